What follows belongs to an exercise in optimizing a design on an open flow for a short achievable clock period and few clock cycles per item; a production flow would make more cautious choices. Function was checked by simulation only, so behaviour that the tests miss may differ from the original. Runs are listed by start time; runs that overlapped did not see each other's results, and the first one shown may already differ from the original design. Some runs may be left out. An edit can pass the tests and still lose a function that they never use.

==> design/flow/run.sh <==
#!/bin/bash
# synth_recipe.tcl (not shown) runs the flow's synth.tcl, then flattens the netlist and writes it again
# the make line also repeats each setting of config.mk as NAME=value (left out here)
make -C /OpenROAD-flow-scripts/flow DESIGN_CONFIG=/design/flow/config.mk WORK_HOME=/design/flow/orfs CLKGATE_MAP_FILE= SYNTH_SCRIPT=/design/flow/synth_recipe.tcl finish
==> design/flow/config.mk <==
export PLATFORM = sky130hd
export DESIGN_NAME = armCore
export DESIGN_NICKNAME = armCore
export VERILOG_FILES = /design/flow/design.v
export SDC_FILE = /design/flow/constraint.sdc
export NUM_CORES = 4
export LEC_CHECK = 0
export CAP_MARGIN = 20
export CORE_MARGIN = 2
export CORE_UTILIZATION = 40
export SLEW_MARGIN = 20
==> design/flow/constraint.sdc <==
create_clock -name core_clock -period 9.0 [get_ports {clk}]
set_input_delay 1.8000 -clock core_clock [delete_from_list [all_inputs] [get_ports {clk}]]
set_output_delay 1.8000 -clock core_clock [all_outputs]
set_load 0.01 [all_outputs]
==> design/flow/design.v <==
`timescale 1ns/100ps
`default_nettype none
package corePkg;
  typedef enum logic [4:0] {
    AluAnd     = 5'd0,
    AluEor     = 5'd1,
    AluSub     = 5'd2,
    AluRsb     = 5'd3,
    AluAdd     = 5'd4,
    AluAdc     = 5'd5,
    AluSbc     = 5'd6,
    AluRsc     = 5'd7,
    AluTst     = 5'd8,
    AluTeq     = 5'd9,
    AluCmp     = 5'd10,
    AluCmn     = 5'd11,
    AluOrr     = 5'd12,
    AluMov     = 5'd13,
    AluBic     = 5'd14,
    AluMvn     = 5'd15,
    AluAddFour = 5'd16
  } aluOpE;
  typedef enum logic [1:0] {
    StFetch,
    StMemRead,
    StDecode,
    StExecute
  } microStateE;
  typedef enum logic [3:0] {
    CondEq, CondNe, CondCs, CondCc, CondMi, CondPl, CondVs, CondVc,
    CondHi, CondLs, CondGe, CondLt, CondGt, CondLe, CondAl
  } condCodeE;
  typedef struct packed {
    logic n;
    logic z;
    logic c;
    logic v;
  } flagsT;
endpackage
`default_nettype wire
`timescale 1ns/100ps
`default_nettype none
module aluUnit (
  input  wire logic [32-1:0] a,
  input  wire logic [32-1:0] b,
  input  wire logic [4:0]    op,
  input  wire logic [3:0]    inFlagsW,
  output logic [32-1:0]      result,
  output corePkg::flagsT              outFlags
);
  corePkg::flagsT inFlags;
  assign inFlags = inFlagsW;
  localparam logic [32-1:0] FetchStep = 4;
  logic [32-1:0] addX;
  logic [32-1:0] addY;
  logic                   addCin;
  logic                   arith;
  logic [32:0]   sum;
  always_comb
  begin
    addX   = a;
    addY   = b;
    addCin = 1'b0;
    arith  = 1'b1;
    case (op)
      corePkg::AluSub, corePkg::AluCmp:
      begin
        addY   = ~b;
        addCin = 1'b1;
      end
      corePkg::AluRsb:
      begin
        addX   = b;
        addY   = ~a;
        addCin = 1'b1;
      end
      corePkg::AluAdd, corePkg::AluCmn: addCin = 1'b0;
      corePkg::AluAdc: addCin = inFlags.c;
      corePkg::AluSbc:
      begin
        addY   = ~b;
        addCin = inFlags.c;
      end
      corePkg::AluRsc:
      begin
        addX   = b;
        addY   = ~a;
        addCin = inFlags.c;
      end
      corePkg::AluAddFour: addY = FetchStep;
      default: arith = 1'b0;
    endcase
  end
  assign sum = {1'b0, addX} + {1'b0, addY} + {{32{1'b0}}, addCin};
  always_comb
  begin
    case (op)
      corePkg::AluAnd, corePkg::AluTst: result = a & b;
      corePkg::AluEor, corePkg::AluTeq: result = a ^ b;
      corePkg::AluOrr: result = a | b;
      corePkg::AluMov: result = b;
      corePkg::AluBic: result = a & ~b;
      corePkg::AluMvn: result = ~b;
      default: result = sum[32-1:0];
    endcase
  end
  always_comb
  begin
    outFlags.n = result[32-1];
    outFlags.z = ~|result;
    outFlags.c = arith ? sum[32] : inFlags.c;
    outFlags.v = arith ? (addX[32-1] == addY[32-1]) &&
                         (sum[32-1] != addX[32-1])
                       : inFlags.v;
  end
endmodule
`default_nettype wire
`timescale 1ns/100ps
`default_nettype none
module regFile (
  input  wire logic                       clk,
  input  wire logic                       rstN,
  input  wire logic [4-1:0] rdAddr,
  output logic [32-1:0]          rdData,
  input  wire logic                       wrEn,
  input  wire logic [4-1:0] wrAddr,
  input  wire logic [32-1:0]     wrData
);
  logic [32-1:0] regs [16];
  always_ff @(posedge clk or negedge rstN)
  begin
    if (!rstN)
    begin
      for (int i = 0; i < 16; i++)
        regs[i] <= '0;
      regs[15] <= 32'h0000_0000;
    end
    else if (wrEn)
      regs[wrAddr] <= wrData;
  end
  assign rdData = regs[rdAddr];
endmodule
`default_nettype wire
`timescale 1ns/100ps
`default_nettype none
module dataPath (
  input  wire logic                       clk,
  input  wire logic                       rstN,
  input  wire logic                       ctrlASelPc,
  input  wire logic [4:0]        ctrlAluOp,
  input  wire logic                       ctrlDestPc,
  input  wire logic                       ctrlRfWrEn,
  input  wire logic                       ctrlMarEn,
  input  wire logic                       ctrlIrEn,
  input  wire logic                       ctrlFlagsEn,
  output logic [32-1:0]          ctrlInstr,
  output corePkg::flagsT                  ctrlFlags,
  output logic [32-1:0]          wbAdr,
  input  wire logic [32-1:0]     wbDatI,
  output logic                            retireValid,
  output logic [4-1:0]      retireReg,
  output logic [32-1:0]          retireData
);
  localparam logic [4-1:0] PcIdx = 15;
  logic [32-1:0]     instrQ;
  logic [32-1:0]     marQ;
  corePkg::flagsT                      flagsQ;
  logic [4-1:0] rdAddr;
  logic [4-1:0] wrAddr;
  logic [32-1:0]     rdData;
  logic [32-1:0]     aluResult;
  corePkg::flagsT                      aluFlags;
  logic [32-1:0]     immExt;
  logic [2*32-1:0]   immRot;
  logic [32-1:0]     immB;
  assign immExt = {{(32-8){1'b0}}, instrQ[7:0]};
  assign immRot = {immExt, immExt} >> {instrQ[11:8], 1'b0};
  assign immB   = immRot[32-1:0];
  assign rdAddr = ctrlASelPc ? PcIdx : instrQ[19:16];
  assign wrAddr = ctrlDestPc ? PcIdx : instrQ[15:12];
  regFile regFileInst (
    .clk    (clk),
    .rstN   (rstN),
    .rdAddr (rdAddr),
    .rdData (rdData),
    .wrEn   (ctrlRfWrEn),
    .wrAddr (wrAddr),
    .wrData (aluResult)
  );
  aluUnit aluInst (
    .a        (rdData),
    .b        (immB),
    .op       (ctrlAluOp),
    .inFlagsW (flagsQ),
    .result   (aluResult),
    .outFlags (aluFlags)
  );
  always_ff @(posedge clk)
  begin
    if (ctrlIrEn)
      instrQ <= wbDatI;
    if (ctrlMarEn)
      marQ <= rdData;
  end
  always_ff @(posedge clk or negedge rstN)
  begin
    if (!rstN)
      flagsQ <= '0;
    else if (ctrlFlagsEn)
      flagsQ <= aluFlags;
  end
  assign ctrlInstr = instrQ;
  assign ctrlFlags = flagsQ;
  assign wbAdr      = marQ;
  assign retireValid = ctrlRfWrEn && !ctrlDestPc;
  assign retireReg   = wrAddr;
  assign retireData  = aluResult;
endmodule
`default_nettype wire
`timescale 1ns/100ps
`default_nettype none
module microSequencer (
  input  wire logic     clk,
  input  wire logic     rstN,
  output logic          ctrlASelPc,
  output corePkg::aluOpE ctrlAluOp,
  output logic          ctrlDestPc,
  output logic          ctrlRfWrEn,
  output logic          ctrlMarEn,
  output logic          ctrlIrEn,
  output logic          ctrlFlagsEn,
  input  wire logic [31:0] ctrlInstr,
  input  wire logic [3:0] ctrlFlags,
  output logic          wbCyc,
  output logic          wbStb,
  input  wire logic     wbAck
);
  corePkg::microStateE state;
  corePkg::microStateE stateNext;
  corePkg::condCodeE   cond;
  corePkg::flagsT      f;
  logic       condPass;
  logic       writesRd;
  assign cond = corePkg::condCodeE'(ctrlInstr[31:28]);
  assign f    = ctrlFlags;
  always_comb
  begin
    case (cond)
      corePkg::CondEq: condPass = f.z;
      corePkg::CondNe: condPass = !f.z;
      corePkg::CondCs: condPass = f.c;
      corePkg::CondCc: condPass = !f.c;
      corePkg::CondMi: condPass = f.n;
      corePkg::CondPl: condPass = !f.n;
      corePkg::CondVs: condPass = f.v;
      corePkg::CondVc: condPass = !f.v;
      corePkg::CondHi: condPass = f.c && !f.z;
      corePkg::CondLs: condPass = !f.c || f.z;
      corePkg::CondGe: condPass = f.n == f.v;
      corePkg::CondLt: condPass = f.n != f.v;
      corePkg::CondGt: condPass = !f.z && (f.n == f.v);
      corePkg::CondLe: condPass = f.z || (f.n != f.v);
      corePkg::CondAl: condPass = 1'b1;
      default: condPass = 1'b0;
    endcase
  end
  assign writesRd = ctrlInstr[24:23] != 2'b10;
  always_comb
  begin
    stateNext = state;
    case (state)
      corePkg::StFetch: stateNext = corePkg::StMemRead;
      corePkg::StMemRead: if (wbAck) stateNext = corePkg::StDecode;
      corePkg::StDecode: stateNext = condPass ? corePkg::StExecute : corePkg::StFetch;
      corePkg::StExecute: stateNext = corePkg::StFetch;
      default: stateNext = corePkg::StFetch;
    endcase
  end
  always_ff @(posedge clk or negedge rstN)
  begin
    if (!rstN)
      state <= corePkg::StFetch;
    else
      state <= stateNext;
  end
  always_comb
  begin
    ctrlASelPc  = 1'b0;
    ctrlAluOp   = corePkg::AluAddFour;
    ctrlDestPc  = 1'b0;
    ctrlRfWrEn  = 1'b0;
    ctrlMarEn   = 1'b0;
    ctrlIrEn    = 1'b0;
    ctrlFlagsEn = 1'b0;
    case (state)
      corePkg::StFetch:
      begin
        ctrlASelPc = 1'b1;
        ctrlDestPc = 1'b1;
        ctrlRfWrEn = 1'b1;
        ctrlMarEn  = 1'b1;
      end
      corePkg::StMemRead: ctrlIrEn = wbAck;
      corePkg::StExecute:
      begin
        ctrlAluOp   = corePkg::aluOpE'({1'b0, ctrlInstr[24:21]});
        ctrlRfWrEn  = writesRd;
        ctrlFlagsEn = ctrlInstr[20];
      end
      default: ;
    endcase
  end
  assign wbCyc = state == corePkg::StMemRead;
  assign wbStb = state == corePkg::StMemRead;
endmodule
`default_nettype wire
`timescale 1ns/100ps
`default_nettype none
module armCore (
  input  wire logic                       clk,
  input  wire logic                       rstN,
  output logic                            wbCyc,
  output logic                            wbStb,
  output logic [32-1:0]          wbAdr,
  input  wire logic [32-1:0]     wbDatI,
  input  wire logic                       wbAck,
  output logic                            retireValid,
  output logic [4-1:0]      retireReg,
  output logic [32-1:0]          retireData,
  output corePkg::flagsT                  flags
);
  logic                   ctrlASelPc;
  corePkg::aluOpE                  ctrlAluOp;
  logic                   ctrlDestPc;
  logic                   ctrlRfWrEn;
  logic                   ctrlMarEn;
  logic                   ctrlIrEn;
  logic                   ctrlFlagsEn;
  logic [32-1:0] ctrlInstr;
  corePkg::flagsT                  ctrlFlags;
  microSequencer sequencerInst (
    .clk   (clk),
    .rstN  (rstN),
    .ctrlASelPc  (ctrlASelPc),
    .ctrlAluOp   (ctrlAluOp),
    .ctrlDestPc  (ctrlDestPc),
    .ctrlRfWrEn  (ctrlRfWrEn),
    .ctrlMarEn   (ctrlMarEn),
    .ctrlIrEn    (ctrlIrEn),
    .ctrlFlagsEn (ctrlFlagsEn),
    .ctrlInstr   (ctrlInstr),
    .ctrlFlags   (ctrlFlags),
    .wbCyc (wbCyc),
    .wbStb (wbStb),
    .wbAck (wbAck)
  );
  dataPath dataPathInst (
    .clk         (clk),
    .rstN        (rstN),
    .ctrlASelPc  (ctrlASelPc),
    .ctrlAluOp   (ctrlAluOp),
    .ctrlDestPc  (ctrlDestPc),
    .ctrlRfWrEn  (ctrlRfWrEn),
    .ctrlMarEn   (ctrlMarEn),
    .ctrlIrEn    (ctrlIrEn),
    .ctrlFlagsEn (ctrlFlagsEn),
    .ctrlInstr   (ctrlInstr),
    .ctrlFlags   (ctrlFlags),
    .wbAdr       (wbAdr),
    .wbDatI      (wbDatI),
    .retireValid (retireValid),
    .retireReg   (retireReg),
    .retireData  (retireData)
  );
  assign flags = ctrlFlags;
endmodule
`default_nettype wire
==> results.ini, run 1 <==
[global_route]
grt_max_degree = 161
grt_usage_pct = 28.24
antenna_found_initial = 0
grt_pass1_vias = 24190
grt_overflow = 0
grt_pass1_wl_mm = 162.9

[routing]
antenna_left = 0
firstDrtPassIters = 6
vias_per_cell = 5.912
wl_per_cell_um = 25.36
routed_wl_mm = 109.7
dr_total_vias = 25560
dr.first_iter.drc_count = 3193
drcViolationCount = 0

[clocking]
clkTransAtPathRegs_ns = 0.06
clockBufferDepth = 3
clock_sinks = 579
cts_hold_buf = 0
cts_buffers = 61
htreeDepth = 2
cts_root_buf = clkbuf_16
cts_tree = built
clk_latency_ns = 0.68

[critical_path]
r2r_end = dataPathInst.flagsQ[2]
setup.worst_path.start = sequencerInst.state[0]
worstSetupPathType = reg2out
crit_fanout = 19
cp-endpoint = retireData[26]
reg2regPathDepth = 23
arrival_ns = 6.90
worst_setup_path_start_kind = register
end_kind = output port
required_ns = 7.20
r2r_slack_ns = 1.52
r2r_start = sequencerInst.state[0]

[yosys]
ys.flop_type = dfrtp_1
ys_types = 86
synth_edf_count = 61
ys_ff_latch = 579
syn_area_um2 = 29680
ys_async_sr_fraction_pct = 89.46
netlist_instances = 3269
ys_warn_count = 5
synth_nets = 3373
seq_area_frac_synth_pct = 49.84
postSynthAreaPerCell_um2 = 9.080

[timing]
tightestPinTransition_ns = 1.205
setup_tns_ns = 0
max_freq_mhz = 114.9
finalClockSkew_ns = 0.04876
slew_viol_final = 0
relSlewSlack_pct = 19.47
rsz0062_at_grt = no
min_period_over_period_pct = 96.71
setup_viol = 0
hold_viol = 0
fin_crit_ns = 8.704

[floorplan]
ios = 110
initial_utilization_pct = 40.54
coreArea_um2 = 73210
dieArea_um2 = 76400
die-width_um = 276.4
rows = 99
die_height_um = 276.4

[final_layout]
drive_above_1_share_pct = 11.77
layout.nets = 3423
final_common_cell = nand2_1
area_delta_synth_final_pct = 15.20
diodes = 0
layout_common_cells = nand2_1 (808), dfrtp_1 (518), o21ai_0 (431), a22oi_1 (153), buf_4 (133)

[placed_design]
port_buffers = 106
place.gp.congestion = 0.9021
dp_hpwl_mm = 70.31

[run]
max_cap_viol_count = 0

[status]
status = finished clean

[hold_path]
hold_class = reg2reg

-- cells by family (layout without fill, tap and decap cells) --
family	Yosys count	in the layout	synth area share [%]
AO/OA/AOI/OAI	980	980	21.15
XOR/XNOR	29	29	0.8557
adder cells (fa/ha/maj)	69	69	2.959
buffers and inverters	339	435	4.624
flip-flops	579	579	49.84
multiplexers	108	108	3.975
AND/OR/NAND/NOR	1165	1165	16.60
-- registers in the layout, summed over array words and instances (netlist names) --
name	cells
dataPathInst.instrQ	29
sequencerInst.state	2
dataPathInst.flagsQ	4
dataPathInst.regFileInst.regs	512
dataPathInst.marQ	32
-- timing repair --
action | in CTS | in global routing
resized for setup | 3 | 15
setup buffers | 0 | 5
setup endpoints to repair | 3 | 12
-- cell usage after synthesis (15+ instances only) --
library cell | count | area (µm²)
nand2b_1 | 19 | 118.9
ha_1 | 67 | 838.3
edfxtp_1 | 61 | 1832
a21o_1 | 19 | 142.6
nand2_1 | 817 | 3067
o221ai_1 | 37 | 324.1
and2_1 | 16 | 100.1
o211ai_1 | 23 | 172.7
mux2_2 | 78 | 878.3
mux2i_1 | 29 | 290.3
o21ai_0 | 431 | 2157
dfrtp_1 | 518 | 12960
a22oi_1 | 153 | 1149
nand3_1 | 65 | 325.3
a21oi_1 | 109 | 545.5
and3_1 | 15 | 93.84
xnor2_1 | 16 | 140.1
nand4_1 | 26 | 162.7
o22ai_1 | 18 | 112.6
nor2_1 | 118 | 442.9
a221oi_1 | 30 | 262.8
buf_2 | 26 | 130.1
o22a_1 | 16 | 140.1
clkbuf_1 | 207 | 777.0
inv_1 | 77 | 289.0
o31ai_1 | 18 | 135.1
nor3_1 | 22 | 110.1
-- worst min path at each step --
stage                                           endpoint  cells past startpoint                                 start
floorplan            dataPathInst.regFileInst.regs[1][6]                      2   dataPathInst.regFileInst.regs[1][6]
global placement    dataPathInst.regFileInst.regs[8][21]                      2  dataPathInst.regFileInst.regs[8][21]
detailed placement   dataPathInst.regFileInst.regs[3][8]                      2   dataPathInst.regFileInst.regs[3][8]
CTS                  dataPathInst.regFileInst.regs[3][8]                      2   dataPathInst.regFileInst.regs[3][8]
global route         dataPathInst.regFileInst.regs[3][8]                      2   dataPathInst.regFileInst.regs[3][8]
finish               dataPathInst.regFileInst.regs[3][8]                      2   dataPathInst.regFileInst.regs[3][8]
-- layer usage --
metal	share of wire, %	routed length [µm]	GRT usage [%]
met1	42	46090	38.83
met2	46	49980	45.06
met3	8.7	9505	4.681
met4	3.7	4077	10.06
met5	0	0	0
-- stage by stage --
step                worst slack (ns)  std cells  utilization (%)  instance area [µm²]  hold WS [ns]
global placement              0.4833       4210            43.90                32140        0.4549
finish                        0.2958       4324            46.71                34190        0.4720
floorplan                     0.7740       3269                -                29680        0.4387
global route                 0.02056       4324            46.71                34190        0.4889
CTS                          0.02859       4319            46.52                34050        0.4728
detailed placement            0.5341       4210            43.90                32140        0.4576
-- area by class of cell --
| class | instances | area (µm²) |
|---|---|---|
| clock buffer | 89 | 1727 |
| clock inverter | 20 | 176.4 |
| fill | 6993 | 39010 |
| inverter | 80 | 300.3 |
| multi-input combinational | 2351 | 13810 |
| sequential | 579 | 14790 |
| tap | 959 | 1200 |
| timing repair buffer | 246 | 2187 |
-- critical path, stage by stage, from the launching register on --
cell,delay (ns)
dfrtp_1,0.42
inv_1,0.09
ha_2,0.31
or3b_1,0.54
nor2_2,0.15
buf_4,0.22
buf_4,0.42
a22oi_1,0.13
nand4_1,0.16
o22a_1,0.37
o221ai_1,0.16
ha_1,0.45
a21oi_1,0.17
nor3b_1,0.06
or4_1,0.51
a41o_1,0.30
a21oi_2,0.29
o21ai_0,0.21
xor2_1,0.19
a221oi_2,0.29
buf_4,0.25
inv_1,0.05
clkdlybuf4s50_1,0.47
Testbench counts, summed over its fixed seeds: cycles 44,637, instrs 9,600.
Power of run 1 is not shown: the default activity estimate is doubtful for this run.
==> inputs of run 2 (changes only) <==
==> design/flow/design.v (replaced) <==
`timescale 1ns/100ps
`default_nettype none
package corePkg;
  typedef enum logic [4:0] {
    AluAnd     = 5'd0,
    AluEor     = 5'd1,
    AluSub     = 5'd2,
    AluRsb     = 5'd3,
    AluAdd     = 5'd4,
    AluAdc     = 5'd5,
    AluSbc     = 5'd6,
    AluRsc     = 5'd7,
    AluTst     = 5'd8,
    AluTeq     = 5'd9,
    AluCmp     = 5'd10,
    AluCmn     = 5'd11,
    AluOrr     = 5'd12,
    AluMov     = 5'd13,
    AluBic     = 5'd14,
    AluMvn     = 5'd15,
    AluAddFour = 5'd16
  } aluOpE;
  typedef enum logic [1:0] {
    StFetch,
    StMemRead,
    StDecode,
    StExecute
  } microStateE;
  typedef enum logic [3:0] {
    CondEq, CondNe, CondCs, CondCc, CondMi, CondPl, CondVs, CondVc,
    CondHi, CondLs, CondGe, CondLt, CondGt, CondLe, CondAl
  } condCodeE;
  typedef struct packed {
    logic n;
    logic z;
    logic c;
    logic v;
  } flagsT;
endpackage
`default_nettype wire
`timescale 1ns/100ps
`default_nettype none
module armCore (
  input  wire logic        clk,
  input  wire logic        rstN,
  output logic             wbCyc,
  output logic             wbStb,
  output logic [31:0]      wbAdr,
  input  wire logic [31:0] wbDatI,
  input  wire logic        wbAck,
  output logic             retireValid,
  output logic [3:0]       retireReg,
  output logic [31:0]      retireData,
  output logic [3:0]       flags
);
  function automatic logic condOk(input logic [3:0] cc, input logic n, input logic z,
                                  input logic c, input logic v);
    case (cc)
      4'd0:  condOk = z;
      4'd1:  condOk = !z;
      4'd2:  condOk = c;
      4'd3:  condOk = !c;
      4'd4:  condOk = n;
      4'd5:  condOk = !n;
      4'd6:  condOk = v;
      4'd7:  condOk = !v;
      4'd8:  condOk = c && !z;
      4'd9:  condOk = !c || z;
      4'd10: condOk = n == v;
      4'd11: condOk = n != v;
      4'd12: condOk = !z && (n == v);
      4'd13: condOk = z || (n != v);
      4'd14: condOk = 1'b1;
      default: condOk = 1'b0;
    endcase
  endfunction
  logic        stbQ;
  logic        jwQ;       
  logic [31:0] adrQ;
  logic [31:0] adrInc;
  logic        fire;
  logic        potJ;
  assign fire   = stbQ & wbAck;
  assign adrInc = adrQ + 32'd4;
  assign potJ   = (wbDatI[15:12] == 4'hF) && (wbDatI[24:23] != 2'b10) &&
                  (wbDatI[31:28] != 4'hF);
  logic        irV;
  logic        irPJ;
  logic [31:0] irQ;
  logic [31:0] irPc4;
  logic        xV;
  logic        xPJ;
  logic [31:0] xX;
  logic [31:0] xY;
  logic [3:0]  xCond;
  logic        xS;
  logic        xWr;
  logic [3:0]  xRd;
  logic        xArith;
  logic [1:0]  xLsel;
  logic [1:0]  xCsel;
  logic [14:0][31:0] rf;
  logic        nQ;
  logic        cQ;
  logic        vQ;
  logic [31:0] zQ;
  logic        zf;
  logic        cin;
  logic [32:0] sum;
  logic [31:0] logicRes;
  logic [31:0] res;
  logic        ovf;
  logic        take;
  logic        resolve;
  assign zf   = ~|zQ;
  assign take = xV && condOk(xCond, nQ, zf, cQ, vQ);
  assign resolve = xV && xPJ;
  assign cin = xCsel[1] ? cQ : xCsel[0];
  assign sum = {1'b0, xX} + {1'b0, xY} + {32'b0, cin};
  assign ovf = (xX[31] == xY[31]) && (sum[31] != xX[31]);
  always_comb
  begin
    case (xLsel)
      2'd0: logicRes = xX & xY;
      2'd1: logicRes = xX ^ xY;
      2'd2: logicRes = xX | xY;
      default: logicRes = xY;
    endcase
  end
  assign res = xArith ? sum[31:0] : logicRes;
  logic [3:0]  op;
  logic [3:0]  rn;
  logic [63:0] immRot;
  logic [31:0] immB;
  logic [31:0] rfv;
  logic        fwd;
  logic [31:0] aVal;
  logic        swap;
  logic        invB;
  logic        arith;
  logic [1:0]  lsel;
  logic [1:0]  csel;
  assign op     = irQ[24:21];
  assign rn     = irQ[19:16];
  assign immRot = {24'b0, irQ[7:0], 24'b0, irQ[7:0]} >> {irQ[11:8], 1'b0};
  assign immB   = immRot[31:0];
  assign rfv    = (rn == 4'hF) ? irPc4 : rf[rn];
  assign fwd    = take && xWr && (xRd == rn);
  assign aVal   = fwd ? res : rfv;
  always_comb
  begin
    swap  = 1'b0;
    invB  = 1'b0;
    arith = 1'b1;
    lsel  = 2'd0;
    csel  = 2'd0;
    case (op)
      4'd0, 4'd8:  begin arith = 1'b0; lsel = 2'd0; end
      4'd1, 4'd9:  begin arith = 1'b0; lsel = 2'd1; end
      4'd2, 4'd10: begin invB = 1'b1; csel = 2'd1; end
      4'd3:        begin swap = 1'b1; csel = 2'd1; end
      4'd4, 4'd11: ;
      4'd5:        csel = 2'd2;
      4'd6:        begin invB = 1'b1; csel = 2'd2; end
      4'd7:        begin swap = 1'b1; csel = 2'd2; end
      4'd12:       begin arith = 1'b0; lsel = 2'd2; end
      4'd13:       begin arith = 1'b0; lsel = 2'd3; end
      4'd14:       begin arith = 1'b0; lsel = 2'd0; invB = 1'b1; end
      default:     begin arith = 1'b0; lsel = 2'd3; invB = 1'b1; end
    endcase
  end
  always_ff @(posedge clk or negedge rstN)
  begin
    if (!rstN)
    begin
      stbQ <= 1'b0;
      jwQ  <= 1'b0;
      adrQ <= 32'b0;
      irV  <= 1'b0;
      xV   <= 1'b0;
    end
    else
    begin
      if (fire)
        stbQ <= !potJ;
      else if (!jwQ || resolve)
        stbQ <= 1'b1;
      if (fire && potJ)
        jwQ <= 1'b1;
      else if (resolve)
        jwQ <= 1'b0;
      if (fire)
        adrQ <= adrInc;
      else if (resolve && take)
        adrQ <= res;
      irV <= fire;
      xV  <= irV;
    end
  end
  always_ff @(posedge clk)
  begin
    irQ   <= wbDatI;
    irPJ  <= potJ;
    irPc4 <= adrInc;
    xPJ    <= irPJ;
    xX     <= swap ? immB : aVal;
    xY     <= swap ? ~aVal : (invB ? ~immB : immB);
    xCond  <= irQ[31:28];
    xS     <= irQ[20];
    xWr    <= irQ[24:23] != 2'b10;
    xRd    <= irQ[15:12];
    xArith <= arith;
    xLsel  <= lsel;
    xCsel  <= csel;
  end
  always_ff @(posedge clk or negedge rstN)
  begin
    if (!rstN)
      rf <= '0;
    else if (take && xWr && xRd != 4'hF)
      rf[xRd] <= res;
  end
  always_ff @(posedge clk or negedge rstN)
  begin
    if (!rstN)
    begin
      nQ <= 1'b0;
      cQ <= 1'b0;
      vQ <= 1'b0;
      zQ <= 32'h1;
    end
    else if (take && xS)
    begin
      nQ <= res[31];
      zQ <= res;
      if (xArith)
      begin
        cQ <= sum[32];
        vQ <= ovf;
      end
    end
  end
  logic        retVQ;
  logic [3:0]  retRegQ;
  logic [31:0] retDataQ;
  logic [3:0]  flagsQ;
  always_ff @(posedge clk or negedge rstN)
  begin
    if (!rstN)
    begin
      retVQ  <= 1'b0;
      flagsQ <= 4'b0;
    end
    else
    begin
      retVQ  <= take && xWr;
      flagsQ <= {nQ, zf, cQ, vQ};
    end
  end
  always_ff @(posedge clk)
  begin
    retRegQ  <= xRd;
    retDataQ <= res;
  end
  assign wbStb       = stbQ;
  assign wbCyc       = stbQ;
  assign wbAdr       = adrQ;
  assign retireValid = retVQ;
  assign retireReg   = retRegQ;
  assign retireData  = retDataQ;
  assign flags       = flagsQ;
endmodule
`default_nettype wire
==> run 2 against run 1 <==
Compared with the run above: via count is 2.1% lower; clock skew fell by 0.022 ns; first-iteration DRC count down 37%; utilization decreased by 0.35 points; global-route usage decreased by 5.3 points; worst hold slack worse by 0.15 ns; critical endpoint is now rf[28]; count of clock-buffer cells in the layout grew 30.
==> results.ini, run 2 <==
[clocking]
cts_setup_buffers = 0  ; unchanged
clockBufferDepth = 3  ; unchanged
clkTransAtPathRegs_ns = 0.07  ; about the same
clock_sinks = 738  ; +27%
cts_repair_resize_count = 0  ; -3
cts_root_buf = clkbuf_16
cts_tree = built
cts_buffers = 82  ; +34%
clk_latency_ns = 0.63  ; -0.05 ns
cts_hold_buf = 0  ; unchanged
htreeDepth = 3  ; +1

[yosys]
synth_nets = 3405  ; +0.95%
netlist_instances = 3300  ; +0.95%
synth.most_common_cell = dfrtp_1
ys_types = 79  ; -8.1%
seq_area_frac_synth_pct = 50.74  ; +0.89 points
synth_compound_area_share_pct = 13.00  ; -8.1 points
synth_edf_count = 0  ; -100%
synthSimpleGateAreaFrac_pct = 11.22  ; -5.4 points
synth_fa_ha_area_share_pct = 2.575  ; -0.38 points
ys_warn_count = 1  ; -4
ys_ff_latch = 738  ; +27%
synth_area_leaders = dfrtp_1 (40%), mux4_2 (11%), dfxtp_1 (11%)
synth_comb_area_leader = multiplexers
synth_largest_area_cell = dfrtp_1
muxShareOfSynthArea_pct = 15.83  ; +12 points
ys_async_sr_fraction_pct = 75.20  ; -14 points
yosys.area.top_type_share_pct = 40.07  ; -3.6 points
syn_area_um2 = 34600  ; +17%
postSynthAreaPerCell_um2 = 10.48  ; +15%
ys.flop_type = dfrtp_1
synth-xor-area-share_pct = 2.076  ; +1.2 points
yosys-top-cells-count = dfrtp_1 (554), nand2_1 (375), nor2_1 (300)

[timing]
hold_viol = 0  ; unchanged
tightestPinTransition_ns = 1.112  ; -0.09312 ns
relSlewSlack_pct = 23.72  ; +4.3 points
finalClockSkew_ns = 0.02643  ; -0.02233 ns
setup_tns_ns = 0  ; unchanged
setup_viol = 0  ; unchanged
rsz0062_at_grt = no
min_period_over_period_pct = 54.30  ; -42 points
slew_viol_final = 0  ; unchanged
fin_crit_ns = 4.887  ; -3.817 ns
max_freq_mhz = 204.6  ; +78%

[floorplan]
die_height_um = 298.1  ; +7.8%
coreArea_um2 = 85410  ; +17%
rows = 107  ; +8.1%
initial_utilization_pct = 40.50  ; about the same
die-width_um = 298.1  ; +7.8%
dieArea_um2 = 88860  ; +16%
ios = 110  ; unchanged

[run]
max_cap_viol_count = 0  ; unchanged

[routing]
antenna_left = 0  ; unchanged
firstDrtPassIters = 5  ; -1
wl_per_cell_um = 22.63  ; -11%
routed_wl_mm = 101.9  ; -7.0%
dr_total_vias = 25020  ; -2.1%
vias_per_cell = 5.554  ; -6.0%
dr.first_iter.drc_count = 2017  ; -37%
drcViolationCount = 0  ; unchanged

[final_layout]
num-fill-cells = 7946  ; +14%
layout.nets = 3400  ; -0.67%
layout_common_cells = dfrtp_1 (554), nand2_1 (375), o21ai_0 (299), nor2_1 (297), a21oi_1 (292)
regArea_um2 = 17570  ; +19%
drive_above_1_share_pct = 15.39  ; +3.6 points
regMostFlops = rf
area_delta_synth_final_pct = 14.45
final_common_cell = dfrtp_1
largest_reg_flops = 480  ; -6.3%
multi_input_area_um2 = 15620  ; +13%

[placed_design]
port_buffers = 106  ; unchanged
dp_hpwl_mm = 64.12  ; -8.8%
place.gp.congestion = 0.9169  ; +1.6%

[global_route]
grt_max_degree = 137  ; -15%
grt_pass1_vias = 24600  ; +1.7%
antenna_found_initial = 2  ; +2
grt_overflow = 0  ; unchanged
grt_pass1_wl_mm = 155.2  ; -4.8%
grt_usage_pct = 22.97  ; -5.3 points

[critical_path]
slowest_delay_ns = 0.65  ; +0.11 ns
path_cells = mux2_2 > fa_1 > inv_1 > fa_1 > nor2b_1 > o2111ai_1 > nand2_1 > a21boi_0 > o21ai_0 > or3_1 > a31oi_4 > o21ai_0
required_ns = 9.46  ; +2.26 ns
worst_setup_path_start_kind = register
slowest_stage = a21boi_0
crit_fanout = 15  ; -4
worstSetupPathType = reg2reg
end_kind = register
arrival_ns = 5.34  ; -1.56 ns

[hold_path]
hold_class = reg2reg

[status]
status = finished clean

run 2: changes by cell type in the layout (fill, tap and decap cells not counted), sizes merged, moves of 147 or more:
cell   previous run  this run
nand2           817       375
a21oi           109       294
dfxtp             0       183
nor2            118       300
mux4              0       163
a22oi           154         7
run 2: critical path: cells and delay by family (launching register included):
| family | cells | cell delay (ns) |
|---|---|---|
| buf+inv | 1 | 0.09 |
| compound gates | 5 | 2.33 |
| fa+ha+maj | 2 | 0.60 |
| flops | 1 | 0.48 |
| simple gates | 3 | 0.84 |
| mux | 1 | 0.35 |
run 2: cell families (layout without fill, tap and decap cells):
| family | Yosys count | count (layout) |
|---|---|---|
| AND/OR/NAND/NOR | 893 | 893 |
| AO/OA/AOI/OAI | 784 | 784 |
| flip-flops | 738 | 738 |
| buffers and inverters | 402 | 462 |
| multiplexers | 331 | 331 |
| XOR/XNOR | 82 | 82 |
| adder cells (fa/ha/maj) | 70 | 70 |
| other | 0 | 1 |
run 2: worst paths after layout:
check | startpoint | endpoint | slack [ns] | cells past startpoint
max | cQ | rf[28] | 4.11 | 12
min | irQ[14] | xRd[2] | 0.33 | 0
max reg2reg | cQ | rf[28] | 4.11 | 12
min reg2reg | irQ[14] | xRd[2] | 0.33 | 0
max in group asynchronous | rstN | rf[86] | 6.36 | 2
min in group asynchronous | rstN | rf[51] | 1.20 | 1
run 2: per-stage QoR:
step | area [µm²] | cells | setup WS [ns] | utilization (%) | hold WS [ns]
after floorplan | 34600 | 3300 | 5.463 | - | 0.3096
after global placement | 36730 | 4355 | 3.978 | 43.00 | 0.3103
after detailed placement | 36750 | 4355 | 4.357 | 43.02 | 0.3120
after CTS | 39580 | 4504 | 4.286 | 46.33 | 0.3264
after global routing | 39590 | 4504 | 4.039 | 46.35 | 0.3286
final | 39600 | 4505 | 4.113 | 46.36 | 0.3258
run 2: final cells by class:
type,instances,share of cell area [%]
clock buffer,119,6.314
sequential,738,44.37
tap,1144,3.615
multi-input combinational,2160,39.45
clock inverter,30,0.8247
timing repair buffer,172,4.080
inverter,141,1.337
antenna,1,0.006320
run 2: per-layer routing:
| layer | track usage [%] | vias up | part of all wire, % |
|---|---|---|---|
| met5 | 0 | - | 0 |
| met4 | 8.327 | 0 | 3.7 |
| met3 | 3.223 | 179 | 5.3 |
| met2 | 37.67 | 714 | 47 |
| met1 | 31.10 | 12560 | 44 |
| li1 | - | 11570 | - |
Testbench counts for the RTL of run 2, summed over its fixed seeds: cycles 21,917, instrs 9,600.
Power of run 2 is not shown: the default activity estimate is doubtful for this run.
==> inputs of run 3 (changes only) <==
--- a/design/flow/design.v
+++ b/design/flow/design.v
@@ -84,10 +84,23 @@
   assign adrInc = adrQ + 32'd4;
   assign potJ   = (wbDatI[15:12] == 4'hF) && (wbDatI[24:23] != 2'b10) &&
                   (wbDatI[31:28] != 4'hF);
+  logic [15:0] immW;
+  logic [31:0] immF;
+  assign immW = {wbDatI[7:0], 8'b0} >> {wbDatI[9:8], 1'b0};
+  always_comb
+  begin
+    case (wbDatI[11:10])
+      2'd0: immF = {immW[7:0], 16'b0, immW[15:8]};
+      2'd1: immF = {immW[15:8], immW[7:0], 16'b0};
+      2'd2: immF = {8'b0, immW[15:8], immW[7:0], 8'b0};
+      default: immF = {16'b0, immW[15:8], immW[7:0]};
+    endcase
+  end
   logic        irV;
   logic        irPJ;
   logic [31:0] irQ;
   logic [31:0] irPc4;
+  logic [31:0] immB;
   logic        xV;
   logic        xPJ;
   logic [31:0] xX;
@@ -130,8 +143,6 @@
   assign res = xArith ? sum[31:0] : logicRes;
   logic [3:0]  op;
   logic [3:0]  rn;
-  logic [63:0] immRot;
-  logic [31:0] immB;
   logic [31:0] rfv;
   logic        fwd;
   logic [31:0] aVal;
@@ -142,8 +153,6 @@
   logic [1:0]  csel;
   assign op     = irQ[24:21];
   assign rn     = irQ[19:16];
-  assign immRot = {24'b0, irQ[7:0], 24'b0, irQ[7:0]} >> {irQ[11:8], 1'b0};
-  assign immB   = immRot[31:0];
   assign rfv    = (rn == 4'hF) ? irPc4 : rf[rn];
   assign fwd    = take && xWr && (xRd == rn);
   assign aVal   = fwd ? res : rfv;
@@ -169,6 +178,40 @@
       default:     begin arith = 1'b0; lsel = 2'd3; invB = 1'b1; end
     endcase
   end
+  logic        flagsStable;
+  logic        irCondOk;
+  logic        logicOp;
+  logic        simpleJ;
+  logic        early;
+  logic        earlyTake;
+  logic [31:0] jLogic;
+  logic [31:0] jTarget;
+  assign flagsStable = !(xV && xS) || irQ[31:28] == 4'hE;
+  assign irCondOk    = condOk(irQ[31:28], nQ, zf, cQ, vQ);
+  assign logicOp     = op[3:2] == 2'b11 || op[3:1] == 3'b000;
+  assign simpleJ     = (logicOp && (rn == 4'hF || !(xV && xWr && xRd == rn))) ||
+                       (rn == 4'hF && (op == 4'd4 || op == 4'd2));
+  assign early       = irV && irPJ && flagsStable && (simpleJ || !irCondOk);
+  assign earlyTake   = irCondOk && simpleJ;
+  always_comb
+  begin
+    case (op)
+      4'd0:    jLogic = rfv & immB;
+      4'd1:    jLogic = rfv ^ immB;
+      4'd12:   jLogic = rfv | immB;
+      4'd13:   jLogic = immB;
+      4'd14:   jLogic = rfv & ~immB;
+      default: jLogic = ~immB;
+    endcase
+  end
+  always_comb
+  begin
+    case (op)
+      4'd4:    jTarget = irPc4 + immB;
+      4'd2:    jTarget = irPc4 - immB;
+      default: jTarget = jLogic;
+    endcase
+  end
   always_ff @(posedge clk or negedge rstN)
   begin
     if (!rstN)
@@ -183,14 +226,16 @@
     begin
       if (fire)
         stbQ <= !potJ;
-      else if (!jwQ || resolve)
+      else if (!jwQ || resolve || early)
         stbQ <= 1'b1;
       if (fire && potJ)
         jwQ <= 1'b1;
-      else if (resolve)
+      else if (resolve || early)
         jwQ <= 1'b0;
       if (fire)
         adrQ <= adrInc;
+      else if (early && earlyTake)
+        adrQ <= jTarget;
       else if (resolve && take)
         adrQ <= res;
       irV <= fire;
@@ -202,7 +247,8 @@
     irQ   <= wbDatI;
     irPJ  <= potJ;
     irPc4 <= adrInc;
-    xPJ    <= irPJ;
+    immB  <= immF;
+    xPJ    <= irPJ && !early;
     xX     <= swap ? immB : aVal;
     xY     <= swap ? ~aVal : (invB ? ~immB : immB);
     xCond  <= irQ[31:28];
--- a/design/flow/config.mk
+++ b/design/flow/config.mk
@@ -5,7 +5,9 @@
 export SDC_FILE = /design/flow/constraint.sdc
 export NUM_CORES = 4
 export LEC_CHECK = 0
+export ABC_CLOCK_PERIOD_IN_PS = 2500
 export CAP_MARGIN = 20
 export CORE_MARGIN = 2
 export CORE_UTILIZATION = 40
+export SETUP_SLACK_MARGIN = 5
 export SLEW_MARGIN = 20
==> run 3 against run 2 <==
Compared with the run above: the layout now fails its checks (capacitance limit, slew limit); critical path depth grew 6; utilization grew 1.2 points; count of clock-buffer cells in the layout grew 9; sequential cell count grew 22; final area grew 19%; die area grew 15%.
==> results.ini, run 3 <==
[critical_path]
worst_setup_path_start_kind = register
slowest_stage = or4_4
path_cells = nor4_4 > buf_4 > nand4_1 > or4_4 > buf_6 > nor3_4 > nor2_2 > xnor2_2 > ha_1 > a21o_1 > a21o_1 > a21oi_2 > o21ai_4 > a21oi_2 > o41ai_4 > mux2i_1 > a211oi_2 > o41ai_2
worstSetupPathType = reg2reg
slowest_delay_ns = 0.61  ; -0.04 ns
end_kind = register
required_ns = 9.54  ; +0.08 ns
crit_fanout = 4  ; -11
arrival_ns = 4.59  ; -0.75 ns

[timing]
finalClockSkew_ns = 0.01954  ; -0.006892 ns
setup_tns_ns = 0  ; unchanged
rsz0062_at_grt = yes
min_period_over_period_pct = 44.99  ; -9.3 points
slew_viol_final = 9  ; +9
tightestPinTransition_ns = 1.550  ; +0.4376 ns
hold_viol = 0  ; unchanged
fin_crit_ns = 4.049  ; -0.8385 ns
max_freq_mhz = 247.0  ; +21%
relSlewSlack_pct = -4.122  ; -28 points
setup_viol = 0  ; unchanged

[floorplan]
die_height_um = 319.9  ; +7.3%
dieArea_um2 = 102300  ; +15%
rows = 115  ; +7.5%
initial_utilization_pct = 40.44  ; -0.065 points
coreArea_um2 = 98710  ; +16%
ios = 110  ; unchanged
die-width_um = 319.9  ; +7.3%

[yosys]
ys_ff_latch = 760  ; +3.0%
seq_area_frac_synth_pct = 45.08  ; -5.7 points
synth_largest_area_cell = dfrtp_1
ys.flop_type = dfrtp_1
ys_async_sr_fraction_pct = 73.03  ; -2.2 points
postSynthAreaPerCell_um2 = 9.529  ; -9.1%
yosys-top-cells-count = dfrtp_1 (554), nand2_1 (444), nor2_1 (430)
ys_warn_count = 1  ; unchanged
synth_nets = 4359  ; +28%
netlist_instances = 4189  ; +27%
syn_area_um2 = 39920  ; +15%
ys_types = 85  ; +7.6%
synth_area_leaders = dfrtp_1 (35%), dfxtp_1 (10%), mux4_2 (7.3%)
synth.most_common_cell = dfrtp_1
yosys.area.top_type_share_pct = 34.73  ; -5.3 points
synth_edf_count = 0  ; unchanged

[final_layout]
final_common_cell = dfrtp_1
drive_above_1_share_pct = 18.09  ; +2.7 points
regMostFlops = rf
layout.nets = 4404  ; +30%
largest_reg_flops = 480  ; unchanged
layout_common_cells = dfrtp_1 (553), nand2_1 (435), nor2_1 (422), a21oi_1 (386), o21ai_0 (372)
area_delta_synth_final_pct = 17.65

[routing]
drcViolationCount = 0  ; unchanged
antenna_left = 0  ; unchanged
wl_per_cell_um = 23.99  ; +6.0%
firstDrtPassIters = 5  ; unchanged
vias_per_cell = 5.817  ; +4.7%
routed_wl_mm = 134.2  ; +32%
dr_total_vias = 32540  ; +30%
dr.first_iter.drc_count = 3469  ; +72%

[clocking]
clk_latency_ns = 0.65  ; +0.02 ns
cts_root_buf = clkbuf_16
clockBufferDepth = 3  ; unchanged
htreeDepth = 3  ; unchanged
clock_sinks = 760  ; +3.0%
cts_tree = built
cts_buffers = 86  ; +4.9%
clkTransAtPathRegs_ns = 0.06  ; about the same

[global_route]
grt_max_degree = 124  ; -9.5%
grt_pass1_vias = 31130  ; +27%
antenna_found_initial = 7  ; +5
grt_usage_pct = 25.80  ; +2.8 points
grt_overflow = 0  ; unchanged
grt_pass1_wl_mm = 200.2  ; +29%

[status]
status = finished with violations
violations = capacitance limit, slew limit

[placed_design]
port_buffers = 106  ; unchanged
place.gp.congestion = 0.9959  ; +8.6%
dp_hpwl_mm = 86.74  ; +35%

[run]
max_cap_viol_count = 1  ; +1

[hold_path]
hold_class = reg2reg

-- run 3: cell count changes after synthesis, sizes merged, moves of 22 or more --
cell and delta:
mux2 +34, ha +64, mux4 -33, a211oi +25, nand2 +69, dfxtp +22
a21oi +108, xnor2 +25, clkbuf +46, xor2 +35, a31oi +22, nor2 +130
o21ai +90, inv +52
-- run 3: stage by stage --
stage | hold slack, ns | utilization (%) | setup WS, ns | area, µm² | std cells
after detailed placement | 0.3121 | 42.66 | 3.730 | 42110 | 5332
after CTS | 0.3258 | 46.72 | 4.899 | 46120 | 5540
after floorplan | 0.3096 | - | 5.018 | 39920 | 4189
after global routing | 0.3292 | 47.58 | 4.891 | 46960 | 5594
final | 0.3235 | 47.58 | 4.951 | 46960 | 5594
after global placement | 0.3111 | 42.63 | 3.803 | 42080 | 5332
-- run 3: worst paths after layout --
path / start / cells past startpoint / slack, ns / endpoint
max in group asynchronous: rstN / 3 / 5.93 / adrQ[30]
max: immB[7] / 18 / 4.95 / adrQ[31]
min: irQ[13] / 0 / 0.32 / xRd[1]
min reg2reg: irQ[13] / 0 / 0.32 / xRd[1]
min in group asynchronous: rstN / 1 / 1.17 / rf[57]
max reg2reg: immB[7] / 18 / 4.95 / adrQ[31]
-- run 3: per-layer routing --
metal	part of all wire, %	track usage [%]	vias to the layer above	wire, µm
met2	46	41.08	1286	61180
met3	7.2	3.616	232	9633
met5	0.0097	0	-	13
met1	44	36.10	16130	58770
li1	-	-	14890	-
met4	3.4	8.785	2	4601
-- run 3: cell families (layout without fill, tap and decap cells) --
| family | after synthesis | after routing | share of synthesized area (%) |
|---|---|---|---|
| AO/OA/AOI/OAI | 1155 | 1155 | 17.14 |
| AND/OR/NAND/NOR | 1137 | 1139 | 12.28 |
| flip-flops | 760 | 760 | 45.08 |
| buffers and inverters | 522 | 637 | 5.147 |
| multiplexers | 338 | 338 | 12.95 |
| XOR/XNOR | 142 | 142 | 3.116 |
| adder cells (fa/ha/maj) | 135 | 135 | 4.288 |
| other | 0 | 1 | 0 |
-- run 3: final cells by class --
class	count	area, µm²
sequential	760	18060
multi-input combinational	2909	20830
antenna	1	2.502
fill	9252	51740
inverter	194	740.7
clock inverter	32	369.1
timing repair buffer	283	2783
clock buffer	128	2572
tap	1287	1610
-- run 3: repair_timing --
| item | 4_1_cts | 5_1_grt |
|---|---|---|
| hold buffers | 0 | 0 |
| pin swaps | 29 | 36 |
| cloned | 4 | 1 |
| hold endpoints to repair | 0 | 0 |
| setup buffers | 44 | 52 |
| endpoints found under the setup margin | 574 | 64 |
| resized for setup | 135 | 83 |
-- run 3: worst max-delay path: cells and delay by family (launching register included) --
family	cells	cell delay (ns)
buf+inv	2	0.31
flops	1	0.38
xor+xnor	1	0.15
simple gates	5	1.29
compound gates	8	1.26
fa+ha+maj	1	0.33
mux	1	0.21
Testbench counts for the RTL of run 3, summed over its fixed seeds: cycles 19,800, instrs 9,600.
Power of run 3 is not shown: the default activity estimate is doubtful for this run.
==> inputs of run 4 (changes only) <==
==> design/flow/config.mk (replaced) <==
export PLATFORM = sky130hd
export DESIGN_NAME = armCore
export DESIGN_NICKNAME = armCore
export VERILOG_FILES = /design/flow/design.v
export SDC_FILE = /design/flow/constraint.sdc
export NUM_CORES = 4
export LEC_CHECK = 0
export ABC_CLOCK_PERIOD_IN_PS = 2000
export CAP_MARGIN = 20
export CORE_MARGIN = 2
export CORE_UTILIZATION = 60
export PLACE_DENSITY = 0.75
export SETUP_SLACK_MARGIN = 5
export SLEW_MARGIN = 20
==> run 4 against run 3 <==
Compared with the run above: the run now finishes clean; cell count is 8.3% lower; global-route usage is 11 points higher; via count is 2.4% higher; non-clock buffer count is 27 lower; area after synthesis stayed put; utilization is 22 points higher; die area is 33% lower; critical path type unchanged.
==> results.ini, run 4 <==
[floorplan]
dieArea_um2 = 68610  ; -33%
rows = 94  ; -18%
ios = 110  ; unchanged
die_height_um = 261.9  ; -18%
initial_utilization_pct = 60.61  ; +20 points
die-width_um = 261.9  ; -18%
coreArea_um2 = 65860  ; -33%

[yosys]
yosys-top-cells-count = dfrtp_1 (554), nand2_1 (444), nor2_1 (430)
ys.flop_type = dfrtp_1
ys_types = 85  ; unchanged
synth_compound_area_share_pct = 17.14  ; unchanged
yosys.area.top_type_share_pct = 34.73  ; unchanged
syn_area_um2 = 39920  ; unchanged
ys_ff_latch = 760  ; unchanged
synthSimpleGateAreaFrac_pct = 12.28  ; unchanged
synth_comb_area_leader = compound AO/OA/AOI/OAI gates
synth_edf_count = 0  ; unchanged
synth_fa_ha_area_share_pct = 4.288  ; unchanged
netlist_instances = 4189  ; unchanged
synth_largest_area_cell = dfrtp_1
synth.most_common_cell = dfrtp_1
synth-xor-area-share_pct = 3.116  ; unchanged
ys_async_sr_fraction_pct = 73.03  ; unchanged
synth_area_leaders = dfrtp_1 (35%), dfxtp_1 (10%), mux4_2 (7.3%)
seq_area_frac_synth_pct = 45.08  ; unchanged
muxShareOfSynthArea_pct = 12.95  ; unchanged
ys_warn_count = 1  ; unchanged
postSynthAreaPerCell_um2 = 9.529  ; unchanged
synth_nets = 4359  ; unchanged

[critical_path]
end_kind = register
r2r_end = adrQ[31]
r2r_start = immB[20]
worstSetupPathType = reg2reg
arrival_ns = 4.55  ; -0.04 ns
reg2regPathDepth = 16  ; -2
worst_setup_path_start_kind = register
crit_fanout = 5  ; +1
r2r_slack_ns = 4.99  ; +0.03 ns
required_ns = 9.53  ; about the same

[timing]
max_freq_mhz = 249.1  ; +0.86%
slew_viol_final = 0  ; -9
relSlewSlack_pct = 21.92  ; +26 points
finalClockSkew_ns = 0.02890  ; +0.009361 ns
min_period_over_period_pct = 44.60  ; -0.38 points
fin_crit_ns = 4.014  ; -0.03447 ns
hold_viol = 0  ; unchanged
tightestPinTransition_ns = 1.171  ; -0.3787 ns
setup_viol = 0  ; unchanged
rsz0062_at_grt = yes
setup_tns_ns = 0  ; unchanged

[routing]
antenna_left = 0  ; unchanged
dr.first_iter.drc_count = 3664  ; +5.6%
dr_total_vias = 33330  ; +2.4%
routed_wl_mm = 128.2  ; -4.5%
wl_per_cell_um = 24.99  ; +4.2%
firstDrtPassIters = 8  ; +3
vias_per_cell = 6.496  ; +12%
drcViolationCount = 0  ; unchanged

[run]
max_cap_viol_count = 0  ; -1

[clocking]
clkTransAtPathRegs_ns = 0.06  ; about the same
cts_tree = built
htreeDepth = 3  ; unchanged
cts_root_buf = clkbuf_16
clock_sinks = 760  ; unchanged
clockBufferDepth = 3  ; unchanged
clk_latency_ns = 0.66  ; about the same
cts_buffers = 80  ; -7.0%

[status]
status = finished clean

[placed_design]
dp_hpwl_mm = 82.17  ; -5.3%
port_buffers = 106  ; unchanged
place.gp.congestion = 1.047  ; +5.1%

[final_layout]
num-fill-cells = 5058  ; -45%
layout_common_cells = dfrtp_1 (553), nand2_1 (433), nor2_1 (424), a21oi_1 (392), o21ai_0 (370)
largest_reg_flops = 480  ; unchanged
area_delta_synth_final_pct = 14.71
layout.nets = 4369  ; -0.79%
finish.utilization_pct = 69.52  ; +22 points
regMostFlops = rf
final_common_cell = dfrtp_1
drive_above_1_share_pct = 16.82  ; -1.3 points

[hold_path]
hold_class = reg2reg
hold_depth = 0  ; unchanged
hp-start = arith
min_to = xArith

[global_route]
grt_max_degree = 103  ; -17%
grt_usage_pct = 37.23  ; +11 points
grt_pass1_vias = 31730  ; +1.9%
grt_overflow = 0  ; unchanged
grt_pass1_wl_mm = 191.5  ; -4.3%
antenna_found_initial = 6  ; -1

==> run 4: worst max path at each step <==
stage	start	end	slack, ns	cells past startpoint
after global placement	zQ[31]	rf[54]	3.85	9
after global routing	immB[8]	adrQ[31]	4.88	17
after floorplan	irQ[23]	adrQ[30]	5.02	18
after detailed placement	zQ[31]	rf[54]	3.80	9
final	immB[20]	adrQ[31]	4.99	16
after CTS	immB[5]	adrQ[31]	4.95	13
==> run 4: cells by family after synthesis <==
family / Yosys count
compound gates: 1155
buf+inv: 522
fa+ha+maj: 135
flops: 760
simple gates: 1137
mux: 338
xor+xnor: 142
==> run 4: metal layers <==
metal	track usage (%)	routed length [µm]	up-vias
met1	50.72	51590	16500
met5	0	23	-
met2	58.02	57920	1639
met3	6.250	11300	407
met4	18.91	7382	4
li1	-	-	14780
==> run 4: critical path, stage by stage (launching register included) <==
cell,delay [ns]
dfxtp_4,0.38
or4_4,0.52
or3_4,0.37
or3_4,0.45
nor3_4,0.16
nor2_2,0.06
xnor2_1,0.23
ha_1,0.32
a21o_1,0.18
a21o_1,0.19
a21oi_2,0.13
o21ai_2,0.10
a21oi_2,0.19
o41ai_4,0.12
mux2i_1,0.20
a211oi_2,0.10
o41ai_2,0.21
==> run 4: final cells by class <==
| class | instances | area [µm²] | share of cell area (%) |
|---|---|---|---|
| antenna | 2 | 5.005 | 0.01093 |
| clock buffer | 125 | 2392 | 5.225 |
| clock inverter | 22 | 356.6 | 0.7788 |
| inverter | 194 | 737.0 | 1.610 |
| multi-input combinational | 2907 | 20670 | 45.15 |
| sequential | 760 | 18050 | 39.42 |
| tap | 864 | 1081 | 2.361 |
| timing repair buffer | 256 | 2495 | 5.449 |
==> run 4: repair_timing <==
item / 4_1_cts / 5_1_grt
pin swaps: 24 / 45
hold buffers: 0 / 0
gates cloned: 1 / 0
setup buffers: 27 / 42
gates resized for setup: 122 / 82
setup endpoints to repair: 622 / 129
==> run 4: through the flow <==
step / area, µm² / hold slack, ns / instances / setup slack [ns]
2_1_floorplan: 39920 / 0.3096 / 4189 / 5.018
3_3_place_gp: 41520 / 0.3099 / 4911 / 3.852
3_5_place_dp: 41520 / 0.3135 / 4911 / 3.800
4_1_cts: 45080 / 0.3262 / 5086 / 4.945
5_1_grt: 45780 / 0.3294 / 5128 / 4.877
6_report: 45790 / 0.3261 / 5130 / 4.986
Power of run 4 is not shown: the default activity estimate is doubtful for this run.
==> inputs of run 5 (changes only) <==
==> design/flow/flow/run.sh (new file) <==
#!/bin/bash
set -euo pipefail
bash standard.sh SETUP_SLACK_MARGIN=${MARGIN:-6.3} finish > orfs_make.log 2>&1
==> design/flow/standard.sh (new file) <==
#!/bin/bash
# synth_recipe.tcl (not shown) runs the flow's synth.tcl, then flattens the netlist and writes it again
# the make line also repeats each setting of config.mk as NAME=value (left out here)
make -C /OpenROAD-flow-scripts/flow DESIGN_CONFIG=/design/flow/config.mk WORK_HOME=/design/flow/orfs CLKGATE_MAP_FILE= SYNTH_SCRIPT=/design/flow/synth_recipe.tcl "${@:-finish}"
--- a/design/flow/config.mk
+++ b/design/flow/config.mk
@@ -6,9 +6,8 @@
 export NUM_CORES = 4
 export LEC_CHECK = 0
 export ABC_CLOCK_PERIOD_IN_PS = 2000
-export CAP_MARGIN = 20
+export CAP_MARGIN = 30
 export CORE_MARGIN = 2
 export CORE_UTILIZATION = 60
 export PLACE_DENSITY = 0.75
-export SETUP_SLACK_MARGIN = 5
-export SLEW_MARGIN = 20
+export SLEW_MARGIN = 30
removed: design/flow/run.sh
==> run 5 against run 4 <==
Compared with the run above: the run now fails in global routing; area after synthesis unchanged; synthesized cell count unchanged.
==> results.ini, run 5 <==
[yosys]
seq_area_frac_synth_pct = 45.08  ; unchanged
synth_largest_area_cell = dfrtp_1
ys_async_sr_fraction_pct = 73.03  ; unchanged
synth_area_leaders = dfrtp_1 (35%), dfxtp_1 (10%), mux4_2 (7.3%)
postSynthAreaPerCell_um2 = 9.529  ; unchanged
synth_edf_count = 0  ; unchanged
yosys.area.top_type_share_pct = 34.73  ; unchanged
ys_ff_latch = 760  ; unchanged
ys_warn_count = 1  ; unchanged
syn_area_um2 = 39920  ; unchanged
synth_nets = 4359  ; unchanged
synth.most_common_cell = dfrtp_1
ys_types = 85  ; unchanged
netlist_instances = 4189  ; unchanged
ys.flop_type = dfrtp_1
yosys-top-cells-count = dfrtp_1 (554), nand2_1 (444), nor2_1 (430)

[global_route]
grt_pass1_vias = 47170
grt_overflow = 4
grt_pass1_wl_mm = 345.7
grt_max_degree = 166
grt_usage_pct = 71.30

[floorplan]
initial_utilization_pct = 60.61  ; unchanged
die_height_um = 261.9  ; unchanged
rows = 94  ; unchanged
die-width_um = 261.9  ; unchanged
ios = 110  ; unchanged

[clocking]
htreeDepth = 3  ; unchanged
cts_hold_buf = 0  ; unchanged
clock_sinks = 760  ; unchanged
cts_root_buf = clkbuf_16
cts_buffers = 81  ; +1.3%
clockBufferDepth = 3  ; unchanged

[status]
status = did not finish
error = [ERROR GRT-0116] Global routing finished with congestion. Check the congestion regions in the DRC Viewer.
haltStage = global routing

[placed_design]
dp_hpwl_mm = 84.47  ; +2.8%
place_ws_ns = 4.229  ; +0.4292 ns
place.gp.congestion = 1.044  ; -0.32%
dpl_cell_area_um2 = 42370  ; +2.0%
port_buffers = 106  ; unchanged

## run 5: cell counts after synthesis
Identical to the previous run, type by type.
## run 5: worst max-delay path by stage
stage	startpoint	endpoint	slack (ns)	cells after the start
detailed placement	irQ[16]	adrQ[27]	4.23	13
global placement	irQ[16]	adrQ[8]	4.18	10
floorplan	immB[20]	adrQ[31]	5.35	17
CTS	immB[2]	adrQ[26]	5.26	15
## run 5: stage by stage
stage          hold slack [ns]  cells
2_1_floorplan           0.3096   4189
3_3_place_gp            0.3109   4905
3_5_place_dp            0.3121   4906
4_1_cts                 0.3264   5557
## run 5: cells by family after synthesis
| group | count (synthesis) | share of synthesized area [%] |
|---|---|---|
| AOI/OAI and AO/OA | 1155 | 17.14 |
| xor gates and xnor gates | 142 | 3.116 |
| adders and majority gates | 135 | 4.288 |
| buffers and inverters | 522 | 5.147 |
| DFF | 760 | 45.08 |
| muxes | 338 | 12.95 |
| and+or+nand+nor | 1137 | 12.28 |
## run 5: routing by layer
metal | GRT overflow | track usage, %
met2 | 0 | 85.10
met1 | 0 | 72.11
met4 | 3 | 61.99
met3 | 1 | 62.07
met5 | 0 | 39.58
## run 5: what timing repair did
action / CTS
setup buffers: 376
gates cloned: 126
pin swaps: 289
resized for setup: 1671
setup endpoints to repair: 845
==> inputs of run 6 (changes only) <==
--- a/design/flow/design.v
+++ b/design/flow/design.v
@@ -74,6 +74,28 @@
       default: condOk = 1'b0;
     endcase
   endfunction
+  function automatic logic [32:0] ksAdd(input logic [31:0] a, input logic [31:0] b,
+                                        input logic ci);
+    logic [31:0] p;
+    logic [31:0] gg;
+    logic [31:0] pp;
+    logic [32:0] c;
+    p  = a ^ b;
+    gg = a & b;
+    pp = p;
+    for (int d = 1; d < 32; d = d * 2)
+      for (int i = 31; i >= d; i--)
+      begin
+        gg[i] = gg[i] | (pp[i] & gg[i-d]);
+        pp[i] = pp[i] & pp[i-d];
+      end
+    c = {gg | (pp & {32{ci}}), ci};
+    ksAdd = {c[32], p ^ c[31:0]};
+  endfunction
+  function automatic logic sumZero(input logic [31:0] a, input logic [31:0] b,
+                                   input logic ci);
+    sumZero = &(~(a ^ b ^ {a[30:0] | b[30:0], ci}));
+  endfunction
   logic        stbQ;
   logic        jwQ;       
   logic [31:0] adrQ;
@@ -86,6 +108,7 @@
                   (wbDatI[31:28] != 4'hF);
   logic [15:0] immW;
   logic [31:0] immF;
+  logic        subF;
   assign immW = {wbDatI[7:0], 8'b0} >> {wbDatI[9:8], 1'b0};
   always_comb
   begin
@@ -96,11 +119,14 @@
       default: immF = {16'b0, immW[15:8], immW[7:0]};
     endcase
   end
+  assign subF = wbDatI[24:21] == 4'd2;
   logic        irV;
   logic        irPJ;
   logic [31:0] irQ;
   logic [31:0] irPc4;
   logic [31:0] immB;
+  logic [31:0] jOp;       
+  logic        jCin;
   logic        xV;
   logic        xPJ;
   logic [31:0] xX;
@@ -113,11 +139,12 @@
   logic [1:0]  xLsel;
   logic [1:0]  xCsel;
   logic [14:0][31:0] rf;
+  logic [14:0] rfOk;
   logic        nQ;
   logic        cQ;
   logic        vQ;
-  logic [31:0] zQ;
   logic        zf;
+  logic        zNext;
   logic        cin;
   logic [32:0] sum;
   logic [31:0] logicRes;
@@ -125,11 +152,10 @@
   logic        ovf;
   logic        take;
   logic        resolve;
-  assign zf   = ~|zQ;
-  assign take = xV && condOk(xCond, nQ, zf, cQ, vQ);
+  assign take    = xV && condOk(xCond, nQ, zf, cQ, vQ);
   assign resolve = xV && xPJ;
   assign cin = xCsel[1] ? cQ : xCsel[0];
-  assign sum = {1'b0, xX} + {1'b0, xY} + {32'b0, cin};
+  assign sum = ksAdd(xX, xY, cin);
   assign ovf = (xX[31] == xY[31]) && (sum[31] != xX[31]);
   always_comb
   begin
@@ -141,21 +167,22 @@
     endcase
   end
   assign res = xArith ? sum[31:0] : logicRes;
+  assign zNext = xArith ? sumZero(xX, xY, cin) : ~|logicRes;
   logic [3:0]  op;
   logic [3:0]  rn;
   logic [31:0] rfv;
   logic        fwd;
-  logic [31:0] aVal;
   logic        swap;
   logic        invB;
   logic        arith;
   logic [1:0]  lsel;
   logic [1:0]  csel;
-  assign op     = irQ[24:21];
-  assign rn     = irQ[19:16];
-  assign rfv    = (rn == 4'hF) ? irPc4 : rf[rn];
-  assign fwd    = take && xWr && (xRd == rn);
-  assign aVal   = fwd ? res : rfv;
+  logic [31:0] otherX;
+  logic [31:0] otherY;
+  assign op  = irQ[24:21];
+  assign rn  = irQ[19:16];
+  assign rfv = (rn == 4'hF) ? irPc4 : (rfOk[rn] ? rf[rn] : 32'b0);
+  assign fwd = take && xWr && (xRd == rn);
   always_comb
   begin
     swap  = 1'b0;
@@ -178,21 +205,28 @@
       default:     begin arith = 1'b0; lsel = 2'd3; invB = 1'b1; end
     endcase
   end
+  assign otherX = swap ? immB : rfv;
+  assign otherY = swap ? ~rfv : (invB ? ~immB : immB);
   logic        flagsStable;
   logic        irCondOk;
   logic        logicOp;
+  logic        pcAddSub;
   logic        simpleJ;
   logic        early;
   logic        earlyTake;
   logic [31:0] jLogic;
+  logic [31:0] jSum;
   logic [31:0] jTarget;
+  logic [32:0] jAdd;
   assign flagsStable = !(xV && xS) || irQ[31:28] == 4'hE;
   assign irCondOk    = condOk(irQ[31:28], nQ, zf, cQ, vQ);
   assign logicOp     = op[3:2] == 2'b11 || op[3:1] == 3'b000;
-  assign simpleJ     = (logicOp && (rn == 4'hF || !(xV && xWr && xRd == rn))) ||
-                       (rn == 4'hF && (op == 4'd4 || op == 4'd2));
+  assign pcAddSub    = rn == 4'hF && (op == 4'd4 || op == 4'd2);
+  assign simpleJ     = (logicOp && (rn == 4'hF || !(xV && xWr && xRd == rn))) || pcAddSub;
   assign early       = irV && irPJ && flagsStable && (simpleJ || !irCondOk);
   assign earlyTake   = irCondOk && simpleJ;
+  assign jAdd        = ksAdd(irPc4, jOp, jCin);
+  assign jSum        = jAdd[31:0];
   always_comb
   begin
     case (op)
@@ -204,14 +238,7 @@
       default: jLogic = ~immB;
     endcase
   end
-  always_comb
-  begin
-    case (op)
-      4'd4:    jTarget = irPc4 + immB;
-      4'd2:    jTarget = irPc4 - immB;
-      default: jTarget = jLogic;
-    endcase
-  end
+  assign jTarget = logicOp ? jLogic : jSum;
   always_ff @(posedge clk or negedge rstN)
   begin
     if (!rstN)
@@ -248,9 +275,11 @@
     irPJ  <= potJ;
     irPc4 <= adrInc;
     immB  <= immF;
+    jOp   <= subF ? ~immF : immF;
+    jCin  <= subF;
     xPJ    <= irPJ && !early;
-    xX     <= swap ? immB : aVal;
-    xY     <= swap ? ~aVal : (invB ? ~immB : immB);
+    xX     <= (fwd && !swap) ? res : otherX;
+    xY     <= (fwd && swap) ? ~res : otherY;
     xCond  <= irQ[31:28];
     xS     <= irQ[20];
     xWr    <= irQ[24:23] != 2'b10;
@@ -259,12 +288,22 @@
     xLsel  <= lsel;
     xCsel  <= csel;
   end
+  logic rfWe;
+  assign rfWe = take && xWr && xRd != 4'hF;
+  for (genvar k = 0; k < 15; k++)
+  begin : gRf
+    always_ff @(posedge clk)
+    begin
+      if (rfWe && xRd == k)
+        rf[k] <= res;
+    end
+  end
   always_ff @(posedge clk or negedge rstN)
   begin
     if (!rstN)
-      rf <= '0;
-    else if (take && xWr && xRd != 4'hF)
-      rf[xRd] <= res;
+      rfOk <= '0;
+    else if (rfWe)
+      rfOk[xRd] <= 1'b1;
   end
   always_ff @(posedge clk or negedge rstN)
   begin
@@ -273,12 +312,12 @@
       nQ <= 1'b0;
       cQ <= 1'b0;
       vQ <= 1'b0;
-      zQ <= 32'h1;
+      zf <= 1'b0;
     end
     else if (take && xS)
     begin
       nQ <= res[31];
-      zQ <= res;
+      zf <= zNext;
       if (xArith)
       begin
         cQ <= sum[32];
==> design/flow/run.sh (new file) <==
#!/bin/bash
# synth_recipe.tcl (not shown) runs the flow's synth.tcl, then flattens the netlist and writes it again
# the make line also repeats each setting of config.mk as NAME=value (left out here)
make -C /OpenROAD-flow-scripts/flow DESIGN_CONFIG=/design/flow/config.mk WORK_HOME=/design/flow/orfs CLKGATE_MAP_FILE= SYNTH_SCRIPT=/design/flow/synth_recipe.tcl finish
--- a/design/flow/config.mk
+++ b/design/flow/config.mk
@@ -8,6 +8,6 @@
 export ABC_CLOCK_PERIOD_IN_PS = 2000
 export CAP_MARGIN = 30
 export CORE_MARGIN = 2
-export CORE_UTILIZATION = 60
-export PLACE_DENSITY = 0.75
+export CORE_UTILIZATION = 50
+export SETUP_SLACK_MARGIN = 5
 export SLEW_MARGIN = 30
removed: design/flow/flow/run.sh
removed: design/flow/standard.sh
==> run 6 against run 5 <==
Compared with the run above: the run now finishes clean; synthesized cell count shrank 26%; area after synthesis down 5.3%.
==> results.ini, run 6 <==
[status]
status = finished clean

[final_layout]
multi_input_area_um2 = 15980
regMostFlops = rf
num-fill-cells = 5995
layout_common_cells = edfxtp_1 (480), nand2_1 (254), dfxtp_1 (230), o21ai_0 (182), inv_1 (170)
layout.nets = 3358
area_delta_synth_final_pct = 15.22
regArea_um2 = 20700
drive_above_1_share_pct = 16.25
largest_reg_flops = 480
final_common_cell = edfxtp_1

[yosys]
ys.flop_type = edfxtp_1
synth_area_leaders = edfxtp_1 (38%), dfxtp_1 (13%), mux4_2 (9.5%)
synth_largest_area_cell = edfxtp_1
yosys.area.top_type_share_pct = 38.12  ; +3.4 points
synth_fa_ha_area_share_pct = 4.606  ; +0.32 points
synth.most_common_cell = edfxtp_1
seq_area_frac_synth_pct = 54.69  ; +9.6 points
postSynthAreaPerCell_um2 = 12.27  ; +29%
synth_compound_area_share_pct = 11.97  ; -5.2 points
synth_comb_area_leader = multiplexers
syn_area_um2 = 37810  ; -5.3%
ys_async_sr_fraction_pct = 7.712  ; -65 points
netlist_instances = 3081  ; -26%
synthSimpleGateAreaFrac_pct = 8.316  ; -4.0 points
ys_types = 94  ; +11%
synth_nets = 3254  ; -25%
ys_ff_latch = 778  ; +2.4%
yosys-top-cells-count = edfxtp_1 (480), nand2_1 (254), dfxtp_1 (238)
synth-xor-area-share_pct = 4.007  ; +0.89 points
synth_edf_count = 480  ; +480
ys_warn_count = 1  ; unchanged
muxShareOfSynthArea_pct = 12.49  ; -0.47 points

[timing]
max_freq_mhz = 253.9
min_period_over_period_pct = 43.76
relSlewSlack_pct = 26.71
setup_tns_ns = 0
finalClockSkew_ns = 0.03106
slew_viol_final = 0
rsz0062_at_grt = yes
hold_viol = 0
tightestPinTransition_ns = 1.078
fin_crit_ns = 3.939
setup_viol = 0

[clocking]
clk_latency_ns = 0.65
clockBufferDepth = 3  ; unchanged
clkTransAtPathRegs_ns = 0.06
cts_tree = built
cts_hold_buf = 0  ; unchanged
cts_buffers = 83  ; +2.5%
htreeDepth = 3  ; unchanged
clock_sinks = 778  ; +2.4%
cts_root_buf = clkbuf_16

[routing]
wl_per_cell_um = 29.75
drcViolationCount = 0
dr.first_iter.drc_count = 2605
routed_wl_mm = 125.8
antenna_left = 0
dr_total_vias = 26820
vias_per_cell = 6.345
firstDrtPassIters = 6

[floorplan]
die_height_um = 279.0  ; +6.5%
dieArea_um2 = 77840
ios = 110  ; unchanged
coreArea_um2 = 74700
rows = 100  ; +6.4%
initial_utilization_pct = 50.62  ; -10 points
die-width_um = 279.0  ; +6.5%

[global_route]
antenna_found_initial = 7
grt_pass1_wl_mm = 181.3
grt_pass1_vias = 26670
grt_max_degree = 73
grt_usage_pct = 32.29
grt_overflow = 0

[critical_path]
crit_fanout = 14
arrival_ns = 4.46
required_ns = 9.53
worst_setup_path_start_kind = register
slowest_stage = mux4_2
worstSetupPathType = reg2reg
end_kind = register
path_cells = buf_16 > buf_16 > mux4_2 > mux4_2 > a22o_1 > inv_1 > ha_1 > a2bb2oi_1 > o21ai_0 > a21oi_1 > o22ai_1 > a21oi_2 > a31oi_1 > a22o_1
slowest_delay_ns = 0.60

[placed_design]
place.gp.congestion = 0.9656  ; -7.5%
port_buffers = 106  ; unchanged
dp_hpwl_mm = 85.30  ; +0.98%

[run]
max_cap_viol_count = 0

[hold_path]
hold_class = reg2reg

## run 6: logic make-up (layout without fill, tap and decap cells)
family / count (synthesis) / count (layout)
xor+xnor: 173 / 173
buf+inv: 364 / 539
fa+ha+maj: 138 / 138
compound gates: 694 / 694
simple gates: 668 / 668
mux: 266 / 266
flops: 778 / 778
other cells: 0 / 2
## run 6: area by class of cell
class,instances,area share [%]
antenna,2,0.01149
sequential,778,47.52
clock inverter,45,1.479
inverter,173,1.499
timing repair buffer,210,4.854
multi-input combinational,1939,36.67
tap,969,2.783
clock buffer,111,5.187
## run 6: path summary, 6_finish.rpt
kind | start | endpoint | slack (ns) | cells past startpoint
worst min-delay path | lsel[0] | xLsel[0] | 0.33 | 0
worst max-delay path | irQ[16] | adrQ[20] | 5.06 | 14
min in group asynchronous | rstN | zf | 0.98 | 1
max in group asynchronous | rstN | adrQ[6] | 6.83 | 2
worst max register to register | irQ[16] | adrQ[20] | 5.06 | 14
worst min register to register | lsel[0] | xLsel[0] | 0.33 | 0
## run 6: metrics by stage
step | area (µm²) | utilization (%) | instances | hold slack (ns) | setup slack (ns)
2_1_floorplan | 37820 | - | 3081 | 0.3096 | 5.168
3_3_place_gp | 39920 | 53.44 | 4036 | 0.3112 | 3.815
3_5_place_dp | 39960 | 53.50 | 4037 | 0.3120 | 3.778
4_1_cts | 43290 | 57.95 | 4212 | 0.3259 | 4.872
5_1_grt | 43560 | 58.31 | 4225 | 0.3331 | 4.880
6_report | 43560 | 58.32 | 4227 | 0.3252 | 5.061
## run 6: critical path, delay by kind of cell (launching register included)
kind	cells	cell delay, ns
adders and majority gates	1	0.23
AOI/OAI and AO/OA	8	1.49
DFF	1	0.46
buffers and inverters	3	0.50
muxes	2	1.12
## run 6: timing repair
| item | CTS | global route |
|---|---|---|
| cloned | 3 | 3 |
| setup buffers | 16 | 10 |
| setup endpoints to repair | 47 | 62 |
| resized for setup | 41 | 24 |
| pin swaps | 6 | 9 |
## run 6: metal layers
metal / GRT usage, % / up-vias / part of all wire (%)
li1: - / 11780 / -
met1: 41.41 / 13560 / 40
met2: 54.12 / 1177 / 48
met3: 4.050 / 309 / 6.2
met4: 16.60 / 2 / 5.8
met5: 0 / - / 0.010
Testbench counts for the RTL of run 6, summed over its fixed seeds: cycles 19,800, instrs 9,600.
Power of run 6 is not shown: the default activity estimate is doubtful for this run.
==> inputs of run 7 (changes only) <==
==> design/flow/flow/run.sh (new file) <==
#!/bin/bash
set -euo pipefail
bash standard.sh SETUP_SLACK_MARGIN=${MARGIN:-6.0} finish > orfs_make.log 2>&1
==> design/flow/standard.sh (new file) <==
#!/bin/bash
# synth_recipe.tcl (not shown) runs the flow's synth.tcl, then flattens the netlist and writes it again
# the make line also repeats each setting of config.mk as NAME=value (left out here)
make -C /OpenROAD-flow-scripts/flow DESIGN_CONFIG=/design/flow/config.mk WORK_HOME=/design/flow/orfs CLKGATE_MAP_FILE= SYNTH_SCRIPT=/design/flow/synth_recipe.tcl "${@:-finish}"
--- a/design/flow/config.mk
+++ b/design/flow/config.mk
@@ -8,6 +8,5 @@
 export ABC_CLOCK_PERIOD_IN_PS = 2000
 export CAP_MARGIN = 30
 export CORE_MARGIN = 2
-export CORE_UTILIZATION = 50
-export SETUP_SLACK_MARGIN = 5
+export CORE_UTILIZATION = 45
 export SLEW_MARGIN = 30
removed: design/flow/run.sh
==> run 7 against run 6 <==
Compared with the run above: utilization is 0.56 points lower; critical path depth is 1 lower; non-clock buffer count is 227 higher; final area is 11% higher; clock skew is 0.0051 ns higher; first-iteration DRC count is 17% higher; worst hold slack hardly changed; count of clock-buffer cells in the layout is 1 higher; global-route usage is 2.2 points lower; sequential share of layout area is 4.4 points lower; die area is 11% higher; highest routed layer is now met4.
==> results.ini, run 7 <==
[critical_path]
path_cells = buf_12 > buf_16 > mux4_2 > mux4_2 > a22oi_2 > ha_1 > a2bb2oi_2 > o21ai_0 > a21oi_1 > o22ai_1 > and3_1 > a2111oi_2 > o211ai_1
required_ns = 9.47  ; -0.06 ns
reg2regPathDepth = 13  ; -1
r2r_start = irQ[16]
worst_setup_path_start_kind = register
crit_buf_inv = 2  ; -1
critical_path.top_delay_family = compound AO/OA/AOI/OAI gates
arrival_ns = 4.11  ; -0.35 ns
slowest_delay_ns = 0.59  ; about the same
r2r_slack_ns = 5.36  ; +0.30 ns
crit_fanout = 6  ; -8
worstSetupPathType = reg2reg
end_kind = register
r2r_end = adrQ[27]
slowest_stage = mux4_2
path_common_cell = mux4_2

[floorplan]
dieArea_um2 = 86360  ; +11%
initial_utilization_pct = 45.33  ; -5.3 points
die-width_um = 293.9  ; +5.3%
coreArea_um2 = 83420  ; +12%
die_height_um = 293.9  ; +5.3%
rows = 106  ; +6.0%
ios = 110  ; unchanged

[timing]
min_period_over_period_pct = 40.46  ; -3.3 points
setup_viol = 0  ; unchanged
setup_tns_ns = 0  ; unchanged
rsz0062_at_grt = yes
setup_ws_ns = 5.359  ; +0.2974 ns
max_freq_mhz = 274.6  ; +8.2%
slew_viol_final = 0  ; unchanged
hold_viol = 0  ; unchanged
finalClockSkew_ns = 0.03621  ; +0.005147 ns
fin_crit_ns = 3.641  ; -0.2974 ns
tightestPinTransition_ns = 1.115  ; +0.03649 ns
relSlewSlack_pct = 25.64  ; -1.1 points

[yosys]
synth_nets = 3254  ; unchanged
synth_largest_area_cell = edfxtp_1
yosys-top-cells-count = edfxtp_1 (480), nand2_1 (254), dfxtp_1 (238)
synth_edf_count = 480  ; unchanged
ys.flop_type = edfxtp_1
seq_area_frac_synth_pct = 54.69  ; unchanged
ys_types = 94  ; unchanged
synth_area_leaders = edfxtp_1 (38%), dfxtp_1 (13%), mux4_2 (9.5%)
syn_area_um2 = 37810  ; unchanged
ys_async_sr_fraction_pct = 7.712  ; unchanged
netlist_instances = 3081  ; unchanged
ys_ff_latch = 778  ; unchanged
yosys.area.top_type_share_pct = 38.12  ; unchanged
ys_warn_count = 1  ; unchanged
postSynthAreaPerCell_um2 = 12.27  ; unchanged
synth.most_common_cell = edfxtp_1

[routing]
vias_per_cell = 6.143  ; -3.2%
wl_per_cell_um = 29.42  ; -1.1%
firstDrtPassIters = 5  ; -1
drcViolationCount = 0  ; unchanged
dr_total_vias = 28060  ; +4.6%
dr.first_iter.drc_count = 3041  ; +17%
antenna_left = 0  ; unchanged
routed_wl_mm = 134.4  ; +6.9%

[placed_design]
place.gp.congestion = 0.9517  ; -1.4%
place_ws_ns = 4.115  ; +0.3367 ns
port_buffers = 106  ; unchanged
dp_hpwl_mm = 82.54  ; -3.2%

[final_layout]
num-fill-cells = 6592  ; +10%
drive_above_1_share_pct = 31.65  ; +15 points
final_common_cell = edfxtp_1
layout.nets = 3590  ; +6.9%
area_delta_synth_final_pct = 27.43
regMostFlops = rf
finish.utilization_pct = 57.76  ; -0.56 points
largest_reg_flops = 480  ; unchanged
layout_common_cells = edfxtp_1 (480), nand2_1 (247), dfxtp_1 (208), buf_4 (198), inv_1 (161)

[hold_path]
hp-start = csel[0]
min_to = xCsel[0]
hold_depth = 0  ; unchanged
hold_class = reg2reg

[global_route]
grt_overflow = 0  ; unchanged
grt_usage_pct = 30.13  ; -2.2 points
antenna_found_initial = 5  ; -2
grt_max_degree = 73  ; unchanged
grt_pass1_wl_mm = 188.1  ; +3.8%
grt_pass1_vias = 26910  ; +0.90%

[run]
max_cap_viol_count = 0  ; unchanged

[clocking]
clkTransAtPathRegs_ns = 0.06  ; about the same
cts_hold_buf = 0  ; unchanged
clockBufferDepth = 3  ; unchanged
cts_tree = built
clk_latency_ns = 0.65  ; about the same
cts_buffers = 82  ; -1.2%
clock_sinks = 778  ; unchanged
cts_root_buf = clkbuf_16
htreeDepth = 3  ; unchanged

[status]
status = finished clean

==> run 7: cell types whose count changed in the layout (fill, tap and decap cells not counted), moves of 30 or more <==
cell             delta
dfrtp_2            +30
dfrtp_1            -30
buf_6              +77
o21ai_0            -55
clkdlybuf4s50_1    -80
o21ai_1            +39
buf_4             +114
buf_12             +43
==> run 7: worst max path at each step <==
| stage | startpoint | end | slack [ns] | cells after the start |
|---|---|---|---|---|
| finish | irQ[16] | adrQ[27] | 5.36 | 13 |
| global route | irQ[16] | adrQ[27] | 5.23 | 13 |
| CTS | irQ[16] | adrQ[14] | 5.39 | 16 |
| detailed placement | irQ[17] | adrQ[27] | 4.11 | 12 |
| global placement | irQ[17] | adrQ[27] | 4.18 | 12 |
| floorplan | irQ[16] | adrQ[23] | 5.72 | 15 |
==> run 7: repair_timing <==
action	4_1_cts	5_1_grt
endpoints found under the setup margin	1045	667
setup buffers	161	80
pin swaps	107	110
resized for setup	692	205
cloned	27	10
hold endpoints to repair	0	0
==> run 7: final cells by class <==
| cell class | count | area, µm² | share of cell area [%] |
|---|---|---|---|
| Sequential cell | 778 | 20770 | 43.11 |
| Multi-Input combinational cell | 1945 | 17650 | 36.64 |
| Timing Repair Buffer | 437 | 4900 | 10.17 |
| Clock buffer | 112 | 2371 | 4.921 |
| Tap cell | 1080 | 1351 | 2.805 |
| Inverter | 173 | 668.1 | 1.387 |
| Clock inverter | 40 | 460.4 | 0.9556 |
| Antenna cell | 3 | 7.507 | 0.01558 |
==> run 7: stage by stage <==
step           hold slack, ns  instance area, µm²  std cells
3_3_place_gp           0.3127               40130       4135
4_1_cts                0.3264               46440       4475
5_1_grt                0.3328               48180       4566
3_5_place_dp           0.3121               40170       4135
2_1_floorplan          0.3096               38210       3081
6_report               0.3256               48180       4568
==> run 7: per-layer routing <==
metal  global-route usage [%]  routed length, µm  up-vias  share of wire (%)
li1                         -                  -    12240                  -
met1                    40.42              53990    14230                 40
met2                    48.80              62940     1303                 47
met3                    4.260              10320      295                7.7
met4                    13.55               7115        0                5.3
met5                        0                  0        -                  0
==> run 7: cells by family (layout without fill, tap and decap cells) <==
kind of cell | count (synthesis) | in the layout | synth area share (%)
fa+ha+maj | 138 | 138 | 4.606
other cells | 0 | 3 | 0
flops | 778 | 778 | 54.69
buf+inv | 364 | 762 | 3.918
compound gates | 694 | 697 | 11.97
xor+xnor | 173 | 173 | 4.007
mux | 266 | 266 | 12.49
simple gates | 668 | 671 | 8.316
==> run 7: worst reg2reg max path, cell delays in order, from the launching register on <==
cell and delay [ns]:
dfxtp_4 0.39, buf_12 0.17, buf_16 0.17, mux4_2 0.53, mux4_2 0.59, a22oi_2 0.23
ha_1 0.28, a2bb2oi_2 0.17, o21ai_0 0.10, a21oi_1 0.14, o22ai_1 0.09, and3_1 0.23
a2111oi_2 0.22, o211ai_1 0.16
Power of run 7 is not shown: the default activity estimate is doubtful for this run.
==> inputs of run 8 (changes only) <==
--- a/design/flow/design.v
+++ b/design/flow/design.v
@@ -125,6 +125,7 @@
   logic [31:0] irQ;
   logic [31:0] irPc4;
   logic [31:0] immB;
+  logic [15:0] rnSel;     
   logic [31:0] jOp;       
   logic        jCin;
   logic        xV;
@@ -181,7 +182,12 @@
   logic [31:0] otherY;
   assign op  = irQ[24:21];
   assign rn  = irQ[19:16];
-  assign rfv = (rn == 4'hF) ? irPc4 : (rfOk[rn] ? rf[rn] : 32'b0);
+  always_comb
+  begin
+    rfv = {32{rnSel[15]}} & irPc4;
+    for (int k = 0; k < 15; k++)
+      rfv = rfv | ({32{rnSel[k] & rfOk[k]}} & rf[k]);
+  end
   assign fwd = take && xWr && (xRd == rn);
   always_comb
   begin
@@ -275,6 +281,8 @@
     irPJ  <= potJ;
     irPc4 <= adrInc;
     immB  <= immF;
+    for (int k = 0; k < 16; k++)
+      rnSel[k] <= wbDatI[19:16] == k;
     jOp   <= subF ? ~immF : immF;
     jCin  <= subF;
     xPJ    <= irPJ && !early;
==> design/flow/flow/run.sh (replaced) <==
#!/bin/bash
set -euo pipefail
bash standard.sh SETUP_SLACK_MARGIN=${MARGIN:-6.2} finish > orfs_make.log 2>&1
==> run 8 against run 7 <==
Compared with the run above: still clean on timing, DRC and antenna; sequential share of layout area is 1.2 points higher; count of clock-buffer cells in the layout grew 8; via count grew 3.7%; global-route usage grew 1.2 points; area after synthesis fell by 3.6%.
==> results.ini, run 8 <==
[floorplan]
coreArea_um2 = 80420  ; -3.6%
dieArea_um2 = 83300  ; -3.5%
rows = 104  ; -1.9%
die_height_um = 288.6  ; -1.8%
die-width_um = 288.6  ; -1.8%
ios = 110  ; unchanged
initial_utilization_pct = 45.33  ; about the same

[timing]
setup_viol = 0  ; unchanged
rsz0062_at_grt = yes
finalClockSkew_ns = 0.02233  ; -0.01388 ns
relSlewSlack_pct = 37.06  ; +11 points
hold_viol = 0  ; unchanged
setup_tns_ns = 0  ; unchanged
min_period_over_period_pct = 35.12  ; -5.3 points
fin_crit_ns = 3.161  ; -0.4800 ns
tightestPinTransition_ns = 0.9441  ; -0.1704 ns
max_freq_mhz = 316.3  ; +15%
slew_viol_final = 0  ; unchanged
hold_slack_ns = 0.3258  ; +0.0002020 ns

[global_route]
use_met2_pct = 49.30  ; +0.51 points
grt_max_degree = 71  ; -2.7%
grt_pass1_vias = 27160  ; +0.92%
grt_usage_pct = 31.32  ; +1.2 points
met3_usage_pct = 7.425  ; +3.2 points
grt_overflow = 0  ; unchanged
antenna_found_initial = 8  ; +3
gr-usage-met1_pct = 41.10  ; +0.69 points
grt_pass1_wl_mm = 188.2  ; about the same
grt_busiest_layer = met2

[yosys]
synth_largest_area_cell = edfxtp_1
syn_area_um2 = 36450  ; -3.6%
yosys-top-cells-count = edfxtp_1 (480), dfxtp_1 (254), nand3_1 (194)
yosys.area.top_type_share_pct = 39.54  ; +1.4 points
ys.flop_type = edfxtp_1
seq_area_frac_synth_pct = 57.61  ; +2.9 points
ys_types = 90  ; -4.3%
synth_nets = 3271  ; +0.52%
postSynthAreaPerCell_um2 = 11.64  ; -5.2%
synth_area_leaders = edfxtp_1 (40%), dfxtp_1 (14%), dfrtp_1 (4.1%)
ys_ff_latch = 794  ; +2.1%
netlist_instances = 3132  ; +1.7%
synth.most_common_cell = edfxtp_1
ys_async_sr_fraction_pct = 7.557  ; -0.16 points
ys_warn_count = 1  ; unchanged
synth_edf_count = 480  ; unchanged

[final_layout]
finish.utilization_pct = 59.36  ; +1.6 points
num-fill-cells = 6385  ; -3.1%
drive_above_1_share_pct = 31.22  ; -0.43 points
layout.nets = 3641  ; +1.4%
finalInstanceArea_um2 = 47730  ; -0.93%
layout_common_cells = edfxtp_1 (480), buf_4 (215), nand3_1 (189), dfxtp_1 (187), nand2_1 (170)
largest_reg_flops = 480  ; unchanged
regMostFlops = rf
final_common_cell = edfxtp_1
area_delta_synth_final_pct = 30.95

[critical_path]
path_cells = inv_2 > ha_4 > a21oi_2 > a21boi_1 > a311o_2 > o211a_4 > nor4b_4 > o311ai_2 > a31oi_2 > bufinv_8 > a222oi_1 > o21ai_1
required_ns = 9.50  ; +0.03 ns
crit_fanout = 8  ; +2
slowest_stage = a311o_2
critical_path.top_delay_family = compound AO/OA/AOI/OAI gates
end_kind = register
worstSetupPathType = reg2reg
worst_setup_path_start_kind = register
crit_buf_inv = 2  ; unchanged
slowest_delay_ns = 0.45  ; -0.14 ns
arrival_ns = 3.66  ; -0.45 ns

[clocking]
cts_buffers = 84  ; +2.4%
clock_sinks = 794  ; +2.1%
clockBufferDepth = 3  ; unchanged
cts_hold_buf = 0  ; unchanged
clk_latency_ns = 0.64  ; about the same
clkTransAtPathRegs_ns = 0.06  ; about the same
cts_root_buf = clkbuf_16
htreeDepth = 3  ; unchanged
cts_tree = built

[placed_design]
dpl_cell_area_um2 = 39100  ; -2.7%
dp_hpwl_mm = 83.11  ; +0.69%
place.gp.congestion = 0.9671  ; +1.6%
port_buffers = 106  ; unchanged

[routing]
firstDrtPassIters = 6  ; +1
antenna_left = 0  ; unchanged
wl_per_cell_um = 30.22  ; +2.7%
routed_wl_mm = 140.1  ; +4.2%
dr.first_iter.drc_count = 3754  ; +23%
dr_total_vias = 29100  ; +3.7%
drcViolationCount = 0  ; unchanged
vias_per_cell = 6.279  ; +2.2%

[hold_path]
hold_class = reg2reg

[status]
status = finished clean

[run]
max_cap_viol_count = 0  ; unchanged

run 8: cell types whose count changed after synthesis, sizes merged, moves of 33 or more:
cell,delta
nand3,+136
mux4,-127
nand2,-74
o21ai,-53
a22oi,+51
nor3,+41
nand4,+38
mux2i,-36
ha,-34
nor2,-34
nor3b,+33
run 8: layout make-up:
| type | instances | area [µm²] | area share, % |
|---|---|---|---|
| inverter | 150 | 634.4 | 1.329 |
| timing repair inverter | 1 | 7.507 | 0.01573 |
| clock inverter | 36 | 367.9 | 0.7707 |
| sequential | 794 | 21160 | 44.33 |
| tap | 1060 | 1326 | 2.779 |
| antenna | 3 | 7.507 | 0.01573 |
| multi-input combinational | 1988 | 16360 | 34.27 |
| timing repair buffer | 483 | 5451 | 11.42 |
| clock buffer | 120 | 2424 | 5.077 |
run 8: repair_timing:
item,CTS,global route
gates resized for setup,773,329
pin swaps,80,120
setup buffers,145,116
endpoints found under the hold margin,0,0
cloned,6,31
setup endpoints to repair,1136,1047
run 8: path summary, 6_finish.rpt:
check                       start        to  slack, ns  depth (start not counted)
setup / recovery           xX[12]  adrQ[30]       5.84                         12
hold / removal              arith    xArith       0.33                          0
setup reg to reg           xX[12]  adrQ[30]       5.84                         12
hold reg to reg             arith    xArith       0.33                          0
max in group asynchronous    rstN  adrQ[25]       7.29                          1
min in group asynchronous    rstN   rfOk[4]       1.16                          1
run 8: through the flow:
step	setup slack, ns	std cells
5_1_grt	5.809	4633
4_1_cts	5.897	4485
3_5_place_dp	4.543	4178
2_1_floorplan	6.028	3132
6_report	5.839	4635
3_3_place_gp	4.568	4178
run 8: logic make-up (layout without fill, tap and decap cells):
| family | count (synthesis) | after routing | synth area share (%) |
|---|---|---|---|
| adder cells (fa/ha/maj) | 104 | 104 | 3.611 |
| AND/OR/NAND/NOR | 881 | 885 | 12.64 |
| flip-flops | 794 | 794 | 57.61 |
| other | 0 | 3 | 0 |
| multiplexers | 103 | 103 | 4.098 |
| XOR/XNOR | 190 | 190 | 4.586 |
| buffers and inverters | 354 | 790 | 3.841 |
| AO/OA/AOI/OAI | 706 | 706 | 13.62 |
run 8: layer usage:
| layer | routed length (µm) | vias to the layer above |
|---|---|---|
| met5 | 134 | - |
| met4 | 7456 | 14 |
| met3 | 14820 | 353 |
| met2 | 63740 | 1777 |
| met1 | 53900 | 14440 |
| li1 | - | 12520 |
run 8: worst reg2reg max path: cells and delay by family (launching register included):
| kind | cells | cell delay [ns] |
|---|---|---|
| buffers and inverters | 2 | 0.29 |
| DFF | 1 | 0.36 |
| and+or+nand+nor | 1 | 0.27 |
| AOI/OAI and AO/OA | 8 | 1.86 |
| adders and majority gates | 1 | 0.25 |
Testbench counts for the RTL of run 8, summed over its fixed seeds: cycles 19,800, instrs 9,600.
Power of run 8 is not shown: the default activity estimate is doubtful for this run.
==> inputs of run 9 (changes only) <==
--- a/design/flow/design.v
+++ b/design/flow/design.v
@@ -74,14 +74,11 @@
       default: condOk = 1'b0;
     endcase
   endfunction
-  function automatic logic [32:0] ksAdd(input logic [31:0] a, input logic [31:0] b,
-                                        input logic ci);
-    logic [31:0] p;
+  function automatic logic [32:0] ksCarry(input logic [31:0] g, input logic [31:0] p,
+                                          input logic ci);
     logic [31:0] gg;
     logic [31:0] pp;
-    logic [32:0] c;
-    p  = a ^ b;
-    gg = a & b;
+    gg = g;
     pp = p;
     for (int d = 1; d < 32; d = d * 2)
       for (int i = 31; i >= d; i--)
@@ -89,8 +86,13 @@
         gg[i] = gg[i] | (pp[i] & gg[i-d]);
         pp[i] = pp[i] & pp[i-d];
       end
-    c = {gg | (pp & {32{ci}}), ci};
-    ksAdd = {c[32], p ^ c[31:0]};
+    ksCarry = {gg | (pp & {32{ci}}), ci};
+  endfunction
+  function automatic logic [32:0] ksAdd(input logic [31:0] a, input logic [31:0] b,
+                                        input logic ci);
+    logic [32:0] c;
+    c = ksCarry(a & b, a ^ b, ci);
+    ksAdd = {c[32], a ^ b ^ c[31:0]};
   endfunction
   function automatic logic sumZero(input logic [31:0] a, input logic [31:0] b,
                                    input logic ci);
@@ -148,27 +150,34 @@
   logic        zNext;
   logic        cin;
   logic [32:0] sum;
-  logic [31:0] logicRes;
   logic [31:0] res;
   logic        ovf;
   logic        take;
   logic        resolve;
   assign take    = xV && condOk(xCond, nQ, zf, cQ, vQ);
   assign resolve = xV && xPJ;
+  logic [31:0] pl;
+  logic [32:0] carry;
   assign cin = xCsel[1] ? cQ : xCsel[0];
-  assign sum = ksAdd(xX, xY, cin);
-  assign ovf = (xX[31] == xY[31]) && (sum[31] != xX[31]);
   always_comb
   begin
-    case (xLsel)
-      2'd0: logicRes = xX & xY;
-      2'd1: logicRes = xX ^ xY;
-      2'd2: logicRes = xX | xY;
-      default: logicRes = xY;
-    endcase
+    if (xArith)
+      pl = xX ^ xY;
+    else
+    begin
+      case (xLsel)
+        2'd0: pl = xX & xY;
+        2'd1: pl = xX ^ xY;
+        2'd2: pl = xX | xY;
+        default: pl = xY;
+      endcase
+    end
   end
-  assign res = xArith ? sum[31:0] : logicRes;
-  assign zNext = xArith ? sumZero(xX, xY, cin) : ~|logicRes;
+  assign carry = ksCarry(xX & xY & {32{xArith}}, xX ^ xY, cin);
+  assign res   = pl ^ carry[31:0];
+  assign sum   = {carry[32], res};
+  assign ovf   = (xX[31] == xY[31]) && (res[31] != xX[31]);
+  assign zNext = xArith ? sumZero(xX, xY, cin) : ~|pl;
   logic [3:0]  op;
   logic [3:0]  rn;
   logic [31:0] rfv;
@@ -245,6 +254,45 @@
     endcase
   end
   assign jTarget = logicOp ? jLogic : jSum;
+  logic        stbNext;
+  logic [31:0] adrNext;
+  always_comb
+  begin
+    stbNext = stbQ;
+    if (fire)
+      stbNext = !potJ;
+    else if (!jwQ || resolve || early)
+      stbNext = 1'b1;
+    adrNext = adrQ;
+    if (fire)
+      adrNext = adrInc;
+    else if (early && earlyTake)
+      adrNext = jTarget;
+    else if (resolve && take)
+      adrNext = res;
+  end
+  logic        wbStbQ;
+  logic [31:0] wbAdrQ;
+  always_ff @(posedge clk or negedge rstN)
+  begin
+    if (!rstN)
+    begin
+      wbStbQ <= 1'b0;
+      wbAdrQ <= 32'b0;
+    end
+    else
+    begin
+      wbStbQ <= fire ? !potJ : (stbQ || !jwQ || resolve || early);
+      if (resolve && take)
+        wbAdrQ <= res;
+      else if (early && earlyTake)
+        wbAdrQ <= jTarget;
+      else if (fire)
+        wbAdrQ <= adrInc;
+      else
+        wbAdrQ <= adrQ;
+    end
+  end
   always_ff @(posedge clk or negedge rstN)
   begin
     if (!rstN)
@@ -257,20 +305,12 @@
     end
     else
     begin
-      if (fire)
-        stbQ <= !potJ;
-      else if (!jwQ || resolve || early)
-        stbQ <= 1'b1;
       if (fire && potJ)
         jwQ <= 1'b1;
       else if (resolve || early)
         jwQ <= 1'b0;
-      if (fire)
-        adrQ <= adrInc;
-      else if (early && earlyTake)
-        adrQ <= jTarget;
-      else if (resolve && take)
-        adrQ <= res;
+      adrQ <= adrNext;
+      stbQ <= stbNext;
       irV <= fire;
       xV  <= irV;
     end
@@ -355,9 +395,9 @@
     retRegQ  <= xRd;
     retDataQ <= res;
   end
-  assign wbStb       = stbQ;
-  assign wbCyc       = stbQ;
-  assign wbAdr       = adrQ;
+  assign wbStb       = wbStbQ;
+  assign wbCyc       = wbStbQ;
+  assign wbAdr       = wbAdrQ;
   assign retireValid = retVQ;
   assign retireReg   = retRegQ;
   assign retireData  = retDataQ;
==> run 9 against run 8 <==
Compared with the run above: global-route usage grew 2.6 points; wire length up 16%; via count rose by 9.7%; worst setup slack gained 0.072 ns; critical endpoint is now wbAdr[11]; area after synthesis rose by 5.1%; synthesized cell count up 7.8%; utilization is 2.2 points higher; register-to-register slack gained 0.11 ns; maximum frequency is 2.3% higher; critical path type is now reg2out; first-iteration DRC count rose by 17%; non-clock buffer count is 57 higher; worst hold slack about the same; still clean on timing, DRC and antenna.
==> results.ini, run 9 <==
[yosys]
netlist_instances = 3376  ; +7.8%
postSynthAreaPerCell_um2 = 11.35  ; -2.5%
seq_area_frac_synth_pct = 56.95  ; -0.66 points
yosys-top-cells-count = edfxtp_1 (480), dfxtp_1 (254), nand2_1 (220)
ys_ff_latch = 827  ; +4.2%
ys.flop_type = edfxtp_1
synth_largest_area_cell = edfxtp_1
ys_async_sr_fraction_pct = 11.25  ; +3.7 points
syn_area_um2 = 38330  ; +5.1%
synth_nets = 3515  ; +7.5%
synth.most_common_cell = edfxtp_1
synth_edf_count = 480  ; unchanged
yosys.area.top_type_share_pct = 37.61  ; -1.9 points
ys_warn_count = 1  ; unchanged
ys_types = 99  ; +10%
synth_area_leaders = edfxtp_1 (38%), dfxtp_1 (13%), dfrtp_1 (6.1%)

[hold_path]
hold_class = reg2reg

[final_layout]
finalInstanceArea_um2 = 52210  ; +9.4%
layout.nets = 3916  ; +7.6%
regMostFlops = rf
finish.utilization_pct = 61.61  ; +2.2 points
layout_common_cells = edfxtp_1 (480), buf_4 (209), nand2_1 (197), dfxtp_1 (191), nand3_1 (173)
num-fill-cells = 6398  ; +0.20%
drive_above_1_share_pct = 32.68  ; +1.5 points
final_common_cell = edfxtp_1
area_delta_synth_final_pct = 36.22
largest_reg_flops = 480  ; unchanged

[clocking]
clkTransAtPathRegs_ns = 0.07  ; about the same
cts_tree = built
clock_sinks = 827  ; +4.2%
clk_latency_ns = 0.72  ; +0.08 ns
cts_buffers = 88  ; +4.8%
cts_hold_buf = 0  ; unchanged
cts_root_buf = clkbuf_16
htreeDepth = 3  ; unchanged
clockBufferDepth = 3  ; unchanged

[timing]
tightestPinTransition_ns = 0.8601  ; -0.08403 ns
rsz0062_at_grt = yes
min_period_over_period_pct = 34.33  ; -0.80 points
setup_tns_ns = 0  ; unchanged
hold_viol = 0  ; unchanged
setup_viol = 0  ; unchanged
slew_viol_final = 0  ; unchanged
fin_crit_ns = 3.090  ; -0.07156 ns
max_freq_mhz = 323.7  ; +2.3%
relSlewSlack_pct = 42.13  ; +5.1 points
finalClockSkew_ns = 0.09377  ; +0.07144 ns

[routing]
drcViolationCount = 0  ; unchanged
firstDrtPassIters = 5  ; -1
antenna_left = 0  ; unchanged
routed_wl_mm = 162.7  ; +16%
dr.first_iter.drc_count = 4381  ; +17%
vias_per_cell = 6.386  ; +1.7%
wl_per_cell_um = 32.55  ; +7.7%
dr_total_vias = 31910  ; +9.7%

[critical_path]
slowest_delay_ns = 0.47  ; +0.02 ns
worst_setup_path_start_kind = register
path_cells = buf_6
worstSetupPathType = reg2out
end_kind = output port
crit_fanout = 1  ; -7
crit_buf_inv = 1  ; -1
required_ns = 7.20  ; -2.30 ns
critical_path.top_delay_family = flip-flops
slowest_stage = dfrtp_2
arrival_ns = 1.29  ; -2.37 ns

[floorplan]
ios = 110  ; unchanged
initial_utilization_pct = 45.23  ; -0.10 points
rows = 107  ; +2.9%
coreArea_um2 = 84750  ; +5.4%
dieArea_um2 = 87520  ; +5.1%
die_height_um = 295.8  ; +2.5%
die-width_um = 295.8  ; +2.5%

[run]
max_cap_viol_count = 0  ; unchanged

[placed_design]
dpl_cell_area_um2 = 40960  ; +4.8%
place.gp.congestion = 0.9399  ; -2.8%
dp_hpwl_mm = 91.58  ; +10%
port_buffers = 106  ; unchanged

[global_route]
antenna_found_initial = 16  ; +8
grt_max_degree = 72  ; +1.4%
grt_usage_pct = 33.90  ; +2.6 points
grt_pass1_wl_mm = 211.6  ; +12%
grt_pass1_vias = 29390  ; +8.2%
grt_overflow = 0  ; unchanged

[status]
status = finished clean

[run 9: changes by cell type after synthesis, moves of 33 or more]
| cell | change |
|---|---|
| nor2_1 | +60 |
| nand2_1 | +40 |
| xnor2_1 | +59 |
| a22oi_1 | +35 |
| a21oi_1 | +56 |
| dfrtp_1 | +33 |
[run 9: repair_timing]
| action | 4_1_cts | 5_1_grt |
|---|---|---|
| setup endpoints to repair | 1269 | 1025 |
| cloned | 23 | 45 |
| resized for setup | 933 | 414 |
| pin swaps | 130 | 171 |
| endpoints found under the hold margin | 0 | 0 |
| setup buffers | 180 | 109 |
[run 9: per-layer routing]
layer	track usage (%)	part of all wire [%]
met5	0	0.049
met4	16.40	7.2
met3	6.798	11
met2	54.41	45
met1	43.99	36
[run 9: layout make-up]
cell class | instances | area [µm²] | share of cell area [%]
diodes | 4 | 10.01 | 0.01917
clock buffers | 112 | 2352 | 4.506
repair inverters | 1 | 7.507 | 0.01438
flip-flops and latches | 827 | 21960 | 42.06
well taps | 1144 | 1431 | 2.742
multi-input cells | 2199 | 18610 | 35.65
inverters | 120 | 500.5 | 0.9586
clock inverters | 50 | 684.4 | 1.311
repair buffers | 540 | 6654 | 12.75
[run 9: final timing paths]
path	from	end	slack (ns)	cells past startpoint
max	wbAdrQ[11]	wbAdr[11]	5.91	1
min	arith	xArith	0.33	0
max reg2reg	vQ	wbAdrQ[19]	5.95	11
min reg2reg	arith	xArith	0.33	0
max in group asynchronous	rstN	wbAdrQ[13]	6.54	2
min in group asynchronous	rstN	flagsQ[2]	1.15	1
[run 9: cells by family after synthesis]
| kind of cell | Yosys count | synth area share [%] |
|---|---|---|
| buf+inv | 354 | 3.800 |
| flops | 827 | 56.95 |
| xor+xnor | 245 | 5.618 |
| simple gates | 911 | 12.15 |
| fa+ha+maj | 104 | 3.415 |
| mux | 106 | 3.222 |
| compound gates | 829 | 14.85 |
[run 9: metrics by stage]
stage	hold WS, ns	std cells	setup WS [ns]
detailed placement	0.3121	4474	4.762
global route	0.3348	4995	5.890
global placement	0.3120	4472	4.746
CTS	0.3255	4839	5.881
finish	0.3255	4997	5.910
floorplan	0.3096	3376	6.066
Testbench counts for the RTL of run 9, summed over its fixed seeds: cycles 19,800, instrs 9,600.
Power of run 9 is not shown: the default activity estimate is doubtful for this run.
==> inputs of run 10 (changes only) <==
--- a/design/flow/config.mk
+++ b/design/flow/config.mk
@@ -8,5 +8,5 @@
 export ABC_CLOCK_PERIOD_IN_PS = 2000
 export CAP_MARGIN = 30
 export CORE_MARGIN = 2
-export CORE_UTILIZATION = 45
+export CORE_UTILIZATION = 35
 export SLEW_MARGIN = 30
==> run 10 against run 9 <==
Compared with the run above: largest cell class unchanged; critical path type is now reg2reg; via count is 0.76% lower; sequential share of layout area grew 0.51 points; utilization decreased by 14 points; worst hold slack worse by 0.0058 ns; cell count up 5.0%.
==> results.ini, run 10 <==
[yosys]
synth_nets = 3515  ; unchanged
ys_ff_latch = 827  ; unchanged
synth_largest_area_cell = edfxtp_1
yosys-top-cells-count = edfxtp_1 (480), dfxtp_1 (254), nand2_1 (220)
seq_area_frac_synth_pct = 56.95  ; unchanged
syn_area_um2 = 38330  ; unchanged
synth.most_common_cell = edfxtp_1
netlist_instances = 3376  ; unchanged
ys.flop_type = edfxtp_1
ys_async_sr_fraction_pct = 11.25  ; unchanged
synth_edf_count = 480  ; unchanged
ys_types = 99  ; unchanged
ys_warn_count = 1  ; unchanged
yosys.area.top_type_share_pct = 37.61  ; unchanged
synth_area_leaders = edfxtp_1 (38%), dfxtp_1 (13%), dfrtp_1 (6.1%)
postSynthAreaPerCell_um2 = 11.35  ; unchanged

[timing]
slew_viol_final = 0  ; unchanged
relSlewSlack_pct = 35.58  ; -6.6 points
hold_viol = 0  ; unchanged
max_freq_mhz = 318.3  ; -1.7%
rsz0062_at_grt = yes
setup_viol = 0  ; unchanged
tightestPinTransition_ns = 0.9663  ; +0.1062 ns
finalClockSkew_ns = 0.04351  ; -0.05026 ns
min_period_over_period_pct = 34.91  ; +0.58 points
fin_crit_ns = 3.142  ; +0.05207 ns
setup_tns_ns = 0  ; unchanged

[global_route]
grt_usage_pct = 25.75  ; -8.1 points
grt_max_degree = 104  ; +44%
grt_overflow = 0  ; unchanged
antenna_found_initial = 13  ; -3
grt_pass1_wl_mm = 208.9  ; -1.3%
grt_pass1_vias = 28680  ; -2.4%

[critical_path]
cp-endpoint = xY[29]
slowest_stage = a21oi_4
setup.worst_path.start = xX[7]
required_ns = 9.54  ; +2.34 ns
path_cells = inv_1 > ha_4 > a21oi_4 > o211ai_1 > a211oi_2 > o211ai_4 > a21oi_4 > buf_6 > buf_6 > o22ai_4 > xnor2_2 > buf_6 > o21ai_4 > mux2_4
arrival_ns = 3.68  ; +2.39 ns
worstSetupPathType = reg2reg
r2r_slack_ns = 5.86  ; -0.09 ns
reg2regPathDepth = 14  ; +3
worst_setup_path_start_kind = register
r2r_end = xY[29]
slowest_delay_ns = 0.39  ; -0.08 ns
path_common_cell = buf_6
end_kind = register
crit_fanout = 8  ; +7
r2r_start = xX[7]

[run]
max_cap_viol_count = 0  ; unchanged

[routing]
routed_wl_mm = 157.3  ; -3.3%
wl_per_cell_um = 29.98  ; -7.9%
dr_total_vias = 31670  ; -0.76%
drcViolationCount = 0  ; unchanged
antenna_left = 0  ; unchanged
dr.first_iter.drc_count = 4531  ; +3.4%
firstDrtPassIters = 6  ; +1
vias_per_cell = 6.037  ; -5.5%

[placed_design]
place.gp.congestion = 0.9723  ; +3.4%
port_buffers = 106  ; unchanged
dp_hpwl_mm = 89.03  ; -2.8%

[status]
status = finished clean

[final_layout]
largest_reg_flops = 480  ; unchanged
final_common_cell = edfxtp_1
drive_above_1_share_pct = 32.64  ; -0.039 points
layout.nets = 3887  ; -0.74%
area_delta_synth_final_pct = 34.69
regMostFlops = rf
layout_common_cells = edfxtp_1 (480), buf_4 (220), nand2_1 (201), dfxtp_1 (179), nand3_1 (171)

[clocking]
htreeDepth = 3  ; unchanged
cts_root_buf = clkbuf_16
clock_sinks = 827  ; unchanged
cts_tree = built
clockBufferDepth = 3  ; unchanged
clkTransAtPathRegs_ns = 0.07  ; about the same
cts_hold_buf = 0  ; unchanged
cts_buffers = 88  ; unchanged
clk_latency_ns = 0.68  ; -0.04 ns

[floorplan]
dieArea_um2 = 112200  ; +28%
coreArea_um2 = 108700  ; +28%
rows = 121  ; +13%
ios = 110  ; unchanged
die-width_um = 334.9  ; +13%
die_height_um = 334.9  ; +13%
initial_utilization_pct = 35.26  ; -10 points

[hold_path]
hold_class = reg2reg

run 10: worst min-delay path by stage:
stage             from        to  slack [ns]  cells past startpoint
2_1_floorplan    arith    xArith        0.31                      0
3_3_place_gp   irQ[13]    xRd[1]        0.31                      0
3_5_place_dp   irQ[14]    xRd[2]        0.31                      0
4_1_cts        lsel[1]  xLsel[1]        0.32                      0
5_1_grt        lsel[1]  xLsel[1]        0.33                      0
6_report       lsel[1]  xLsel[1]        0.32                      0
run 10: per-layer routing:
layer	global-route usage (%)	part of all wire, %	vias to the layer above
met5	0	0.0083	-
met4	11.51	5.7	2
met2	39.73	44	2160
li1	-	-	13360
met3	6.344	12	486
met1	34.21	38	15660
run 10: through the flow:
stage / utilization [%] / instance area [µm²] / hold WS [ns] / cells / worst slack [ns]
after floorplan: - / 38740 / 0.3096 / 3376 / 6.066
after global placement: 37.94 / 41240 / 0.3114 / 4751 / 4.230
after global routing: 47.48 / 51610 / 0.3282 / 5240 / 5.853
final: 47.49 / 51620 / 0.3197 / 5246 / 5.858
after detailed placement: 38.05 / 41360 / 0.3146 / 4751 / 4.189
after CTS: 44.33 / 48190 / 0.3249 / 5089 / 5.894
run 10: logic make-up (layout without fill, tap and decap cells):
kind of cell               count (synthesis)  after routing  synth area share [%]
xor gates and xnor gates                 245            245                 5.618
AOI/OAI and AO/OA                        829            829                 14.85
muxes                                    106            106                 3.222
DFF                                      827            827                 56.95
other                                      0              9                     0
adders and majority gates                104            104                 3.415
and+or+nand+nor                          911            917                 12.15
buffers and inverters                    354            795                 3.800
run 10: timing repair:
item / 4_1_cts / 5_1_grt
gates cloned: 20 / 27
endpoints found under the setup margin: 1267 / 1014
hold endpoints to repair: 0 / 0
gates resized for setup: 877 / 438
pin swaps: 117 / 162
setup buffers: 153 / 120
run 10: worst max-delay path, delay by kind of cell (launching register included):
kind / cells / cell delay, ns
DFF: 1 / 0.33
xor gates and xnor gates: 1 / 0.20
buffers and inverters: 4 / 0.54
AOI/OAI and AO/OA: 7 / 1.44
adders and majority gates: 1 / 0.27
muxes: 1 / 0.26
run 10: cell type report:
cell class	count	area, µm²
Antenna cell	9	22.52
Clock buffer	122	2566
Clock inverter	43	422.9
Fill cell	9476	57080
Inverter	120	505.5
Multi-Input combinational cell	2201	18380
Sequential cell	827	21970
Tap cell	1414	1769
Timing Repair Buffer	507	5968
Timing Repair inverter	3	20.02
Power of run 10 is not shown: the default activity estimate is doubtful for this run.
==> inputs of run 11 (changes only) <==
--- a/design/flow/design.v
+++ b/design/flow/design.v
@@ -132,6 +132,11 @@
   logic        jCin;
   logic        xV;
   logic        xPJ;
+  logic        xJS;       
+  logic [31:0] xJT;
+  logic        lateQ;     
+  logic        lateTk;
+  logic [31:0] resQ;
   logic [31:0] xX;
   logic [31:0] xY;
   logic [3:0]  xCond;
@@ -154,8 +159,10 @@
   logic        ovf;
   logic        take;
   logic        resolve;
+  logic        resolveN;
   assign take    = xV && condOk(xCond, nQ, zf, cQ, vQ);
-  assign resolve = xV && xPJ;
+  assign resolve  = xV && xPJ && xJS;
+  assign resolveN = xV && xPJ && !xJS;
   logic [31:0] pl;
   logic [32:0] carry;
   assign cin = xCsel[1] ? cQ : xCsel[0];
@@ -261,7 +268,7 @@
     stbNext = stbQ;
     if (fire)
       stbNext = !potJ;
-    else if (!jwQ || resolve || early)
+    else if (!jwQ || resolve || early || lateQ)
       stbNext = 1'b1;
     adrNext = adrQ;
     if (fire)
@@ -269,7 +276,9 @@
     else if (early && earlyTake)
       adrNext = jTarget;
     else if (resolve && take)
-      adrNext = res;
+      adrNext = xJT;
+    else if (lateQ && lateTk)
+      adrNext = resQ;
   end
   logic        wbStbQ;
   logic [31:0] wbAdrQ;
@@ -278,21 +287,25 @@
     if (!rstN)
     begin
       wbStbQ <= 1'b0;
-      wbAdrQ <= 32'b0;
     end
     else
     begin
-      wbStbQ <= fire ? !potJ : (stbQ || !jwQ || resolve || early);
-      if (resolve && take)
-        wbAdrQ <= res;
-      else if (early && earlyTake)
-        wbAdrQ <= jTarget;
-      else if (fire)
-        wbAdrQ <= adrInc;
-      else
-        wbAdrQ <= adrQ;
+      wbStbQ <= fire ? !potJ : (stbQ || !jwQ || resolve || early || lateQ);
     end
   end
+  always_ff @(posedge clk)
+  begin
+    if (lateQ && lateTk)
+      wbAdrQ <= resQ;
+    else if (resolve && take)
+      wbAdrQ <= xJT;
+    else if (early && earlyTake)
+      wbAdrQ <= jTarget;
+    else if (fire)
+      wbAdrQ <= adrInc;
+    else
+      wbAdrQ <= adrQ;
+  end
   always_ff @(posedge clk or negedge rstN)
   begin
     if (!rstN)
@@ -302,13 +315,17 @@
       adrQ <= 32'b0;
       irV  <= 1'b0;
       xV   <= 1'b0;
+      lateQ  <= 1'b0;
+      lateTk <= 1'b0;
     end
     else
     begin
       if (fire && potJ)
         jwQ <= 1'b1;
-      else if (resolve || early)
+      else if (resolve || early || lateQ)
         jwQ <= 1'b0;
+      lateQ  <= resolveN;
+      lateTk <= take;
       adrQ <= adrNext;
       stbQ <= stbNext;
       irV <= fire;
@@ -326,6 +343,10 @@
     jOp   <= subF ? ~immF : immF;
     jCin  <= subF;
     xPJ    <= irPJ && !early;
+    xJS    <= simpleJ;
+    xJT    <= jTarget;
+    if (xV)
+      resQ <= res;
     xX     <= (fwd && !swap) ? res : otherX;
     xY     <= (fwd && swap) ? ~res : otherY;
     xCond  <= irQ[31:28];
--- a/design/flow/config.mk
+++ b/design/flow/config.mk
@@ -8,5 +8,5 @@
 export ABC_CLOCK_PERIOD_IN_PS = 2000
 export CAP_MARGIN = 30
 export CORE_MARGIN = 2
-export CORE_UTILIZATION = 35
+export CORE_UTILIZATION = 45
 export SLEW_MARGIN = 30
==> run 11 against run 10 <==
Compared with the run above: critical endpoint is now wbAdrQ[23]; still clean; via count grew 7.5%; count of clock-buffer cells in the layout shrank 2; global-route usage grew 8.1 points; worst setup slack gained 0.097 ns; wire length grew 6.3%; critical path type unchanged.
==> results.ini, run 11 <==
[status]
status = finished clean

[critical_path]
worst_setup_path_start_kind = register
arrival_ns = 3.56  ; -0.12 ns
worstSetupPathType = reg2reg
end_kind = register
r2r_slack_ns = 5.96  ; +0.10 ns
reg2regPathDepth = 12  ; -2
crit_fanout = 6  ; -2
required_ns = 9.52  ; -0.02 ns

[yosys]
ys_warn_count = 1  ; unchanged
synth_edf_count = 512  ; +6.7%
ys_async_sr_fraction_pct = 7.047  ; -4.2 points
syn_area_um2 = 40830  ; +6.5%
yosys.area.top_type_share_pct = 37.66  ; +0.047 points
postSynthAreaPerCell_um2 = 11.09  ; -2.3%
synth_area_leaders = edfxtp_1 (38%), dfxtp_1 (16%), dfrtp_1 (3.9%)
synth_largest_area_cell = edfxtp_1
ys_ff_latch = 894  ; +8.1%
synth.most_common_cell = edfxtp_1
netlist_instances = 3683  ; +9.1%
ys.flop_type = edfxtp_1
ys_types = 96  ; -3.0%
yosys-top-cells-count = edfxtp_1 (512), dfxtp_1 (319), nand3_1 (266)
seq_area_frac_synth_pct = 57.16  ; +0.21 points
synth_nets = 3822  ; +8.7%

[global_route]
grt_pass1_wl_mm = 227.3  ; +8.8%
antenna_found_initial = 11  ; -2
grt_pass1_vias = 31240  ; +8.9%
grt_overflow = 0  ; unchanged
grt_max_degree = 66  ; -37%
grt_usage_pct = 33.84  ; +8.1 points

[placed_design]
dp_hpwl_mm = 95.73  ; +7.5%
port_buffers = 106  ; unchanged
place.gp.congestion = 0.9583  ; -1.4%

[timing]
min_period_over_period_pct = 33.83  ; -1.1 points
setup_viol = 0  ; unchanged
setup_tns_ns = 0  ; unchanged
tightestPinTransition_ns = 0.8047  ; -0.1615 ns
rsz0062_at_grt = yes
hold_viol = 0  ; unchanged
relSlewSlack_pct = 45.78  ; +10 points
slew_viol_final = 0  ; unchanged
finalClockSkew_ns = 0.02509  ; -0.01841 ns
fin_crit_ns = 3.045  ; -0.09690 ns
max_freq_mhz = 328.4  ; +3.2%

[hold_path]
hold_class = reg2reg
hold_depth = 0  ; unchanged

[routing]
firstDrtPassIters = 8  ; +2
routed_wl_mm = 167.1  ; +6.3%
wl_per_cell_um = 31.55  ; +5.2%
dr_total_vias = 34060  ; +7.5%
drcViolationCount = 0  ; unchanged
vias_per_cell = 6.431  ; +6.5%
dr.first_iter.drc_count = 4365  ; -3.7%
antenna_left = 0  ; unchanged

[final_layout]
drive_above_1_share_pct = 30.32  ; -2.3 points
final_common_cell = edfxtp_1
num-fill-cells = 7192  ; -24%
layout.nets = 4176  ; +7.4%
layout_common_cells = edfxtp_1 (512), nand3_1 (264), nand2_1 (248), dfxtp_1 (242), buf_4 (222)
largest_reg_flops = 480  ; unchanged
regMostFlops = rf
area_delta_synth_final_pct = 32.54

[clocking]
cts_buffers = 96  ; +9.1%
clkTransAtPathRegs_ns = 0.06  ; about the same
cts_hold_buf = 0  ; unchanged
cts_root_buf = clkbuf_16
htreeDepth = 3  ; unchanged
clockBufferDepth = 3  ; unchanged
clock_sinks = 894  ; +8.1%
clk_latency_ns = 0.68  ; about the same
cts_tree = built

[floorplan]
ios = 110  ; unchanged
rows = 110  ; -9.1%
coreArea_um2 = 90010  ; -17%
initial_utilization_pct = 45.36  ; +10 points
die_height_um = 305.2  ; -8.9%
dieArea_um2 = 93160  ; -17%
die-width_um = 305.2  ; -8.9%

[run]
max_cap_viol_count = 0  ; unchanged

run 11: cell count changes after synthesis, sizes merged, moves of 32 or more:
| cell | before | now |
|---|---|---|
| nand3 | 178 | 267 |
| nor2 | 187 | 230 |
| dfxtp | 254 | 319 |
| edfxtp | 480 | 512 |
| clkbuf | 146 | 222 |
| nand4 | 70 | 108 |
| nand2 | 220 | 264 |
run 11: final timing paths:
| check | from | to |
|---|---|---|
| setup / recovery | rfOk[7] | wbAdrQ[23] |
| hold / removal | arith | xArith |
| setup reg to reg | rfOk[7] | wbAdrQ[23] |
| hold reg to reg | arith | xArith |
| max in group asynchronous | rstN | rfOk[10] |
| min in group asynchronous | rstN | adrQ[22] |
run 11: cells by family (layout without fill, tap and decap cells):
group / after synthesis / in the layout / share of synthesized area, %
flip-flops: 894 / 894 / 57.16
AND/OR/NAND/NOR: 1101 / 1106 / 13.54
multiplexers: 95 / 95 / 2.645
adder cells (fa/ha/maj): 104 / 104 / 3.205
other: 0 / 7 / 0
AO/OA/AOI/OAI: 868 / 868 / 14.80
buffers and inverters: 394 / 819 / 3.784
XOR/XNOR: 227 / 227 / 4.869
run 11: layer usage:
layer  wire length (µm)  vias up  track usage [%]
li1                   -    14460                -
met1              61500    17030            43.00
met2              74930     2053            52.69
met3              19310      507            8.354
met4              11280       10            19.67
met5                 69        -                0
run 11: stage by stage:
| stage | hold slack, ns | worst slack (ns) | cell area, µm² | instances | util, % |
|---|---|---|---|---|---|
| final | 0.3235 | 5.955 | 54120 | 5296 | 60.12 |
| after floorplan | 0.3096 | 6.055 | 41400 | 3683 | - |
| after detailed placement | 0.3120 | 4.364 | 43730 | 4778 | 48.58 |
| after global routing | 0.3297 | 5.876 | 54100 | 5290 | 60.10 |
| after CTS | 0.3260 | 5.943 | 51410 | 5183 | 57.12 |
| after global placement | 0.3101 | 4.412 | 43570 | 4777 | 48.41 |
run 11: worst max-delay path, stage by stage, from the launching register on:
cell and delay [ns]:
dfrtp_2 0.43, buf_6 0.13, buf_12 0.14, and2_4 0.19, buf_12 0.15, a22oi_2 0.13, nand2_2 0.09, or4_4 0.56
xnor2_2 0.17, o22ai_1 0.11, a221o_1 0.49, o21ai_1 0.15, a31oi_1 0.13
run 11: final cells by class:
| class | instances | area (µm²) | area share [%] |
|---|---|---|---|
| timing repair inverter | 1 | 7.507 | 0.01387 |
| timing repair buffer | 530 | 6176 | 11.41 |
| inverter | 114 | 498.0 | 0.9202 |
| sequential | 894 | 23490 | 43.40 |
| multi-input combinational | 2400 | 19210 | 35.50 |
| antenna | 7 | 17.52 | 0.03237 |
| tap | 1176 | 1471 | 2.719 |
| clock inverter | 54 | 643.1 | 1.188 |
| clock buffer | 120 | 2604 | 4.811 |
run 11: timing repair:
item,in CTS,in global routing
cloned,20,16
gates resized for setup,889,345
endpoints found under the hold margin,0,0
pin swaps,143,149
setup buffers,211,90
setup endpoints to repair,1287,876
Testbench counts for the RTL of run 11, summed over its fixed seeds: cycles 19,824, instrs 9,600.
Power of run 11 is not shown: the default activity estimate is doubtful for this run.
==> inputs of run 12 (changes only) <==
--- a/design/flow/config.mk
+++ b/design/flow/config.mk
@@ -8,5 +8,5 @@
 export ABC_CLOCK_PERIOD_IN_PS = 2000
 export CAP_MARGIN = 30
 export CORE_MARGIN = 2
-export CORE_UTILIZATION = 45
+export CORE_UTILIZATION = 55
 export SLEW_MARGIN = 30
==> run 12 against run 11 <==
Compared with the run above: area after synthesis unchanged; final area up 0.21%; worst hold slack about the same; critical path type unchanged; largest cell class unchanged.
==> results.ini, run 12 <==
[clocking]
clk_latency_ns = 0.69  ; about the same
htreeDepth = 3  ; unchanged
cts_buffers = 93  ; -3.1%
cts_hold_buf = 0  ; unchanged
cts_root_buf = clkbuf_16
clkTransAtPathRegs_ns = 0.06  ; about the same
clockBufferDepth = 3  ; unchanged
cts_tree = built
clock_sinks = 894  ; unchanged

[global_route]
grt_pass1_vias = 32310  ; +3.4%
grt_pass1_wl_mm = 225.8  ; -0.64%
antenna_found_initial = 21  ; +10
grt_usage_pct = 40.94  ; +7.1 points
grt_overflow = 0  ; unchanged
grt_max_degree = 66  ; unchanged

[yosys]
ys_async_sr_fraction_pct = 7.047  ; unchanged
ys_warn_count = 1  ; unchanged
ys.flop_type = edfxtp_1
synth_largest_area_cell = edfxtp_1
synth_area_leaders = edfxtp_1 (38%), dfxtp_1 (16%), dfrtp_1 (3.9%)
netlist_instances = 3683  ; unchanged
syn_area_um2 = 40830  ; unchanged
yosys-top-cells-count = edfxtp_1 (512), dfxtp_1 (319), nand3_1 (266)
ys_types = 96  ; unchanged
yosys.area.top_type_share_pct = 37.66  ; unchanged
synth_edf_count = 512  ; unchanged
postSynthAreaPerCell_um2 = 11.09  ; unchanged
synth.most_common_cell = edfxtp_1
ys_ff_latch = 894  ; unchanged
synth_nets = 3822  ; unchanged
seq_area_frac_synth_pct = 57.16  ; unchanged

[final_layout]
num-fill-cells = 4767  ; -34%
drive_above_1_share_pct = 31.22  ; +0.90 points
layout.nets = 4193  ; +0.41%
final_common_cell = edfxtp_1
largest_reg_flops = 480  ; unchanged
regMostFlops = rf
area_delta_synth_final_pct = 32.81
layout_common_cells = edfxtp_1 (512), nand3_1 (263), buf_4 (248), nand2_1 (244), dfxtp_1 (236)
finalInstanceArea_um2 = 54230  ; +0.21%

[status]
status = finished clean

[hold_path]
hold_depth = 0  ; unchanged
hold_class = reg2reg

[routing]
wl_per_cell_um = 33.11  ; +4.9%
dr_total_vias = 34630  ; +1.7%
vias_per_cell = 6.790  ; +5.6%
antenna_left = 0  ; unchanged
drcViolationCount = 0  ; unchanged
routed_wl_mm = 168.9  ; +1.1%
dr.first_iter.drc_count = 4954  ; +13%
firstDrtPassIters = 8  ; unchanged

[critical_path]
worst_setup_path_start_kind = register
end_kind = register
crit_fanout = 6  ; unchanged
path_common_cell = buf_12
reg2regPathDepth = 14  ; +2
required_ns = 9.53  ; about the same
slowest_delay_ns = 0.41  ; -0.15 ns
slowest_stage = dfrtp_1
arrival_ns = 3.58  ; +0.02 ns
worst-path-stages = 14  ; +2
path_cells = buf_12 > and2_4 > buf_12 > buf_12 > buf_4 > a22oi_2 > nand4_1 > nor2_4 > a41oi_2 > a311oi_2 > buf_4 > nor3_2 > a221oi_1 > a31oi_1
worstSetupPathType = reg2reg
critical_path.top_delay_family = compound AO/OA/AOI/OAI gates
crit_buf_inv = 5  ; +2

[timing]
finalClockSkew_ns = 0.05760  ; +0.03251 ns
tightestPinTransition_ns = 0.8662  ; +0.06143 ns
fin_crit_ns = 3.047  ; +0.002570 ns
hold_viol = 0  ; unchanged
relSlewSlack_pct = 42.19  ; -3.6 points
max_freq_mhz = 328.2  ; about the same
rsz0062_at_grt = yes
hold_slack_ns = 0.3237  ; +0.0001720 ns
setup_viol = 0  ; unchanged
min_period_over_period_pct = 33.86  ; about the same
setup_tns_ns = 0  ; unchanged
slew_viol_final = 0  ; unchanged

[placed_design]
dpl_cell_area_um2 = 43380  ; -0.79%
place.gp.congestion = 1.005  ; +4.9%
dp_hpwl_mm = 95.94  ; +0.21%
port_buffers = 106  ; unchanged

[floorplan]
initial_utilization_pct = 55.77  ; +10 points
die-width_um = 276.5  ; -9.4%
dieArea_um2 = 76430  ; -18%
ios = 110  ; unchanged
rows = 99  ; -10%
coreArea_um2 = 73210  ; -19%
die_height_um = 276.5  ; -9.4%

[run]
max_cap_viol_count = 0  ; unchanged

[run 12: cell counts after synthesis]
Identical to the previous run, type by type.
[run 12: path summary, 6_finish.rpt]
| kind | from | to | slack [ns] |
|---|---|---|---|
| min | irQ[14] | xRd[2] | 0.32 |
| min reg2reg | irQ[14] | xRd[2] | 0.32 |
| max | rfOk[2] | wbAdrQ[31] | 5.95 |
| max reg2reg | rfOk[2] | wbAdrQ[31] | 5.95 |
| max in group asynchronous | rstN | rfOk[10] | 7.25 |
| min in group asynchronous | rstN | adrQ[30] | 1.15 |
[run 12: through the flow]
stage               worst slack (ns)  cells  utilization, %
floorplan                      6.055   3683               -
global placement               4.425   4557           59.07
detailed placement             4.329   4557           59.26
CTS                            5.979   4971           69.84
global route                   5.932   5094           74.05
finish                         5.953   5100           74.07
[run 12: what timing repair did]
action	4_1_cts	5_1_grt
resized for setup	891	381
gates cloned	18	23
endpoints found under the setup margin	1295	865
pin swaps	156	177
setup buffers	223	97
[run 12: kinds of logic after synthesis]
family | synth area share (%)
AO/OA/AOI/OAI | 14.80
XOR/XNOR | 4.869
adder cells (fa/ha/maj) | 3.205
buffers and inverters | 3.784
flip-flops | 57.16
multiplexers | 2.645
AND/OR/NAND/NOR | 13.54
[run 12: metal layers]
metal  vias to the layer above  share of wire, %  track usage (%)
met3                       684                13            11.04
li1                      14490                 -                -
met2                      2438                44            63.08
met5                         -             0.090                0
met4                        20               8.6            27.25
met1                     17000                35            50.78
[run 12: area by class of cell]
class                   count  area, µm²  share of cell area (%)
multi-input cells        2402      19410                   35.80
clock buffers             127       2575                   4.749
repair buffers            548       6360                   11.73
repair inverters            1      5.005                0.009229
diodes                      9      22.52                 0.04153
flip-flops and latches    894      23490                   43.31
clock inverters            46      663.1                   1.223
well taps                 959       1200                   2.213
inverters                 114      499.2                  0.9206
Power of run 12 is not shown: the default activity estimate is doubtful for this run.
==> inputs of run 13 (changes only) <==
--- a/design/flow/design.v
+++ b/design/flow/design.v
@@ -106,8 +106,6 @@
   logic        potJ;
   assign fire   = stbQ & wbAck;
   assign adrInc = adrQ + 32'd4;
-  assign potJ   = (wbDatI[15:12] == 4'hF) && (wbDatI[24:23] != 2'b10) &&
-                  (wbDatI[31:28] != 4'hF);
   logic [15:0] immW;
   logic [31:0] immF;
   logic        subF;
@@ -153,6 +151,8 @@
   logic        vQ;
   logic        zf;
   logic        zNext;
+  assign potJ   = (wbDatI[15:12] == 4'hF) && (wbDatI[24:23] != 2'b10) &&
+                  (condOk(wbDatI[31:28], nQ, zf, cQ, vQ) || (irV && irQ[20]) || (xV && xS));
   logic        cin;
   logic [32:0] sum;
   logic [31:0] res;
@@ -184,7 +184,30 @@
   assign res   = pl ^ carry[31:0];
   assign sum   = {carry[32], res};
   assign ovf   = (xX[31] == xY[31]) && (res[31] != xX[31]);
-  assign zNext = xArith ? sumZero(xX, xY, cin) : ~|pl;
+  logic zAnd;
+  logic zEor;
+  logic zOrr;
+  logic zMov;
+  logic zSum;
+  assign zAnd  = ~|(xX & xY);
+  assign zEor  = xX == xY;
+  assign zOrr  = ~|(xX | xY);
+  assign zMov  = ~|xY;
+  assign zSum  = sumZero(xX, xY, cin);
+  always_comb
+  begin
+    if (xArith)
+      zNext = zSum;
+    else
+    begin
+      case (xLsel)
+        2'd0: zNext = zAnd;
+        2'd1: zNext = zEor;
+        2'd2: zNext = zOrr;
+        default: zNext = zMov;
+      endcase
+    end
+  end
   logic [3:0]  op;
   logic [3:0]  rn;
   logic [31:0] rfv;
@@ -240,7 +263,9 @@
   logic [31:0] jSum;
   logic [31:0] jTarget;
   logic [32:0] jAdd;
-  assign flagsStable = !(xV && xS) || irQ[31:28] == 4'hE;
+  assign flagsStable = !(xV && xS) || irQ[31:28] == 4'hE ||
+                       (!xArith && (irQ[31:28] == 4'd2 || irQ[31:28] == 4'd3 ||
+                                    irQ[31:28] == 4'd6 || irQ[31:28] == 4'd7));
   assign irCondOk    = condOk(irQ[31:28], nQ, zf, cQ, vQ);
   assign logicOp     = op[3:2] == 2'b11 || op[3:1] == 3'b000;
   assign pcAddSub    = rn == 4'hF && (op == 4'd4 || op == 4'd2);
--- a/design/flow/config.mk
+++ b/design/flow/config.mk
@@ -8,5 +8,5 @@
 export ABC_CLOCK_PERIOD_IN_PS = 2000
 export CAP_MARGIN = 30
 export CORE_MARGIN = 2
-export CORE_UTILIZATION = 55
+export CORE_UTILIZATION = 50
 export SLEW_MARGIN = 30
==> run 13 against run 12 <==
Compared with the run above: count of clock-buffer cells in the layout increased by 5; clock skew is 0.028 ns higher; still clean on timing, DRC and antenna; via count is 1.2% higher; area after synthesis is 0.65% higher; cell count increased by 4.1%; sequential cell count did not move; largest cell class unchanged; highest routed layer unchanged; global-route usage fell by 3.0 points.
==> results.ini, run 13 <==
[final_layout]
area_delta_synth_final_pct = 32.18
multi_input_area_um2 = 19420  ; about the same
layout.nets = 4291  ; +2.3%
regMostFlops = rf
regArea_um2 = 23510  ; about the same
drive_above_1_share_pct = 30.78  ; -0.44 points
num-fill-cells = 6109  ; +28%
final_common_cell = edfxtp_1
largest_reg_flops = 480  ; unchanged
finalInstanceArea_um2 = 54320  ; +0.17%
layout_common_cells = edfxtp_1 (512), nand3_1 (286), nand2_1 (262), buf_4 (256), dfxtp_1 (233)

[floorplan]
dieArea_um2 = 84500  ; +11%
die_height_um = 290.7  ; +5.1%
rows = 105  ; +6.1%
coreArea_um2 = 81720  ; +12%
die-width_um = 290.7  ; +5.1%
ios = 110  ; unchanged
initial_utilization_pct = 50.29  ; -5.5 points

[timing]
setup_tns_ns = 0  ; unchanged
fin_crit_ns = 3.014  ; -0.03335 ns
hold_viol = 0  ; unchanged
max_freq_mhz = 331.8  ; +1.1%
min_period_over_period_pct = 33.49  ; -0.37 points
setup_viol = 0  ; unchanged
rsz0062_at_grt = yes
finalClockSkew_ns = 0.08578  ; +0.02818 ns
slew_viol_final = 0  ; unchanged
tightestPinTransition_ns = 0.8847  ; +0.01850 ns
setup_ws_ns = 5.986  ; +0.03335 ns
relSlewSlack_pct = 41.02  ; -1.2 points

[placed_design]
port_buffers = 106  ; unchanged
dp_hpwl_mm = 101.1  ; +5.4%
dpl_cell_area_um2 = 43860  ; +1.1%
place_ws_ns = 4.616  ; +0.2870 ns
place.gp.congestion = 0.9601  ; -4.5%

[yosys]
synth_largest_area_cell = edfxtp_1
synth_area_leaders = edfxtp_1 (37%), dfxtp_1 (16%), dfrtp_1 (3.8%)
synth_edf_count = 512  ; unchanged
seq_area_frac_synth_pct = 56.79  ; -0.37 points
ys_async_sr_fraction_pct = 7.047  ; unchanged
ys_warn_count = 1  ; unchanged
muxShareOfSynthArea_pct = 2.086  ; -0.56 points
synth_compound_area_share_pct = 14.51  ; -0.29 points
synth-xor-area-share_pct = 4.817  ; -0.053 points
ys_types = 102  ; +6.3%
synth.most_common_cell = edfxtp_1
yosys-top-cells-count = edfxtp_1 (512), dfxtp_1 (319), nand3_1 (293)
synth_nets = 3911  ; +2.3%
synthSimpleGateAreaFrac_pct = 14.85  ; +1.3 points
syn_area_um2 = 41100  ; +0.65%
postSynthAreaPerCell_um2 = 10.89  ; -1.7%
ys_ff_latch = 894  ; unchanged
synth_comb_area_leader = simple AND/OR/NAND/NOR gates
netlist_instances = 3772  ; +2.4%
ys.flop_type = edfxtp_1
synth_fa_ha_area_share_pct = 3.185  ; -0.021 points
yosys.area.top_type_share_pct = 37.41  ; -0.24 points

[routing]
wl_per_cell_um = 32.04  ; -3.2%
dr.first_iter.drc_count = 4677  ; -5.6%
vias_per_cell = 6.598  ; -2.8%
firstDrtPassIters = 6  ; -2
drcViolationCount = 0  ; unchanged
dr_total_vias = 35030  ; +1.2%
antenna_left = 0  ; unchanged
routed_wl_mm = 170.1  ; +0.75%

[status]
status = finished clean

[clocking]
cts_hold_buf = 0  ; unchanged
cts_root_buf = clkbuf_16
cts_tree = built
clockBufferDepth = 3  ; unchanged
htreeDepth = 3  ; unchanged
clk_latency_ns = 0.71  ; +0.02 ns
cts_buffers = 93  ; unchanged
clock_sinks = 894  ; unchanged
clkTransAtPathRegs_ns = 0.06  ; about the same

[critical_path]
slowest_delay_ns = 0.44  ; +0.03 ns
r2r_end = xY[30]
reg2regPathDepth = 13  ; -1
required_ns = 9.51  ; -0.02 ns
path_cells = inv_4 > ha_4 > a21o_1 > a21boi_2 > o221a_4 > or4_4 > o21bai_4 > a21o_4 > xor2_4 > buf_12 > a21o_1 > buf_4 > o21ai_1
slowest_stage = or4_4
r2r_slack_ns = 5.99  ; +0.03 ns
worst_setup_path_start_kind = register
arrival_ns = 3.53  ; -0.05 ns
worstSetupPathType = reg2reg
crit_fanout = 4  ; -2
path_common_cell = a21o_1
end_kind = register
r2r_start = xY[9]

[hold_path]
hold_depth = 0  ; unchanged
min_to = xArith
hp-start = arith
hold_class = reg2reg

[global_route]
grt_max_degree = 84  ; +27%
grt_usage_pct = 37.93  ; -3.0 points
grt_pass1_wl_mm = 231.7  ; +2.6%
antenna_found_initial = 8  ; -62%
grt_pass1_vias = 32500  ; +0.58%
grt_overflow = 0  ; unchanged

[run]
max_cap_viol_count = 0  ; unchanged

## run 13: worst max path at each step
stage	start	to	slack, ns	cells after the start
after floorplan	wbDatI[31]	stbQ	6.07	9
after global placement	irQ[24]	adrQ[23]	4.43	11
after detailed placement	xV	adrQ[23]	4.62	11
after CTS	wbStbQ	wbStb	5.98	1
after global routing	xY[14]	nQ	5.94	14
final	xY[9]	xY[30]	5.99	13
## run 13: per-stage QoR
step           hold WS [ns]  util [%]  std cells
6_report             0.3237     66.47       5309
5_1_grt              0.3317     66.46       5304
4_1_cts              0.3268     63.13       5179
3_5_place_dp         0.3138     53.68       4776
3_3_place_gp         0.3151     53.62       4776
2_1_floorplan        0.3096         -       3772
## run 13: kinds of logic after synthesis
family                   Yosys count
AND/OR/NAND/NOR                 1207
flip-flops                       894
AO/OA/AOI/OAI                    867
buffers and inverters            393
XOR/XNOR                         226
adder cells (fa/ha/maj)          104
multiplexers                      81
## run 13: timing repair
action	CTS	global route
setup buffers	207	109
cloned	20	15
pin swaps	159	221
endpoints found under the setup margin	1145	882
gates resized for setup	913	358
## run 13: critical path: cells and delay by family (launching register included)
| kind | cells | cell delay (ns) |
|---|---|---|
| AO/OA/AOI/OAI | 7 | 1.27 |
| XOR/XNOR | 1 | 0.17 |
| adder cells (fa/ha/maj) | 1 | 0.29 |
| buffers and inverters | 3 | 0.32 |
| flip-flops | 1 | 0.38 |
| AND/OR/NAND/NOR | 1 | 0.44 |
## run 13: cell type report
cell class	instances	share of cell area, %
repair buffers	555	11.54
clock buffers	132	4.909
inverters	115	0.8615
diodes	6	0.02764
multi-input cells	2492	35.74
repair inverters	1	0.01612
flip-flops and latches	894	43.27
clock inverters	44	1.163
well taps	1070	2.465
## run 13: layer usage
metal,share of wire [%],GRT usage (%),wire length (µm)
met1,38,49.25,64300
met2,45,59.99,77340
met3,10,7.464,17190
met4,6.6,20.73,11270
met5,0.016,0,28
Testbench counts for the RTL of run 13, summed over its fixed seeds: cycles 19,675, instrs 9,600.
Power of run 13 is not shown: the default activity estimate is doubtful for this run.
==> inputs of run 14 (changes only) <==
--- a/design/flow/design.v
+++ b/design/flow/design.v
@@ -126,6 +126,8 @@
   logic [31:0] irPc4;
   logic [31:0] immB;
   logic [15:0] rnSel;     
+  logic [31:0] jA;        
+  logic [31:0] jB;
   logic [31:0] jOp;       
   logic        jCin;
   logic        xV;
@@ -145,7 +147,6 @@
   logic [1:0]  xLsel;
   logic [1:0]  xCsel;
   logic [14:0][31:0] rf;
-  logic [14:0] rfOk;
   logic        nQ;
   logic        cQ;
   logic        vQ;
@@ -225,7 +226,7 @@
   begin
     rfv = {32{rnSel[15]}} & irPc4;
     for (int k = 0; k < 15; k++)
-      rfv = rfv | ({32{rnSel[k] & rfOk[k]}} & rf[k]);
+      rfv = rfv | ({32{rnSel[k]}} & rf[k]);
   end
   assign fwd = take && xWr && (xRd == rn);
   always_comb
@@ -274,17 +275,7 @@
   assign earlyTake   = irCondOk && simpleJ;
   assign jAdd        = ksAdd(irPc4, jOp, jCin);
   assign jSum        = jAdd[31:0];
-  always_comb
-  begin
-    case (op)
-      4'd0:    jLogic = rfv & immB;
-      4'd1:    jLogic = rfv ^ immB;
-      4'd12:   jLogic = rfv | immB;
-      4'd13:   jLogic = immB;
-      4'd14:   jLogic = rfv & ~immB;
-      default: jLogic = ~immB;
-    endcase
-  end
+  assign jLogic = (rfv & jA) ^ jB;
   assign jTarget = logicOp ? jLogic : jSum;
   logic        stbNext;
   logic [31:0] adrNext;
@@ -366,6 +357,14 @@
     for (int k = 0; k < 16; k++)
       rnSel[k] <= wbDatI[19:16] == k;
     jOp   <= subF ? ~immF : immF;
+    case (wbDatI[24:21])
+      4'd0:    begin jA <= immF;      jB <= 32'b0; end    
+      4'd1:    begin jA <= '1;        jB <= immF;  end    
+      4'd12:   begin jA <= ~immF;     jB <= immF;  end    
+      4'd13:   begin jA <= 32'b0;     jB <= immF;  end    
+      4'd14:   begin jA <= ~immF;     jB <= 32'b0; end    
+      default: begin jA <= 32'b0;     jB <= ~immF; end    
+    endcase
     jCin  <= subF;
     xPJ    <= irPJ && !early;
     xJS    <= simpleJ;
@@ -386,21 +385,16 @@
   assign rfWe = take && xWr && xRd != 4'hF;
   for (genvar k = 0; k < 15; k++)
   begin : gRf
-    always_ff @(posedge clk)
+    always_ff @(posedge clk or negedge rstN)
     begin
-      if (rfWe && xRd == k)
+      if (!rstN)
+        rf[k] <= 32'b0;
+      else if (rfWe && xRd == k)
         rf[k] <= res;
     end
   end
   always_ff @(posedge clk or negedge rstN)
   begin
-    if (!rstN)
-      rfOk <= '0;
-    else if (rfWe)
-      rfOk[xRd] <= 1'b1;
-  end
-  always_ff @(posedge clk or negedge rstN)
-  begin
     if (!rstN)
     begin
       nQ <= 1'b0;
==> run 14 against run 13 <==
Compared with the run above: now fails the layout checks on capacitance limit, slew limit; register-to-register slack worse by 0.10 ns; via count up 19%; critical path depth unchanged; global-route usage up 2.3 points; count of clock-buffer cells in the layout up 22; critical path type unchanged; die area up 5.6%; worst setup slack worse by 0.10 ns; maximum frequency down 3.2%; first-iteration DRC count up 15%; cell count up 15%; clock skew down 0.035 ns; final area up 13%.
==> results.ini, run 14 <==
[yosys]
synth.most_common_cell = nand2_1
synth_edf_count = 32  ; -94%
ys.flop_type = dfrtp_1
syn_area_um2 = 43440  ; +5.7%
netlist_instances = 4451  ; +18%
synth_area_leaders = dfrtp_1 (30%), dfxtp_1 (18%), nand2_1 (5.8%)
seq_area_frac_synth_pct = 50.27  ; -6.5 points
postSynthAreaPerCell_um2 = 9.761  ; -10%
yosys-top-cells-count = nand2_1 (667), dfrtp_1 (528), o21ai_0 (483)
ys_warn_count = 1  ; unchanged
ys_ff_latch = 943  ; +5.5%
synth_nets = 4584  ; +17%
ys_async_sr_fraction_pct = 55.99  ; +49 points
yosys.area.top_type_share_pct = 30.41  ; -7.0 points
synth_largest_area_cell = dfrtp_1
ys_types = 90  ; -12%

[hold_path]
hold_depth = 0  ; unchanged
hold_class = reg2reg
hp-start = arith
min_to = xArith

[status]
violations = capacitance limit, slew limit
status = finished with violations

[timing]
setup_viol = 0  ; unchanged
hold_viol = 0  ; unchanged
finalClockSkew_ns = 0.05071  ; -0.03508 ns
tightestPinTransition_ns = 1.515  ; +0.6308 ns
rsz0062_at_grt = yes
setup_ws_ns = 5.885  ; -0.1007 ns
slew_viol_final = 12  ; +12
min_period_over_period_pct = 34.61  ; +1.1 points
max_freq_mhz = 321.1  ; -3.2%
relSlewSlack_pct = -1.246  ; -42 points
fin_crit_ns = 3.115  ; +0.1007 ns
setup_tns_ns = 0  ; unchanged

[floorplan]
rows = 108  ; +2.9%
initial_utilization_pct = 50.23  ; -0.057 points
dieArea_um2 = 89260  ; +5.6%
ios = 110  ; unchanged
coreArea_um2 = 86480  ; +5.8%
die-width_um = 298.8  ; +2.8%
die_height_um = 298.8  ; +2.8%

[final_layout]
layout.nets = 4987  ; +16%
layout_common_cells = dfrtp_1 (517), nand2_1 (385), dfxtp_1 (277), o21ai_2 (208), buf_4 (193)
area_delta_synth_final_pct = 40.99
drive_above_1_share_pct = 39.44  ; +8.7 points
largest_reg_flops = 480  ; unchanged
regMostFlops = rf
final_common_cell = dfrtp_1

[critical_path]
required_ns = 9.60  ; +0.09 ns
arrival_ns = 3.72  ; +0.19 ns
worstSetupPathType = reg2reg
end_kind = register
r2r_start = vQ
reg2regPathDepth = 13  ; unchanged
worst_setup_path_start_kind = register
crit_fanout = 7  ; +3
r2r_slack_ns = 5.89  ; -0.10 ns
r2r_end = rf[97]

[placed_design]
place.gp.congestion = 1.033  ; +7.6%
dp_hpwl_mm = 96.35  ; -4.7%
place_ws_ns = 4.631  ; +0.01524 ns
port_buffers = 106  ; unchanged

[clocking]
clkTransAtPathRegs_ns = 0.07  ; about the same
htreeDepth = 3  ; unchanged
clockBufferDepth = 3  ; unchanged
cts_hold_buf = 0  ; unchanged
cts_buffers = 100  ; +7.5%
clock_sinks = 943  ; +5.5%
clk_latency_ns = 0.74  ; +0.03 ns
cts_tree = built
cts_root_buf = clkbuf_16

[routing]
dr.first_iter.drc_count = 5358  ; +15%
wl_per_cell_um = 34.65  ; +8.1%
dr_total_vias = 41650  ; +19%
antenna_left = 0  ; unchanged
drcViolationCount = 0  ; unchanged
vias_per_cell = 6.829  ; +3.5%
firstDrtPassIters = 8  ; +2
routed_wl_mm = 211.3  ; +24%

[global_route]
antenna_found_initial = 11  ; +3
grt_overflow = 0  ; unchanged
grt_pass1_wl_mm = 261.1  ; +13%
grt_pass1_vias = 36200  ; +11%
grt_usage_pct = 40.25  ; +2.3 points
grt_max_degree = 166  ; +98%

[run]
max_cap_viol_count = 1  ; +1

-- run 14: timing repair --
action | CTS | global route
gates cloned | 72 | 54
setup endpoints to repair | 894 | 790
setup buffers | 162 | 155
pin swaps | 137 | 304
resized for setup | 1113 | 1192
-- run 14: final cells by class --
class                   instances  area (µm²)
diodes                          5       12.51
repair buffers                601        8310
well taps                    1155        1445
fillers                      5998       25230
inverters                     138       590.6
clock buffers                 154        3067
flip-flops and latches        943       22050
multi-input cells            3070       25330
clock inverters                33       449.2
-- run 14: how the worst max path moves through the flow --
stage	from	endpoint	slack [ns]
floorplan	wbDatI[30]	stbQ	5.97
global placement	xRd[3]	adrQ[5]	4.43
detailed placement	xRd[3]	adrQ[5]	4.63
CTS	wbStbQ	wbStb	5.98
global route	vQ	rf[102]	5.85
finish	vQ	rf[97]	5.89
-- run 14: worst max-delay path: stages (launching register included) --
cell and delay (ns):
dfrtp_2 0.49, xnor2_4 0.17, mux2_4 0.28, o311ai_4 0.26, o221a_4 0.30, nand2_8 0.11, buf_12 0.16, nor3_4 0.19
buf_12 0.15, buf_8 0.11, nand3_4 0.08, buf_12 0.18, buf_16 0.21, mux2_2 0.28
-- run 14: metrics by stage --
step	hold slack (ns)	utilization (%)	instance area, µm²	std cells
floorplan	0.3096	-	44080	4451
global placement	0.3117	52.94	45780	5458
detailed placement	0.3142	53.09	45910	5460
CTS	0.3264	63.56	54970	5881
global route	0.3314	70.82	61240	6095
finish	0.3256	70.83	61250	6099
-- run 14: cells by family after synthesis --
| logic type | synth area share [%] |
|---|---|
| and+or+nand+nor | 12.42 |
| buffers and inverters | 4.260 |
| AOI/OAI and AO/OA | 18.19 |
| adders and majority gates | 2.840 |
| DFF | 50.27 |
| xor gates and xnor gates | 4.838 |
| muxes | 7.183 |
-- run 14: layer usage --
layer	GRT usage (%)	share of wire [%]	up-vias
met1	50.93	34	20400
met4	25.48	11	4
met5	1.323	0.017	-
met2	61.74	42	3222
li1	-	-	16740
met3	9.989	13	1283
Testbench counts for the RTL of run 14, summed over its fixed seeds: cycles 19,675, instrs 9,600.
Power of run 14 is not shown: the default activity estimate is doubtful for this run.
==> inputs of run 15 (changes only) <==
--- a/design/flow/design.v
+++ b/design/flow/design.v
@@ -126,8 +126,6 @@
   logic [31:0] irPc4;
   logic [31:0] immB;
   logic [15:0] rnSel;     
-  logic [31:0] jA;        
-  logic [31:0] jB;
   logic [31:0] jOp;       
   logic        jCin;
   logic        xV;
@@ -147,6 +145,7 @@
   logic [1:0]  xLsel;
   logic [1:0]  xCsel;
   logic [14:0][31:0] rf;
+  logic [14:0] rfOk;
   logic        nQ;
   logic        cQ;
   logic        vQ;
@@ -226,7 +225,7 @@
   begin
     rfv = {32{rnSel[15]}} & irPc4;
     for (int k = 0; k < 15; k++)
-      rfv = rfv | ({32{rnSel[k]}} & rf[k]);
+      rfv = rfv | ({32{rnSel[k] & rfOk[k]}} & rf[k]);
   end
   assign fwd = take && xWr && (xRd == rn);
   always_comb
@@ -275,7 +274,17 @@
   assign earlyTake   = irCondOk && simpleJ;
   assign jAdd        = ksAdd(irPc4, jOp, jCin);
   assign jSum        = jAdd[31:0];
-  assign jLogic = (rfv & jA) ^ jB;
+  always_comb
+  begin
+    case (op)
+      4'd0:    jLogic = rfv & immB;
+      4'd1:    jLogic = rfv ^ immB;
+      4'd12:   jLogic = rfv | immB;
+      4'd13:   jLogic = immB;
+      4'd14:   jLogic = rfv & ~immB;
+      default: jLogic = ~immB;
+    endcase
+  end
   assign jTarget = logicOp ? jLogic : jSum;
   logic        stbNext;
   logic [31:0] adrNext;
@@ -357,14 +366,6 @@
     for (int k = 0; k < 16; k++)
       rnSel[k] <= wbDatI[19:16] == k;
     jOp   <= subF ? ~immF : immF;
-    case (wbDatI[24:21])
-      4'd0:    begin jA <= immF;      jB <= 32'b0; end    
-      4'd1:    begin jA <= '1;        jB <= immF;  end    
-      4'd12:   begin jA <= ~immF;     jB <= immF;  end    
-      4'd13:   begin jA <= 32'b0;     jB <= immF;  end    
-      4'd14:   begin jA <= ~immF;     jB <= 32'b0; end    
-      default: begin jA <= 32'b0;     jB <= ~immF; end    
-    endcase
     jCin  <= subF;
     xPJ    <= irPJ && !early;
     xJS    <= simpleJ;
@@ -385,16 +386,21 @@
   assign rfWe = take && xWr && xRd != 4'hF;
   for (genvar k = 0; k < 15; k++)
   begin : gRf
-    always_ff @(posedge clk or negedge rstN)
+    always_ff @(posedge clk)
     begin
-      if (!rstN)
-        rf[k] <= 32'b0;
-      else if (rfWe && xRd == k)
+      if (rfWe && xRd == k)
         rf[k] <= res;
     end
   end
   always_ff @(posedge clk or negedge rstN)
   begin
+    if (!rstN)
+      rfOk <= '0;
+    else if (rfWe)
+      rfOk[xRd] <= 1'b1;
+  end
+  always_ff @(posedge clk or negedge rstN)
+  begin
     if (!rstN)
     begin
       nQ <= 1'b0;
==> design/flow/flow/run.sh (replaced) <==
#!/bin/bash
set -euo pipefail
bash standard.sh SETUP_SLACK_MARGIN=${MARGIN:-6.35} finish > orfs_make.log 2>&1
--- a/design/flow/config.mk
+++ b/design/flow/config.mk
@@ -5,7 +5,7 @@
 export SDC_FILE = /design/flow/constraint.sdc
 export NUM_CORES = 4
 export LEC_CHECK = 0
-export ABC_CLOCK_PERIOD_IN_PS = 2000
+export ABC_CLOCK_PERIOD_IN_PS = 1500
 export CAP_MARGIN = 30
 export CORE_MARGIN = 2
 export CORE_UTILIZATION = 50
==> run 15 against run 14 <==
Compared with the run above: now clean on timing, DRC and antenna; via count down 9.9%; die area shrank 5.3%; area after synthesis fell by 5.4%; utilization is 1.9 points higher; register-to-register slack improved by 0.11 ns; synthesized cell count shrank 15%; worst setup slack better by 0.098 ns; worst hold slack about the same; cell count decreased by 9.5%; count of clock-buffer cells in the layout fell by 34; critical path type is now reg2out; highest routed layer unchanged.
==> results.ini, run 15 <==
[yosys]
ys_ff_latch = 894  ; -5.2%
ys_warn_count = 1  ; unchanged
synth_nets = 3911  ; -15%
synth.most_common_cell = edfxtp_1
synth_edf_count = 512  ; +1500%
yosys.area.top_type_share_pct = 37.41  ; +7.0 points
synth_largest_area_cell = edfxtp_1
postSynthAreaPerCell_um2 = 10.89  ; +12%
ys_async_sr_fraction_pct = 7.047  ; -49 points
ys_types = 102  ; +13%
synth_area_leaders = edfxtp_1 (37%), dfxtp_1 (16%), dfrtp_1 (3.8%)
yosys-top-cells-count = edfxtp_1 (512), dfxtp_1 (319), nand3_1 (293)
netlist_instances = 3772  ; -15%
ys.flop_type = edfxtp_1
syn_area_um2 = 41100  ; -5.4%
seq_area_frac_synth_pct = 56.79  ; +6.5 points

[routing]
routed_wl_mm = 194.2  ; -8.1%
dr.first_iter.drc_count = 4976  ; -7.1%
drcViolationCount = 0  ; unchanged
dr_total_vias = 37510  ; -9.9%
antenna_left = 0  ; unchanged
firstDrtPassIters = 6  ; -2
wl_per_cell_um = 35.17  ; +1.5%
vias_per_cell = 6.793  ; -0.52%

[timing]
relSlewSlack_pct = 38.73  ; +40 points
fin_crit_ns = 3.016  ; -0.09823 ns
setup_tns_ns = 0  ; unchanged
rsz0062_at_grt = yes
finalClockSkew_ns = 0.07393  ; +0.02323 ns
setup_viol = 0  ; unchanged
hold_viol = 0  ; unchanged
slew_viol_final = 0  ; -12
max_freq_mhz = 331.5  ; +3.3%
min_period_over_period_pct = 33.52  ; -1.1 points
tightestPinTransition_ns = 0.9141  ; -0.6014 ns

[critical_path]
required_ns = 7.20  ; -2.40 ns
path_cells = buf_2
crit_fanout = 2  ; -5
worst_setup_path_start_kind = register
critical_path.top_delay_family = flip-flops
worstSetupPathType = reg2out
reg2regPathDepth = 13  ; unchanged
setup.worst_path.start = wbStbQ
slowest_stage = dfrtp_1
arrival_ns = 1.22  ; -2.50 ns
end_kind = output port
slowest_delay_ns = 0.38  ; -0.11 ns
r2r_end = wbAdrQ[7]
r2r_start = nQ
crit_buf_inv = 1  ; -4
r2r_slack_ns = 6.00  ; +0.11 ns

[clocking]
clk_latency_ns = 0.70  ; -0.04 ns
cts_tree = built
clock_sinks = 894  ; -5.2%
clockBufferDepth = 3  ; unchanged
htreeDepth = 3  ; unchanged
cts_buffers = 93  ; -7.0%
clkTransAtPathRegs_ns = 0.06  ; about the same
cts_root_buf = clkbuf_16

[status]
status = finished clean

[floorplan]
initial_utilization_pct = 50.29  ; +0.057 points
rows = 105  ; -2.8%
coreArea_um2 = 81720  ; -5.5%
dieArea_um2 = 84500  ; -5.3%
ios = 110  ; unchanged
die_height_um = 290.7  ; -2.7%
die-width_um = 290.7  ; -2.7%

[final_layout]
layout_common_cells = edfxtp_1 (512), buf_4 (284), nand3_1 (279), nand2_1 (240), dfxtp_1 (228)
drive_above_1_share_pct = 37.34  ; -2.1 points
final_common_cell = edfxtp_1
area_delta_synth_final_pct = 44.59
regArea_um2 = 23560  ; +6.9%
largest_reg_flops = 480  ; unchanged
layout.nets = 4504  ; -9.7%
multi_input_area_um2 = 20720  ; -18%
regMostFlops = rf
num-fill-cells = 5467  ; -8.9%

[placed_design]
dp_hpwl_mm = 103.1  ; +7.0%
port_buffers = 106  ; unchanged
place.gp.congestion = 0.9618  ; -6.9%

[global_route]
grt_pass1_wl_mm = 257.2  ; -1.5%
grt_pass1_vias = 35330  ; -2.4%
grt_usage_pct = 42.65  ; +2.4 points
grt_max_degree = 64  ; -61%
grt_overflow = 0  ; unchanged
antenna_found_initial = 13  ; +2

[hold_path]
min_to = xRd[1]
hp-start = irQ[13]
hold_class = reg2reg
hold_depth = 0  ; unchanged

[run]
max_cap_viol_count = 0  ; -1

run 15: changes by cell type after synthesis, sizes merged, moves of 63 or more:
| cell | change |
|---|---|
| mux2 | -171 |
| a22oi | +79 |
| o21ai | -340 |
| edfxtp | +480 |
| dfrtp | -465 |
| clkbuf | -63 |
| nand2 | -389 |
| nand3 | +221 |
| a22o | -117 |
| dfxtp | -64 |
| a221oi | -116 |
run 15: timing repair:
item	CTS	global route
hold buffers	0	0
setup buffers	366	118
gates resized for setup	1305	348
cloned	62	30
pin swaps	310	209
setup endpoints to repair	1336	1072
run 15: worst max path at each step:
stage                    to  cells past startpoint
floorplan              stbQ                      9
global placement    jOp[14]                      7
detailed placement  jOp[11]                      7
CTS                   wbStb                      1
global route         xX[28]                     14
finish                wbStb                      1
run 15: through the flow:
step	util, %	instance area, µm²	hold slack [ns]	worst slack [ns]	std cells
2_1_floorplan	-	42290	0.3096	6.070	3772
3_3_place_gp	54.04	44160	0.3114	4.740	4764
3_5_place_dp	54.17	44270	0.3131	4.694	4764
4_1_cts	68.82	56240	0.3267	5.981	5365
5_1_grt	72.70	59410	0.3277	5.939	5516
6_report	72.72	59420	0.3261	5.984	5521
run 15: routing by layer:
layer	GRT usage (%)	wire (µm)	vias to the layer above
li1	-	-	15290
met5	0	130	-
met4	29.22	17110	20
met3	11.30	24340	846
met2	66.44	85890	2872
met1	51.94	66720	18480
run 15: logic make-up (layout without fill, tap and decap cells):
group                    count (synthesis)  count (layout)  synth area share [%]
flip-flops                             894             894                 56.79
adder cells (fa/ha/maj)                104             104                 3.185
multiplexers                            81              81                 2.086
other                                    0               8                     0
AND/OR/NAND/NOR                       1207            1215                 14.85
buffers and inverters                  393            1056                 3.772
XOR/XNOR                               226             226                 4.817
AO/OA/AOI/OAI                          867             867                 14.51
run 15: area by class of cell:
class | instances | area share, %
antenna | 8 | 0.03369
tap | 1070 | 2.253
clock buffer | 120 | 4.327
inverter | 115 | 0.7938
multi-input combinational | 2493 | 34.86
sequential | 894 | 39.65
timing repair buffer | 766 | 16.76
clock inverter | 53 | 1.295
timing repair inverter | 2 | 0.02316
Testbench counts for the RTL of run 15, summed over its fixed seeds: cycles 19,675, instrs 9,600.
Power of run 15 is not shown: the default activity estimate is doubtful for this run.
==> inputs of run 16 (changes only) <==
==> design/flow/flow/run.sh (replaced) <==
#!/bin/bash
set -euo pipefail
bash standard.sh SETUP_SLACK_MARGIN=${MARGIN:-6.2} finish > orfs_make.log 2>&1
--- a/design/flow/config.mk
+++ b/design/flow/config.mk
@@ -5,7 +5,7 @@
 export SDC_FILE = /design/flow/constraint.sdc
 export NUM_CORES = 4
 export LEC_CHECK = 0
-export ABC_CLOCK_PERIOD_IN_PS = 1500
+export ABC_CLOCK_PERIOD_IN_PS = 2800
 export CAP_MARGIN = 30
 export CORE_MARGIN = 2
 export CORE_UTILIZATION = 50
==> run 16 against run 15 <==
Compared with the run above: cell count fell by 3.8%; count of clock-buffer cells in the layout rose by 12; sequential share of layout area rose by 3.6 points; die area did not move; global-route usage fell by 4.7 points; final area fell by 8.6%; register-to-register slack barely moved; clock skew rose by 0.012 ns; maximum frequency barely moved; critical endpoint is now xY[30]; highest routed layer unchanged.
==> results.ini, run 16 <==
[status]
status = finished clean

[global_route]
grt_usage_pct = 37.93  ; -4.7 points
grt_overflow = 0  ; unchanged
grt_pass1_wl_mm = 231.7  ; -9.9%
grt_pass1_vias = 32500  ; -8.0%
grt_max_degree = 84  ; +31%
antenna_found_initial = 8  ; -5

[floorplan]
initial_utilization_pct = 50.29  ; unchanged
rows = 105  ; unchanged
die-width_um = 290.7  ; unchanged
coreArea_um2 = 81720  ; unchanged
dieArea_um2 = 84500  ; unchanged
die_height_um = 290.7  ; unchanged
ios = 110  ; unchanged

[routing]
dr.first_iter.drc_count = 4677  ; -6.0%
vias_per_cell = 6.598  ; -2.9%
routed_wl_mm = 170.1  ; -12%
antenna_left = 0  ; unchanged
wl_per_cell_um = 32.04  ; -8.9%
firstDrtPassIters = 6  ; unchanged
dr_total_vias = 35030  ; -6.6%
drcViolationCount = 0  ; unchanged

[yosys]
ys_async_sr_fraction_pct = 7.047  ; unchanged
syn_area_um2 = 41100  ; unchanged
synth_nets = 3911  ; unchanged
netlist_instances = 3772  ; unchanged
seq_area_frac_synth_pct = 56.79  ; unchanged
ys_ff_latch = 894  ; unchanged
ys_warn_count = 1  ; unchanged
yosys.area.top_type_share_pct = 37.41  ; unchanged
synth.most_common_cell = edfxtp_1
postSynthAreaPerCell_um2 = 10.89  ; unchanged
synth_largest_area_cell = edfxtp_1
ys_types = 102  ; unchanged
synth_area_leaders = edfxtp_1 (37%), dfxtp_1 (16%), dfrtp_1 (3.8%)
synth_edf_count = 512  ; unchanged
yosys-top-cells-count = edfxtp_1 (512), dfxtp_1 (319), nand3_1 (293)
ys.flop_type = edfxtp_1

[timing]
slew_viol_final = 0  ; unchanged
hold_viol = 0  ; unchanged
min_period_over_period_pct = 33.49  ; about the same
relSlewSlack_pct = 41.02  ; +2.3 points
max_freq_mhz = 331.8  ; about the same
fin_crit_ns = 3.014  ; -0.002440 ns
setup_viol = 0  ; unchanged
tightestPinTransition_ns = 0.8847  ; -0.02941 ns
rsz0062_at_grt = yes
setup_tns_ns = 0  ; unchanged
finalClockSkew_ns = 0.08578  ; +0.01185 ns

[critical_path]
end_kind = register
arrival_ns = 3.53  ; +2.31 ns
worstSetupPathType = reg2reg
slowest_stage = or4_4
worst_setup_path_start_kind = register
crit_buf_inv = 3  ; +2
path_cells = inv_4 > ha_4 > a21o_1 > a21boi_2 > o221a_4 > or4_4 > o21bai_4 > a21o_4 > xor2_4 > buf_12 > a21o_1 > buf_4 > o21ai_1
slowest_delay_ns = 0.44  ; +0.06 ns
path_common_cell = a21o_1
critical_path.top_delay_family = compound AO/OA/AOI/OAI gates
crit_fanout = 4  ; +2
required_ns = 9.51  ; +2.31 ns

[placed_design]
port_buffers = 106  ; unchanged
dp_hpwl_mm = 101.1  ; -1.9%
place.gp.congestion = 0.9601  ; -0.18%

[clocking]
cts_root_buf = clkbuf_16
htreeDepth = 3  ; unchanged
clock_sinks = 894  ; unchanged
cts_buffers = 93  ; unchanged
clk_latency_ns = 0.71  ; about the same
clockBufferDepth = 3  ; unchanged
clkTransAtPathRegs_ns = 0.06  ; about the same
cts_tree = built

[final_layout]
layout.nets = 4291  ; -4.7%
num-fill-cells = 6109  ; +12%
regArea_um2 = 23510  ; -0.23%
layout_common_cells = edfxtp_1 (512), nand3_1 (286), nand2_1 (262), buf_4 (256), dfxtp_1 (233)
largest_reg_flops = 480  ; unchanged
final_common_cell = edfxtp_1
area_delta_synth_final_pct = 32.18
drive_above_1_share_pct = 30.78  ; -6.6 points
regMostFlops = rf
multi_input_area_um2 = 19420  ; -6.3%

[hold_path]
hold_class = reg2reg

[run]
max_cap_viol_count = 0  ; unchanged

run 16: logic make-up (layout without fill, tap and decap cells):
family          after synthesis  after routing  share of synthesized area [%]
mux                          81             81                          2.086
buf+inv                     393            847                          3.772
xor+xnor                    226            226                          4.817
simple gates               1207           1214                          14.85
compound gates              867            867                          14.51
other cells                   0              6                              0
flops                       894            894                          56.79
fa+ha+maj                   104            104                          3.185
run 16: through the flow:
stage | utilization (%) | hold WS (ns) | cell area, µm² | setup WS (ns) | cells
floorplan | - | 0.3096 | 41640 | 6.070 | 3772
global placement | 53.62 | 0.3151 | 43820 | 4.432 | 4776
global route | 66.46 | 0.3317 | 54310 | 5.941 | 5304
detailed placement | 53.68 | 0.3138 | 43860 | 4.616 | 4776
CTS | 63.13 | 0.3268 | 51590 | 5.979 | 5179
finish | 66.47 | 0.3237 | 54320 | 5.986 | 5309
run 16: what timing repair did:
action / 4_1_cts / 5_1_grt
pin swaps: 159 / 221
endpoints found under the setup margin: 1145 / 882
hold endpoints to repair: 0 / 0
setup buffers: 207 / 109
cloned: 20 / 15
hold buffers: 0 / 0
gates resized for setup: 913 / 358
run 16: final timing paths:
path / slack (ns) / end / cells after the start / from
setup / recovery: 5.99 / xY[30] / 13 / xY[9]
hold / removal: 0.32 / xArith / 0 / arith
setup reg to reg: 5.99 / xY[30] / 13 / xY[9]
hold reg to reg: 0.32 / xArith / 0 / arith
max in group asynchronous: 7.24 / adrQ[4] / 1 / rstN
min in group asynchronous: 1.16 / flagsQ[2] / 1 / rstN
run 16: per-layer routing:
layer | wire length [µm] | track usage (%) | vias up
met4 | 11270 | 20.73 | 6
li1 | - | - | 14790
met2 | 77340 | 59.99 | 2236
met3 | 17190 | 7.464 | 517
met1 | 64300 | 49.25 | 17490
met5 | 28 | 0 | -
run 16: layout make-up:
| cell class | count | area share, % |
|---|---|---|
| sequential | 894 | 43.27 |
| timing repair buffer | 555 | 11.54 |
| antenna | 6 | 0.02764 |
| inverter | 115 | 0.8615 |
| clock buffer | 132 | 4.909 |
| clock inverter | 44 | 1.163 |
| multi-input combinational | 2492 | 35.74 |
| timing repair inverter | 1 | 0.01612 |
| tap | 1070 | 2.465 |
Power of run 16 is not shown: the default activity estimate is doubtful for this run.
==> inputs of run 17 (changes only) <==
==> design/flow/flow/run.sh (replaced) <==
#!/bin/bash
set -euo pipefail
bash standard.sh SETUP_SLACK_MARGIN=${MARGIN:-6.35} finish > orfs_make.log 2>&1
--- a/design/flow/config.mk
+++ b/design/flow/config.mk
@@ -5,8 +5,10 @@
 export SDC_FILE = /design/flow/constraint.sdc
 export NUM_CORES = 4
 export LEC_CHECK = 0
-export ABC_CLOCK_PERIOD_IN_PS = 2800
+export ABC_CLOCK_PERIOD_IN_PS = 1500
 export CAP_MARGIN = 30
 export CORE_MARGIN = 2
 export CORE_UTILIZATION = 50
+export CTS_CLUSTER_DIAMETER = 70
+export CTS_CLUSTER_SIZE = 22
 export SLEW_MARGIN = 30
==> run 17 against run 16 <==
Compared with the run above: still clean; first-iteration DRC count increased by 7.0%; critical path depth decreased by 12; register-to-register slack improved by 0.04 ns; sequential share of layout area decreased by 1.9 points; worst hold slack improved by 0.0055 ns; count of clock-buffer cells in the layout decreased by 56; sequential cell count unchanged; final area increased by 4.8%; worst setup slack improved by 0.037 ns; cell count increased by 1.7%; critical endpoint is now wbStb.
==> results.ini, run 17 <==
[yosys]
synth.most_common_cell = edfxtp_1
ys_ff_latch = 894  ; unchanged
ys_async_sr_fraction_pct = 7.047  ; unchanged
seq_area_frac_synth_pct = 56.79  ; unchanged
synth_largest_area_cell = edfxtp_1
ys_warn_count = 1  ; unchanged
ys_types = 102  ; unchanged
ys.flop_type = edfxtp_1
synth_nets = 3911  ; unchanged
yosys.area.top_type_share_pct = 37.41  ; unchanged
synth_area_leaders = edfxtp_1 (37%), dfxtp_1 (16%), dfrtp_1 (3.8%)
netlist_instances = 3772  ; unchanged
synth_edf_count = 512  ; unchanged
postSynthAreaPerCell_um2 = 10.89  ; unchanged
syn_area_um2 = 41100  ; unchanged
yosys-top-cells-count = edfxtp_1 (512), dfxtp_1 (319), nand3_1 (293)

[routing]
routed_wl_mm = 187.0  ; +9.9%
vias_per_cell = 6.751  ; +2.3%
dr_total_vias = 36460  ; +4.1%
drcViolationCount = 0  ; unchanged
firstDrtPassIters = 7  ; +1
wl_per_cell_um = 34.62  ; +8.0%
antenna_left = 0  ; unchanged
dr.first_iter.drc_count = 5004  ; +7.0%

[placed_design]
place.gp.congestion = 0.9618  ; +0.18%
place_ws_ns = 4.694  ; +0.07781 ns
port_buffers = 106  ; unchanged
dp_hpwl_mm = 103.1  ; +2.0%
dpl_cell_area_um2 = 44270  ; +0.92%

[timing]
tightestPinTransition_ns = 0.9266  ; +0.04195 ns
hold_viol = 0  ; unchanged
setup_ws_ns = 6.023  ; +0.03703 ns
slew_viol_final = 0  ; unchanged
setup_viol = 0  ; unchanged
rsz0062_at_grt = yes
min_period_over_period_pct = 33.08  ; -0.41 points
fin_crit_ns = 2.977  ; -0.03703 ns
setup_tns_ns = 0  ; unchanged
finalClockSkew_ns = 0.06978  ; -0.01600 ns
relSlewSlack_pct = 37.89  ; -3.1 points
max_freq_mhz = 335.9  ; +1.2%
hold_slack_ns = 0.3291  ; +0.005458 ns

[floorplan]
die-width_um = 290.7  ; unchanged
coreArea_um2 = 81720  ; unchanged
die_height_um = 290.7  ; unchanged
dieArea_um2 = 84500  ; unchanged
initial_utilization_pct = 50.29  ; unchanged
rows = 105  ; unchanged
ios = 110  ; unchanged

[global_route]
antenna_found_initial = 12  ; +4
grt_pass1_vias = 34270  ; +5.4%
grt_usage_pct = 41.12  ; +3.2 points
grt_pass1_wl_mm = 249.3  ; +7.6%
grt_max_degree = 64  ; -24%
grt_overflow = 0  ; unchanged

[clocking]
cts_buffers = 53  ; -43%
htreeDepth = 2  ; -1
clockBufferDepth = 3  ; unchanged
cts_root_buf = clkbuf_16
clock_sinks = 894  ; unchanged
clk_latency_ns = 0.68  ; -0.03 ns
cts_tree = built
clkTransAtPathRegs_ns = 0.08  ; +0.02 ns

[critical_path]
worst_setup_path_start_kind = register
slowest_stage = dfrtp_1
critical_path.top_delay_family = flip-flops
end_kind = output port
slowest_delay_ns = 0.38  ; -0.06 ns
path_cells = buf_2
required_ns = 7.20  ; -2.31 ns
arrival_ns = 1.18  ; -2.35 ns
worst-path-stages = 1  ; -12
worstSetupPathType = reg2out
reg2regPathDepth = 15  ; +2
crit_fanout = 2  ; -2
crit_buf_inv = 1  ; -2

[hold_path]
hold_class = reg2reg
hold_depth = 0  ; unchanged

[final_layout]
layout_common_cells = edfxtp_1 (512), nand3_1 (280), buf_4 (280), nand2_1 (253), dfxtp_1 (223)
regMostFlops = rf
finalInstanceArea_um2 = 56930  ; +4.8%
largest_reg_flops = 480  ; unchanged
area_delta_synth_final_pct = 38.52
drive_above_1_share_pct = 35.66  ; +4.9 points
layout.nets = 4422  ; +3.1%
final_common_cell = edfxtp_1

[run]
max_cap_viol_count = 0  ; unchanged

[status]
status = finished clean

==> run 17: cell counts after synthesis <==
No cell type changed its count.
==> run 17: worst register-to-register path, stage by stage (launching register included) <==
cell and delay [ns]:
dfxtp_4 0.40, inv_1 0.10, ha_4 0.31, a21oi_4 0.07
o21ai_0 0.19, a31o_2 0.21, nand4b_1 0.11, buf_6 0.16
a211oi_4 0.18, o21ai_2 0.13, buf_4 0.16, o31ai_4 0.24
buf_12 0.16, xor2_4 0.08, buf_6 0.14, mux2_4 0.24
==> run 17: routing by layer <==
| layer | wire [µm] | global-route usage (%) | vias to the layer above |
|---|---|---|---|
| met1 | 65430 | 52.02 | 17970 |
| met2 | 83870 | 65.29 | 2702 |
| met3 | 23060 | 10.01 | 722 |
| met4 | 14530 | 22.09 | 12 |
| met5 | 85 | 0 | - |
| li1 | - | - | 15060 |
==> run 17: kinds of logic after synthesis <==
kind of cell               Yosys count  share of synthesized area [%]
AOI/OAI and AO/OA                  867                          14.51
buffers and inverters              393                          3.772
muxes                               81                          2.086
and+or+nand+nor                   1207                          14.85
adders and majority gates          104                          3.185
DFF                                894                          56.79
xor gates and xnor gates           226                          4.817
==> run 17: layout make-up <==
class | count | area (µm²)
antenna | 4 | 10.01
clock buffer | 76 | 1433
clock inverter | 23 | 291.5
fill | 5758 | 24790
inverter | 115 | 479.2
multi-input combinational | 2494 | 20660
sequential | 894 | 23570
tap | 1070 | 1339
timing repair buffer | 723 | 9131
timing repair inverter | 2 | 13.76
==> run 17: worst paths after layout <==
path                                  to     from  slack (ns)
worst max register to register        nQ   xY[10]        6.03
worst min-delay path              xRd[0]  irQ[12]        0.33
worst min register to register    xRd[0]  irQ[12]        0.33
max in group asynchronous             xV     rstN        7.25
worst max-delay path               wbStb   wbStbQ        6.02
min in group asynchronous       adrQ[26]     rstN        1.14
==> run 17: per-stage QoR <==
| step | util [%] | instances |
|---|---|---|
| after floorplan | - | 3772 |
| after global placement | 54.04 | 4764 |
| after detailed placement | 54.17 | 4764 |
| after CTS | 65.77 | 5251 |
| after global routing | 69.66 | 5399 |
| final | 69.66 | 5401 |
==> run 17: repair_timing <==
item,CTS,global route
gates resized for setup,1228,370
hold buffers,0,0
pin swaps,297,219
gates cloned,52,36
setup buffers,336,110
setup endpoints to repair,1336,1077
Power of run 17 is not shown: the default activity estimate is doubtful for this run.
==> inputs of run 18 (changes only) <==
==> design/flow/flow/run.sh (replaced) <==
#!/bin/bash
set -euo pipefail
bash standard.sh SETUP_SLACK_MARGIN=${MARGIN:-6.5} finish > orfs_make.log 2>&1
==> run 18 against run 17 <==
Compared with the run above: still clean; critical path depth rose by 15; synthesized cell count did not move; maximum frequency fell by 2.4%; sequential share of layout area fell by 1.5 points; final area rose by 3.9%; worst hold slack got worse by 0.00091 ns; non-clock buffer count rose by 96; count of clock-buffer cells in the layout did not move; cell count rose by 1.8%; utilization rose by 2.7 points; worst setup slack got worse by 0.075 ns; critical path type is now reg2reg; critical endpoint is now xX[11]; highest routed layer unchanged.
==> results.ini, run 18 <==
[status]
status = finished clean

[timing]
tightestPinTransition_ns = 1.010  ; +0.08348 ns
setup_viol = 0  ; unchanged
setup_tns_ns = 0  ; unchanged
finalClockSkew_ns = 0.06286  ; -0.006921 ns
hold_viol = 0  ; unchanged
setup_ws_ns = 5.948  ; -0.07463 ns
rsz0062_at_grt = yes
fin_crit_ns = 3.052  ; +0.07463 ns
min_period_over_period_pct = 33.91  ; +0.83 points
hold_slack_ns = 0.3282  ; -0.0009110 ns
max_freq_mhz = 327.7  ; -2.4%
slew_viol_final = 0  ; unchanged
relSlewSlack_pct = 32.66  ; -5.2 points

[yosys]
yosys.area.top_type_share_pct = 37.41  ; unchanged
synth_edf_count = 512  ; unchanged
ys_ff_latch = 894  ; unchanged
ys_types = 102  ; unchanged
synth_area_leaders = edfxtp_1 (37%), dfxtp_1 (16%), dfrtp_1 (3.8%)
seq_area_frac_synth_pct = 56.79  ; unchanged
synth.most_common_cell = edfxtp_1
ys_warn_count = 1  ; unchanged
postSynthAreaPerCell_um2 = 10.89  ; unchanged
synth_nets = 3911  ; unchanged
yosys-top-cells-count = edfxtp_1 (512), dfxtp_1 (319), nand3_1 (293)
syn_area_um2 = 41100  ; unchanged
ys_async_sr_fraction_pct = 7.047  ; unchanged
ys.flop_type = edfxtp_1
netlist_instances = 3772  ; unchanged
synth_largest_area_cell = edfxtp_1

[routing]
vias_per_cell = 6.801  ; +0.74%
dr_total_vias = 37410  ; +2.6%
drcViolationCount = 0  ; unchanged
antenna_left = 0  ; unchanged
routed_wl_mm = 192.1  ; +2.7%
dr.first_iter.drc_count = 5103  ; +2.0%
firstDrtPassIters = 8  ; +1
wl_per_cell_um = 34.93  ; +0.90%

[placed_design]
place.gp.congestion = 0.9616  ; about the same
place_ws_ns = 4.559  ; -0.1346 ns
dp_hpwl_mm = 103.5  ; +0.37%
dp.cells = 4768  ; +0.084%
port_buffers = 106  ; unchanged

[global_route]
grt_max_degree = 84  ; +31%
grt_pass1_wl_mm = 256.7  ; +2.9%
grt_usage_pct = 42.58  ; +1.5 points
grt_pass1_vias = 34920  ; +1.9%
grt_overflow = 0  ; unchanged
antenna_found_initial = 17  ; +5

[critical_path]
slowest_delay_ns = 0.38  ; about the same
arrival_ns = 3.61  ; +2.43 ns
worst-path-stages = 16  ; +15
worstSetupPathType = reg2reg
slowest_stage = dfxtp_4
crit_fanout = 4  ; +2
worst_setup_path_start_kind = register
path_cells = inv_4 > ha_4 > a21o_1 > a21oi_2 > o2bb2ai_4 > a41oi_4 > buf_6 > buf_6 > buf_6 > buf_6 > nand2_8 > a31oi_4 > xnor2_4 > buf_6 > o21a_1 > mux2_2
path_common_cell = buf_6
critical_path.top_delay_family = compound AO/OA/AOI/OAI gates
reg2regPathDepth = 16  ; +1
crit_buf_inv = 6  ; +5
end_kind = register
required_ns = 9.56  ; +2.36 ns

[floorplan]
die-width_um = 290.7  ; unchanged
coreArea_um2 = 81720  ; unchanged
initial_utilization_pct = 50.29  ; unchanged
dieArea_um2 = 84500  ; unchanged
rows = 105  ; unchanged
die_height_um = 290.7  ; unchanged
ios = 110  ; unchanged

[final_layout]
final_cells = 5500  ; +1.8%
area_delta_synth_final_pct = 43.88
largest_reg_flops = 480  ; unchanged
drive_above_1_share_pct = 39.45  ; +3.8 points
regMostFlops = rf
layout_common_cells = edfxtp_1 (512), nand3_1 (277), buf_4 (271), nand2_1 (241), buf_6 (221)
layout.nets = 4517  ; +2.1%
final_common_cell = edfxtp_1

[clocking]
clockBufferDepth = 3  ; unchanged
cts_tree = built
cts_root_buf = clkbuf_16
clk_latency_ns = 0.72  ; +0.04 ns
cts_hold_buf = 0  ; unchanged
htreeDepth = 2  ; unchanged
clkTransAtPathRegs_ns = 0.09  ; about the same
cts_buffers = 53  ; unchanged
clock_sinks = 894  ; unchanged

[hold_path]
hold_depth = 0  ; unchanged
hold_class = reg2reg

[run]
max_cap_viol_count = 0  ; unchanged

## run 18: cell families after synthesis
group,after synthesis,synth area share (%)
XOR/XNOR,226,4.817
AND/OR/NAND/NOR,1207,14.85
adder cells (fa/ha/maj),104,3.185
AO/OA/AOI/OAI,867,14.51
flip-flops,894,56.79
buffers and inverters,393,3.772
multiplexers,81,2.086
## run 18: per-layer routing
metal	wire, µm	up-vias	GRT usage (%)
li1	-	15280	-
met1	67170	18420	52.22
met2	84270	2835	65.25
met3	23390	855	11.65
met4	17180	16	30.04
met5	110	-	0
## run 18: path summary, 6_finish.rpt
kind,to,from,slack (ns)
worst min register to register,xLsel[1],lsel[1],0.33
worst max-delay path,xX[11],xY[1],5.95
worst min-delay path,xLsel[1],lsel[1],0.33
worst max register to register,xX[11],xY[1],5.95
min in group asynchronous,adrQ[24],rstN,1.09
max in group asynchronous,rfOk[8],rstN,7.26
## run 18: cell type report
class	count	area (µm²)
Timing Repair Buffer	819	10710
Multi-Input combinational cell	2493	21290
Sequential cell	894	23570
Fill cell	5370	22590
Antenna cell	7	17.52
Clock inverter	24	257.7
Clock buffer	76	1434
Inverter	115	494.2
Tap cell	1070	1339
Timing Repair inverter	2	16.27
## run 18: timing repair
action | in CTS | in global routing
setup buffers | 393 | 138
gates cloned | 69 | 25
setup endpoints to repair | 1346 | 1189
gates resized for setup | 1403 | 389
pin swaps | 347 | 235
## run 18: metrics by stage
step,instance area (µm²),utilization (%)
after floorplan,42900,-
after global placement,44620,54.60
after detailed placement,44680,54.67
after CTS,55750,68.22
after global routing,59110,72.34
final,59130,72.36
Power of run 18 is not shown: the default activity estimate is doubtful for this run.
==> inputs of run 19 (changes only) <==
==> design/flow/flow/run.sh (replaced) <==
#!/bin/bash
set -euo pipefail
bash standard.sh SETUP_SLACK_MARGIN=${MARGIN:-6.35} finish > orfs_make.log 2>&1
==> design/flow/config.mk (replaced) <==
export PLATFORM = sky130hd
export DESIGN_NAME = armCore
export DESIGN_NICKNAME = armCore
export VERILOG_FILES = /design/flow/design.v
export SDC_FILE = /design/flow/constraint.sdc
export NUM_CORES = 4
export LEC_CHECK = 0
export ABC_CLOCK_PERIOD_IN_PS = 1000
export CAP_MARGIN = 30
export CORE_MARGIN = 2
export CORE_UTILIZATION = 55
export CTS_CLUSTER_DIAMETER = 70
export CTS_CLUSTER_SIZE = 22
export SLEW_MARGIN = 30
==> run 19 against run 18 <==
Compared with the run above: first-iteration DRC count rose by 12%; register-to-register slack hardly changed; non-clock buffer count down 48; critical path depth stayed put; worst setup slack got worse by 0.0020 ns; die area fell by 9.0%; sequential cell count unchanged; area after synthesis stayed put; maximum frequency is essentially flat; worst hold slack improved by 0.0060 ns; wire length down 0.75%; critical endpoint is now xX[28]; largest cell class unchanged.
==> results.ini, run 19 <==
[global_route]
grt_pass1_vias = 34740  ; -0.51%
grt_usage_pct = 44.48  ; +1.9 points
grt_pass1_wl_mm = 245.4  ; -4.4%
antenna_found_initial = 19  ; +2
grt_overflow = 0  ; unchanged
grt_max_degree = 79  ; -6.0%

[final_layout]
largest_reg_flops = 480  ; unchanged
drive_above_1_share_pct = 36.84  ; -2.6 points
layout_common_cells = edfxtp_1 (512), buf_4 (297), nand3_1 (285), nand2_1 (242), dfxtp_1 (233)
area_delta_synth_final_pct = 39.70
final_common_cell = edfxtp_1
regMostFlops = rf
layout.nets = 4471  ; -1.0%

[yosys]
ys_async_sr_fraction_pct = 7.047  ; unchanged
synthSimpleGateAreaFrac_pct = 14.85  ; unchanged
syn_area_um2 = 41100  ; unchanged
synth_fa_ha_area_share_pct = 3.185  ; unchanged
postSynthAreaPerCell_um2 = 10.89  ; unchanged
synth_largest_area_cell = edfxtp_1
netlist_instances = 3772  ; unchanged
ys_types = 102  ; unchanged
muxShareOfSynthArea_pct = 2.086  ; unchanged
yosys.area.top_type_share_pct = 37.41  ; unchanged
ys.flop_type = edfxtp_1
synth_edf_count = 512  ; unchanged
synth_area_leaders = edfxtp_1 (37%), dfxtp_1 (16%), dfrtp_1 (3.8%)
ys_warn_count = 1  ; unchanged
synth.most_common_cell = edfxtp_1
yosys-top-cells-count = edfxtp_1 (512), dfxtp_1 (319), nand3_1 (293)
seq_area_frac_synth_pct = 56.79  ; unchanged
synth_compound_area_share_pct = 14.51  ; unchanged
synth_comb_area_leader = simple AND/OR/NAND/NOR gates
synth-xor-area-share_pct = 4.817  ; unchanged
synth_nets = 3911  ; unchanged
ys_ff_latch = 894  ; unchanged

[routing]
dr.first_iter.drc_count = 5695  ; +12%
routed_wl_mm = 190.7  ; -0.75%
vias_per_cell = 7.050  ; +3.7%
antenna_left = 0  ; unchanged
drcViolationCount = 0  ; unchanged
firstDrtPassIters = 10  ; +2
dr_total_vias = 37760  ; +0.94%
wl_per_cell_um = 35.60  ; +1.9%

[floorplan]
die_height_um = 277.4  ; -4.6%
die-width_um = 277.4  ; -4.6%
rows = 100  ; -4.8%
ios = 110  ; unchanged
coreArea_um2 = 74200  ; -9.2%
initial_utilization_pct = 55.39  ; +5.1 points
dieArea_um2 = 76920  ; -9.0%

[critical_path]
r2r_start = xY[1]
setup.worst_path.start = xY[1]
arrival_ns = 3.60  ; about the same
end_kind = register
worst_setup_path_start_kind = register
worstSetupPathType = reg2reg
required_ns = 9.55  ; about the same
crit_fanout = 4  ; unchanged

[clocking]
cts_buffers = 54  ; +1.9%
clkTransAtPathRegs_ns = 0.09  ; about the same
cts_root_buf = clkbuf_16
clk_latency_ns = 0.71  ; about the same
clock_sinks = 894  ; unchanged
htreeDepth = 2  ; unchanged
clockBufferDepth = 3  ; unchanged
cts_hold_buf = 0  ; unchanged
cts_tree = built

[timing]
min_period_over_period_pct = 33.93  ; about the same
hold_viol = 0  ; unchanged
setup_tns_ns = 0  ; unchanged
max_freq_mhz = 327.5  ; about the same
tightestPinTransition_ns = 0.9765  ; -0.03356 ns
relSlewSlack_pct = 34.30  ; +1.6 points
fin_crit_ns = 3.054  ; +0.002040 ns
finalClockSkew_ns = 0.07878  ; +0.01592 ns
rsz0062_at_grt = yes
setup_viol = 0  ; unchanged
slew_viol_final = 0  ; unchanged

[placed_design]
place.gp.congestion = 0.9899  ; +2.9%
dp_hpwl_mm = 102.6  ; -0.84%
port_buffers = 106  ; unchanged

[status]
status = finished clean

[hold_path]
hp-start = csel[0]
hold_class = reg2reg

[run]
max_cap_viol_count = 0  ; unchanged

## run 19: cell types whose count changed in the layout (fill, tap and decap cells not counted), sizes merged, moves of 2 or more
cell / delta
buf: -62
clkbuf: +14
clkinv: +5
diode: +2
inv: -6
## run 19: final timing paths
kind                             to  slack [ns]  cells past startpoint
max                          xX[28]        5.95                     16
min reg2reg                xCsel[0]        0.33                      0
min in group asynchronous  adrQ[27]        1.12                      1
max in group asynchronous        vQ        7.27                      1
min                        xCsel[0]        0.33                      0
max reg2reg                  xX[28]        5.95                     16
## run 19: area by class of cell
type | count | area (µm²)
fillers | 4498 | 16790
repair buffers | 771 | 9619
clock buffers | 78 | 1463
flip-flops and latches | 894 | 23530
multi-input cells | 2495 | 20790
inverters | 115 | 475.5
diodes | 9 | 22.52
clock inverters | 24 | 292.8
repair inverters | 1 | 8.758
well taps | 969 | 1212
## run 19: cells by family after synthesis
family / after synthesis
flip-flops: 894
buffers and inverters: 393
AO/OA/AOI/OAI: 867
XOR/XNOR: 226
multiplexers: 81
adder cells (fa/ha/maj): 104
AND/OR/NAND/NOR: 1207
## run 19: worst max-delay path, cell delays in order (launching register included)
cell	delay, ns
dfxtp_2	0.36
inv_2	0.06
ha_4	0.21
a21o_1	0.19
buf_6	0.13
o2bb2ai_4	0.11
a31o_4	0.25
a221oi_4	0.23
buf_6	0.17
o21bai_4	0.09
buf_12	0.15
a21oi_4	0.20
buf_6	0.13
o21ai_4	0.06
xor2_4	0.18
buf_6	0.16
o31a_1	0.23
## run 19: timing repair
action | in CTS | in global routing
setup endpoints to repair | 1317 | 1091
setup buffers | 335 | 149
resized for setup | 1261 | 419
pin swaps | 308 | 263
cloned | 50 | 39
## run 19: routing by layer
metal,global-route usage [%],wire (µm),vias up
met5,0,179,-
met4,32.30,18540,14
met3,12.67,27490,1017
met2,68.13,81870,3274
met1,53.95,62590,18270
li1,-,-,15190
## run 19: metrics by stage
step	utilization (%)	setup slack, ns	instances	cell area, µm²	hold slack, ns
finish	77.37	5.946	5356	57410	0.3342
global route	77.35	5.917	5349	57390	0.3352
CTS	72.18	5.961	5159	53560	0.3337
detailed placement	59.58	4.554	4672	44200	0.3147
global placement	59.40	4.611	4671	44070	0.3103
floorplan	-	6.070	3772	42290	0.3096
Power of run 19 is not shown: the default activity estimate is doubtful for this run.
==> inputs of run 20 (changes only) <==
--- a/design/flow/design.v
+++ b/design/flow/design.v
@@ -126,6 +126,8 @@
   logic [31:0] irPc4;
   logic [31:0] immB;
   logic [15:0] rnSel;     
+  logic [31:0] jA;        
+  logic [31:0] jB;
   logic [31:0] jOp;       
   logic        jCin;
   logic        xV;
@@ -274,20 +276,15 @@
   assign earlyTake   = irCondOk && simpleJ;
   assign jAdd        = ksAdd(irPc4, jOp, jCin);
   assign jSum        = jAdd[31:0];
-  always_comb
-  begin
-    case (op)
-      4'd0:    jLogic = rfv & immB;
-      4'd1:    jLogic = rfv ^ immB;
-      4'd12:   jLogic = rfv | immB;
-      4'd13:   jLogic = immB;
-      4'd14:   jLogic = rfv & ~immB;
-      default: jLogic = ~immB;
-    endcase
-  end
+  assign jLogic = (rfv & jA) ^ jB;
   assign jTarget = logicOp ? jLogic : jSum;
   logic        stbNext;
   logic [31:0] adrNext;
+  logic [31:0] adrRest;
+  logic        selJL;
+  logic        selJS;
+  assign selJL = early && earlyTake && logicOp;
+  assign selJS = early && earlyTake && !logicOp;
   always_comb
   begin
     stbNext = stbQ;
@@ -295,15 +292,15 @@
       stbNext = !potJ;
     else if (!jwQ || resolve || early || lateQ)
       stbNext = 1'b1;
-    adrNext = adrQ;
+    adrRest = adrQ;
     if (fire)
-      adrNext = adrInc;
-    else if (early && earlyTake)
-      adrNext = jTarget;
+      adrRest = adrInc;
     else if (resolve && take)
-      adrNext = xJT;
+      adrRest = xJT;
     else if (lateQ && lateTk)
-      adrNext = resQ;
+      adrRest = resQ;
+    adrNext = ({32{selJL}} & jLogic) | ({32{selJS}} & jSum) |
+              ({32{!(selJL || selJS)}} & adrRest);
   end
   logic        wbStbQ;
   logic [31:0] wbAdrQ;
@@ -366,6 +363,14 @@
     for (int k = 0; k < 16; k++)
       rnSel[k] <= wbDatI[19:16] == k;
     jOp   <= subF ? ~immF : immF;
+    case (wbDatI[24:21])
+      4'd0:    begin jA <= immF;      jB <= 32'b0; end    
+      4'd1:    begin jA <= '1;        jB <= immF;  end    
+      4'd12:   begin jA <= ~immF;     jB <= immF;  end    
+      4'd13:   begin jA <= 32'b0;     jB <= immF;  end    
+      4'd14:   begin jA <= ~immF;     jB <= 32'b0; end    
+      default: begin jA <= 32'b0;     jB <= ~immF; end    
+    endcase
     jCin  <= subF;
     xPJ    <= irPJ && !early;
     xJS    <= simpleJ;
==> design/flow/config.mk (replaced) <==
export PLATFORM = sky130hd
export DESIGN_NAME = armCore
export DESIGN_NICKNAME = armCore
export VERILOG_FILES = /design/flow/design.v
export SDC_FILE = /design/flow/constraint.sdc
export NUM_CORES = 4
export LEC_CHECK = 0
export ABC_CLOCK_PERIOD_IN_PS = 1500
export CAP_MARGIN = 30
export CORE_MARGIN = 2
export CORE_UTILIZATION = 50
export CTS_CLUSTER_DIAMETER = 70
export CTS_CLUSTER_SIZE = 22
export SLEW_MARGIN = 30
==> run 20 against run 19 <==
Compared with the run above: the layout now fails its checks (antenna rules); area after synthesis increased by 0.21%; maximum frequency is 4.2% lower; global-route usage fell by 3.8 points; critical path type unchanged.
==> results.ini, run 20 <==
[status]
status = finished with violations
violations = antenna rules

[final_layout]
area_delta_synth_final_pct = 37.07
finish.utilization_pct = 68.97  ; -8.4 points
layout.nets = 4225  ; -5.5%
multi_input_area_um2 = 19790  ; -4.8%
num-fill-cells = 5733  ; +27%
regArea_um2 = 24840  ; +5.6%
final_cells = 5215  ; -2.6%
drive_above_1_share_pct = 35.14  ; -1.7 points
layout_common_cells = edfxtp_1 (512), dfxtp_1 (289), nand2_1 (238), buf_4 (216), nor2_1 (166)
final_common_cell = edfxtp_1
regMostFlops = rf
largest_reg_flops = 480  ; unchanged

[critical_path]
setup.worst_path.start = vQ
worst-path-stages = 11  ; -5
slowest_delay_ns = 0.52  ; +0.16 ns
r2r_slack_ns = 5.81  ; -0.13 ns
crit_buf_inv = 4  ; -2
worst_setup_path_start_kind = register
r2r_start = vQ
worstSetupPathType = reg2reg
path_cells = or4b_1 > and3_4 > a32oi_4 > xnor2_2 > and2b_4 > buf_12 > buf_12 > and2_4 > buf_6 > and4b_4 > clkbuf_16
reg2regPathDepth = 11  ; -5
arrival_ns = 3.56  ; -0.04 ns
slowest_stage = or4b_1
end_kind = register
r2r_end = rf[284]
cp-endpoint = rf[284]
crit_fanout = 8  ; +4
path_common_cell = buf_12
critical_path.top_delay_family = simple AND/OR/NAND/NOR gates
required_ns = 9.37  ; -0.18 ns

[floorplan]
ios = 110  ; unchanged
rows = 105  ; +5.0%
initial_utilization_pct = 50.31  ; -5.1 points
coreArea_um2 = 81850  ; +10%
die-width_um = 291.0  ; +4.9%
die_height_um = 291.0  ; +4.9%
dieArea_um2 = 84670  ; +10%

[placed_design]
dp_hpwl_mm = 99.22  ; -3.3%
dp.cells = 4605  ; -1.4%
place.gp.congestion = 0.9736  ; -1.6%
port_buffers = 106  ; unchanged

[yosys]
postSynthAreaPerCell_um2 = 11.46  ; +5.1%
ys.flop_type = edfxtp_1
synth_edf_count = 512  ; unchanged
yosys-top-cells-count = edfxtp_1 (512), dfxtp_1 (383), nand2_1 (279)
synth_area_leaders = edfxtp_1 (37%), dfxtp_1 (19%), dfrtp_1 (3.8%)
ys_types = 81  ; -21%
ys_async_sr_fraction_pct = 6.576  ; -0.47 points
synth_largest_area_cell = edfxtp_1
ys_ff_latch = 958  ; +7.2%
yosys.area.top_type_share_pct = 37.33  ; -0.077 points
seq_area_frac_synth_pct = 59.78  ; +3.0 points
ys_warn_count = 1  ; unchanged
synth_nets = 3734  ; -4.5%
syn_area_um2 = 41180  ; +0.21%
synth.most_common_cell = edfxtp_1
netlist_instances = 3595  ; -4.7%

[clocking]
clockBufferDepth = 3  ; unchanged
htreeDepth = 2  ; unchanged
cts_tree = built
cts_buffers = 54  ; unchanged
cts_root_buf = clkbuf_16
clk_latency_ns = 0.67  ; -0.04 ns
cts_hold_buf = 0  ; unchanged
clkTransAtPathRegs_ns = 0.09  ; about the same
clock_sinks = 958  ; +7.2%

[run]
max_cap_viol_count = 0  ; unchanged

[timing]
hold_viol = 0  ; unchanged
min_period_over_period_pct = 35.43  ; +1.5 points
rsz0062_at_grt = yes
tightestPinTransition_ns = 0.9016  ; -0.07495 ns
setup_viol = 0  ; unchanged
slew_viol_final = 0  ; unchanged
finalClockSkew_ns = 0.02476  ; -0.05402 ns
setup_tns_ns = 0  ; unchanged
relSlewSlack_pct = 39.67  ; +5.4 points
max_freq_mhz = 313.6  ; -4.2%
fin_crit_ns = 3.188  ; +0.1348 ns

[routing]
dr.first_iter.drc_count = 4766  ; -16%
antenna_left = 1  ; +1
vias_per_cell = 6.601  ; -6.4%
firstDrtPassIters = 8  ; -2
dr_total_vias = 34420  ; -8.8%
wl_per_cell_um = 34.50  ; -3.1%
routed_wl_mm = 179.9  ; -5.6%
drcViolationCount = 0  ; unchanged

[hold_path]
hold_class = reg2reg

[global_route]
antenna_found_initial = 13  ; -6
grt_pass1_vias = 32620  ; -6.1%
gr-usage-met1_pct = 53.82  ; -0.13 points
grt_overflow = 0  ; unchanged
met3_usage_pct = 9.193  ; -3.5 points
grt_pass1_wl_mm = 244.7  ; -0.28%
grt_usage_pct = 40.66  ; -3.8 points
use_met2_pct = 61.82  ; -6.3 points
grt_busiest_layer = met2
grt_max_degree = 67  ; -15%

==> run 20: cell families after synthesis <==
family                     Yosys count  synth area share [%]
muxes                              142                 3.576
AOI/OAI and AO/OA                  822                 13.66
DFF                                958                 59.78
and+or+nand+nor                   1000                 11.64
buffers and inverters              336                 3.208
xor gates and xnor gates           233                 4.955
adders and majority gates          104                 3.178
==> run 20: worst min-delay path by stage <==
| stage | depth (start not counted) | slack [ns] | start | endpoint |
|---|---|---|---|---|
| after floorplan | 0 | 0.31 | arith | xArith |
| after global placement | 0 | 0.31 | irQ[14] | xRd[2] |
| after detailed placement | 0 | 0.31 | csel[1] | xCsel[1] |
| after CTS | 0 | 0.33 | irQ[12] | xRd[0] |
| after global routing | 0 | 0.33 | irQ[12] | xRd[0] |
| final | 0 | 0.33 | irQ[15] | xRd[3] |
==> run 20: layout make-up <==
type / instances / share of cell area (%)
Inverter: 105 / 0.7935
Tap cell: 1070 / 2.372
Multi-Input combinational cell: 2325 / 35.06
Antenna cell: 13 / 0.05763
Clock buffer: 86 / 2.720
Sequential cell: 958 / 44.01
Clock inverter: 16 / 0.3059
Timing Repair Buffer: 641 / 14.66
Timing Repair inverter: 1 / 0.02882
==> run 20: metal layers <==
metal / part of all wire, % / up-vias
met5: 0.037 / -
met4: 7.2 / 10
met3: 12 / 573
met2: 44 / 2292
met1: 37 / 17230
li1: - / 14320
==> run 20: repair_timing <==
action	CTS	global route
gates cloned	70	11
resized for setup	1260	333
pin swaps	215	175
setup buffers	314	100
endpoints found under the setup margin	1414	1210
==> run 20: worst reg2reg max path, delay by kind of cell, from the launching register on <==
family | cells | cell delay (ns)
and+or+nand+nor | 5 | 1.55
buffers and inverters | 4 | 0.61
DFF | 1 | 0.43
AOI/OAI and AO/OA | 1 | 0.20
xor gates and xnor gates | 1 | 0.12
==> run 20: through the flow <==
stage / area [µm²] / hold WS, ns / setup slack, ns
2_1_floorplan: 42440 / 0.3096 / 5.944
3_3_place_gp: 44130 / 0.3108 / 4.719
3_5_place_dp: 44210 / 0.3121 / 4.715
4_1_cts: 53850 / 0.3301 / 5.812
5_1_grt: 56420 / 0.3331 / 5.758
6_report: 56450 / 0.3284 / 5.812
Testbench counts for the RTL of run 20, summed over its fixed seeds: cycles 19,675, instrs 9,600.
Power of run 20 is not shown: the default activity estimate is doubtful for this run.
==> inputs of run 21 (changes only) <==
--- a/design/flow/config.mk
+++ b/design/flow/config.mk
@@ -9,6 +9,4 @@
 export CAP_MARGIN = 30
 export CORE_MARGIN = 2
 export CORE_UTILIZATION = 50
-export CTS_CLUSTER_DIAMETER = 70
-export CTS_CLUSTER_SIZE = 22
 export SLEW_MARGIN = 30
==> run 21 against run 20 <==
Compared with the run above: now clean on timing, DRC and antenna; synthesized cell count is the same; non-clock buffer count shrank 16; sequential share of layout area shrank 0.88 points; area after synthesis is the same.
==> results.ini, run 21 <==
[status]
status = finished clean

[timing]
tightestPinTransition_ns = 1.149  ; +0.2475 ns
min_period_over_period_pct = 35.67  ; +0.25 points
setup_viol = 0  ; unchanged
fin_crit_ns = 3.210  ; +0.02206 ns
finalClockSkew_ns = 0.09042  ; +0.06566 ns
slew_viol_final = 0  ; unchanged
hold_viol = 0  ; unchanged
relSlewSlack_pct = 23.11  ; -17 points
rsz0062_at_grt = yes
setup_tns_ns = 0  ; unchanged
max_freq_mhz = 311.5  ; -0.69%

[routing]
drcViolationCount = 0  ; unchanged
dr_total_vias = 34760  ; +0.98%
antenna_left = 0  ; -1
firstDrtPassIters = 8  ; unchanged
vias_per_cell = 6.588  ; -0.20%
routed_wl_mm = 180.4  ; +0.26%
dr.first_iter.drc_count = 5076  ; +6.5%
wl_per_cell_um = 34.18  ; -0.92%

[final_layout]
regMostFlops = rf
largest_reg_flops = 480  ; unchanged
layout.nets = 4250  ; +0.59%
num-fill-cells = 5604  ; -2.3%
drive_above_1_share_pct = 35.12  ; about the same
area_delta_synth_final_pct = 39.82
layout_common_cells = edfxtp_1 (512), dfxtp_1 (292), nand2_1 (232), buf_4 (193), nor2_1 (173)
final_common_cell = edfxtp_1

[critical_path]
end_kind = register
arrival_ns = 3.64  ; +0.08 ns
required_ns = 9.43  ; +0.06 ns
worst_setup_path_start_kind = register
r2r_end = rf[317]
crit_fanout = 7  ; -1
worstSetupPathType = reg2reg
r2r_slack_ns = 5.79  ; -0.02 ns
r2r_start = vQ
reg2regPathDepth = 13  ; +2

[global_route]
grt_pass1_vias = 33260  ; +1.9%
antenna_found_initial = 15  ; +2
grt_usage_pct = 41.29  ; +0.63 points
grt_max_degree = 67  ; unchanged
grt_pass1_wl_mm = 248.0  ; +1.4%
grt_overflow = 0  ; unchanged

[yosys]
synth_area_leaders = edfxtp_1 (37%), dfxtp_1 (19%), dfrtp_1 (3.8%)
synth.most_common_cell = edfxtp_1
yosys-top-cells-count = edfxtp_1 (512), dfxtp_1 (383), nand2_1 (279)
ys_ff_latch = 958  ; unchanged
ys.flop_type = edfxtp_1
seq_area_frac_synth_pct = 59.78  ; unchanged
synth_edf_count = 512  ; unchanged
syn_area_um2 = 41180  ; unchanged
yosys.area.top_type_share_pct = 37.33  ; unchanged
ys_async_sr_fraction_pct = 6.576  ; unchanged
ys_warn_count = 1  ; unchanged
postSynthAreaPerCell_um2 = 11.46  ; unchanged
ys_types = 81  ; unchanged
synth_nets = 3734  ; unchanged
synth_largest_area_cell = edfxtp_1
netlist_instances = 3595  ; unchanged

[clocking]
cts_tree = built
clockBufferDepth = 3  ; unchanged
clock_sinks = 958  ; unchanged
cts_buffers = 96  ; +78%
clk_latency_ns = 0.73  ; +0.06 ns
cts_root_buf = clkbuf_16
clkTransAtPathRegs_ns = 0.06  ; -0.03 ns
htreeDepth = 3  ; +1

[floorplan]
dieArea_um2 = 84670  ; unchanged
die_height_um = 291.0  ; unchanged
die-width_um = 291.0  ; unchanged
coreArea_um2 = 81850  ; unchanged
initial_utilization_pct = 50.31  ; unchanged
ios = 110  ; unchanged
rows = 105  ; unchanged

[run]
max_cap_viol_count = 0  ; unchanged

[hold_path]
min_to = xRd[0]
hold_class = reg2reg
hold_depth = 0  ; unchanged
hp-start = irQ[12]

[placed_design]
place.gp.congestion = 0.9736  ; unchanged
port_buffers = 106  ; unchanged
dp_hpwl_mm = 99.22  ; unchanged

## run 21: cell counts after synthesis
Identical to the previous run, type by type.
## run 21: critical path, cell delays in order, from the launching register on
cell and delay, ns:
dfrtp_2 0.43, or4b_1 0.50, and3_4 0.17, a32oi_4 0.20, xnor2_2 0.12, and2b_4 0.28
buf_12 0.12, and2_4 0.21, buf_6 0.13, buf_12 0.13, buf_12 0.11, and4b_4 0.29
buf_12 0.13, buf_12 0.14
## run 21: kinds of logic (layout without fill, tap and decap cells)
family,after synthesis,after routing,share of synthesized area [%]
adders and majority gates,104,104,3.178
buffers and inverters,336,912,3.208
xor gates and xnor gates,233,233,4.955
other,0,13,0
muxes,142,142,3.576
DFF,958,958,59.78
AOI/OAI and AO/OA,822,822,13.66
and+or+nand+nor,1000,1023,11.64
## run 21: what timing repair did
item | CTS | global route
gates resized for setup | 1243 | 316
endpoints found under the hold margin | 0 | 0
setup buffers | 326 | 73
hold buffers | 0 | 0
setup endpoints to repair | 1398 | 1134
pin swaps | 217 | 131
gates cloned | 74 | 5
## run 21: worst max-delay path by stage
stage                    from         end  slack [ns]
global placement        wbAck  wbAdrQ[31]        4.72
CTS                        vQ     rf[310]        5.84
finish                     vQ     rf[317]        5.79
detailed placement      wbAck  wbAdrQ[31]        4.72
floorplan           wbDatI[8]      jA[11]        5.94
global route               nQ     rf[330]        5.77
## run 21: final cells by class
| class | instances | area (µm²) | share of cell area [%] |
|---|---|---|---|
| timing repair buffer | 625 | 8170 | 14.19 |
| timing repair inverter | 1 | 16.27 | 0.02825 |
| clock inverter | 37 | 425.4 | 0.7388 |
| tap | 1070 | 1339 | 2.325 |
| clock buffer | 144 | 2766 | 4.805 |
| sequential | 958 | 24830 | 43.13 |
| multi-input combinational | 2324 | 19550 | 33.96 |
| inverter | 105 | 446.7 | 0.7758 |
| antenna | 13 | 32.53 | 0.05650 |
## run 21: through the flow
stage / hold slack [ns] / setup WS, ns / instances / util (%) / instance area, µm²
2_1_floorplan: 0.3096 / 5.944 / 3595 / - / 42440
3_3_place_gp: 0.3108 / 4.719 / 4604 / 53.92 / 44130
3_5_place_dp: 0.3121 / 4.715 / 4605 / 54.01 / 44210
4_1_cts: 0.3259 / 5.844 / 5186 / 67.87 / 55550
5_1_grt: 0.3287 / 5.770 / 5267 / 70.32 / 57550
6_report: 0.3256 / 5.790 / 5277 / 70.35 / 57580
## run 21: per-layer routing
| layer | vias up | wire length, µm | part of all wire (%) | GRT usage (%) |
|---|---|---|---|---|
| met3 | 578 | 20480 | 11 | 10.34 |
| met2 | 2415 | 79780 | 44 | 63.88 |
| met5 | - | 46 | 0.026 | 0 |
| met1 | 17340 | 67070 | 37 | 53.15 |
| met4 | 6 | 13000 | 7.2 | 23.20 |
| li1 | 14420 | - | - | - |
Power of run 21 is not shown: the default activity estimate is doubtful for this run.
==> inputs of run 22 (changes only) <==
--- a/design/flow/design.v
+++ b/design/flow/design.v
@@ -126,8 +126,6 @@
   logic [31:0] irPc4;
   logic [31:0] immB;
   logic [15:0] rnSel;     
-  logic [31:0] jA;        
-  logic [31:0] jB;
   logic [31:0] jOp;       
   logic        jCin;
   logic        xV;
@@ -143,6 +141,7 @@
   logic        xS;
   logic        xWr;
   logic [3:0]  xRd;
+  logic [14:0] xWeSel;    
   logic        xArith;
   logic [1:0]  xLsel;
   logic [1:0]  xCsel;
@@ -276,15 +275,20 @@
   assign earlyTake   = irCondOk && simpleJ;
   assign jAdd        = ksAdd(irPc4, jOp, jCin);
   assign jSum        = jAdd[31:0];
-  assign jLogic = (rfv & jA) ^ jB;
+  always_comb
+  begin
+    case (op)
+      4'd0:    jLogic = rfv & immB;
+      4'd1:    jLogic = rfv ^ immB;
+      4'd12:   jLogic = rfv | immB;
+      4'd13:   jLogic = immB;
+      4'd14:   jLogic = rfv & ~immB;
+      default: jLogic = ~immB;
+    endcase
+  end
   assign jTarget = logicOp ? jLogic : jSum;
   logic        stbNext;
   logic [31:0] adrNext;
-  logic [31:0] adrRest;
-  logic        selJL;
-  logic        selJS;
-  assign selJL = early && earlyTake && logicOp;
-  assign selJS = early && earlyTake && !logicOp;
   always_comb
   begin
     stbNext = stbQ;
@@ -292,15 +296,15 @@
       stbNext = !potJ;
     else if (!jwQ || resolve || early || lateQ)
       stbNext = 1'b1;
-    adrRest = adrQ;
+    adrNext = adrQ;
     if (fire)
-      adrRest = adrInc;
+      adrNext = adrInc;
+    else if (early && earlyTake)
+      adrNext = jTarget;
     else if (resolve && take)
-      adrRest = xJT;
+      adrNext = xJT;
     else if (lateQ && lateTk)
-      adrRest = resQ;
-    adrNext = ({32{selJL}} & jLogic) | ({32{selJS}} & jSum) |
-              ({32{!(selJL || selJS)}} & adrRest);
+      adrNext = resQ;
   end
   logic        wbStbQ;
   logic [31:0] wbAdrQ;
@@ -363,14 +367,6 @@
     for (int k = 0; k < 16; k++)
       rnSel[k] <= wbDatI[19:16] == k;
     jOp   <= subF ? ~immF : immF;
-    case (wbDatI[24:21])
-      4'd0:    begin jA <= immF;      jB <= 32'b0; end    
-      4'd1:    begin jA <= '1;        jB <= immF;  end    
-      4'd12:   begin jA <= ~immF;     jB <= immF;  end    
-      4'd13:   begin jA <= 32'b0;     jB <= immF;  end    
-      4'd14:   begin jA <= ~immF;     jB <= 32'b0; end    
-      default: begin jA <= 32'b0;     jB <= ~immF; end    
-    endcase
     jCin  <= subF;
     xPJ    <= irPJ && !early;
     xJS    <= simpleJ;
@@ -383,17 +379,17 @@
     xS     <= irQ[20];
     xWr    <= irQ[24:23] != 2'b10;
     xRd    <= irQ[15:12];
+    for (int k = 0; k < 15; k++)
+      xWeSel[k] <= irQ[15:12] == k && irQ[24:23] != 2'b10;
     xArith <= arith;
     xLsel  <= lsel;
     xCsel  <= csel;
   end
-  logic rfWe;
-  assign rfWe = take && xWr && xRd != 4'hF;
   for (genvar k = 0; k < 15; k++)
   begin : gRf
     always_ff @(posedge clk)
     begin
-      if (rfWe && xRd == k)
+      if (take && xWeSel[k])
         rf[k] <= res;
     end
   end
@@ -401,8 +397,8 @@
   begin
     if (!rstN)
       rfOk <= '0;
-    else if (rfWe)
-      rfOk[xRd] <= 1'b1;
+    else
+      rfOk <= rfOk | ({15{take}} & xWeSel);
   end
   always_ff @(posedge clk or negedge rstN)
   begin
--- a/design/flow/config.mk
+++ b/design/flow/config.mk
@@ -9,4 +9,6 @@
 export CAP_MARGIN = 30
 export CORE_MARGIN = 2
 export CORE_UTILIZATION = 50
+export CTS_CLUSTER_DIAMETER = 70
+export CTS_CLUSTER_SIZE = 22
 export SLEW_MARGIN = 30
==> run 22 against run 21 <==
Compared with the run above: final area decreased by 1.5%; die area shrank 0.41%; synthesized cell count up 2.1%; worst hold slack improved by 0.0061 ns; clock skew is 0.031 ns lower; utilization is 0.80 points lower; sequential share of layout area fell by 1.0 points; register-to-register slack better by 0.11 ns; global-route usage decreased by 2.2 points; non-clock buffer count increased by 83; sequential cell count down 49.
==> results.ini, run 22 <==
[status]
status = finished clean

[critical_path]
required_ns = 9.43  ; about the same
slowest_stage = a221o_1
end_kind = register
crit_fanout = 15  ; +8
path_cells = buf_4 > ha_1 > a21o_1 > a221o_1 > and3_4 > o21bai_4 > a32oi_4 > buf_12 > a32oi_4 > xnor2_4 > buf_6 > buf_12
worst_setup_path_start_kind = register
arrival_ns = 3.54  ; -0.10 ns
r2r_slack_ns = 5.89  ; +0.11 ns
critical_path.top_delay_family = compound AO/OA/AOI/OAI gates
worstSetupPathType = reg2reg
crit_buf_inv = 4  ; -2
reg2regPathDepth = 12  ; -1
slowest_delay_ns = 0.39  ; -0.11 ns
r2r_end = rf[61]
r2r_start = xY[7]

[yosys]
yosys-top-cells-count = edfxtp_1 (512), dfxtp_1 (334), nand2_1 (250)
syn_area_um2 = 41010  ; -0.41%
synth_nets = 3804  ; +1.9%
ys_types = 93  ; +15%
postSynthAreaPerCell_um2 = 11.17  ; -2.5%
synth_area_leaders = edfxtp_1 (37%), dfxtp_1 (16%), dfrtp_1 (3.8%)
synth_largest_area_cell = edfxtp_1
netlist_instances = 3671  ; +2.1%
synth_edf_count = 512  ; unchanged
ys_warn_count = 1  ; unchanged
yosys.area.top_type_share_pct = 37.49  ; +0.15 points
ys.flop_type = edfxtp_1
ys_async_sr_fraction_pct = 6.931  ; +0.35 points
seq_area_frac_synth_pct = 57.64  ; -2.1 points
ys_ff_latch = 909  ; -5.1%
synth.most_common_cell = edfxtp_1

[global_route]
grt_usage_pct = 39.11  ; -2.2 points
antenna_found_initial = 11  ; -4
grt_max_degree = 82  ; +22%
grt_overflow = 0  ; unchanged
grt_pass1_vias = 32030  ; -3.7%
grt_pass1_wl_mm = 236.3  ; -4.7%

[clocking]
cts_root_buf = clkbuf_16
htreeDepth = 2  ; -1
cts_buffers = 55  ; -43%
clock_sinks = 909  ; -5.1%
clkTransAtPathRegs_ns = 0.09  ; +0.03 ns
clk_latency_ns = 0.70  ; -0.03 ns
clockBufferDepth = 3  ; unchanged
cts_tree = built

[placed_design]
dpl_cell_area_um2 = 43760  ; -1.0%
dp_hpwl_mm = 99.03  ; -0.19%
port_buffers = 106  ; unchanged
place.gp.congestion = 0.9920  ; +1.9%

[routing]
vias_per_cell = 6.625  ; +0.57%
antenna_left = 0  ; unchanged
routed_wl_mm = 182.2  ; +1.0%
dr_total_vias = 35350  ; +1.7%
drcViolationCount = 0  ; unchanged
dr.first_iter.drc_count = 4735  ; -6.7%
wl_per_cell_um = 34.15  ; about the same
firstDrtPassIters = 6  ; -2

[final_layout]
num-fill-cells = 5797  ; +3.4%
final_common_cell = edfxtp_1
finish.utilization_pct = 69.55  ; -0.80 points
finalInstanceArea_um2 = 56740  ; -1.5%
layout_common_cells = edfxtp_1 (512), buf_4 (241), dfxtp_1 (237), nand2_1 (210), buf_6 (186)
area_delta_synth_final_pct = 38.35
drive_above_1_share_pct = 37.55  ; +2.4 points
regMostFlops = rf
layout.nets = 4347  ; +2.3%
largest_reg_flops = 480  ; unchanged

[floorplan]
die-width_um = 290.4  ; -0.20%
coreArea_um2 = 81580  ; -0.32%
die_height_um = 290.4  ; -0.20%
dieArea_um2 = 84330  ; -0.41%
rows = 105  ; unchanged
initial_utilization_pct = 50.27  ; about the same
ios = 110  ; unchanged

[timing]
slew_viol_final = 0  ; unchanged
setup_viol = 0  ; unchanged
rsz0062_at_grt = yes
relSlewSlack_pct = 35.32  ; +12 points
min_period_over_period_pct = 34.50  ; -1.2 points
setup_tns_ns = 0  ; unchanged
hold_viol = 0  ; unchanged
tightestPinTransition_ns = 0.9703  ; -0.1789 ns
finalClockSkew_ns = 0.05943  ; -0.03100 ns
fin_crit_ns = 3.105  ; -0.1052 ns
max_freq_mhz = 322.0  ; +3.4%

[run]
max_cap_viol_count = 0  ; unchanged

[hold_path]
min_to = xLsel[0]
hold_depth = 0  ; unchanged
hp-start = lsel[0]
hold_class = reg2reg

run 22: cell count changes after synthesis, sizes merged, moves of 32 or more:
cell and change:
mux2i -52, dfxtp -49, a21oi +48, nand3 +42, o21ai +42, nor2 -39, a22oi +34, buf +32
run 22: metal layers:
layer  part of all wire [%]  GRT usage [%]  up-vias  wire length, µm
met1                     36          51.15    17490            65380
met3                     12          8.191      612            21160
li1                       -              -    14760                -
met2                     44          60.90     2478            80210
met5                  0.036              0        -               65
met4                    8.5          21.81       12            15410
run 22: logic make-up after synthesis:
group                    after synthesis  synth area share, %
multiplexers                          98                2.596
buffers and inverters                360                3.539
AO/OA/AOI/OAI                        913                14.91
adder cells (fa/ha/maj)               98                3.008
flip-flops                           909                57.64
AND/OR/NAND/NOR                     1059                13.31
XOR/XNOR                             234                4.997
run 22: layout make-up:
| class | instances | area, µm² | area share [%] |
|---|---|---|---|
| Antenna cell | 5 | 12.51 | 0.02205 |
| Clock inverter | 20 | 294.0 | 0.5182 |
| Clock buffer | 84 | 1548 | 2.728 |
| Timing Repair Buffer | 708 | 8917 | 15.72 |
| Tap cell | 1070 | 1339 | 2.359 |
| Inverter | 113 | 469.2 | 0.8269 |
| Timing Repair inverter | 2 | 20.02 | 0.03528 |
| Multi-Input combinational cell | 2425 | 20260 | 35.70 |
| Sequential cell | 909 | 23880 | 42.09 |
run 22: worst max-delay path by stage:
stage | startpoint | end | slack, ns | cells after the start
2_1_floorplan | wbDatI[30] | stbQ | 6.02 | 9
3_3_place_gp | wbAck | adrQ[7] | 4.47 | 7
3_5_place_dp | wbAck | adrQ[17] | 4.43 | 7
4_1_cts | irPc4[0] | wbAdrQ[12] | 5.95 | 11
5_1_grt | xY[8] | xY[29] | 5.84 | 16
6_report | xY[7] | rf[61] | 5.89 | 12
run 22: what timing repair did:
action	CTS	global route
gates resized for setup	1135	530
setup endpoints to repair	1354	1016
setup buffers	303	166
pin swaps	252	248
hold buffers	0	0
gates cloned	53	47
run 22: stage by stage:
| stage | hold slack [ns] | worst slack, ns | instances |
|---|---|---|---|
| final | 0.3317 | 5.895 | 5336 |
| after detailed placement | 0.3164 | 4.426 | 4658 |
| after CTS | 0.3391 | 5.951 | 5118 |
| after global placement | 0.3144 | 4.470 | 4658 |
| after global routing | 0.3371 | 5.835 | 5331 |
| after floorplan | 0.3096 | 6.015 | 3671 |
Testbench counts for the RTL of run 22, summed over its fixed seeds: cycles 19,675, instrs 9,600.
Power of run 22 is not shown: the default activity estimate is doubtful for this run.
==> inputs of run 23 (changes only) <==
--- a/design/flow/design.v
+++ b/design/flow/design.v
@@ -141,7 +141,6 @@
   logic        xS;
   logic        xWr;
   logic [3:0]  xRd;
-  logic [14:0] xWeSel;    
   logic        xArith;
   logic [1:0]  xLsel;
   logic [1:0]  xCsel;
@@ -379,17 +378,17 @@
     xS     <= irQ[20];
     xWr    <= irQ[24:23] != 2'b10;
     xRd    <= irQ[15:12];
-    for (int k = 0; k < 15; k++)
-      xWeSel[k] <= irQ[15:12] == k && irQ[24:23] != 2'b10;
     xArith <= arith;
     xLsel  <= lsel;
     xCsel  <= csel;
   end
+  logic rfWe;
+  assign rfWe = take && xWr && xRd != 4'hF;
   for (genvar k = 0; k < 15; k++)
   begin : gRf
     always_ff @(posedge clk)
     begin
-      if (take && xWeSel[k])
+      if (rfWe && xRd == k)
         rf[k] <= res;
     end
   end
@@ -397,8 +396,8 @@
   begin
     if (!rstN)
       rfOk <= '0;
-    else
-      rfOk <= rfOk | ({15{take}} & xWeSel);
+    else if (rfWe)
+      rfOk[xRd] <= 1'b1;
   end
   always_ff @(posedge clk or negedge rstN)
   begin
==> design/flow/flow/run.sh (replaced) <==
#!/bin/bash
set -euo pipefail
bash standard.sh SETUP_SLACK_MARGIN=${MARGIN:-6.35} SKIP_GATE_CLONING=1 finish > orfs_make.log 2>&1
==> run 23 against run 22 <==
Compared with the run above: final area rose by 3.8%; synthesized cell count rose by 2.8%; maximum frequency rose by 3.7%; critical path depth rose by 2; worst hold slack got worse by 0.0026 ns; area after synthesis rose by 0.20%.
==> results.ini, run 23 <==
[status]
status = finished clean

[routing]
firstDrtPassIters = 8  ; +2
antenna_left = 0  ; unchanged
drcViolationCount = 0  ; unchanged
routed_wl_mm = 193.2  ; +6.0%
wl_per_cell_um = 34.98  ; +2.4%
dr_total_vias = 37410  ; +5.8%
dr.first_iter.drc_count = 5306  ; +12%
vias_per_cell = 6.774  ; +2.2%

[floorplan]
coreArea_um2 = 81720  ; +0.16%
die-width_um = 290.7  ; +0.10%
initial_utilization_pct = 50.29  ; about the same
die_height_um = 290.7  ; +0.10%
rows = 105  ; unchanged
dieArea_um2 = 84500  ; +0.20%
ios = 110  ; unchanged

[critical_path]
crit_fanout = 8  ; -7
slowest_stage = dfxtp_2
path_cells = inv_2 > ha_4 > a21o_1 > o2bb2ai_4 > a31o_4 > a221oi_4 > buf_12 > o21bai_4 > buf_12 > a21o_4 > xor2_4 > buf_6 > buf_12 > buf_12
worstSetupPathType = reg2reg
arrival_ns = 3.41  ; -0.13 ns
end_kind = register
slowest_delay_ns = 0.35  ; -0.04 ns
worst_setup_path_start_kind = register
critical_path.top_delay_family = compound AO/OA/AOI/OAI gates
required_ns = 9.41  ; -0.02 ns
crit_buf_inv = 6  ; +2
path_common_cell = buf_12

[clocking]
clkTransAtPathRegs_ns = 0.09  ; about the same
cts_root_buf = clkbuf_16
htreeDepth = 2  ; unchanged
cts_buffers = 53  ; -3.6%
cts_hold_buf = 0  ; unchanged
clock_sinks = 894  ; -1.7%
clockBufferDepth = 3  ; unchanged
clk_latency_ns = 0.68  ; -0.02 ns
cts_tree = built

[timing]
max_freq_mhz = 334.0  ; +3.7%
hold_viol = 0  ; unchanged
slew_viol_final = 0  ; unchanged
min_period_over_period_pct = 33.26  ; -1.2 points
setup_viol = 0  ; unchanged
relSlewSlack_pct = 48.08  ; +13 points
tightestPinTransition_ns = 0.7777  ; -0.1926 ns
setup_tns_ns = 0  ; unchanged
fin_crit_ns = 2.994  ; -0.1116 ns
finalClockSkew_ns = 0.07335  ; +0.01392 ns
rsz0062_at_grt = yes

[final_layout]
largest_reg_flops = 480  ; unchanged
final_cells = 5523  ; +3.5%
finalInstanceArea_um2 = 58880  ; +3.8%
area_delta_synth_final_pct = 43.27
finish.utilization_pct = 72.05  ; +2.5 points
layout_common_cells = edfxtp_1 (512), buf_4 (290), nand3_1 (276), buf_12 (249), nand2_1 (245)
final_common_cell = edfxtp_1
drive_above_1_share_pct = 37.53  ; about the same
regMostFlops = rf
layout.nets = 4529  ; +4.2%

[yosys]
postSynthAreaPerCell_um2 = 10.89  ; -2.5%
netlist_instances = 3772  ; +2.8%
synth_largest_area_cell = edfxtp_1
ys_types = 102  ; +9.7%
ys_warn_count = 1  ; unchanged
synth.most_common_cell = edfxtp_1
ys.flop_type = edfxtp_1
synth_edf_count = 512  ; unchanged
ys_async_sr_fraction_pct = 7.047  ; +0.12 points
syn_area_um2 = 41100  ; +0.20%
ys_ff_latch = 894  ; -1.7%
yosys-top-cells-count = edfxtp_1 (512), dfxtp_1 (319), nand3_1 (293)
synth_area_leaders = edfxtp_1 (37%), dfxtp_1 (16%), dfrtp_1 (3.8%)
yosys.area.top_type_share_pct = 37.41  ; -0.076 points
synth_nets = 3911  ; +2.8%
seq_area_frac_synth_pct = 56.79  ; -0.85 points

[placed_design]
dp_hpwl_mm = 103.1  ; +4.1%
dp.cells = 4764  ; +2.3%
dpl_cell_area_um2 = 44270  ; +1.2%
place.gp.congestion = 0.9618  ; -3.0%
port_buffers = 106  ; unchanged

[run]
max_cap_viol_count = 0  ; unchanged

[global_route]
antenna_found_initial = 19  ; +8
grt_pass1_vias = 35310  ; +10%
grt_overflow = 0  ; unchanged
grt_pass1_wl_mm = 258.7  ; +9.5%
grt_max_degree = 64  ; -22%
grt_usage_pct = 42.94  ; +3.8 points

[hold_path]
hold_class = reg2reg

[run 23: cell families (layout without fill, tap and decap cells)]
family / after synthesis / count (layout) / share of synthesized area [%]
compound gates: 867 / 867 / 14.51
xor+xnor: 226 / 226 / 4.817
fa+ha+maj: 104 / 104 / 3.185
buf+inv: 393 / 1055 / 3.772
flops: 894 / 894 / 56.79
mux: 81 / 81 / 2.086
other cells: 0 / 19 / 0
simple gates: 1207 / 1207 / 14.85
[run 23: final cells by class]
type                       instances  area [µm²]
inverter                         115       488.0
clock inverter                    23       291.5
multi-input combinational       2485       20770
antenna                           19       47.55
clock buffer                      76        1433
timing repair buffer             841       10950
fill                            5460       22840
sequential                       894       23560
tap                             1070        1339
[run 23: metrics by stage]
step	setup WS, ns	hold WS (ns)
6_report	6.006	0.3291
5_1_grt	5.950	0.3335
4_1_cts	6.013	0.3310
3_5_place_dp	4.694	0.3131
3_3_place_gp	4.740	0.3114
2_1_floorplan	6.070	0.3096
[run 23: routing by layer]
| metal | wire (µm) | GRT usage [%] | vias up |
|---|---|---|---|
| met5 | 46 | 0 | - |
| met4 | 16380 | 27.87 | 6 |
| met3 | 24050 | 11.12 | 781 |
| met2 | 85280 | 66.39 | 2828 |
| met1 | 67450 | 53.52 | 18530 |
| li1 | - | - | 15270 |
[run 23: path summary, 6_finish.rpt]
kind                          from        to  slack (ns)  cells past startpoint
max                          xX[1]   rf[350]        6.01                     14
min                        irQ[13]    xRd[1]        0.33                      0
max reg2reg                  xX[1]   rf[350]        6.01                     14
min reg2reg                irQ[13]    xRd[1]        0.33                      0
max in group asynchronous     rstN        xV        7.22                      1
min in group asynchronous     rstN  adrQ[26]        1.13                      1
[run 23: repair_timing]
item / in CTS / in global routing
resized for setup: 1368 / 396
endpoints found under the setup margin: 1336 / 1075
gates cloned: 0 / 0
pin swaps: 310 / 181
setup buffers: 503 / 138
Testbench counts for the RTL of run 23, summed over its fixed seeds: cycles 19,675, instrs 9,600.
Power of run 23 is not shown: the default activity estimate is doubtful for this run.
==> inputs of run 24 (changes only) <==
--- a/design/flow/design.v
+++ b/design/flow/design.v
@@ -151,8 +151,6 @@
   logic        vQ;
   logic        zf;
   logic        zNext;
-  assign potJ   = (wbDatI[15:12] == 4'hF) && (wbDatI[24:23] != 2'b10) &&
-                  (condOk(wbDatI[31:28], nQ, zf, cQ, vQ) || (irV && irQ[20]) || (xV && xS));
   logic        cin;
   logic [32:0] sum;
   logic [31:0] res;
@@ -161,6 +159,8 @@
   logic        resolve;
   logic        resolveN;
   assign take    = xV && condOk(xCond, nQ, zf, cQ, vQ);
+  assign potJ   = (wbDatI[15:12] == 4'hF) && (wbDatI[24:23] != 2'b10) &&
+                  (condOk(wbDatI[31:28], nQ, zf, cQ, vQ) || (irV && irQ[20]) || (take && xS));
   assign resolve  = xV && xPJ && xJS;
   assign resolveN = xV && xPJ && !xJS;
   logic [31:0] pl;
@@ -263,7 +263,7 @@
   logic [31:0] jSum;
   logic [31:0] jTarget;
   logic [32:0] jAdd;
-  assign flagsStable = !(xV && xS) || irQ[31:28] == 4'hE ||
+  assign flagsStable = !(take && xS) || irQ[31:28] == 4'hE || irQ[31:28] == 4'hF ||
                        (!xArith && (irQ[31:28] == 4'd2 || irQ[31:28] == 4'd3 ||
                                     irQ[31:28] == 4'd6 || irQ[31:28] == 4'd7));
   assign irCondOk    = condOk(irQ[31:28], nQ, zf, cQ, vQ);
==> design/flow/flow/run.sh (replaced) <==
#!/bin/bash
set -euo pipefail
bash standard.sh SETUP_SLACK_MARGIN=${MARGIN:-6.35} finish > orfs_make.log 2>&1
==> run 24 against run 23 <==
Compared with the run above: still clean on timing, DRC and antenna; cell count decreased by 2.7%; via count down 1.3%; wire length increased by 1.4%; clock skew is 0.0012 ns lower; utilization increased by 0.67 points; critical endpoint is now wbAdrQ[21].
==> results.ini, run 24 <==
[floorplan]
dieArea_um2 = 83160  ; -1.6%
coreArea_um2 = 80290  ; -1.7%
rows = 104  ; -0.95%
initial_utilization_pct = 50.36  ; +0.072 points
ios = 110  ; unchanged
die-width_um = 288.4  ; -0.80%
die_height_um = 288.4  ; -0.80%

[final_layout]
layout.nets = 4387  ; -3.1%
drive_above_1_share_pct = 38.63  ; +1.1 points
layout_common_cells = edfxtp_1 (512), buf_4 (251), nand2_1 (226), dfxtp_1 (219), nand3_1 (208)
finalInstanceArea_um2 = 58390  ; -0.83%
area_delta_synth_final_pct = 44.41
final_cells = 5372  ; -2.7%
final_common_cell = edfxtp_1
largest_reg_flops = 480  ; unchanged
regMostFlops = rf

[global_route]
grt_pass1_vias = 34220  ; -3.1%
grt_max_degree = 105  ; +64%
grt_usage_pct = 44.85  ; +1.9 points
grt_pass1_wl_mm = 259.8  ; +0.41%
antenna_found_initial = 24  ; +5
grt_overflow = 0  ; unchanged

[run]
max_cap_viol_count = 0  ; unchanged

[critical_path]
slowest_stage = dfrtp_4
r2r_end = wbAdrQ[21]
reg2regPathDepth = 11  ; -3
worstSetupPathType = reg2reg
crit_fanout = 7  ; -1
worst_setup_path_start_kind = register
required_ns = 9.49  ; +0.08 ns
path_cells = and2_4 > buf_6 > a22oi_2 > nand4_1 > nor2_4 > nor3b_1 > a21oi_1 > o21ai_2 > a2111o_1 > o211ai_1 > a31oi_1
end_kind = register
slowest_delay_ns = 0.56  ; +0.21 ns
arrival_ns = 3.61  ; +0.20 ns
r2r_slack_ns = 5.88  ; -0.13 ns
r2r_start = rfOk[0]

[yosys]
synth_fa_ha_area_share_pct = 3.237  ; +0.052 points
ys_async_sr_fraction_pct = 7.047  ; unchanged
synth-xor-area-share_pct = 5.087  ; +0.27 points
yosys.area.top_type_share_pct = 38.02  ; +0.61 points
seq_area_frac_synth_pct = 57.72  ; +0.93 points
synth_compound_area_share_pct = 15.38  ; +0.87 points
synth_area_leaders = edfxtp_1 (38%), dfxtp_1 (16%), dfrtp_1 (3.9%)
ys_types = 93  ; -8.8%
yosys-top-cells-count = edfxtp_1 (512), dfxtp_1 (319), nand2_1 (273)
synth_comb_area_leader = compound AO/OA/AOI/OAI gates
muxShareOfSynthArea_pct = 2.067  ; -0.019 points
synth_nets = 3794  ; -3.0%
ys_ff_latch = 894  ; unchanged
ys.flop_type = edfxtp_1
synth.most_common_cell = edfxtp_1
synthSimpleGateAreaFrac_pct = 13.00  ; -1.8 points
netlist_instances = 3655  ; -3.1%
ys_warn_count = 1  ; unchanged
synth_edf_count = 512  ; unchanged
syn_area_um2 = 40440  ; -1.6%
postSynthAreaPerCell_um2 = 11.06  ; +1.5%
synth_largest_area_cell = edfxtp_1

[routing]
firstDrtPassIters = 6  ; -2
dr_total_vias = 36920  ; -1.3%
vias_per_cell = 6.873  ; +1.5%
dr.first_iter.drc_count = 5328  ; +0.41%
drcViolationCount = 0  ; unchanged
routed_wl_mm = 195.9  ; +1.4%
wl_per_cell_um = 36.47  ; +4.3%
antenna_left = 0  ; unchanged

[clocking]
clockBufferDepth = 3  ; unchanged
cts_buffers = 53  ; unchanged
clkTransAtPathRegs_ns = 0.09  ; about the same
clock_sinks = 894  ; unchanged
cts_tree = built
htreeDepth = 2  ; unchanged
cts_root_buf = clkbuf_16
clk_latency_ns = 0.70  ; +0.02 ns

[timing]
rsz0062_at_grt = yes
setup_ws_ns = 5.878  ; -0.1288 ns
setup_tns_ns = 0  ; unchanged
max_freq_mhz = 320.3  ; -4.1%
finalClockSkew_ns = 0.07219  ; -0.001162 ns
min_period_over_period_pct = 34.69  ; +1.4 points
slew_viol_final = 0  ; unchanged
tightestPinTransition_ns = 0.8823  ; +0.1047 ns
fin_crit_ns = 3.122  ; +0.1288 ns
relSlewSlack_pct = 41.18  ; -6.9 points
setup_viol = 0  ; unchanged
hold_viol = 0  ; unchanged

[hold_path]
hold_depth = 0  ; unchanged
hp-start = irQ[14]
min_to = xRd[2]
hold_class = reg2reg

[placed_design]
port_buffers = 106  ; unchanged
place_ws_ns = 4.716  ; +0.02152 ns
dp_hpwl_mm = 99.54  ; -3.5%
dp.cells = 4664  ; -2.1%
dpl_cell_area_um2 = 43750  ; -1.2%
place.gp.congestion = 0.9597  ; -0.22%

[status]
status = finished clean

-- run 24: metrics by stage --
stage	hold WS, ns	utilization, %
after global routing	0.3283	72.68
final	0.3188	72.73
after floorplan	0.3096	-
after detailed placement	0.3128	54.49
after CTS	0.3187	69.29
after global placement	0.3131	54.37
-- run 24: layout make-up --
type,count,area [µm²]
flip-flops and latches,894,23560
fillers,5234,21900
multi-input cells,2407,20550
repair buffers,781,10720
clock buffers,78,1463
well taps,1060,1326
inverters,110,454.2
clock inverters,21,256.5
diodes,20,50.05
repair inverters,1,8.758
-- run 24: critical path: cells and delay by family (launching register included) --
family | cells | cell delay, ns
AND/OR/NAND/NOR | 4 | 1.04
buffers and inverters | 1 | 0.15
AO/OA/AOI/OAI | 6 | 1.16
flip-flops | 1 | 0.56
-- run 24: kinds of logic after synthesis --
| group | Yosys count |
|---|---|
| simple gates | 1067 |
| compound gates | 912 |
| flops | 894 |
| buf+inv | 366 |
| xor+xnor | 234 |
| fa+ha+maj | 104 |
| mux | 78 |
-- run 24: worst max path at each step --
stage	startpoint	to
4_1_cts	retVQ	retireValid
6_report	rfOk[0]	wbAdrQ[21]
3_5_place_dp	wbDatI[8]	jOp[27]
2_1_floorplan	wbDatI[30]	stbQ
3_3_place_gp	wbDatI[8]	jOp[27]
5_1_grt	rfOk[13]	wbAdrQ[1]
-- run 24: repair_timing --
action                                   CTS  global route
cloned                                   106             9
hold endpoints to repair                   0             0
pin swaps                                359           210
setup buffers                            350           123
endpoints found under the setup margin  1249          1056
gates resized for setup                 1491           317
hold buffers                               0             0
-- run 24: per-layer routing --
layer	track usage, %	routed length [µm]	vias up
met1	53.71	65840	18180
met4	32.63	18450	8
met2	67.77	84620	2983
met5	0	48	-
met3	14.95	26970	880
li1	-	-	14880
Testbench counts for the RTL of run 24, summed over its fixed seeds: cycles 19,621, instrs 9,600.
Power of run 24 is not shown: the default activity estimate is doubtful for this run.
==> inputs of run 25 (changes only) <==
--- a/design/flow/config.mk
+++ b/design/flow/config.mk
@@ -9,6 +9,4 @@
 export CAP_MARGIN = 30
 export CORE_MARGIN = 2
 export CORE_UTILIZATION = 50
-export CTS_CLUSTER_DIAMETER = 70
-export CTS_CLUSTER_SIZE = 22
 export SLEW_MARGIN = 30
==> run 25 against run 24 <==
Compared with the run above: still clean; wire length shrank 2.4%; sequential cell count is the same; worst setup slack lost 0.0026 ns; cell count shrank 0.24%; maximum frequency is essentially flat; critical path depth grew 1; global-route usage shrank 2.8 points; synthesized cell count is the same; first-iteration DRC count grew 6.8%; clock skew grew 0.025 ns; register-to-register slack is essentially flat; critical endpoint is now wbAdrQ[24]; largest cell class unchanged.
==> results.ini, run 25 <==
[yosys]
synth_nets = 3794  ; unchanged
syn_area_um2 = 40440  ; unchanged
ys_ff_latch = 894  ; unchanged
yosys-top-cells-count = edfxtp_1 (512), dfxtp_1 (319), nand2_1 (273)
synth.most_common_cell = edfxtp_1
synth_edf_count = 512  ; unchanged
seq_area_frac_synth_pct = 57.72  ; unchanged
synth_area_leaders = edfxtp_1 (38%), dfxtp_1 (16%), dfrtp_1 (3.9%)
netlist_instances = 3655  ; unchanged
yosys.area.top_type_share_pct = 38.02  ; unchanged
postSynthAreaPerCell_um2 = 11.06  ; unchanged
synth_largest_area_cell = edfxtp_1
ys_types = 93  ; unchanged
ys_warn_count = 1  ; unchanged
ys.flop_type = edfxtp_1
ys_async_sr_fraction_pct = 7.047  ; unchanged

[global_route]
grt_overflow = 0  ; unchanged
grt_pass1_vias = 33430  ; -2.3%
use_met2_pct = 65.16  ; -2.6 points
grt_pass1_wl_mm = 246.0  ; -5.3%
grt_max_degree = 105  ; unchanged
gr-usage-met1_pct = 51.78  ; -1.9 points
met3_usage_pct = 12.58  ; -2.4 points
antenna_found_initial = 20  ; -17%
grt_usage_pct = 42.09  ; -2.8 points
grt_busiest_layer = met2

[final_layout]
num-fill-cells = 5203  ; -0.59%
regMostFlops = rf
finish.utilization_pct = 72.49  ; -0.24 points
regArea_um2 = 23540  ; about the same
final_common_cell = edfxtp_1
final_cells = 5359  ; -0.24%
layout_common_cells = edfxtp_1 (512), nand2_1 (233), buf_4 (232), dfxtp_1 (224), nand3_1 (204)
drive_above_1_share_pct = 37.14  ; -1.5 points
multi_input_area_um2 = 20120  ; -2.1%
layout.nets = 4347  ; -0.91%
largest_reg_flops = 480  ; unchanged
area_delta_synth_final_pct = 43.94

[critical_path]
reg2regPathDepth = 12  ; +1
end_kind = register
worst_setup_path_start_kind = register
path_cells = buf_6 > and2_4 > buf_12 > a221o_1 > or4_4 > buf_6 > a21oi_1 > nand2_1 > a31oi_2 > o211ai_1 > nand2_1 > a41oi_2
critical_path.top_delay_family = simple AND/OR/NAND/NOR gates
slowest_stage = or4_4
worst-path-stages = 12  ; +1
required_ns = 9.50  ; about the same
crit_buf_inv = 3  ; +2
crit_fanout = 3  ; -4
arrival_ns = 3.63  ; +0.02 ns
slowest_delay_ns = 0.67  ; +0.11 ns
worstSetupPathType = reg2reg

[timing]
min_period_over_period_pct = 34.72  ; about the same
rsz0062_at_grt = yes
hold_viol = 0  ; unchanged
max_freq_mhz = 320.0  ; about the same
setup_tns_ns = 0  ; unchanged
tightestPinTransition_ns = 0.8737  ; -0.008676 ns
finalClockSkew_ns = 0.09718  ; +0.02499 ns
setup_viol = 0  ; unchanged
relSlewSlack_pct = 41.76  ; +0.58 points
slew_viol_final = 0  ; unchanged
fin_crit_ns = 3.125  ; +0.002630 ns

[floorplan]
die-width_um = 288.4  ; unchanged
dieArea_um2 = 83160  ; unchanged
initial_utilization_pct = 50.36  ; unchanged
rows = 104  ; unchanged
coreArea_um2 = 80290  ; unchanged
ios = 110  ; unchanged
die_height_um = 288.4  ; unchanged

[clocking]
cts_tree = built
cts_root_buf = clkbuf_16
cts_buffers = 92  ; +74%
clkTransAtPathRegs_ns = 0.06  ; -0.03 ns
clk_latency_ns = 0.72  ; +0.02 ns
clock_sinks = 894  ; unchanged
htreeDepth = 3  ; +1
clockBufferDepth = 3  ; unchanged

[routing]
routed_wl_mm = 191.2  ; -2.4%
antenna_left = 0  ; unchanged
vias_per_cell = 6.807  ; -0.96%
firstDrtPassIters = 6  ; unchanged
dr_total_vias = 36480  ; -1.2%
drcViolationCount = 0  ; unchanged
wl_per_cell_um = 35.68  ; -2.2%
dr.first_iter.drc_count = 5689  ; +6.8%

[hold_path]
hold_depth = 0  ; unchanged
hold_class = reg2reg

[placed_design]
dp.cells = 4664  ; unchanged
place.gp.congestion = 0.9597  ; unchanged
port_buffers = 106  ; unchanged
dp_hpwl_mm = 99.54  ; unchanged

[run]
max_cap_viol_count = 0  ; unchanged

[status]
status = finished clean

-- run 25: worst register-to-register path: stages (launching register included) --
cell and delay (ns):
dfrtp_1 0.39, buf_6 0.13, and2_4 0.15, buf_12 0.13
a221o_1 0.29, or4_4 0.67, buf_6 0.18, a21oi_1 0.13
nand2_1 0.11, a31oi_2 0.23, o211ai_1 0.26, nand2_1 0.17
a41oi_2 0.11
-- run 25: what timing repair did --
item,4_1_cts,5_1_grt
setup buffers,297,97
hold buffers,0,0
gates resized for setup,1298,374
cloned,68,47
pin swaps,306,200
endpoints found under the setup margin,1249,1057
-- run 25: cell families (layout without fill, tap and decap cells) --
family / after synthesis / count (layout) / synth area share, %
AO/OA/AOI/OAI: 912 / 912 / 15.38
AND/OR/NAND/NOR: 1067 / 1078 / 13.00
XOR/XNOR: 234 / 234 / 5.087
multiplexers: 78 / 78 / 2.067
buffers and inverters: 366 / 984 / 3.518
other: 0 / 15 / 0
flip-flops: 894 / 894 / 57.72
adder cells (fa/ha/maj): 104 / 104 / 3.237
-- run 25: final timing paths --
kind	startpoint	endpoint	slack, ns
worst max-delay path	rfOk[4]	wbAdrQ[24]	5.87
worst min-delay path	irQ[15]	xRd[3]	0.33
worst max register to register	rfOk[4]	wbAdrQ[24]	5.87
worst min register to register	irQ[15]	xRd[3]	0.33
max in group asynchronous	rstN	rfOk[13]	7.25
min in group asynchronous	rstN	adrQ[30]	1.09
-- run 25: through the flow --
stage	instance area (µm²)	worst slack [ns]	hold slack [ns]
after floorplan	41640	5.979	0.3096
after global placement	43660	4.764	0.3131
after detailed placement	43750	4.716	0.3128
after CTS	54750	5.976	0.3267
after global routing	58170	5.819	0.3287
final	58200	5.875	0.3279
-- run 25: metal layers --
layer	share of wire, %	wire [µm]
met3	13	24630
met4	9.1	17380
met1	34	65100
met2	44	84060
met5	0.021	41
-- run 25: area by class of cell --
cell class                      count  area share (%)
Sequential cell                   894           40.45
Antenna cell                       15         0.06449
Timing Repair Buffer              702           16.44
Tap cell                         1060           2.279
Clock buffer                      125           4.355
Timing Repair inverter              2         0.03010
Inverter                          110          0.7825
Multi-Input combinational cell   2406           34.57
Clock inverter                     45           1.036
Power of run 25 is not shown: the default activity estimate is doubtful for this run.
==> inputs of run 26 (changes only) <==
--- a/design/flow/design.v
+++ b/design/flow/design.v
@@ -151,6 +151,8 @@
   logic        vQ;
   logic        zf;
   logic        zNext;
+  assign potJ   = (wbDatI[15:12] == 4'hF) && (wbDatI[24:23] != 2'b10) &&
+                  (condOk(wbDatI[31:28], nQ, zf, cQ, vQ) || (irV && irQ[20]) || (xV && xS));
   logic        cin;
   logic [32:0] sum;
   logic [31:0] res;
@@ -159,8 +161,8 @@
   logic        resolve;
   logic        resolveN;
   assign take    = xV && condOk(xCond, nQ, zf, cQ, vQ);
-  assign potJ   = (wbDatI[15:12] == 4'hF) && (wbDatI[24:23] != 2'b10) &&
-                  (condOk(wbDatI[31:28], nQ, zf, cQ, vQ) || (irV && irQ[20]) || (take && xS));
+  logic        rfWe;
+  assign rfWe = take && xWr && xRd != 4'hF;
   assign resolve  = xV && xPJ && xJS;
   assign resolveN = xV && xPJ && !xJS;
   logic [31:0] pl;
@@ -225,7 +227,7 @@
   begin
     rfv = {32{rnSel[15]}} & irPc4;
     for (int k = 0; k < 15; k++)
-      rfv = rfv | ({32{rnSel[k] & rfOk[k]}} & rf[k]);
+      rfv = rfv | ({32{rnSel[k]}} & rf[k]);
   end
   assign fwd = take && xWr && (xRd == rn);
   always_comb
@@ -263,7 +265,7 @@
   logic [31:0] jSum;
   logic [31:0] jTarget;
   logic [32:0] jAdd;
-  assign flagsStable = !(take && xS) || irQ[31:28] == 4'hE || irQ[31:28] == 4'hF ||
+  assign flagsStable = !(xV && xS) || irQ[31:28] == 4'hE ||
                        (!xArith && (irQ[31:28] == 4'd2 || irQ[31:28] == 4'd3 ||
                                     irQ[31:28] == 4'd6 || irQ[31:28] == 4'd7));
   assign irCondOk    = condOk(irQ[31:28], nQ, zf, cQ, vQ);
@@ -363,8 +365,9 @@
     irPJ  <= potJ;
     irPc4 <= adrInc;
     immB  <= immF;
-    for (int k = 0; k < 16; k++)
-      rnSel[k] <= wbDatI[19:16] == k;
+    rnSel[15] <= wbDatI[19:16] == 4'hF;
+    for (int k = 0; k < 15; k++)
+      rnSel[k] <= wbDatI[19:16] == k && (rfOk[k] || (rfWe && xRd == k));
     jOp   <= subF ? ~immF : immF;
     jCin  <= subF;
     xPJ    <= irPJ && !early;
@@ -382,8 +385,6 @@
     xLsel  <= lsel;
     xCsel  <= csel;
   end
-  logic rfWe;
-  assign rfWe = take && xWr && xRd != 4'hF;
   for (genvar k = 0; k < 15; k++)
   begin : gRf
     always_ff @(posedge clk)
--- a/design/flow/config.mk
+++ b/design/flow/config.mk
@@ -9,4 +9,6 @@
 export CAP_MARGIN = 30
 export CORE_MARGIN = 2
 export CORE_UTILIZATION = 50
+export CTS_CLUSTER_DIAMETER = 70
+export CTS_CLUSTER_SIZE = 22
 export SLEW_MARGIN = 30
==> run 26 against run 25 <==
Compared with the run above: cell count down 5.2%; die area up 1.2%; non-clock buffer count down 149; highest routed layer unchanged; register-to-register slack better by 0.06 ns; global-route usage down 3.2 points; wire length down 10%; sequential cell count unchanged; worst setup slack better by 0.059 ns; count of clock-buffer cells in the layout down 46; sequential share of layout area up 2.3 points; via count down 6.3%; utilization down 4.3 points.
==> results.ini, run 26 <==
[status]
status = finished clean

[clocking]
cts_tree = built
clock_sinks = 894  ; unchanged
htreeDepth = 2  ; -1
clkTransAtPathRegs_ns = 0.08  ; +0.02 ns
cts_root_buf = clkbuf_16
clk_latency_ns = 0.68  ; -0.04 ns
clockBufferDepth = 3  ; unchanged
cts_hold_buf = 0  ; unchanged
cts_buffers = 54  ; -41%

[final_layout]
regMostFlops = rf
layout_common_cells = edfxtp_1 (512), dfxtp_1 (214), nand2_1 (201), buf_4 (158), a21oi_1 (151)
finalInstanceArea_um2 = 55070  ; -5.4%
drive_above_1_share_pct = 34.75  ; -2.4 points
num-fill-cells = 5736  ; +10%
layout.nets = 4108  ; -5.5%
finish.utilization_pct = 68.15  ; -4.3 points
area_delta_synth_final_pct = 34.52
regArea_um2 = 23570  ; about the same
final_common_cell = edfxtp_1
largest_reg_flops = 480  ; unchanged
multi_input_area_um2 = 20690  ; +2.8%

[critical_path]
r2r_start = nQ
r2r_slack_ns = 5.93  ; +0.06 ns
reg2regPathDepth = 11  ; -1
slowest_delay_ns = 0.49  ; -0.18 ns
crit_fanout = 8  ; +5
critical_path.top_delay_family = multiplexers
required_ns = 9.39  ; -0.11 ns
slowest_stage = mux4_2
path_cells = mux2_4 > mux4_2 > a21oi_4 > buf_12 > xnor2_4 > nand3_4 > buf_12 > and4bb_4 > buf_12 > and2_4 > buf_12
end_kind = register
worstSetupPathType = reg2reg
r2r_end = rf[405]
arrival_ns = 3.45  ; -0.18 ns
crit_buf_inv = 4  ; +1
path_common_cell = buf_12
worst_setup_path_start_kind = register

[placed_design]
dpl_cell_area_um2 = 43550  ; -0.44%
dp_hpwl_mm = 95.97  ; -3.6%
place.gp.congestion = 0.9569  ; -0.29%
port_buffers = 106  ; unchanged

[routing]
antenna_left = 0  ; unchanged
routed_wl_mm = 171.6  ; -10%
wl_per_cell_um = 33.79  ; -5.3%
dr_total_vias = 34190  ; -6.3%
drcViolationCount = 0  ; unchanged
vias_per_cell = 6.734  ; -1.1%
firstDrtPassIters = 12  ; +6
dr.first_iter.drc_count = 4739  ; -17%

[global_route]
grt_pass1_vias = 32250  ; -3.6%
grt_max_degree = 99  ; -5.7%
grt_overflow = 0  ; unchanged
grt_usage_pct = 38.93  ; -3.2 points
grt_pass1_wl_mm = 236.7  ; -3.8%
antenna_found_initial = 10  ; -50%

[timing]
min_period_over_period_pct = 34.07  ; -0.66 points
setup_viol = 0  ; unchanged
setup_tns_ns = 0  ; unchanged
hold_viol = 0  ; unchanged
max_freq_mhz = 326.1  ; +1.9%
tightestPinTransition_ns = 0.8927  ; +0.01901 ns
slew_viol_final = 0  ; unchanged
relSlewSlack_pct = 40.49  ; -1.3 points
rsz0062_at_grt = yes
fin_crit_ns = 3.066  ; -0.05899 ns
hold_slack_ns = 0.3300  ; +0.002103 ns
finalClockSkew_ns = 0.07298  ; -0.02420 ns

[yosys]
ys_warn_count = 1  ; unchanged
seq_area_frac_synth_pct = 57.00  ; -0.71 points
netlist_instances = 3589  ; -1.8%
synth_largest_area_cell = edfxtp_1
ys_types = 96  ; +3.2%
synth_nets = 3728  ; -1.7%
syn_area_um2 = 40940  ; +1.2%
ys_ff_latch = 894  ; unchanged
yosys.area.top_type_share_pct = 37.56  ; -0.47 points
ys.flop_type = edfxtp_1
postSynthAreaPerCell_um2 = 11.41  ; +3.1%
synth.most_common_cell = edfxtp_1
yosys-top-cells-count = edfxtp_1 (512), dfxtp_1 (319), nand2_1 (249)
synth_area_leaders = edfxtp_1 (38%), dfxtp_1 (16%), dfrtp_1 (3.9%)
synth_edf_count = 512  ; unchanged
ys_async_sr_fraction_pct = 7.047  ; unchanged

[floorplan]
rows = 104  ; unchanged
ios = 110  ; unchanged
die-width_um = 290.1  ; +0.61%
initial_utilization_pct = 50.66  ; +0.30 points
die_height_um = 290.1  ; +0.61%
dieArea_um2 = 84180  ; +1.2%
coreArea_um2 = 80810  ; +0.65%

[hold_path]
hp-start = csel[1]
min_to = xCsel[1]
hold_depth = 0  ; unchanged
hold_class = reg2reg

[run]
max_cap_viol_count = 0  ; unchanged

## run 26: per-stage QoR
stage	worst slack (ns)	std cells
floorplan	6.021	3589
global placement	4.665	4554
detailed placement	4.615	4555
CTS	5.998	4983
global route	5.896	5076
finish	5.934	5078
## run 26: cell families (layout without fill, tap and decap cells)
logic type	after synthesis	in the layout	synth area share, %
flip-flops	894	894	57.00
AO/OA/AOI/OAI	1048	1048	18.34
multiplexers	92	98	2.448
AND/OR/NAND/NOR	860	882	10.64
buffers and inverters	372	769	3.671
other	0	4	0
adder cells (fa/ha/maj)	104	104	3.197
XOR/XNOR	219	219	4.704
## run 26: what timing repair did
| action | CTS | global route |
|---|---|---|
| setup buffers | 267 | 80 |
| gates cloned | 60 | 11 |
| endpoints found under the setup margin | 1311 | 1070 |
| hold endpoints to repair | 0 | 0 |
| resized for setup | 1171 | 388 |
| pin swaps | 180 | 171 |
## run 26: worst max path at each step
| stage | end | start | slack [ns] | depth (start not counted) |
|---|---|---|---|---|
| 2_1_floorplan | stbQ | wbDatI[31] | 6.02 | 8 |
| 3_3_place_gp | adrQ[17] | irQ[22] | 4.67 | 11 |
| 3_5_place_dp | adrQ[13] | irQ[22] | 4.61 | 11 |
| 4_1_cts | wbCyc | wbStbQ | 6.00 | 1 |
| 5_1_grt | adrQ[13] | nQ | 5.90 | 13 |
| 6_report | rf[405] | nQ | 5.93 | 11 |
## run 26: layout make-up
type / instances / share of cell area, %
Clock inverter: 22 / 0.4499
Inverter: 113 / 0.8225
Timing Repair Buffer: 553 / 13.20
Clock buffer: 79 / 2.720
Sequential cell: 894 / 42.79
Multi-Input combinational cell: 2351 / 37.57
Timing Repair inverter: 2 / 0.02272
Tap cell: 1060 / 2.408
Antenna cell: 4 / 0.01818
## run 26: metal layers
layer / GRT usage (%) / wire length, µm
met5: 0 / 12
met4: 20.49 / 11460
met1: 54.38 / 66620
met2: 55.93 / 72100
met3: 9.689 / 21370
Testbench counts for the RTL of run 26, summed over its fixed seeds: cycles 19,675, instrs 9,600.
Power of run 26 is not shown: the default activity estimate is doubtful for this run.
==> inputs of run 27 (changes only) <==
--- a/design/flow/config.mk
+++ b/design/flow/config.mk
@@ -9,6 +9,4 @@
 export CAP_MARGIN = 30
 export CORE_MARGIN = 2
 export CORE_UTILIZATION = 50
-export CTS_CLUSTER_DIAMETER = 70
-export CTS_CLUSTER_SIZE = 22
 export SLEW_MARGIN = 30
==> run 27 against run 26 <==
Compared with the run above: critical path depth up 2; worst hold slack worse by 0.0050 ns; non-clock buffer count up 54; register-to-register slack worse by 0.05 ns; clock skew about the same; utilization up 2.3 points; sequential cell count unchanged; synthesized cell count unchanged; worst setup slack worse by 0.049 ns; final area up 3.4%; sequential share of layout area down 1.4 points; global-route usage up 1.2 points; critical path type unchanged.
==> results.ini, run 27 <==
[yosys]
ys.flop_type = edfxtp_1
seq_area_frac_synth_pct = 57.00  ; unchanged
synth_nets = 3728  ; unchanged
yosys.area.top_type_share_pct = 37.56  ; unchanged
ys_async_sr_fraction_pct = 7.047  ; unchanged
ys_warn_count = 1  ; unchanged
synth_edf_count = 512  ; unchanged
netlist_instances = 3589  ; unchanged
ys_ff_latch = 894  ; unchanged
synth_largest_area_cell = edfxtp_1
synth.most_common_cell = edfxtp_1
synth_area_leaders = edfxtp_1 (38%), dfxtp_1 (16%), dfrtp_1 (3.9%)
yosys-top-cells-count = edfxtp_1 (512), dfxtp_1 (319), nand2_1 (249)
ys_types = 96  ; unchanged
syn_area_um2 = 40940  ; unchanged
postSynthAreaPerCell_um2 = 11.41  ; unchanged

[final_layout]
area_delta_synth_final_pct = 39.15
layout_common_cells = edfxtp_1 (512), dfxtp_1 (214), nand2_1 (203), buf_6 (177), buf_4 (167)
layout.nets = 4199  ; +2.2%
final_common_cell = edfxtp_1
drive_above_1_share_pct = 36.17  ; +1.4 points
regMostFlops = rf
largest_reg_flops = 480  ; unchanged

[timing]
slew_viol_final = 0  ; unchanged
min_period_over_period_pct = 34.62  ; +0.55 points
rsz0062_at_grt = yes
max_freq_mhz = 321.0  ; -1.6%
hold_viol = 0  ; unchanged
setup_viol = 0  ; unchanged
tightestPinTransition_ns = 0.9507  ; +0.05806 ns
finalClockSkew_ns = 0.07267  ; -0.0003040 ns
setup_tns_ns = 0  ; unchanged
fin_crit_ns = 3.116  ; +0.04942 ns
relSlewSlack_pct = 36.62  ; -3.9 points

[placed_design]
dp_hpwl_mm = 95.97  ; unchanged
port_buffers = 106  ; unchanged
place.gp.congestion = 0.9569  ; unchanged

[floorplan]
die-width_um = 290.1  ; unchanged
rows = 104  ; unchanged
dieArea_um2 = 84180  ; unchanged
ios = 110  ; unchanged
die_height_um = 290.1  ; unchanged
initial_utilization_pct = 50.66  ; unchanged
coreArea_um2 = 80810  ; unchanged

[routing]
dr.first_iter.drc_count = 4981  ; +5.1%
antenna_left = 0  ; unchanged
dr_total_vias = 35280  ; +3.2%
vias_per_cell = 6.777  ; +0.64%
drcViolationCount = 0  ; unchanged
wl_per_cell_um = 33.99  ; +0.59%
firstDrtPassIters = 6  ; -6
routed_wl_mm = 176.9  ; +3.1%

[clocking]
cts_tree = built
cts_buffers = 94  ; +74%
clockBufferDepth = 3  ; unchanged
clock_sinks = 894  ; unchanged
clk_latency_ns = 0.71  ; +0.03 ns
cts_root_buf = clkbuf_16
clkTransAtPathRegs_ns = 0.06  ; -0.02 ns
htreeDepth = 3  ; +1
cts_hold_buf = 0  ; unchanged

[critical_path]
slowest_stage = mux4_2
worst_setup_path_start_kind = register
arrival_ns = 3.54  ; +0.09 ns
path_common_cell = buf_12
worstSetupPathType = reg2reg
end_kind = register
required_ns = 9.42  ; +0.03 ns
crit_fanout = 7  ; -1
slowest_delay_ns = 0.49  ; about the same
path_cells = mux2_4 > mux4_2 > a21oi_4 > buf_12 > xnor2_4 > nand3_4 > buf_12 > nor3b_4 > buf_12 > buf_6 > buf_6 > and2_4 > clkbuf_16

[run]
max_cap_viol_count = 0  ; unchanged

[hold_path]
hold_class = reg2reg

[global_route]
grt_pass1_vias = 33270  ; +3.2%
grt_pass1_wl_mm = 243.6  ; +2.9%
grt_max_degree = 99  ; unchanged
grt_usage_pct = 40.10  ; +1.2 points
grt_overflow = 0  ; unchanged
antenna_found_initial = 9  ; -1

[status]
status = finished clean

==> run 27: cell types whose count changed in the layout (fill, tap and decap cells not counted), moves of 7 or more <==
cell       previous run  this run
a21oi_2              38        51
a21oi_4              23        16
and4_2               15         8
buf_4               158       167
buf_6               135       177
clkbuf_1             22        39
clkbuf_16            63       108
clkbuf_8              1        16
clkinv_2              5        13
o21ai_2              31        22
==> run 27: worst paths after layout <==
check	from	to	slack (ns)	cells past startpoint
max reg2reg	nQ	rf[179]	5.88	13
min	csel[1]	xCsel[1]	0.32	0
min in group asynchronous	rstN	retVQ	0.92	1
max	nQ	rf[179]	5.88	13
max in group asynchronous	rstN	xV	7.18	2
min reg2reg	csel[1]	xCsel[1]	0.32	0
==> run 27: cell families after synthesis <==
| family | Yosys count | synth area share, % |
|---|---|---|
| compound gates | 1048 | 18.34 |
| xor+xnor | 219 | 4.704 |
| fa+ha+maj | 104 | 3.197 |
| buf+inv | 372 | 3.671 |
| flops | 894 | 57.00 |
| mux | 92 | 2.448 |
| simple gates | 860 | 10.64 |
==> run 27: layer usage <==
metal	up-vias	share of wire, %	track usage, %
li1	14620	-	-
met1	17680	39	56.32
met2	2520	42	58.01
met3	459	13	9.903
met4	0	6.1	19.65
met5	-	0	0
==> run 27: area by class of cell <==
| cell class | instances | area, µm² |
|---|---|---|
| Multi-Input combinational cell | 2350 | 20500 |
| Sequential cell | 894 | 23550 |
| Clock inverter | 27 | 369.1 |
| Antenna cell | 4 | 10.01 |
| Clock buffer | 151 | 2769 |
| Fill cell | 5526 | 23840 |
| Inverter | 113 | 460.4 |
| Timing Repair Buffer | 607 | 7980 |
| Tap cell | 1060 | 1326 |
==> run 27: critical path: cells and delay by family, from the launching register on <==
kind / cells / cell delay, ns
AO/OA/AOI/OAI: 1 / 0.15
XOR/XNOR: 1 / 0.14
buffers and inverters: 6 / 0.85
flip-flops: 1 / 0.44
multiplexers: 2 / 0.75
AND/OR/NAND/NOR: 3 / 0.51
==> run 27: timing repair <==
item                       in CTS  in global routing
cloned                         63                 13
pin swaps                     190                181
setup buffers                 311                 82
setup endpoints to repair    1327               1121
gates resized for setup      1187                374
==> run 27: per-stage QoR <==
step           setup WS [ns]  cells  utilization, %  instance area [µm²]  hold WS [ns]
2_1_floorplan          6.021   3589               -                41950        0.3096
3_3_place_gp           4.665   4554           53.84                43500        0.3120
3_5_place_dp           4.615   4555           53.90                43550        0.3121
4_1_cts                5.945   5107           67.25                54350        0.3251
5_1_grt                5.838   5203           70.49                56960        0.3318
6_report               5.884   5206           70.50                56970        0.3250
Power of run 27 is not shown: the default activity estimate is doubtful for this run.

-- what the ideal ports hide --
The results above use ideal ports. As a check the final layouts listed here were re-extracted and re-timed, cells and wires unchanged. Step 1 sets driving cells, clkbuf_16 on the clock port and buf_2 on the other inputs (assumed; they add their load-dependent delay and slew). Step 2 also shifts input and output timing later by t, the mid clock arrival at the registers, as if the neighbouring blocks saw the same clock. Slacks: no drivers / after step 1 / after step 2; pairs: no drivers / after step 1.
| run | shift t [ns] | setup WS [ns] | hold WS [ns] | worst setup path after step 2 |
|---|---|---|---|---|
| run 1 | 0.714 | 0.296 / 0.234 / 0.948 | 0.472 / 0.472 / 0.472 | register to output |
| run 2 | 0.691 | 4.113 / 4.113 / 4.113 | 0.326 / 0.326 / 0.326 | register to register |
| run 3 | 0.710 | 4.951 / 4.951 / 4.630 | 0.324 / 0.324 / 0.324 | input to register |
| run 4 | 0.709 | 4.986 / 4.986 / 4.585 | 0.326 / 0.326 / 0.326 | input to register |
| run 6 | 0.706 | 5.061 / 5.061 / 4.437 | 0.325 / 0.325 / 0.325 | input to register |
| run 7 | 0.697 | 5.359 / 5.359 / 5.045 | 0.326 / 0.326 / 0.326 | input to register |
| run 8 | 0.687 | 5.839 / 5.839 / 5.394 | 0.326 / 0.326 / 0.326 | input to register |
| run 9 | 0.733 | 5.910 / 5.845 / 5.528 | 0.326 / 0.326 / 0.326 | input to register |
| run 10 | 0.730 | 5.858 / 5.821 / 5.438 | 0.320 / 0.320 / 0.320 | input to register |
| run 11 | 0.740 | 5.955 / 5.895 / 5.251 | 0.324 / 0.324 / 0.324 | input to register |
| run 12 | 0.735 | 5.953 / 5.918 / 5.452 | 0.324 / 0.324 / 0.324 | input to register |
| run 13 | 0.740 | 5.986 / 5.928 / 5.490 | 0.324 / 0.324 / 0.324 | input to register |
| run 14 | 0.782 | 5.885 / 5.885 / 5.383 | 0.326 / 0.326 / 0.326 | input to register |
| run 15 | 0.739 | 5.984 / 5.910 / 5.515 | 0.326 / 0.326 / 0.326 | input to register |
| run 16 | 0.740 | 5.986 / 5.928 / 5.490 | 0.324 / 0.324 / 0.324 | input to register |
| run 17 | 0.711 | 6.023 / 5.953 / 5.556 | 0.329 / 0.329 / 0.329 | input to register |
| run 18 | 0.760 | 5.948 / 5.894 / 5.591 | 0.328 / 0.328 / 0.328 | input to register |
| run 19 | 0.750 | 5.946 / 5.907 / 5.542 | 0.334 / 0.334 / 0.334 | input to register |
| run 20 | 0.726 | 5.812 / 5.812 / 5.455 | 0.328 / 0.328 / 0.328 | input to register |
| run 21 | 0.757 | 5.790 / 5.790 / 5.416 | 0.326 / 0.326 / 0.326 | input to register |
| run 22 | 0.740 | 5.895 / 5.895 / 5.484 | 0.332 / 0.332 / 0.332 | input to register |
| run 23 | 0.717 | 6.006 / 5.937 / 5.580 | 0.329 / 0.329 / 0.329 | input to register |
| run 24 | 0.737 | 5.878 / 5.878 / 5.375 | 0.319 / 0.319 / 0.319 | input to register |
| run 25 | 0.742 | 5.875 / 5.875 / 5.371 | 0.328 / 0.328 / 0.328 | input to register |
| run 26 | 0.710 | 5.934 / 5.934 / 5.478 | 0.330 / 0.330 / 0.330 | input to register |
| run 27 | 0.740 | 5.884 / 5.884 / 5.499 | 0.325 / 0.325 / 0.325 | input to register |
For run 11, which loses most, drivers alone change the setup slack by -0.060 ns; drivers and shift together by -0.704 ns.
